This is an optimization exercise on Yosys and OpenROAD, whose aim is a short achievable clock period and few clock cycles per item, not a production implementation. At most, simulation tests tie the RTL to the original design; equivalence was not proved. The runs stand in the order in which they began. Some may have run side by side, so a run need not build on the results above it, and the first need not be the original design. The series may have gaps, and a smaller design here may also do less where the tests do not look. For runs 1 to 7, 10 and 15 to 24, only the layout was checked, not whether the RTL still works. The flow treats the clock pin as an ideal source, which a real chip does not have. Power is estimated from default activity; no workload was simulated.

===== config.mk =====
export PLATFORM = sky130hd
export DESIGN_NAME = tx_core
export DESIGN_NICKNAME = tx_core
export VERILOG_FILES = /design/flow/design.v
export SDC_FILE = /design/flow/constraint.sdc
export NUM_CORES = 4
export LEC_CHECK = 0
export CAP_MARGIN = 20
export CORE_MARGIN = 2
export CORE_UTILIZATION = 40
export SLEW_MARGIN = 20

===== constraint.sdc =====
create_clock -name core_clock -period 9.0 [get_ports {clock}]
set_input_delay 1.8000 -clock core_clock [delete_from_list [all_inputs] [get_ports {clock}]]
set_output_delay 1.8000 -clock core_clock [all_outputs]
set_load 0.01 [all_outputs]

===== design.v =====
package tx_pkg;
	localparam int WORD_WIDTH = 32;
	localparam int ADDR_WIDTH = 32;
	localparam int LEN_WIDTH = 8;
	localparam int CSUM_WIDTH = 16;
	localparam int REG_ADDR_WIDTH = 4;
	localparam int DESC_WIDTH = ADDR_WIDTH + LEN_WIDTH;
	typedef logic [WORD_WIDTH-1:0] word_t;
	typedef logic [ADDR_WIDTH-1:0] addr_t;
	typedef logic [LEN_WIDTH-1:0] len_t;
	typedef logic [CSUM_WIDTH-1:0] csum_t;
	typedef logic [DESC_WIDTH-1:0] desc_t;
	typedef logic [REG_ADDR_WIDTH-1:0] reg_addr_t;
	localparam reg_addr_t REG_CTRL = 4'h0;
	localparam reg_addr_t REG_DESC_ADDR = 4'h4;
	localparam reg_addr_t REG_DESC_LEN = 4'h8;
	localparam reg_addr_t REG_STATUS = 4'hC;
	localparam int CTRL_EN_BIT = 0;
	localparam int CTRL_IRQ_EN_BIT = 1;
	localparam int DESC_FIFO_DEPTH = 4;
	localparam int META_FIFO_DEPTH = 4;
	localparam int CSUM_FIFO_DEPTH = 4;
	localparam int DATA_FIFO_DEPTH = 16;
	localparam int DATA_COUNT_WIDTH = $clog2(DATA_FIFO_DEPTH + 1);
	typedef enum logic [1:0] {
		S_IDLE,
		S_FETCH,
		S_READ,
		S_LAST
	} ctrl_state_t;
endpackage
`timescale 1ns/1ns
module tx_fifo #(
	parameter int WIDTH = 8,
	parameter int DEPTH = 4
) (
	input wire logic clock,
	input wire logic arst_n_i,
	input wire logic push_i,
	input wire logic [WIDTH-1:0] push_data_i,
	input wire logic pop_i,
	output logic [WIDTH-1:0] head_o,
	output logic empty_o,
	output logic full_o,
	output logic [$clog2(DEPTH+1)-1:0] count_o
);
	localparam int PTR_WIDTH = (DEPTH > 1) ? $clog2(DEPTH) : 1;
	localparam int CNT_WIDTH = $clog2(DEPTH + 1);
	logic [WIDTH-1:0] mem [DEPTH];
	logic [PTR_WIDTH-1:0] wr_ptr_q;
	logic [PTR_WIDTH-1:0] rd_ptr_q;
	logic [CNT_WIDTH-1:0] count_q;
	logic do_push;
	logic do_pop;
	logic [PTR_WIDTH-1:0] wr_ptr_next;
	logic [PTR_WIDTH-1:0] rd_ptr_next;
	assign wr_ptr_next = (wr_ptr_q == PTR_WIDTH'(DEPTH - 1)) ? '0 : wr_ptr_q + 1'b1;
	assign rd_ptr_next = (rd_ptr_q == PTR_WIDTH'(DEPTH - 1)) ? '0 : rd_ptr_q + 1'b1;
	assign do_push = push_i && !full_o;
	assign do_pop = pop_i && !empty_o;
	always_ff @(posedge clock) begin
		if (do_push)
			mem[wr_ptr_q] <= push_data_i;
	end
	always_ff @(posedge clock or negedge arst_n_i) begin
		if (!arst_n_i) begin
			wr_ptr_q <= '0;
			rd_ptr_q <= '0;
			count_q <= '0;
		end else begin
			if (do_push)
				wr_ptr_q <= wr_ptr_next;
			if (do_pop)
				rd_ptr_q <= rd_ptr_next;
			case ({do_push, do_pop})
				2'b10: count_q <= count_q + 1'b1;
				2'b01: count_q <= count_q - 1'b1;
				default: ;
			endcase
		end
	end
	assign head_o = mem[rd_ptr_q];
	assign empty_o = (count_q == '0);
	assign full_o = (count_q == CNT_WIDTH'(DEPTH));
	assign count_o = count_q;
endmodule
`timescale 1ns/1ns
module tx_mmr (
	input wire logic clock,
	input wire logic arst_n_i,
	input wire logic reg_wr_en_i,
	input tx_pkg::reg_addr_t reg_addr_i,
	input tx_pkg::word_t reg_wr_data_i,
	input wire logic desc_full_i,
	input wire logic frame_done_i,
	output tx_pkg::word_t reg_rd_data_o,
	output logic enable_o,
	output logic desc_push_o,
	output tx_pkg::desc_t desc_o,
	output logic channel_irq_o
);
	logic enable_q;
	logic irq_en_q;
	tx_pkg::addr_t desc_addr_q;
	logic pending_q;
	logic [7:0] frame_cnt_q;
	logic wr_ctrl;
	logic wr_addr;
	logic wr_len;
	logic wr_status;
	assign wr_ctrl = reg_wr_en_i && (reg_addr_i == tx_pkg::REG_CTRL);
	assign wr_addr = reg_wr_en_i && (reg_addr_i == tx_pkg::REG_DESC_ADDR);
	assign wr_len = reg_wr_en_i && (reg_addr_i == tx_pkg::REG_DESC_LEN);
	assign wr_status = reg_wr_en_i && (reg_addr_i == tx_pkg::REG_STATUS);
	always_ff @(posedge clock or negedge arst_n_i) begin
		if (!arst_n_i) begin
			enable_q <= 1'b0;
			irq_en_q <= 1'b0;
			desc_addr_q <= '0;
			pending_q <= 1'b0;
			frame_cnt_q <= '0;
		end else begin
			if (wr_ctrl) begin
				enable_q <= reg_wr_data_i[tx_pkg::CTRL_EN_BIT];
				irq_en_q <= reg_wr_data_i[tx_pkg::CTRL_IRQ_EN_BIT];
			end
			if (wr_addr)
				desc_addr_q <= reg_wr_data_i;
			if (frame_done_i)
				frame_cnt_q <= frame_cnt_q + 8'd1;
			if (frame_done_i)
				pending_q <= 1'b1;
			else if (wr_status && reg_wr_data_i[0])
				pending_q <= 1'b0;
		end
	end
	assign desc_push_o = wr_len && !desc_full_i;
	assign desc_o = {desc_addr_q, reg_wr_data_i[tx_pkg::LEN_WIDTH-1:0]};
	always_comb begin
		reg_rd_data_o = '0;
		case (reg_addr_i)
			tx_pkg::REG_CTRL: begin
				reg_rd_data_o[tx_pkg::CTRL_EN_BIT] = enable_q;
				reg_rd_data_o[tx_pkg::CTRL_IRQ_EN_BIT] = irq_en_q;
			end
			tx_pkg::REG_DESC_ADDR: reg_rd_data_o = desc_addr_q;
			tx_pkg::REG_STATUS: begin
				reg_rd_data_o[0] = pending_q;
				reg_rd_data_o[15:8] = frame_cnt_q;
				reg_rd_data_o[16] = desc_full_i;
			end
			default: ;
		endcase
	end
	assign enable_o = enable_q;
	assign channel_irq_o = pending_q && irq_en_q;
endmodule
`timescale 1ns/1ns
module tx_ctrl (
	input wire logic clock,
	input wire logic arst_n_i,
	input wire logic enable_i,
	input wire logic desc_empty_i,
	input tx_pkg::desc_t desc_i,
	input wire logic meta_full_i,
	input wire logic [tx_pkg::DATA_COUNT_WIDTH-1:0] data_count_i,
	input wire logic csum_full_i,
	input tx_pkg::word_t mem_rd_data_i,
	output logic desc_pop_o,
	output logic meta_push_o,
	output tx_pkg::len_t meta_len_o,
	output logic mem_rd_en_o,
	output tx_pkg::addr_t mem_addr_o,
	output logic word_valid_o,
	output tx_pkg::word_t word_o,
	output logic sof_o,
	output logic eof_o
);
	tx_pkg::ctrl_state_t state_q;
	tx_pkg::ctrl_state_t state_d;
	tx_pkg::addr_t addr_q;
	tx_pkg::len_t remain_q;
	logic first_q;
	logic room;
	logic issue;
	tx_pkg::addr_t desc_addr;
	tx_pkg::len_t desc_len;
	assign desc_addr = desc_i[tx_pkg::DESC_WIDTH-1:tx_pkg::LEN_WIDTH];
	assign desc_len = desc_i[tx_pkg::LEN_WIDTH-1:0];
	assign room = (data_count_i <= tx_pkg::DATA_COUNT_WIDTH'(tx_pkg::DATA_FIFO_DEPTH - 2));
	always_comb begin
		state_d = state_q;
		issue = 1'b0;
		case (state_q)
			tx_pkg::S_IDLE: begin
				if (enable_i && !desc_empty_i && !meta_full_i)
					state_d = tx_pkg::S_FETCH;
			end
			tx_pkg::S_FETCH: begin
				state_d = (desc_len == tx_pkg::LEN_WIDTH'(1)) ? tx_pkg::S_LAST : tx_pkg::S_READ;
			end
			tx_pkg::S_READ: begin
				issue = enable_i && room;
				if (issue && remain_q == tx_pkg::LEN_WIDTH'(2))
					state_d = tx_pkg::S_LAST;
			end
			tx_pkg::S_LAST: begin
				issue = enable_i && room && !csum_full_i;
				if (issue)
					state_d = tx_pkg::S_IDLE;
			end
			default: state_d = tx_pkg::S_IDLE;
		endcase
	end
	always_ff @(posedge clock or negedge arst_n_i) begin
		if (!arst_n_i) begin
			state_q <= tx_pkg::S_IDLE;
			remain_q <= '0;
			first_q <= 1'b0;
			word_valid_o <= 1'b0;
			sof_o <= 1'b0;
			eof_o <= 1'b0;
		end else begin
			state_q <= state_d;
			if (state_q == tx_pkg::S_FETCH) begin
				remain_q <= desc_len;
				first_q <= 1'b1;
			end else if (issue) begin
				remain_q <= remain_q - 1'b1;
				first_q <= 1'b0;
			end
			word_valid_o <= issue;
			sof_o <= issue && first_q;
			eof_o <= issue && (state_q == tx_pkg::S_LAST);
		end
	end
	always_ff @(posedge clock) begin
		if (state_q == tx_pkg::S_FETCH)
			addr_q <= desc_addr;
		else if (issue)
			addr_q <= addr_q + 32'd4;
	end
	assign desc_pop_o = (state_q == tx_pkg::S_FETCH);
	assign meta_push_o = (state_q == tx_pkg::S_FETCH);
	assign meta_len_o = desc_len;
	assign mem_rd_en_o = issue;
	assign mem_addr_o = addr_q;
	assign word_o = mem_rd_data_i;
endmodule
`timescale 1ns/1ns
module tx_csum (
	input wire logic clock,
	input wire logic arst_n_i,
	input wire logic word_valid_i,
	input tx_pkg::word_t word_i,
	input wire logic sof_i,
	input wire logic eof_i,
	output logic csum_push_o,
	output tx_pkg::csum_t csum_o
);
	localparam int SUM_WIDTH = tx_pkg::CSUM_WIDTH + 2;
	localparam int FOLD_WIDTH = tx_pkg::CSUM_WIDTH + 1;
	tx_pkg::csum_t sum_q;
	tx_pkg::csum_t base;
	logic [SUM_WIDTH-1:0] total;
	logic [FOLD_WIDTH-1:0] fold;
	tx_pkg::csum_t sum_d;
	assign base = sof_i ? '0 : sum_q;
	assign total = SUM_WIDTH'(base) + SUM_WIDTH'(word_i[tx_pkg::CSUM_WIDTH-1:0])
		+ SUM_WIDTH'(word_i[tx_pkg::WORD_WIDTH-1:tx_pkg::CSUM_WIDTH]);
	assign fold = FOLD_WIDTH'(total[tx_pkg::CSUM_WIDTH-1:0])
		+ FOLD_WIDTH'(total[SUM_WIDTH-1:tx_pkg::CSUM_WIDTH]);
	assign sum_d = fold[tx_pkg::CSUM_WIDTH-1:0] + tx_pkg::CSUM_WIDTH'(fold[tx_pkg::CSUM_WIDTH]);
	always_ff @(posedge clock) begin
		if (word_valid_i)
			sum_q <= sum_d;
	end
	always_ff @(posedge clock or negedge arst_n_i) begin
		if (!arst_n_i)
			csum_push_o <= 1'b0;
		else
			csum_push_o <= word_valid_i && eof_i;
	end
	assign csum_o = ~sum_q;
endmodule
`timescale 1ns/1ns
module tx_core (
	input wire logic clock,
	input wire logic arst_n_i,
	input wire logic reg_wr_en_i,
	input tx_pkg::reg_addr_t reg_addr_i,
	input tx_pkg::word_t reg_wr_data_i,
	output tx_pkg::word_t reg_rd_data_o,
	output logic mem_rd_en_o,
	output tx_pkg::addr_t mem_addr_o,
	input tx_pkg::word_t mem_rd_data_i,
	input wire logic meta_rd_en_i,
	output tx_pkg::len_t meta_data_o,
	output logic meta_empty_o,
	input wire logic data_rd_en_i,
	output tx_pkg::word_t data_o,
	output logic data_empty_o,
	input wire logic csum_rd_en_i,
	output tx_pkg::csum_t csum_o,
	output logic csum_empty_o,
	output logic channel_irq_o
);
	logic enable;
	logic desc_push;
	tx_pkg::desc_t desc_in;
	logic desc_pop;
	tx_pkg::desc_t desc_head;
	logic desc_empty;
	logic desc_full;
	logic meta_push;
	tx_pkg::len_t meta_len;
	logic meta_full;
	logic [tx_pkg::DATA_COUNT_WIDTH-1:0] data_count;
	logic data_full;
	logic word_valid;
	tx_pkg::word_t word;
	logic sof;
	logic eof;
	logic csum_push;
	tx_pkg::csum_t csum_val;
	logic csum_full;
	logic frame_done;
	assign frame_done = csum_push;
	tx_mmr tx_mmr_0 (
		.clock, .arst_n_i,
		.reg_wr_en_i, .reg_addr_i, .reg_wr_data_i, .reg_rd_data_o,
		.desc_full_i(desc_full), .frame_done_i(frame_done),
		.enable_o(enable), .desc_push_o(desc_push), .desc_o(desc_in),
		.channel_irq_o
	);
	tx_ctrl tx_ctrl_0 (
		.clock, .arst_n_i,
		.enable_i(enable), .desc_empty_i(desc_empty), .desc_i(desc_head),
		.meta_full_i(meta_full), .data_count_i(data_count), .csum_full_i(csum_full),
		.mem_rd_data_i,
		.desc_pop_o(desc_pop), .meta_push_o(meta_push), .meta_len_o(meta_len),
		.mem_rd_en_o, .mem_addr_o,
		.word_valid_o(word_valid), .word_o(word), .sof_o(sof), .eof_o(eof)
	);
	tx_csum tx_csum_0 (
		.clock, .arst_n_i,
		.word_valid_i(word_valid), .word_i(word), .sof_i(sof), .eof_i(eof),
		.csum_push_o(csum_push), .csum_o(csum_val)
	);
	tx_fifo #(.WIDTH(tx_pkg::DESC_WIDTH), .DEPTH(tx_pkg::DESC_FIFO_DEPTH)) desc_fifo (
		.clock, .arst_n_i,
		.push_i(desc_push), .push_data_i(desc_in), .pop_i(desc_pop),
		.head_o(desc_head), .empty_o(desc_empty), .full_o(desc_full), .count_o()
	);
	tx_fifo #(.WIDTH(tx_pkg::LEN_WIDTH), .DEPTH(tx_pkg::META_FIFO_DEPTH)) meta_fifo (
		.clock, .arst_n_i,
		.push_i(meta_push), .push_data_i(meta_len), .pop_i(meta_rd_en_i),
		.head_o(meta_data_o), .empty_o(meta_empty_o), .full_o(meta_full), .count_o()
	);
	tx_fifo #(.WIDTH(tx_pkg::WORD_WIDTH), .DEPTH(tx_pkg::DATA_FIFO_DEPTH)) data_fifo (
		.clock, .arst_n_i,
		.push_i(word_valid), .push_data_i(word), .pop_i(data_rd_en_i),
		.head_o(data_o), .empty_o(data_empty_o), .full_o(data_full), .count_o(data_count)
	);
	tx_fifo #(.WIDTH(tx_pkg::CSUM_WIDTH), .DEPTH(tx_pkg::CSUM_FIFO_DEPTH)) csum_fifo (
		.clock, .arst_n_i,
		.push_i(csum_push), .push_data_i(csum_val), .pop_i(csum_rd_en_i),
		.head_o(csum_o), .empty_o(csum_empty_o), .full_o(csum_full), .count_o()
	);
endmodule

===== run.sh =====
#!/bin/bash
# synth_recipe.tcl (not shown) runs the flow's synth.tcl, then flattens the netlist and writes it again
# the make line also repeats each setting of config.mk as NAME=value (left out here)
make -C /OpenROAD-flow-scripts/flow DESIGN_CONFIG=/design/flow/config.mk WORK_HOME=/design/flow/orfs CLKGATE_MAP_FILE= SYNTH_SCRIPT=/design/flow/synth_recipe.tcl finish

==> reports/metrics.yaml, run 1 <==
die:
  pin_count: 199
  core_mm2: 0.09473
  die_h_um: 312.7
  start_util_pct: 40.23
  num_rows: 113
  die_w_um: 312.7
  die_area_mm2: 0.09776
worst_setup_path:
  crit_family: "simple AND/OR/NAND/NOR gates"
  critical_path.startpoint_type: "input pin"
  end_kind: "flip-flop"
  crit_start: "mem_rd_data_i[0]"
  cp.arrival_ps: 8830
  slowest_stage: "clkdlybuf4s50_1"
  regToRegSetupSlack_ps: 1350
  cp.required_ps: 9410
  crit_top_cell: "ha_1"
  cp_num_buf_inv: 2
  crit_fanout: 6
  crit_type: "in2reg"
  max_stage_delay_ps: 630
  r2r-start: "tx_ctrl_0.sof_o$_DFF_PN0_"
yosys:
  yosysWarnings: 7
  yosysMostFrequentCell: "edfxtp_1"
  synthTopCellsByCount: "edfxtp_1, nand2_1, mux4_2, o21ai_0, mux2i_1"
  yosysTopAreaCellShare_pct: 64.30
  yosys_most_used_dff: "edfxtp_1"
  synth_area_mm2: 0.03811
  ys_top_cells_by_area: "edfxtp_1, mux4_2, dfrtp_1, mux2i_1, ha_1"
  syn-instance-count: 2276
  ys_async_sr_fraction_pct: 10.13
  yosysTopAreaCell: "edfxtp_1"
  yosysSeqAreaShare_pct: 70.34
  syn_nets: 2428
  avgSynthCellArea_um2: 16.74
  synth_seq_cells: 908
  ys_types: 75
  synth-edff-count: 816
finish:
  drive_gt1_share_pct: 17.01
  syn2layout_area_growth_pct: 18.06
  final_cells: 3881
  fin_area_mm2: 0.04499
  finish.utilization_pct: 47.50
  nNetsFinal: 2688
  fillers: 8047
  antenna_cells: 0
timing:
  slew_headroom_pct: 31.02
  final-setup-viol-count: 0
  period_share_pct: 93.55
  min_period_ps: 8420
  fin_worst_skew_ps: 51.34
  tightestPinTransition_ps: 1027
  clock.fmax_mhz: 118.8
  maxSlewViolCount: 0
  finalHoldViolations: 0
  rsz0062_at_grt: "false"
  fin_tns_setup_ps: 0
detailed_routing:
  via_per_inst: 5.420
  totalWireLength_mm: 92.54
  drt_pass1_iterations: 6
  postRouteAntennaNets: 0
  drtIter0Drc: 1622
  wl_per_cell_um: 23.84
  dr_total_vias: 21040
  drc: 0
placed_design:
  place_area_mm2: 0.04191
  dp_hpwl_mm: 53.52
  place_inst: 3704
  io_buffers: 198
  gp_congestion: 0.8675
clock_network:
  clk_pin_slew_ps: 60
  ctsLongestPathBuffers: 3
  root_buffer: "clkbuf_16"
  htree_levels: 3
  numCtsBuffers: 95
  ctsResizeCount: 0
  clock_sinks: 908
  cts_hold_buf: 0
  cts_tree: "done"
  clk_latency_ps: 670
  cts_setup_buffers: 0
grt:
  antenna_found_initial: 5
  grt_pass1_vias: 21960
  grt_pass1_wl_mm: 139.1
  grt_max_degree: 121
  grt_use_total_pct: 19.04
  grt_overflow: 0
pwr:
  p_leak_nw: 15.43
  p_per_area_mw_per_mm2: 324.1
  ir_drop_v: 0.0002464
run_status:
  status: "complete, no violations"
min_path:
  hold_path.class: "reg2reg"
  hold_start: "tx_ctrl_0.eof_o$_DFF_PN0_"
job:
  maxCapViolCount: 0
[state kept, by name, summed over array words and instances, names as in the netlist, 3 cells and up]
signal,cells
csum_fifo.count_q,3
csum_fifo.mem,64
data_fifo.count_q,5
data_fifo.mem,512
data_fifo.rd_ptr_q,4
data_fifo.wr_ptr_q,4
desc_fifo.count_q,3
desc_fifo.mem,160
meta_fifo.count_q,3
meta_fifo.mem,32
tx_csum_0.sum_q,16
tx_ctrl_0.addr_q,32
tx_ctrl_0.remain_q,8
tx_mmr_0.desc_addr_q,32
tx_mmr_0.frame_cnt_q,8
[cell usage in the layout, fill, tap and decap left out, types with 6 or more instances in the layout]
cell | netlist | routed
nor2b_1 | 9 | 8
a21o_1 | 14 | 14
buf_4 | 1 | 58
clkinv_1 | 0 | 18
and3_1 | 20 | 20
nor2_4 | 0 | 13
a22oi_1 | 33 | 33
and2_2 | 1 | 6
and2_1 | 35 | 30
edfxtp_1 | 816 | 816
mux4_2 | 128 | 128
mux2_2 | 68 | 68
o21a_1 | 6 | 6
bufinv_16 | 0 | 7
dfrtp_1 | 92 | 86
fa_1 | 7 | 7
nor3_1 | 24 | 20
nand4_1 | 10 | 10
o21ai_0 | 128 | 128
clkbuf_1 | 64 | 23
ha_1 | 71 | 70
nand3_1 | 32 | 32
mux2i_1 | 112 | 112
xor2_1 | 42 | 42
xnor2_1 | 56 | 56
clkdlybuf4s50_1 | 0 | 197
nand2_1 | 141 | 140
nor2_1 | 79 | 66
nand2b_1 | 15 | 15
inv_1 | 71 | 71
clkinv_2 | 0 | 18
a21oi_1 | 55 | 55
or3_1 | 7 | 7
clkbuf_16 | 0 | 96
a221oi_1 | 33 | 33
[metrics by stage]
step	hold slack (ps)	setup WS, ps	total power [mW]
finish	457.2	580.4	14.58
global route	490.0	57.29	15.38
CTS	461.9	612.6	14.73
detailed placement	447.4	-60.85	10.86
global placement	447.7	178.2	10.73
floorplan	433.7	988.6	8.911
[final cells by class]
type                    instances  area [um2]  area share, %
clock buffers                 121        2516          5.592
clock inverters                56       549.3          1.221
repair buffers                256        2427          5.395
well taps                    1265        1583          3.518
multi-input cells            1204       10830          24.08
flip-flops and latches        908       26820          59.61
inverters                      71       266.5         0.5923
[power breakdown]
group	switching, mW	internal [mW]	total (mW)
combinational	2.77	2.35	5.12
clock	1.64	2.20	3.83
sequential	0.519	5.11	5.63
[logic make-up (layout without fill, tap and decap cells)]
kind of cell    count (synthesis)  count (layout)  share of synthesized area (%)
compound gates                314             314                          5.292
fa+ha+maj                      78              78                          2.699
mux                           308             308                          12.52
buf+inv                       164             504                          1.628
simple gates                  405             405                          5.204
xor+xnor                       99              99                          2.324
flops                         908             908                          70.34
[worst paths after layout]
kind,to,cells past startpoint
max,tx_csum_0.sum_q[15]$_DFFE_PP_,36
min,tx_csum_0.csum_push_o$_DFF_PN0_,1
max reg2reg,tx_csum_0.sum_q[15]$_DFFE_PP_,36
min reg2reg,tx_csum_0.csum_push_o$_DFF_PN0_,1
max in group asynchronous,csum_fifo.rd_ptr_q[0]$_DFFE_PN0P_,2
min in group asynchronous,tx_mmr_0.desc_addr_q[3]$_DFFE_PN0P_,1
[layer usage]
layer	wire length [um]	global-route usage (%)
met4	2192	5.492
met3	5903	3.791
met1	37430	24.10
met2	46960	33.21
met5	57	0
[worst register-to-register path: cells and delay by family (launching register included)]
kind                       cells  cell delay [ps]
AOI/OAI and AO/OA             11             1700
adders and majority gates      6             1480
DFF                            1              600
and+or+nand+nor               15             3120
xor gates and xnor gates       3              450
buffers and inverters          1               50
==> inputs of run 2 (changes only) <==
==> design.v (replaced) <==
package tx_pkg;
	localparam int WORD_WIDTH = 32;
	localparam int ADDR_WIDTH = 32;
	localparam int LEN_WIDTH = 8;
	localparam int CSUM_WIDTH = 16;
	localparam int REG_ADDR_WIDTH = 4;
	localparam int DESC_WIDTH = ADDR_WIDTH + LEN_WIDTH;
	localparam int ACC_WIDTH = CSUM_WIDTH + 10;
	typedef logic [WORD_WIDTH-1:0] word_t;
	typedef logic [ADDR_WIDTH-1:0] addr_t;
	typedef logic [LEN_WIDTH-1:0] len_t;
	typedef logic [CSUM_WIDTH-1:0] csum_t;
	typedef logic [DESC_WIDTH-1:0] desc_t;
	typedef logic [REG_ADDR_WIDTH-1:0] reg_addr_t;
	localparam reg_addr_t REG_CTRL = 4'h0;
	localparam reg_addr_t REG_DESC_ADDR = 4'h4;
	localparam reg_addr_t REG_DESC_LEN = 4'h8;
	localparam reg_addr_t REG_STATUS = 4'hC;
	localparam int CTRL_EN_BIT = 0;
	localparam int CTRL_IRQ_EN_BIT = 1;
	localparam int DESC_FIFO_DEPTH = 8;
	localparam int META_FIFO_DEPTH = 4;
	localparam int CSUM_FIFO_DEPTH = 4;
	localparam int DATA_FIFO_DEPTH = 16;
endpackage
`timescale 1ns/1ns
module tx_fifo #(
	parameter int WIDTH = 8,
	parameter int DEPTH = 4
) (
	input wire logic clock,
	input wire logic arst_n_i,
	input wire logic push_i,
	input wire logic [WIDTH-1:0] push_data_i,
	input wire logic pop_i,
	output logic [WIDTH-1:0] head_o,
	output logic empty_o,
	output logic full_o
);
	localparam int PTR_WIDTH = (DEPTH > 1) ? $clog2(DEPTH) : 1;
	localparam int CNT_WIDTH = $clog2(DEPTH + 1);
	logic [WIDTH-1:0] mem [DEPTH];
	logic [PTR_WIDTH-1:0] wr_ptr_q;
	logic [PTR_WIDTH-1:0] rd_ptr_q;
	logic [CNT_WIDTH-1:0] count_q;
	logic head_v_q;
	logic [WIDTH-1:0] head_q;
	logic do_push;
	logic load;
	logic stored;
	logic [PTR_WIDTH-1:0] wr_ptr_next;
	logic [PTR_WIDTH-1:0] rd_ptr_next;
	assign wr_ptr_next = (wr_ptr_q == PTR_WIDTH'(DEPTH - 1)) ? '0 : wr_ptr_q + 1'b1;
	assign rd_ptr_next = (rd_ptr_q == PTR_WIDTH'(DEPTH - 1)) ? '0 : rd_ptr_q + 1'b1;
	assign do_push = push_i && !full_o;
	assign stored = (count_q != '0);
	assign load = (!head_v_q || pop_i) && (stored || do_push);
	always_ff @(posedge clock) begin
		if (do_push)
			mem[wr_ptr_q] <= push_data_i;
	end
	always_ff @(posedge clock) begin
		if (load)
			head_q <= stored ? mem[rd_ptr_q] : push_data_i;
	end
	always_ff @(posedge clock or negedge arst_n_i) begin
		if (!arst_n_i) begin
			wr_ptr_q <= '0;
			rd_ptr_q <= '0;
			count_q <= '0;
			head_v_q <= 1'b0;
			full_o <= 1'b0;
		end else begin
			if (do_push)
				wr_ptr_q <= wr_ptr_next;
			if (load)
				rd_ptr_q <= rd_ptr_next;
			case ({do_push, load})
				2'b10: count_q <= count_q + 1'b1;
				2'b01: count_q <= count_q - 1'b1;
				default: ;
			endcase
			if (load)
				head_v_q <= 1'b1;
			else if (pop_i)
				head_v_q <= 1'b0;
			case ({do_push, load})
				2'b10: full_o <= (count_q == CNT_WIDTH'(DEPTH - 1));
				2'b01: full_o <= 1'b0;
				default: ;
			endcase
		end
	end
	assign head_o = head_q;
	assign empty_o = !head_v_q;
endmodule
`timescale 1ns/1ns
module tx_mmr (
	input wire logic clock,
	input wire logic arst_n_i,
	input wire logic reg_wr_en_i,
	input tx_pkg::reg_addr_t reg_addr_i,
	input tx_pkg::word_t reg_wr_data_i,
	input wire logic desc_full_i,
	input wire logic frame_done_i,
	output tx_pkg::word_t reg_rd_data_o,
	output logic enable_o,
	output logic disable_o,
	output logic desc_push_o,
	output tx_pkg::desc_t desc_o,
	output logic channel_irq_o
);
	logic enable_q;
	logic irq_en_q;
	tx_pkg::addr_t desc_addr_q;
	logic pending_q;
	logic [7:0] frame_cnt_q;
	logic wr_ctrl;
	logic wr_addr;
	logic wr_len;
	logic wr_status;
	logic pending_d;
	logic irq_en_d;
	assign wr_ctrl = reg_wr_en_i && (reg_addr_i == tx_pkg::REG_CTRL);
	assign wr_addr = reg_wr_en_i && (reg_addr_i == tx_pkg::REG_DESC_ADDR);
	assign wr_len = reg_wr_en_i && (reg_addr_i == tx_pkg::REG_DESC_LEN);
	assign wr_status = reg_wr_en_i && (reg_addr_i == tx_pkg::REG_STATUS);
	assign pending_d = frame_done_i || (pending_q && !(wr_status && reg_wr_data_i[0]));
	assign irq_en_d = wr_ctrl ? reg_wr_data_i[tx_pkg::CTRL_IRQ_EN_BIT] : irq_en_q;
	always_ff @(posedge clock or negedge arst_n_i) begin
		if (!arst_n_i) begin
			enable_q <= 1'b0;
			irq_en_q <= 1'b0;
			desc_addr_q <= '0;
			pending_q <= 1'b0;
			frame_cnt_q <= '0;
		end else begin
			if (wr_ctrl)
				enable_q <= reg_wr_data_i[tx_pkg::CTRL_EN_BIT];
			irq_en_q <= irq_en_d;
			if (wr_addr)
				desc_addr_q <= reg_wr_data_i;
			if (frame_done_i)
				frame_cnt_q <= frame_cnt_q + 8'd1;
			pending_q <= pending_d;
		end
	end
	assign desc_push_o = wr_len && !desc_full_i;
	assign desc_o = {desc_addr_q, reg_wr_data_i[tx_pkg::LEN_WIDTH-1:0]};
	always_comb begin
		reg_rd_data_o = '0;
		case (reg_addr_i)
			tx_pkg::REG_CTRL: begin
				reg_rd_data_o[tx_pkg::CTRL_EN_BIT] = enable_q;
				reg_rd_data_o[tx_pkg::CTRL_IRQ_EN_BIT] = irq_en_q;
			end
			tx_pkg::REG_DESC_ADDR: reg_rd_data_o = desc_addr_q;
			tx_pkg::REG_STATUS: begin
				reg_rd_data_o[0] = pending_q;
				reg_rd_data_o[15:8] = frame_cnt_q;
				reg_rd_data_o[16] = desc_full_i;
			end
			default: ;
		endcase
	end
	assign enable_o = enable_q;
	assign disable_o = wr_ctrl && !reg_wr_data_i[tx_pkg::CTRL_EN_BIT];
	assign channel_irq_o = pending_q && irq_en_q;
endmodule
`timescale 1ns/1ns
module tx_ctrl (
	input wire logic clock,
	input wire logic arst_n_i,
	input wire logic enable_i,
	input wire logic disable_i,
	input wire logic desc_empty_i,
	input tx_pkg::desc_t desc_i,
	input wire logic meta_pop_i,
	input wire logic data_pop_i,
	input wire logic csum_pop_i,
	input tx_pkg::word_t mem_rd_data_i,
	output logic desc_pop_o,
	output logic meta_push_o,
	output tx_pkg::len_t meta_len_o,
	output logic mem_rd_en_o,
	output tx_pkg::addr_t mem_addr_o,
	output logic word_valid_o,
	output tx_pkg::word_t word_o,
	output logic sof_o,
	output logic eof_o
);
	localparam int META_CAP = tx_pkg::META_FIFO_DEPTH + 1;
	localparam int CSUM_CAP = tx_pkg::CSUM_FIFO_DEPTH + 1;
	localparam int DATA_CAP = tx_pkg::DATA_FIFO_DEPTH + 1;
	localparam int META_CW = $clog2(META_CAP + 1);
	localparam int CSUM_CW = $clog2(CSUM_CAP + 1);
	localparam int DATA_CW = $clog2(DATA_CAP + 1);
	tx_pkg::addr_t addr_q;
	tx_pkg::len_t rem_q;
	logic act_q;
	logic first_q;
	logic rd_en_q;
	logic ret_v_q;
	logic ret_sof_q;
	logic ret_eof_q;
	logic [META_CW-1:0] meta_used_q;
	logic [CSUM_CW-1:0] csum_used_q;
	logic [DATA_CW-1:0] data_used_q;
	tx_pkg::addr_t desc_addr;
	tx_pkg::len_t desc_len;
	logic last;
	logic free;
	logic load;
	logic act_d;
	logic rd_en_d;
	assign desc_addr = desc_i[tx_pkg::DESC_WIDTH-1:tx_pkg::LEN_WIDTH];
	assign desc_len = desc_i[tx_pkg::LEN_WIDTH-1:0];
	assign last = (rem_q == '0);
	assign free = !act_q || (rd_en_q && last);
	assign load = free && !desc_empty_i
		&& (meta_used_q != META_CW'(META_CAP)) && (csum_used_q != CSUM_CW'(CSUM_CAP));
	assign act_d = load || (act_q && !(rd_en_q && last));
	assign rd_en_d = act_d && enable_i && !disable_i && (data_used_q != DATA_CW'(DATA_CAP));
	always_ff @(posedge clock or negedge arst_n_i) begin
		if (!arst_n_i) begin
			act_q <= 1'b0;
			rd_en_q <= 1'b0;
			ret_v_q <= 1'b0;
			ret_sof_q <= 1'b0;
			ret_eof_q <= 1'b0;
			word_valid_o <= 1'b0;
			sof_o <= 1'b0;
			eof_o <= 1'b0;
			meta_used_q <= '0;
			csum_used_q <= '0;
			data_used_q <= '0;
			rem_q <= '0;
			first_q <= 1'b0;
		end else begin
			act_q <= act_d;
			rd_en_q <= rd_en_d;
			if (load) begin
				rem_q <= desc_len - 1'b1;
				first_q <= 1'b1;
			end else if (rd_en_q) begin
				rem_q <= rem_q - 1'b1;
				first_q <= 1'b0;
			end
			ret_v_q <= rd_en_q;
			ret_sof_q <= rd_en_q && first_q;
			ret_eof_q <= rd_en_q && last;
			word_valid_o <= ret_v_q;
			sof_o <= ret_sof_q;
			eof_o <= ret_eof_q;
			case ({load, meta_pop_i})
				2'b10: meta_used_q <= meta_used_q + 1'b1;
				2'b01: meta_used_q <= meta_used_q - 1'b1;
				default: ;
			endcase
			case ({load, csum_pop_i})
				2'b10: csum_used_q <= csum_used_q + 1'b1;
				2'b01: csum_used_q <= csum_used_q - 1'b1;
				default: ;
			endcase
			case ({rd_en_d, data_pop_i})
				2'b10: data_used_q <= data_used_q + 1'b1;
				2'b01: data_used_q <= data_used_q - 1'b1;
				default: ;
			endcase
		end
	end
	always_ff @(posedge clock) begin
		if (load)
			addr_q <= desc_addr;
		else if (rd_en_q)
			addr_q <= addr_q + 32'd4;
		word_o <= mem_rd_data_i;
	end
	assign desc_pop_o = load;
	assign meta_push_o = load;
	assign meta_len_o = desc_len;
	assign mem_rd_en_o = rd_en_q;
	assign mem_addr_o = addr_q;
endmodule
`timescale 1ns/1ns
module tx_csum (
	input wire logic clock,
	input wire logic arst_n_i,
	input wire logic word_valid_i,
	input tx_pkg::word_t word_i,
	input wire logic sof_i,
	input wire logic eof_i,
	output logic csum_push_o,
	output tx_pkg::csum_t csum_o
);
	localparam int AW = tx_pkg::ACC_WIDTH;
	localparam int CW = tx_pkg::CSUM_WIDTH;
	localparam int FW = CW + 1;
	logic [AW-1:0] acc_q;
	logic [AW-1:0] base;
	logic [FW-1:0] fold1;
	tx_pkg::csum_t fold2;
	assign base = sof_i ? '0 : acc_q;
	always_ff @(posedge clock) begin
		if (word_valid_i)
			acc_q <= base + AW'(word_i[CW-1:0]) + AW'(word_i[tx_pkg::WORD_WIDTH-1:CW]);
	end
	always_ff @(posedge clock or negedge arst_n_i) begin
		if (!arst_n_i)
			csum_push_o <= 1'b0;
		else
			csum_push_o <= word_valid_i && eof_i;
	end
	assign fold1 = FW'(acc_q[CW-1:0]) + FW'(acc_q[AW-1:CW]);
	assign fold2 = fold1[CW-1:0] + CW'(fold1[CW]);
	assign csum_o = ~fold2;
endmodule
`timescale 1ns/1ns
module tx_core (
	input wire logic clock,
	input wire logic arst_n_i,
	input wire logic reg_wr_en_i,
	input tx_pkg::reg_addr_t reg_addr_i,
	input tx_pkg::word_t reg_wr_data_i,
	output tx_pkg::word_t reg_rd_data_o,
	output logic mem_rd_en_o,
	output tx_pkg::addr_t mem_addr_o,
	input tx_pkg::word_t mem_rd_data_i,
	input wire logic meta_rd_en_i,
	output tx_pkg::len_t meta_data_o,
	output logic meta_empty_o,
	input wire logic data_rd_en_i,
	output tx_pkg::word_t data_o,
	output logic data_empty_o,
	input wire logic csum_rd_en_i,
	output tx_pkg::csum_t csum_o,
	output logic csum_empty_o,
	output logic channel_irq_o
);
	logic enable;
	logic disable_now;
	logic desc_push;
	tx_pkg::desc_t desc_in;
	logic desc_pop;
	tx_pkg::desc_t desc_head;
	logic desc_empty;
	logic desc_full;
	logic meta_push;
	tx_pkg::len_t meta_len;
	logic word_valid;
	tx_pkg::word_t word;
	logic sof;
	logic eof;
	logic csum_push;
	tx_pkg::csum_t csum_val;
	logic frame_done;
	logic meta_pop;
	logic data_pop;
	logic csum_pop;
	assign frame_done = csum_push;
	assign meta_pop = meta_rd_en_i && !meta_empty_o;
	assign data_pop = data_rd_en_i && !data_empty_o;
	assign csum_pop = csum_rd_en_i && !csum_empty_o;
	tx_mmr tx_mmr_0 (
		.clock, .arst_n_i,
		.reg_wr_en_i, .reg_addr_i, .reg_wr_data_i, .reg_rd_data_o,
		.desc_full_i(desc_full), .frame_done_i(frame_done),
		.enable_o(enable), .disable_o(disable_now), .desc_push_o(desc_push), .desc_o(desc_in),
		.channel_irq_o
	);
	tx_ctrl tx_ctrl_0 (
		.clock, .arst_n_i,
		.enable_i(enable), .disable_i(disable_now), .desc_empty_i(desc_empty), .desc_i(desc_head),
		.meta_pop_i(meta_pop), .data_pop_i(data_pop), .csum_pop_i(csum_pop),
		.mem_rd_data_i,
		.desc_pop_o(desc_pop), .meta_push_o(meta_push), .meta_len_o(meta_len),
		.mem_rd_en_o, .mem_addr_o,
		.word_valid_o(word_valid), .word_o(word), .sof_o(sof), .eof_o(eof)
	);
	tx_csum tx_csum_0 (
		.clock, .arst_n_i,
		.word_valid_i(word_valid), .word_i(word), .sof_i(sof), .eof_i(eof),
		.csum_push_o(csum_push), .csum_o(csum_val)
	);
	tx_fifo #(.WIDTH(tx_pkg::DESC_WIDTH), .DEPTH(tx_pkg::DESC_FIFO_DEPTH)) desc_fifo (
		.clock, .arst_n_i,
		.push_i(desc_push), .push_data_i(desc_in), .pop_i(desc_pop),
		.head_o(desc_head), .empty_o(desc_empty), .full_o(desc_full)
	);
	tx_fifo #(.WIDTH(tx_pkg::LEN_WIDTH), .DEPTH(tx_pkg::META_FIFO_DEPTH)) meta_fifo (
		.clock, .arst_n_i,
		.push_i(meta_push), .push_data_i(meta_len), .pop_i(meta_rd_en_i),
		.head_o(meta_data_o), .empty_o(meta_empty_o), .full_o()
	);
	tx_fifo #(.WIDTH(tx_pkg::WORD_WIDTH), .DEPTH(tx_pkg::DATA_FIFO_DEPTH)) data_fifo (
		.clock, .arst_n_i,
		.push_i(word_valid), .push_data_i(word), .pop_i(data_rd_en_i),
		.head_o(data_o), .empty_o(data_empty_o), .full_o()
	);
	tx_fifo #(.WIDTH(tx_pkg::CSUM_WIDTH), .DEPTH(tx_pkg::CSUM_FIFO_DEPTH)) csum_fifo (
		.clock, .arst_n_i,
		.push_i(csum_push), .push_data_i(csum_val), .pop_i(csum_rd_en_i),
		.head_o(csum_o), .empty_o(csum_empty_o), .full_o()
	);
endmodule
--- a/config.mk
+++ b/config.mk
@@ -5,7 +5,9 @@
 export SDC_FILE = /design/flow/constraint.sdc
 export NUM_CORES = 4
 export LEC_CHECK = 0
+export ABC_CLOCK_PERIOD_IN_PS = 4000
 export CAP_MARGIN = 20
 export CORE_MARGIN = 2
 export CORE_UTILIZATION = 40
+export SETUP_SLACK_MARGIN = 5
 export SLEW_MARGIN = 20
==> run 2 against run 1 <==
Effect of this change:
- synthesized cell count up 31%
- power up 28%
- largest power group unchanged
- routed wire length up 27%
- final area up 32%
- still clean on timing, DRC and antenna
- critical endpoint is now reg_rd_data_o[8]
- highest routed layer is now met4
- first-iteration DRC count up 46%
- maximum frequency up 83%
- die area up 32%
- critical path depth down 29
- non-clock buffer count up 22
==> reports/metrics.yaml, run 2 <==
detailed_routing:
  drc: 0  # unchanged
  totalWireLength_mm: 118.0  # +27%
  drtIter0Drc: 2371  # +46%
  postRouteAntennaNets: 0  # unchanged
  drt_pass1_iterations: 5  # -1
  dr_total_vias: 27020  # +28%
  via_per_inst: 5.371  # -0.91%
  wl_per_cell_um: 23.45  # -1.7%
yosys:
  synth_seq_cells: 1231  # +36%
  yosysTopAreaCellShare_pct: 64.31  # about the same
  yosysTopAreaCell: "edfxtp_1"
  yosys_most_used_dff: "edfxtp_1"
  ys_async_sr_fraction_pct: 9.504  # -0.63 points
  syn-instance-count: 2989  # +31%
  yosysWarnings: 7  # unchanged
  synthTopCellsByCount: "edfxtp_1, nand2_1, mux2i_1, mux4_2, o21ai_0"
  avgSynthCellArea_um2: 16.90  # +0.95%
  ys_types: 75  # unchanged
  syn_nets: 3153  # +30%
  yosysMostFrequentCell: "edfxtp_1"
  synth-edff-count: 1082  # +33%
  ys_top_cells_by_area: "edfxtp_1, mux4_2, dfrtp_1, mux2i_1, nand2_1"
  synth_area_mm2: 0.05053  # +33%
  yosysSeqAreaShare_pct: 71.37  # +1.0 points
clock_network:
  cts_hold_buf: 0  # unchanged
  numCtsBuffers: 133  # +40%
  ctsLongestPathBuffers: 3  # unchanged
  clock_sinks: 1231  # +36%
  htree_levels: 4  # +1
  clk_pin_slew_ps: 60  # about the same
  root_buffer: "clkbuf_16"
  clk_latency_ps: 760  # +90 ps
  cts_tree: "done"
worst_setup_path:
  end_kind: "output port"
  cp.required_ps: 7200  # -2210 ps
  crit_top_cell: "buf_6"
  slowest_stage: "nor3_4"
  crit_type: "in2out"
  crit_fanout: 5  # -1
  regToRegSetupSlack_ps: 5110  # +3760 ps
  cp.arrival_ps: 2810  # -6020 ps
  r2r-end: "tx_csum_0.acc_q[25]$_DFFE_PP_"
  max_stage_delay_ps: 180  # -450 ps
  worst_r2r_path_depth: 14  # -61%
  critical_path.startpoint_type: "input pin"
  crit_chain: "buf_12 > nor3_4 > buf_6 > and2_4 > buf_6 > a22o_1 > buf_2"
  r2r-start: "tx_csum_0.acc_q[1]$_DFFE_PP_"
placed_design:
  gp_congestion: 0.7678  # -11%
  dp_hpwl_mm: 65.16  # +22%
  io_buffers: 198  # unchanged
finish:
  reg_top3: "data_fifo.mem: 512 flops, desc_fifo.mem: 320 flops, csum_fifo.mem: 64 flops"
  drive_gt1_share_pct: 19.02  # +2.0 points
  regMostFlops: "data_fifo.mem"
  nNetsFinal: 3433  # +28%
  final_common_cell: "edfxtp_1"
  syn2layout_area_growth_pct: 17.58
  largest_reg_flops: 512  # unchanged
  mostFrequentLayoutCells: "edfxtp_1, nand2_1, mux2i_1, mux4_2, o21ai_0"
  antenna_cells: 0  # unchanged
timing:
  maxSlewViolCount: 0  # unchanged
  period_share_pct: 51.20  # -42 points
  fin_worst_skew_ps: 28.03  # -23.30 ps
  fin_tns_setup_ps: 0  # unchanged
  slew_headroom_pct: 25.96  # -5.1 points
  min_period_ps: 4608  # -3812 ps
  rsz0062_at_grt: "true"
  tightestPinTransition_ps: 1107  # +79.29 ps
  finalHoldViolations: 0  # unchanged
  final-setup-viol-count: 0  # unchanged
  clock.fmax_mhz: 217.0  # +83%
grt:
  antenna_found_initial: 3  # -2
  grt_use_total_pct: 18.06  # -0.98 points
  grt_pass1_wl_mm: 174.3  # +25%
  grt_pass1_vias: 26920  # +23%
  grt_overflow: 0  # unchanged
  grt_max_degree: 83  # -31%
pwr:
  ir_drop_v: 0.0001924  # -22%
  p_per_area_mw_per_mm2: 315.0  # -2.8%
  power_mw: 18.71  # +28%
  p_leak_nw: 20.29  # +32%
die:
  start_util_pct: 40.29  # +0.058 points
  num_rows: 130  # +15%
  core_mm2: 0.1254  # +32%
  die_h_um: 359.4  # +15%
  die_w_um: 359.4  # +15%
  die_area_mm2: 0.1292  # +32%
  pin_count: 199  # unchanged
min_path:
  whs_path_depth: 0  # -1
  hold_end: "tx_ctrl_0.sof_o$_DFF_PN0_"
  hold_path.class: "reg2reg"
  hold_start: "tx_ctrl_0.ret_sof_q$_DFF_PN0_"
job:
  maxCapViolCount: 0  # unchanged
run_status:
  status: "complete, no violations"
run 2: changes by cell type after synthesis, sizes merged, moves of 32 or more:
cell    change
nand2     +106
dfxtp      +32
a221oi     -32
mux4       +40
o21ai      +35
nor2       +46
edfxtp    +266
mux2i      +73
o221ai     +63
run 2: worst max-delay path: cells and delay by family:
family	cells	cell delay [ps]
AO/OA/AOI/OAI	1	130
buffers and inverters	4	500
AND/OR/NAND/NOR	2	360
run 2: logic make-up after synthesis:
family                     Yosys count  share of synthesized area (%)
and+or+nand+nor                    604                          5.634
xor gates and xnor gates           115                          2.008
muxes                              414                          12.52
DFF                               1231                          71.37
AOI/OAI and AO/OA                  339                          4.383
buffers and inverters              196                          1.486
adders and majority gates           90                          2.600
run 2: metal layers:
layer  part of all wire [%]  vias up  global-route usage [%]  wire [um]
met1                     45    13870                   25.68      52720
met5                      0        -                       0          0
li1                       -    12170                       -          -
met4                    2.0        0                   5.182       2374
met2                     47      827                   28.41      55510
met3                    6.2      154                   3.430       7357
run 2: worst max path at each step:
| stage | startpoint | to | slack (ps) | cells past startpoint |
|---|---|---|---|---|
| after detailed placement | reg_addr_i[3] | reg_rd_data_o[16] | 2810 | 5 |
| after global placement | reg_addr_i[3] | reg_rd_data_o[15] | 2850 | 5 |
| after global routing | reg_addr_i[1] | reg_rd_data_o[8] | 4360 | 7 |
| after CTS | reg_addr_i[0] | reg_rd_data_o[8] | 4410 | 7 |
| after floorplan | reg_addr_i[0] | reg_rd_data_o[10] | 4710 | 4 |
| final | reg_addr_i[1] | reg_rd_data_o[8] | 4390 | 7 |
run 2: final cells by class:
type / count / area, um2
inverters: 60 / 235.2
fillers: 10510 / 66000
multi-input cells: 1565 / 14070
clock buffers: 182 / 3686
repair buffers: 278 / 2575
well taps: 1650 / 2064
clock inverters: 65 / 683.2
flip-flops and latches: 1231 / 36090
run 2: what timing repair did:
| item | in CTS | in global routing |
|---|---|---|
| gates cloned | 5 | 1 |
| resized for setup | 196 | 31 |
| pin swaps | 6 | 15 |
| setup endpoints to repair | 439 | 54 |
| setup buffers | 16 | 11 |
run 2: power breakdown:
group | leakage, nW | internal (mW) | total, mW | switching, mW
registers | 11.5 | 7.22 | 7.98 | 0.754
clock network | 2.14 | 3.14 | 5.41 | 2.27
logic | 6.60 | 2.46 | 5.33 | 2.87
total | 20.3 | 12.8 | 18.7 | 5.89
run 2: stage by stage:
| stage | worst slack (ps) | hold WS, ps | util [%] | cell area (um2) | instances |
|---|---|---|---|---|---|
| CTS | 4407 | 358.3 | 47.21 | 59200 | 5019 |
| floorplan | 4715 | 331.2 | - | 50730 | 2989 |
| detailed placement | 2807 | 336.5 | 43.60 | 54670 | 4751 |
| global placement | 2852 | 334.9 | 43.60 | 54670 | 4751 |
| global route | 4357 | 360.6 | 47.37 | 59410 | 5031 |
| finish | 4392 | 357.5 | 47.37 | 59410 | 5031 |
==> inputs of run 3 (changes only) <==
--- a/design.v
+++ b/design.v
@@ -18,10 +18,10 @@
 	localparam reg_addr_t REG_STATUS = 4'hC;
 	localparam int CTRL_EN_BIT = 0;
 	localparam int CTRL_IRQ_EN_BIT = 1;
-	localparam int DESC_FIFO_DEPTH = 8;
+	localparam int DESC_FIFO_DEPTH = 4;
 	localparam int META_FIFO_DEPTH = 4;
 	localparam int CSUM_FIFO_DEPTH = 4;
-	localparam int DATA_FIFO_DEPTH = 16;
+	localparam int DATA_FIFO_DEPTH = 7;
 endpackage
 `timescale 1ns/1ns
 module tx_fifo #(
--- a/config.mk
+++ b/config.mk
@@ -8,6 +8,6 @@
 export ABC_CLOCK_PERIOD_IN_PS = 4000
 export CAP_MARGIN = 20
 export CORE_MARGIN = 2
-export CORE_UTILIZATION = 40
+export CORE_UTILIZATION = 60
 export SETUP_SLACK_MARGIN = 5
 export SLEW_MARGIN = 20
==> run 3 against run 2 <==
Effect of this change:
- still clean
- non-clock buffer count down 12
- sequential power shrank 33%
- combinational power shrank 23%
- count of clock-buffer cells in the layout decreased by 80
- first-iteration DRC count fell by 47%
- critical endpoint unchanged
- highest routed layer unchanged
==> reports/metrics.yaml, run 3 <==
placed_design:
  dp_hpwl_mm: 43.29  # -34%
  place_area_mm2: 0.03569  # -35%
  gp_congestion: 0.8539  # +11%
  io_buffers: 198  # unchanged
detailed_routing:
  dr_total_vias: 18020  # -33%
  routedLengthMet1_mm: 28.43  # -46%
  topRoutingLayerUsed: "met4"
  routed-wl-met2_mm: 36.38  # -34%
  route.met3.wl_mm: 3.018  # -59%
  postRouteAntennaNets: 0  # unchanged
  drc: 0  # unchanged
  wl_per_cell_um: 22.73  # -3.1%
  drt_pass1_iterations: 5  # unchanged
  via_per_inst: 5.870  # +9.3%
  totalWireLength_mm: 69.76  # -41%
  drtIter0Drc: 1257  # -47%
worst_setup_path:
  crit_family: "buffers and inverters"
  crit_type: "in2out"
  cp.required_ps: 7200  # about the same
  cp_num_buf_inv: 4  # unchanged
  crit_chain: "buf_12 > nor3_4 > buf_6 > buf_16 > and2_4 > a22o_1 > buf_2"
  max_stage_delay_ps: 240  # +60 ps
  critical_path.startpoint_type: "input pin"
  slowest_stage: "nor3_4"
  cp.arrival_ps: 2870  # +60 ps
  end_kind: "output port"
  crit_fanout: 5  # unchanged
clock_network:
  htree_levels: 3  # -1
  numCtsBuffers: 78  # -41%
  cts_tree: "done"
  cts_hold_buf: 0  # unchanged
  clock_sinks: 775  # -37%
  ctsLongestPathBuffers: 3  # unchanged
  root_buffer: "clkbuf_16"
  clk_pin_slew_ps: 50  # about the same
  clk_latency_ps: 610  # -150 ps
pwr:
  power_mw: 12.64  # -32%
  p_leak_nw: 13.97  # -31%
  ir_drop_v: 0.0001989  # +3.4%
  p_per_area_mw_per_mm2: 326.6  # +3.7%
timing:
  finalHoldViolations: 0  # unchanged
  clock.fmax_mhz: 214.2  # -1.3%
  holdWs_ps: 344.7  # -12.83 ps
  period_share_pct: 51.87  # +0.67 points
  min_period_ps: 4668  # +60.47 ps
  slew_headroom_pct: 32.17  # +6.2 points
  maxSlewViolCount: 0  # unchanged
  fin_worst_skew_ps: 20.98  # -7.057 ps
  fin_tns_setup_ps: 0  # unchanged
  final-setup-viol-count: 0  # unchanged
  rsz0062_at_grt: "true"
  tightestPinTransition_ps: 1018  # -89.12 ps
grt:
  grt_overflow: 0  # unchanged
  grt_use_total_pct: 25.24  # +7.2 points
  grt_max_degree: 79  # -4.8%
  grt_pass1_vias: 18590  # -31%
  antenna_found_initial: 0  # -3
  grt_pass1_wl_mm: 107.3  # -38%
finish:
  fin_area_mm2: 0.03871  # -35%
  nNetsFinal: 2465  # -28%
  regMostFlops: "data_fifo.mem"
  reg_top3: "data_fifo.mem: 224 flops, desc_fifo.mem: 160 flops, csum_fifo.mem: 64 flops"
  drive_gt1_share_pct: 21.24  # +2.2 points
  syn2layout_area_growth_pct: 18.10
  largest_reg_flops: 224  # -56%
  mostFrequentLayoutCells: "edfxtp_1, clkdlybuf4s50_1, nand2_1, dfrtp_1, mux2_2"
  antenna_cells: 0  # unchanged
  final_common_cell: "edfxtp_1"
yosys:
  ys_types: 68  # -9.3%
  yosysWarnings: 7  # unchanged
  yosysMostFrequentCell: "edfxtp_1"
  syn-instance-count: 2050  # -31%
  avgSynthCellArea_um2: 15.99  # -5.4%
  yosysSeqAreaShare_pct: 68.36  # -3.0 points
  syn_nets: 2204  # -30%
  ys_top_cells_by_area: "edfxtp_1, dfrtp_1, mux4_2, mux2_2, mux2i_1"
  synth-edff-count: 634  # -41%
  yosys_most_used_dff: "edfxtp_1"
  synth_seq_cells: 775  # -37%
  yosysTopAreaCellShare_pct: 58.08  # -6.2 points
  synth_area_mm2: 0.03278  # -35%
  synthTopCellsByCount: "edfxtp_1, nand2_1, dfrtp_1, mux2_2, nor2_1"
  ys_async_sr_fraction_pct: 14.06  # +4.6 points
  yosysTopAreaCell: "edfxtp_1"
job:
  maxCapViolCount: 0  # unchanged
die:
  die_w_um: 237.7  # -34%
  pin_count: 199  # unchanged
  start_util_pct: 60.79  # +21 points
  num_rows: 85  # -35%
  die_area_mm2: 0.05652  # -56%
  core_mm2: 0.05392  # -57%
  die_h_um: 237.7  # -34%
min_path:
  hold_path.class: "reg2reg"
run_status:
  status: "complete, no violations"
==> run 3: logic make-up after synthesis <==
kind of cell    share of synthesized area [%]
compound gates                          4.718
mux                                     12.59
xor+xnor                                2.882
simple gates                            6.065
buf+inv                                 1.763
flops                                   68.36
fa+ha+maj                               3.626
==> run 3: final cells by class <==
type / count / area, um2
multi-input combinational: 1123 / 10180
fill: 3442 / 15210
sequential: 775 / 22410
inverter: 67 / 255.2
timing repair buffer: 266 / 2460
clock inverter: 40 / 385.4
clock buffer: 102 / 2145
tap: 696 / 870.8
==> run 3: stage by stage <==
step | std cells | setup WS [ps] | util, %
final | 3069 | 4332 | 71.80
after global routing | 3069 | 4300 | 71.80
after CTS | 3049 | 4342 | 71.28
after detailed placement | 2887 | 2752 | 66.18
after global placement | 2887 | 2875 | 66.17
after floorplan | 2050 | 4715 | -
==> run 3: path summary, 6_finish.rpt <==
path / startpoint / end / slack, ps / cells after the start
worst max-delay path: reg_addr_i[0] / reg_rd_data_o[8] / 4330 / 7
worst min-delay path: tx_ctrl_0.ret_eof_q$_DFF_PN0_ / tx_ctrl_0.eof_o$_DFF_PN0_ / 340 / 0
worst max register to register: tx_csum_0.acc_q[0]$_DFFE_PP_ / csum_fifo.head_q[14]$_DFFE_PP_ / 5170 / 18
worst min register to register: tx_ctrl_0.ret_eof_q$_DFF_PN0_ / tx_ctrl_0.eof_o$_DFF_PN0_ / 340 / 0
max in group asynchronous: arst_n_i / data_fifo.rd_ptr_q[0]$_DFFE_PN0P_ / 6780 / 2
min in group asynchronous: arst_n_i / tx_mmr_0.desc_addr_q[17]$_DFFE_PN0P_ / 1080 / 1
==> run 3: repair_timing <==
action,in CTS,in global routing
endpoints found under the setup margin,201,53
pin swaps,11,20
resized for setup,200,25
setup buffers,17,20
cloned,3,0
==> run 3: metal layers <==
| metal | vias to the layer above | global-route usage, % |
|---|---|---|
| met5 | - | 0 |
| met4 | 0 | 7.833 |
| met3 | 102 | 3.914 |
| met2 | 406 | 44.17 |
| met1 | 9216 | 32.76 |
| li1 | 8292 | - |
==> run 3: worst reg2reg max path: cells and delay by family, from the launching register on <==
family	cells	cell delay, ps
AO/OA/AOI/OAI	6	1180
adder cells (fa/ha/maj)	4	830
AND/OR/NAND/NOR	5	720
flip-flops	1	410
multiplexers	1	280
XOR/XNOR	1	130
buffers and inverters	1	40
==> run 3: report_power, final <==
part	switching [mW]	leakage [nW]	internal, mW	total [mW]
logic	2.13	5.34	1.98	4.11
clock network	1.33	1.23	1.86	3.19
registers	0.554	7.40	4.79	5.35
==> inputs of run 4 (changes only) <==
--- a/config.mk
+++ b/config.mk
@@ -5,7 +5,7 @@
 export SDC_FILE = /design/flow/constraint.sdc
 export NUM_CORES = 4
 export LEC_CHECK = 0
-export ABC_CLOCK_PERIOD_IN_PS = 4000
+export ABC_CLOCK_PERIOD_IN_PS = 100
 export CAP_MARGIN = 20
 export CORE_MARGIN = 2
 export CORE_UTILIZATION = 60
==> run 4 against run 3 <==
Effect of this change:
- final area is the same
- sequential cell count is the same
- clock power is essentially flat
- global-route usage is the same
- critical path type unchanged
- highest routed layer unchanged
==> reports/metrics.yaml, run 4 <==
timing:
  tightestPinTransition_ps: 1018  # unchanged
  setup_ws_ps: 4332  # unchanged
  slew_headroom_pct: 32.17  # unchanged
  maxSlewViolCount: 0  # unchanged
  min_period_ps: 4668  # unchanged
  fin_worst_skew_ps: 20.98  # unchanged
  rsz0062_at_grt: "true"
  period_share_pct: 51.87  # unchanged
  holdWs_ps: 344.7  # unchanged
  final-setup-viol-count: 0  # unchanged
  clock.fmax_mhz: 214.2  # unchanged
  fin_tns_setup_ps: 0  # unchanged
  finalHoldViolations: 0  # unchanged
worst_setup_path:
  cp.arrival_ps: 2870  # about the same
  regToRegSetupSlack_ps: 5170  # about the same
  r2r-start: "tx_csum_0.acc_q[0]$_DFFE_PP_"
  crit_fanout: 5  # unchanged
  worst_r2r_path_depth: 18  # unchanged
  critical_path.startpoint_type: "input pin"
  crit_type: "in2out"
  end_kind: "output port"
  cp.required_ps: 7200  # about the same
  r2r-end: "csum_fifo.head_q[14]$_DFFE_PP_"
yosys:
  syn-instance-count: 2050  # unchanged
  ys_top_cells_by_area: "edfxtp_1, dfrtp_1, mux4_2, mux2_2, mux2i_1"
  syn_nets: 2204  # unchanged
  yosysTopAreaCellShare_pct: 58.08  # unchanged
  synthTopCellsByCount: "edfxtp_1, nand2_1, dfrtp_1, mux2_2, nor2_1"
  yosysTopAreaCell: "edfxtp_1"
  yosys_most_used_dff: "edfxtp_1"
  avgSynthCellArea_um2: 15.99  # unchanged
  yosysMostFrequentCell: "edfxtp_1"
  synth_area_mm2: 0.03278  # unchanged
  synth-edff-count: 634  # unchanged
  synth_seq_cells: 775  # unchanged
  ys_async_sr_fraction_pct: 14.06  # unchanged
  yosysWarnings: 7  # unchanged
  ys_types: 68  # unchanged
  yosysSeqAreaShare_pct: 68.36  # unchanged
finish:
  regMostFlops: "data_fifo.mem"
  antenna_cells: 0  # unchanged
  syn2layout_area_growth_pct: 18.10  # unchanged
  nNetsFinal: 2465  # unchanged
  mostFrequentLayoutCells: "edfxtp_1, clkdlybuf4s50_1, nand2_1, dfrtp_1, mux2_2"
  drive_gt1_share_pct: 21.24  # unchanged
  largest_reg_flops: 224  # unchanged
  final_common_cell: "edfxtp_1"
  fin_area_mm2: 0.03871  # unchanged
  reg_top3: "data_fifo.mem: 224 flops, desc_fifo.mem: 160 flops, csum_fifo.mem: 64 flops"
clock_network:
  cts_tree: "done"
  htree_levels: 3  # unchanged
  cts_hold_buf: 0  # unchanged
  ctsLongestPathBuffers: 3  # unchanged
  numCtsBuffers: 78  # unchanged
  clk_latency_ps: 610  # about the same
  clk_pin_slew_ps: 50  # about the same
  clock_sinks: 775  # unchanged
  root_buffer: "clkbuf_16"
min_path:
  hold_start: "tx_ctrl_0.ret_eof_q$_DFF_PN0_"
  whs_path_depth: 0  # unchanged
  hold_end: "tx_ctrl_0.eof_o$_DFF_PN0_"
  hold_path.class: "reg2reg"
detailed_routing:
  drc: 0  # unchanged
  drt_pass1_iterations: 5  # unchanged
  via_per_inst: 5.870  # unchanged
  drtIter0Drc: 1257  # unchanged
  totalWireLength_mm: 69.76  # unchanged
  postRouteAntennaNets: 0  # unchanged
  wl_per_cell_um: 22.73  # unchanged
  dr_total_vias: 18020  # unchanged
grt:
  grt_pass1_vias: 18590  # unchanged
  grt_max_degree: 79  # unchanged
  grt_pass1_wl_mm: 107.3  # unchanged
  antenna_found_initial: 0  # unchanged
  grt_overflow: 0  # unchanged
  grt_use_total_pct: 25.24  # unchanged
pwr:
  p_leak_nw: 13.97  # unchanged
  power_mw: 12.64  # unchanged
  ir_drop_v: 0.0001989  # unchanged
  p_per_area_mw_per_mm2: 326.6  # unchanged
die:
  pin_count: 199  # unchanged
  start_util_pct: 60.79  # unchanged
  core_mm2: 0.05392  # unchanged
  die_w_um: 237.7  # unchanged
  num_rows: 85  # unchanged
  die_h_um: 237.7  # unchanged
  die_area_mm2: 0.05652  # unchanged
job:
  maxCapViolCount: 0  # unchanged
placed_design:
  io_buffers: 198  # unchanged
  dpl_worst_slack_ps: 2752  # unchanged
  dp_hpwl_mm: 43.29  # unchanged
  place_area_mm2: 0.03569  # unchanged
  gp_congestion: 0.8539  # unchanged
run_status:
  status: "complete, no violations"
## run 4: cell counts after synthesis
No cell type changed its count.
## run 4: routing by layer
metal	global-route usage (%)	vias to the layer above	part of all wire [%]
met5	0	-	0
met4	7.833	0	2.8
met3	3.914	102	4.3
met2	44.17	406	52
met1	32.76	9216	41
li1	-	8292	-
## run 4: cell type report
cell class | count | area [um2]
multi-input cells | 1123 | 10180
repair buffers | 266 | 2460
inverters | 67 | 255.2
fillers | 3442 | 15210
flip-flops and latches | 775 | 22410
clock inverters | 40 | 385.4
well taps | 696 | 870.8
clock buffers | 102 | 2145
## run 4: report_power, final
part	total, mW	internal, mW	switching, mW
Sequential	5.35	4.79	0.554
Clock	3.19	1.86	1.33
Combinational	4.11	1.98	2.13
## run 4: kinds of logic after synthesis
| kind of cell | after synthesis | share of synthesized area [%] |
|---|---|---|
| buf+inv | 154 | 1.763 |
| fa+ha+maj | 80 | 3.626 |
| compound gates | 244 | 4.718 |
| flops | 775 | 68.36 |
| xor+xnor | 107 | 2.882 |
| simple gates | 411 | 6.065 |
| mux | 279 | 12.59 |
## run 4: critical path, cell delays in order
cell and delay [ps]:
buf_12 110, nor3_4 240, buf_6 150, buf_16 110
and2_4 180, a22o_1 140, buf_2 120
## run 4: stage by stage
stage	cells	utilization, %
3_5_place_dp	2887	66.18
4_1_cts	3049	71.28
5_1_grt	3069	71.80
3_3_place_gp	2887	66.17
2_1_floorplan	2050	-
6_report	3069	71.80
## run 4: how the worst max path moves through the flow
stage,to,depth (start not counted),from,slack [ps]
6_report,reg_rd_data_o[8],7,reg_addr_i[0],4330
5_1_grt,reg_rd_data_o[13],7,reg_addr_i[0],4300
4_1_cts,reg_rd_data_o[8],7,reg_addr_i[1],4340
3_5_place_dp,reg_rd_data_o[9],5,reg_addr_i[3],2750
3_3_place_gp,reg_rd_data_o[14],5,reg_addr_i[3],2880
2_1_floorplan,reg_rd_data_o[10],4,reg_addr_i[3],4720
## run 4: timing repair
action / CTS / global route
setup buffers: 17 / 20
endpoints found under the setup margin: 201 / 53
cloned: 3 / 0
gates resized for setup: 200 / 25
pin swaps: 11 / 20
==> inputs of run 5 (changes only) <==
--- a/design.v
+++ b/design.v
@@ -213,6 +213,7 @@
 	logic load;
 	logic act_d;
 	logic rd_en_d;
+	logic room;
 	assign desc_addr = desc_i[tx_pkg::DESC_WIDTH-1:tx_pkg::LEN_WIDTH];
 	assign desc_len = desc_i[tx_pkg::LEN_WIDTH-1:0];
 	assign last = (rem_q == '0);
@@ -220,7 +221,9 @@
 	assign load = free && !desc_empty_i
 		&& (meta_used_q != META_CW'(META_CAP)) && (csum_used_q != CSUM_CW'(CSUM_CAP));
 	assign act_d = load || (act_q && !(rd_en_q && last));
-	assign rd_en_d = act_d && enable_i && !disable_i && (data_used_q != DATA_CW'(DATA_CAP));
+	assign room = (data_used_q < DATA_CW'(DATA_CAP - 1))
+		|| ((data_used_q == DATA_CW'(DATA_CAP - 1)) && !rd_en_q);
+	assign rd_en_d = act_d && enable_i && !disable_i && room;
 	always_ff @(posedge clock or negedge arst_n_i) begin
 		if (!arst_n_i) begin
 			act_q <= 1'b0;
@@ -262,7 +265,7 @@
 				2'b01: csum_used_q <= csum_used_q - 1'b1;
 				default: ;
 			endcase
-			case ({rd_en_d, data_pop_i})
+			case ({rd_en_q, data_pop_i})
 				2'b10: data_used_q <= data_used_q + 1'b1;
 				2'b01: data_used_q <= data_used_q - 1'b1;
 				default: ;
@@ -293,17 +296,18 @@
 	output logic csum_push_o,
 	output tx_pkg::csum_t csum_o
 );
-	localparam int AW = tx_pkg::ACC_WIDTH;
 	localparam int CW = tx_pkg::CSUM_WIDTH;
+	localparam int AW = CW + 2;
 	localparam int FW = CW + 1;
 	logic [AW-1:0] acc_q;
 	logic [AW-1:0] base;
-	logic [FW-1:0] fold1;
-	tx_pkg::csum_t fold2;
+	logic [FW-1:0] fold;
+	tx_pkg::csum_t sum;
 	assign base = sof_i ? '0 : acc_q;
 	always_ff @(posedge clock) begin
 		if (word_valid_i)
-			acc_q <= base + AW'(word_i[CW-1:0]) + AW'(word_i[tx_pkg::WORD_WIDTH-1:CW]);
+			acc_q <= AW'(base[CW-1:0]) + AW'(base[AW-1:CW])
+				+ AW'(word_i[CW-1:0]) + AW'(word_i[tx_pkg::WORD_WIDTH-1:CW]);
 	end
 	always_ff @(posedge clock or negedge arst_n_i) begin
 		if (!arst_n_i)
@@ -311,9 +315,9 @@
 		else
 			csum_push_o <= word_valid_i && eof_i;
 	end
-	assign fold1 = FW'(acc_q[CW-1:0]) + FW'(acc_q[AW-1:CW]);
-	assign fold2 = fold1[CW-1:0] + CW'(fold1[CW]);
-	assign csum_o = ~fold2;
+	assign fold = FW'(acc_q[CW-1:0]) + FW'(acc_q[AW-1:CW]);
+	assign sum = fold[CW] ? CW'(fold[1:0] + 2'd1) : fold[CW-1:0];
+	assign csum_o = ~sum;
 endmodule
 `timescale 1ns/1ns
 module tx_core (
--- a/config.mk
+++ b/config.mk
@@ -5,9 +5,9 @@
 export SDC_FILE = /design/flow/constraint.sdc
 export NUM_CORES = 4
 export LEC_CHECK = 0
-export ABC_CLOCK_PERIOD_IN_PS = 100
 export CAP_MARGIN = 20
 export CORE_MARGIN = 2
 export CORE_UTILIZATION = 60
 export SETUP_SLACK_MARGIN = 5
 export SLEW_MARGIN = 20
+export TNS_END_PERCENT = 100
==> run 5 against run 4 <==
Effect of this change:
- still clean
- synthesized cell count is 2.1% lower
- synthesized area is 1.9% lower
- count of clock-buffer cells in the layout is 9 higher
- die area is 1.9% lower
- final cell count is 1.9% lower
- register-to-register slack hardly changed
- critical path depth stayed put
- sequential power is 4.5% lower
- worst hold slack better by 2.1 ps
- setup slack better by 30 ps
- critical endpoint is now reg_rd_data_o[14]
- highest routed layer is now met5
==> reports/metrics.yaml, run 5 <==
yosys:
  synthTopCellsByCount: "edfxtp_1, nand2_1, o21ai_0, dfrtp_1, mux2_2"
  synth_seq_cells: 767  # -1.0%
  yosys_most_used_dff: "edfxtp_1"
  yosysWarnings: 7  # unchanged
  avgSynthCellArea_um2: 16.03  # +0.27%
  yosysTopAreaCell: "edfxtp_1"
  ys_top_cells_by_area: "edfxtp_1, dfrtp_1, mux4_2, mux2_2, mux2i_1"
  syn-instance-count: 2006  # -2.1%
  synth_area_mm2: 0.03216  # -1.9%
  synth-edff-count: 626  # -1.3%
  syn_nets: 2154  # -2.3%
  yosysTopAreaCellShare_pct: 58.45  # +0.37 points
  yosysMostFrequentCell: "edfxtp_1"
  ys_types: 56  # -18%
  ys_async_sr_fraction_pct: 14.21  # +0.15 points
  yosysSeqAreaShare_pct: 68.92  # +0.56 points
timing:
  fin_tns_setup_ps: 0  # unchanged
  tightestPinTransition_ps: 1012  # -5.423 ps
  clock.fmax_mhz: 215.6  # +0.65%
  final-setup-viol-count: 0  # unchanged
  finalHoldViolations: 0  # unchanged
  slew_headroom_pct: 32.53  # +0.36 points
  min_period_ps: 4638  # -30.01 ps
  period_share_pct: 51.54  # -0.33 points
  rsz0062_at_grt: "true"
  maxSlewViolCount: 0  # unchanged
  fin_worst_skew_ps: 19.45  # -1.532 ps
detailed_routing:
  dr_total_vias: 17600  # -2.3%
  drtIter0Drc: 1172  # -6.8%
  wl_per_cell_um: 22.62  # -0.46%
  drt_pass1_iterations: 5  # unchanged
  totalWireLength_mm: 68.15  # -2.3%
  drc: 0  # unchanged
  postRouteAntennaNets: 0  # unchanged
  via_per_inst: 5.844  # -0.45%
die:
  die_area_mm2: 0.05547  # -1.9%
  num_rows: 84  # -1.2%
  die_h_um: 235.5  # -0.93%
  die_w_um: 235.5  # -0.93%
  start_util_pct: 60.96  # +0.17 points
  pin_count: 199  # unchanged
  core_mm2: 0.05276  # -2.2%
worst_setup_path:
  crit_top_cell: "buf_12"
  crit_chain: "buf_12 > nor3_4 > buf_12 > and2_4 > buf_6 > a22o_1 > buf_2"
  worst_r2r_path_depth: 18  # unchanged
  critical_path.startpoint_type: "input pin"
  crit_type: "in2out"
  cp.arrival_ps: 2840  # -30 ps
  end_kind: "output port"
  r2r-end: "tx_csum_0.acc_q[16]$_DFFE_PP_"
  slowest_stage: "nor3_4"
  r2r-start: "tx_csum_0.acc_q[17]$_DFFE_PP_"
  crit_fanout: 5  # unchanged
  regToRegSetupSlack_ps: 5160  # about the same
  max_stage_delay_ps: 220  # -20 ps
  cp.required_ps: 7200  # about the same
clock_network:
  clock_sinks: 767  # -1.0%
  cts_hold_buf: 0  # unchanged
  ctsLongestPathBuffers: 3  # unchanged
  clk_pin_slew_ps: 60  # about the same
  htree_levels: 3  # unchanged
  numCtsBuffers: 77  # -1.3%
  root_buffer: "clkbuf_16"
  clk_latency_ps: 620  # about the same
  cts_tree: "done"
job:
  maxCapViolCount: 0  # unchanged
placed_design:
  place_area_mm2: 0.03499  # -2.0%
  io_buffers: 198  # unchanged
  gp_congestion: 0.8442  # -1.1%
  dp_hpwl_mm: 41.61  # -3.9%
min_path:
  hold_path.class: "reg2reg"
  whs_path_depth: 0  # unchanged
  hold_end: "tx_ctrl_0.eof_o$_DFF_PN0_"
  hold_start: "tx_ctrl_0.ret_eof_q$_DFF_PN0_"
finish:
  fin_area_mm2: 0.03816  # -1.4%
  drive_gt1_share_pct: 21.77  # +0.53 points
  syn2layout_area_growth_pct: 18.63
  finish.utilization_pct: 72.32  # +0.52 points
  nNetsFinal: 2408  # -2.3%
  antenna_cells: 0  # unchanged
  regMostFlops: "data_fifo.mem"
  mostFrequentLayoutCells: "edfxtp_1, clkdlybuf4s50_1, nand2_1, o21ai_0"
  reg_top3: "data_fifo.mem: 224 flops, desc_fifo.mem: 160 flops, csum_fifo.mem: 64 flops"
  multi_input_area_mm2: 0.009654  # -5.2%
  fillers: 3379  # -1.8%
  seqCellArea_mm2: 0.02218  # -1.1%
  final_common_cell: "edfxtp_1"
  largest_reg_flops: 224  # unchanged
pwr:
  p_leak_nw: 13.86  # -0.81%
  ir_drop_v: 0.0002114  # +6.3%
  power_mw: 12.13  # -4.1%
  p_per_area_mw_per_mm2: 317.8  # -2.7%
grt:
  grt_max_degree: 84  # +6.3%
  antenna_found_initial: 2  # +2
  grt_pass1_wl_mm: 105.8  # -1.4%
  grt_pass1_vias: 18150  # -2.4%
  grt_overflow: 0  # unchanged
  grt_use_total_pct: 25.12  # -0.12 points
run_status:
  status: "complete, no violations"
## run 5: cell count changes in the layout (fill, tap and decap cells not counted), moves of 13 or more
cell	previous run	this run
a21oi_1	63	16
nor2_1	94	50
inv_1	62	97
nand2_1	127	155
o21ai_0	89	113
nor2b_1	20	7
## run 5: final cells by class
class                   instances  area share (%)
inverters                     105           1.059
flip-flops and latches        767           58.12
repair inverters                2         0.03279
clock buffers                 111           5.899
repair buffers                256           6.168
clock inverters                32           1.161
multi-input cells            1051           25.30
well taps                     688           2.256
## run 5: kinds of logic after synthesis
| family | after synthesis | synth area share (%) |
|---|---|---|
| mux | 278 | 12.82 |
| fa+ha+maj | 74 | 3.486 |
| buf+inv | 191 | 2.280 |
| flops | 767 | 68.92 |
| simple gates | 398 | 6.084 |
| xor+xnor | 104 | 2.832 |
| compound gates | 194 | 3.575 |
## run 5: how the worst max path moves through the flow
stage,from,endpoint,slack (ps)
after detailed placement,reg_addr_i[2],reg_rd_data_o[14],2940
after global routing,reg_addr_i[3],reg_rd_data_o[14],4320
final,reg_addr_i[3],reg_rd_data_o[14],4360
after floorplan,reg_addr_i[3],reg_rd_data_o[10],4710
after CTS,reg_addr_i[1],reg_rd_data_o[14],4370
after global placement,reg_addr_i[2],reg_rd_data_o[15],3020
## run 5: metal layers
layer | vias up | share of wire [%] | track usage (%)
li1 | 8017 | - | -
met1 | 8944 | 41 | 32.78
met2 | 499 | 50 | 42.50
met3 | 139 | 5.2 | 4.339
met4 | 2 | 3.5 | 9.882
met5 | - | 0.012 | 0
## run 5: power by group
group / internal (mW) / total, mW / switching, mW
Sequential: 4.61 / 5.11 / 0.502
Combinational: 1.81 / 3.66 / 1.84
Clock: 2.04 / 3.36 / 1.32
## run 5: metrics by stage
stage	hold WS [ps]	cells	setup slack, ps
after floorplan	331.2	2006	4715
after global placement	333.2	2831	3022
after detailed placement	337.8	2831	2943
after CTS	350.3	3001	4375
after global routing	355.5	3012	4323
final	346.7	3012	4362
## run 5: timing repair
| action | 4_1_cts | 5_1_grt |
|---|---|---|
| resized for setup | 187 | 44 |
| gates cloned | 6 | 0 |
| pin swaps | 10 | 19 |
| endpoints found under the setup margin | 116 | 43 |
| setup buffers | 21 | 11 |
## run 5: critical path, delay by kind of cell
family                 cells  cell delay, ps
AO/OA/AOI/OAI              1             140
AND/OR/NAND/NOR            2             390
buffers and inverters      4             510
==> inputs of run 6 (changes only) <==
--- a/design.v
+++ b/design.v
@@ -147,26 +147,45 @@
 	end
 	assign desc_push_o = wr_len && !desc_full_i;
 	assign desc_o = {desc_addr_q, reg_wr_data_i[tx_pkg::LEN_WIDTH-1:0]};
+	tx_pkg::word_t rd_ctrl;
+	tx_pkg::word_t rd_status;
 	always_comb begin
-		reg_rd_data_o = '0;
-		case (reg_addr_i)
-			tx_pkg::REG_CTRL: begin
-				reg_rd_data_o[tx_pkg::CTRL_EN_BIT] = enable_q;
-				reg_rd_data_o[tx_pkg::CTRL_IRQ_EN_BIT] = irq_en_q;
-			end
-			tx_pkg::REG_DESC_ADDR: reg_rd_data_o = desc_addr_q;
-			tx_pkg::REG_STATUS: begin
-				reg_rd_data_o[0] = pending_q;
-				reg_rd_data_o[15:8] = frame_cnt_q;
-				reg_rd_data_o[16] = desc_full_i;
-			end
-			default: ;
-		endcase
+		rd_ctrl = '0;
+		rd_ctrl[tx_pkg::CTRL_EN_BIT] = enable_q;
+		rd_ctrl[tx_pkg::CTRL_IRQ_EN_BIT] = irq_en_q;
+		rd_status = '0;
+		rd_status[0] = pending_q;
+		rd_status[15:8] = frame_cnt_q;
+		rd_status[16] = desc_full_i;
+	end
+	for (genvar i = 0; i < tx_pkg::WORD_WIDTH; i++) begin : g_rd
+		tx_rdbit #(
+			.HAS_CTRL(i == tx_pkg::CTRL_EN_BIT || i == tx_pkg::CTRL_IRQ_EN_BIT),
+			.HAS_STATUS(i == 0 || (i >= 8 && i <= 16))
+		) rd_bit (
+			.addr_i(reg_addr_i),
+			.ctrl_i(rd_ctrl[i]), .desc_addr_i(desc_addr_q[i]), .status_i(rd_status[i]),
+			.rd_o(reg_rd_data_o[i])
+		);
 	end
 	assign enable_o = enable_q;
 	assign disable_o = wr_ctrl && !reg_wr_data_i[tx_pkg::CTRL_EN_BIT];
 	assign channel_irq_o = pending_q && irq_en_q;
 endmodule
+module tx_rdbit #(
+	parameter bit HAS_CTRL = 1'b0,
+	parameter bit HAS_STATUS = 1'b0
+) (
+	input tx_pkg::reg_addr_t addr_i,
+	input wire logic ctrl_i,
+	input wire logic desc_addr_i,
+	input wire logic status_i,
+	output logic rd_o
+);
+	assign rd_o = (HAS_CTRL && addr_i == tx_pkg::REG_CTRL && ctrl_i)
+		|| (addr_i == tx_pkg::REG_DESC_ADDR && desc_addr_i)
+		|| (HAS_STATUS && addr_i == tx_pkg::REG_STATUS && status_i);
+endmodule
 `timescale 1ns/1ns
 module tx_ctrl (
 	input wire logic clock,
--- a/config.mk
+++ b/config.mk
@@ -10,4 +10,6 @@
 export CORE_UTILIZATION = 60
 export SETUP_SLACK_MARGIN = 5
 export SLEW_MARGIN = 20
+export SYNTH_HIERARCHICAL = 1
+export SYNTH_MINIMUM_KEEP_SIZE = 0
 export TNS_END_PERCENT = 100
==> run 6 against run 5 <==
Effect of this change:
- sequential cell count is the same
- sequential power shrank 1%
- worst hold slack gained 4.9 ps
- non-clock buffer count shrank 7
- clock skew shrank 6.6 ps
- critical path type unchanged
- largest cell class unchanged
- largest power group unchanged
==> reports/metrics.yaml, run 6 <==
grt:
  grt_pass1_vias: 18380  # +1.3%
  grt_pass1_wl_mm: 108.0  # +2.1%
  grt_overflow: 0  # unchanged
  grtUsageMet3_pct: 5.476  # +1.1 points
  grt_use_met2_pct: 42.22  # -0.27 points
  antenna_found_initial: 3  # +1
  grt.busiest_layer: "met2"
  use_met1_pct: 32.81  # about the same
  grt_max_degree: 71  # -15%
  grt_use_total_pct: 25.19  # +0.066 points
finish:
  nNetsFinal: 2409  # +0.042%
  final_common_cell: "edfxtp_1"
  largest_reg_flops: 224  # unchanged
  reg_top3: "data_fifo.mem: 224 flops, desc_fifo.mem: 160 flops, csum_fifo.mem: 64 flops"
  drive_gt1_share_pct: 23.30  # +1.5 points
  multi_input_area_mm2: 0.01049  # +8.7%
  regMostFlops: "data_fifo.mem"
  antenna_cells: 0  # unchanged
  syn2layout_area_growth_pct: 17.06
  seqCellArea_mm2: 0.02218  # about the same
  mostFrequentLayoutCells: "edfxtp_1, clkdlybuf4s50_1, dfrtp_1, mux2_2"
  final_cells: 3057  # +1.5%
  fillers: 3678  # +8.8%
timing:
  tightestPinTransition_ps: 1022  # +9.668 ps
  slew_headroom_pct: 31.51  # -1.0 points
  period_share_pct: 50.27  # -1.3 points
  maxSlewViolCount: 0  # unchanged
  rsz0062_at_grt: "true"
  finalHoldViolations: 0  # unchanged
  fin_worst_skew_ps: 12.88  # -6.569 ps
  final-setup-viol-count: 0  # unchanged
  min_period_ps: 4524  # -114.4 ps
  fin_tns_setup_ps: 0  # unchanged
  clock.fmax_mhz: 221.0  # +2.5%
worst_setup_path:
  cp.required_ps: 7200  # about the same
  cp_num_buf_inv: 3  # -1
  crit_top_cell: "buf_12"
  slowest_stage: "a2111oi_4"
  crit_type: "in2out"
  max_stage_delay_ps: 310  # +90 ps
  crit_chain: "buf_12 > buf_12 > mux2i_4 > a2111oi_4 > buf_2"
  cp.arrival_ps: 2720  # -120 ps
  crit_family: "buffers and inverters"
  critical_path.startpoint_type: "input pin"
  crit_fanout: 3  # -2
  end_kind: "output port"
die:
  num_rows: 86  # +2.4%
  die_w_um: 239.9  # +1.8%
  start_util_pct: 60.58  # -0.38 points
  die_area_mm2: 0.05753  # +3.7%
  die_h_um: 239.9  # +1.8%
  core_mm2: 0.05509  # +4.4%
  pin_count: 199  # unchanged
clock_network:
  clock_sinks: 767  # unchanged
  numCtsBuffers: 79  # +2.6%
  clk_pin_slew_ps: 50  # about the same
  ctsLongestPathBuffers: 3  # unchanged
  htree_levels: 3  # unchanged
  clk_latency_ps: 610  # about the same
  cts_tree: "done"
  root_buffer: "clkbuf_16"
  cts_hold_buf: 0  # unchanged
job:
  maxCapViolCount: 0  # unchanged
detailed_routing:
  via_per_inst: 5.815  # -0.49%
  drtIter0Drc: 1216  # +3.8%
  postRouteAntennaNets: 0  # unchanged
  dr_total_vias: 17780  # +0.99%
  drc: 0  # unchanged
  drt_pass1_iterations: 5  # unchanged
  wl_per_cell_um: 23.06  # +1.9%
  totalWireLength_mm: 70.50  # +3.4%
yosys:
  syn_nets: 2166  # +0.56%
  synth_area_mm2: 0.03338  # +3.8%
  syn-instance-count: 2001  # -0.25%
  yosysWarnings: 13  # +6
  avgSynthCellArea_um2: 16.68  # +4.0%
placed_design:
  place_inst: 2884  # +1.9%
  gp_congestion: 0.8575  # +1.6%
  dp_hpwl_mm: 41.92  # +0.74%
  io_buffers: 198  # unchanged
pwr:
  ir_drop_v: 0.0001838  # -13%
  p_leak_nw: 14.14  # +2.0%
  p_per_area_mw_per_mm2: 287.8  # -9.4%
run_status:
  status: "complete, no violations"
min_path:
  hold_path.class: "reg2reg"
## run 6: report_power, final
part           internal [mW]  total, mW  switching, mW
Combinational           1.41       2.80           1.39
Clock                   2.05       3.40           1.35
Sequential              4.51       5.05          0.542
## run 6: worst reg2reg max path, cell delays in order (launching register included)
cell and delay [ps]:
dfrtp_2 530, nand2b_1 220, fa_1 490, inv_1 60
fa_1 470, ha_1 240, fa_1 420, a21o_1 210
a221o_1 340, o311ai_2 320, o21ba_1 170, xnor2_1 60
## run 6: area by class of cell
cell class,count,area share (%)
Clock buffer,109,5.764
Timing Repair Buffer,249,6.299
Sequential cell,767,56.78
Tap cell,748,2.395
Multi-Input combinational cell,1074,26.86
Clock inverter,37,1.195
Inverter,73,0.7077
## run 6: worst paths after layout
kind,start,to,slack [ps],depth (start not counted)
max in group asynchronous,arst_n_i,data_fifo.rd_ptr_q[2]$_DFFE_PN0P_,6380,2
min reg2reg,tx_ctrl_0.ret_eof_q$_DFF_PN0_,tx_ctrl_0.eof_o$_DFF_PN0_,350,0
max,reg_addr_i[2],reg_rd_data_o[0],4480,5
min,tx_ctrl_0.ret_eof_q$_DFF_PN0_,tx_ctrl_0.eof_o$_DFF_PN0_,350,0
max reg2reg,tx_ctrl_0.sof_o$_DFF_PN0_,tx_csum_0.acc_q[15]$_DFFE_PP_,5220,11
min in group asynchronous,arst_n_i,tx_mmr_0.desc_addr_q[17]$_DFFE_PN0P_,1280,1
## run 6: through the flow
| stage | utilization [%] | hold slack [ps] | worst slack [ps] | total power [mW] | cell area, um2 |
|---|---|---|---|---|---|
| after floorplan | - | 331.2 | 4704 | 6.988 | 33450 |
| after global placement | 65.32 | 333.4 | 3469 | 7.834 | 35990 |
| after detailed placement | 65.32 | 334.7 | 3453 | 7.912 | 35990 |
| after CTS | 70.60 | 350.5 | 4423 | 11.34 | 38900 |
| after global routing | 70.92 | 369.7 | 4460 | 11.81 | 39070 |
| final | 70.92 | 351.7 | 4476 | 11.25 | 39070 |
## run 6: repair_timing
action                                  4_1_cts  5_1_grt
gates cloned                                  5        1
resized for setup                           173       16
setup buffers                                12        8
pin swaps                                     4        3
endpoints found under the setup margin       65       37
## run 6: per-layer routing
layer | part of all wire [%] | vias up
met4 | 3.0 | 4
li1 | - | 8095
met3 | 6.0 | 124
met1 | 41 | 9076
met2 | 50 | 477
met5 | 0.035 | -
==> inputs of run 7 (changes only) <==
==> flow/run.sh (new file) <==
#!/bin/bash
# The standard layout, with the register read port's pins placed as one group
set -uo pipefail
here=$(pwd)
bash standard.sh PRE_IO_PLACEMENT_TCL="$here/flow/pre_io.tcl" > "$here/standard.log" 2>&1
status=$?
tail -5 "$here/standard.log"
exit $status
==> flow/pre_io.tcl (new file) <==
# Keep the register read port together: the address pins in the middle
# of the read data pins, so the read mux sits in one small area
set_io_pin_constraint -group -order -pin_names {reg_rd_data_o[0] reg_rd_data_o[1] reg_rd_data_o[2] reg_rd_data_o[3] reg_rd_data_o[4] reg_rd_data_o[5] reg_rd_data_o[6] reg_rd_data_o[7] reg_rd_data_o[8] reg_rd_data_o[9] reg_rd_data_o[10] reg_rd_data_o[11] reg_rd_data_o[12] reg_rd_data_o[13] reg_rd_data_o[14] reg_rd_data_o[15] reg_addr_i[0] reg_addr_i[1] reg_addr_i[2] reg_addr_i[3] reg_rd_data_o[16] reg_rd_data_o[17] reg_rd_data_o[18] reg_rd_data_o[19] reg_rd_data_o[20] reg_rd_data_o[21] reg_rd_data_o[22] reg_rd_data_o[23] reg_rd_data_o[24] reg_rd_data_o[25] reg_rd_data_o[26] reg_rd_data_o[27] reg_rd_data_o[28] reg_rd_data_o[29] reg_rd_data_o[30] reg_rd_data_o[31]}
==> standard.sh (new file) <==
#!/bin/bash
# synth_recipe.tcl (not shown) runs the flow's synth.tcl, then flattens the netlist and writes it again
# the make line also repeats each setting of config.mk as NAME=value (left out here)
make -C /OpenROAD-flow-scripts/flow DESIGN_CONFIG=/design/flow/config.mk WORK_HOME=/design/flow/orfs CLKGATE_MAP_FILE= SYNTH_SCRIPT=/design/flow/synth_recipe.tcl "${@:-finish}"
removed: run.sh
==> run 7 against run 6 <==
Effect of this change:
- synthesized area stayed put
- clock skew is 4.3 ps higher
- highest routed layer is now met4
- critical path depth stayed put
- largest cell class unchanged
- critical endpoint is now reg_rd_data_o[14]
- critical path type unchanged
- first-iteration DRC count is 1.5% higher
- sequential cell count stayed put
- routed wire length is 1.3% higher
- setup slack better by 100 ps
- core utilization is 0.25 points higher
==> reports/metrics.yaml, run 7 <==
grt:
  grt_max_degree: 71  # unchanged
  grt_pass1_vias: 18310  # -0.37%
  antenna_found_initial: 1  # -2
  grt_use_total_pct: 25.33  # +0.14 points
  grt_overflow: 0  # unchanged
  grt_pass1_wl_mm: 108.8  # +0.74%
timing:
  slew_headroom_pct: 25.52  # -6.0 points
  rsz0062_at_grt: "true"
  fin_tns_setup_ps: 0  # unchanged
  period_share_pct: 49.15  # -1.1 points
  maxSlewViolCount: 0  # unchanged
  min_period_ps: 4424  # -100.0 ps
  tightestPinTransition_ps: 1117  # +95.37 ps
  clock.fmax_mhz: 226.0  # +2.3%
  final-setup-viol-count: 0  # unchanged
  finalHoldViolations: 0  # unchanged
  fin_worst_skew_ps: 17.13  # +4.255 ps
worst_setup_path:
  crit_type: "in2out"
  cp.arrival_ps: 2620  # -100 ps
  cp.required_ps: 7200  # about the same
  crit_fanout: 6  # +3
  end_kind: "output port"
  critical_path.startpoint_type: "input pin"
clock_network:
  numCtsBuffers: 78  # -1.3%
  clk_latency_ps: 620  # about the same
  root_buffer: "clkbuf_16"
  clk_pin_slew_ps: 60  # about the same
  cts_tree: "done"
  clock_sinks: 767  # unchanged
  htree_levels: 3  # unchanged
  cts_hold_buf: 0  # unchanged
  ctsLongestPathBuffers: 3  # unchanged
pwr:
  power_mw: 11.29  # +0.35%
  ir_drop_v: 0.0001718  # -6.5%
  p_per_area_mw_per_mm2: 287.8  # about the same
  p_leak_nw: 14.15  # about the same
finish:
  largest_reg_flops: 224  # unchanged
  drive_gt1_share_pct: 23.83  # +0.53 points
  seqCellArea_mm2: 0.02218  # about the same
  mostFrequentLayoutCells: "edfxtp_1, clkdlybuf4s50_1, dfrtp_1, mux2_2, mux4_2"
  final_common_cell: "edfxtp_1"
  multi_input_area_mm2: 0.01067  # +1.7%
  reg_top3: "data_fifo.mem: 224 flops, desc_fifo.mem: 160 flops, csum_fifo.mem: 64 flops"
  syn2layout_area_growth_pct: 17.47
  nNetsFinal: 2399  # -0.42%
  regMostFlops: "data_fifo.mem"
  fillers: 3631  # -1.3%
detailed_routing:
  dr_total_vias: 17960  # +1.0%
  routedLengthMet1_mm: 29.53  # +2.0%
  totalWireLength_mm: 71.40  # +1.3%
  wl_per_cell_um: 23.42  # +1.5%
  drtIter0Drc: 1234  # +1.5%
  routed-wl-met2_mm: 35.94  # +2.3%
  topRoutingLayerUsed: "met4"
  drt_pass1_iterations: 5  # unchanged
  postRouteAntennaNets: 0  # unchanged
  via_per_inst: 5.890  # +1.3%
  drc: 0  # unchanged
  route.met3.wl_mm: 4.047  # -4.3%
placed_design:
  gp_congestion: 0.8855  # +3.3%
  dp_hpwl_mm: 44.09  # +5.2%
  io_buffers: 198  # unchanged
die:
  die_h_um: 239.9  # unchanged
  start_util_pct: 60.58  # unchanged
  core_mm2: 0.05509  # unchanged
  num_rows: 86  # unchanged
  pin_count: 199  # unchanged
  die_area_mm2: 0.05753  # unchanged
  die_w_um: 239.9  # unchanged
yosys:
  syn-instance-count: 2001  # unchanged
  yosysWarnings: 13  # unchanged
  synth_area_mm2: 0.03338  # unchanged
  syn_nets: 2166  # unchanged
  avgSynthCellArea_um2: 16.68  # unchanged
min_path:
  hold_path.class: "reg2reg"
run_status:
  status: "complete, no violations"
job:
  maxCapViolCount: 0  # unchanged
run 7: cell count changes in the layout (fill, tap and decap cells not counted), moves of 4 or more:
| cell | delta |
|---|---|
| clkinv_4 | +4 |
| clkbuf_1 | +5 |
| clkbuf_8 | -4 |
| nor2_4 | +19 |
| buf_6 | -4 |
| buf_8 | -4 |
| clkinv_1 | -6 |
| buf_4 | -4 |
| nor2_1 | -20 |
run 7: final timing paths:
check                                              start                              endpoint  slack [ps]  cells past startpoint
max                                        reg_addr_i[3]                     reg_rd_data_o[14]        4580                      5
max reg2reg                    tx_ctrl_0.sof_o$_DFF_PN0_         tx_csum_0.acc_q[15]$_DFFE_PP_        5160                     11
max in group asynchronous                       arst_n_i     data_fifo.rd_ptr_q[0]$_DFFE_PN0P_        6380                      2
min                        tx_ctrl_0.ret_sof_q$_DFF_PN0_             tx_ctrl_0.sof_o$_DFF_PN0_         350                      0
min in group asynchronous                       arst_n_i  tx_mmr_0.desc_addr_q[12]$_DFFE_PN0P_        1240                      1
min reg2reg                tx_ctrl_0.ret_sof_q$_DFF_PN0_             tx_ctrl_0.sof_o$_DFF_PN0_         350                      0
run 7: area by class of cell:
class                      count  area share, %
sequential                   767          56.58
multi-input combinational   1075          27.21
timing repair buffer         239          6.172
clock buffer                 111          5.744
tap                          748          2.387
clock inverter                35          1.200
inverter                      73         0.7053
antenna                        1       0.006383
run 7: per-stage QoR:
stage	cell area [um2]	hold slack [ps]	util, %	instances	setup WS, ps
after global placement	36000	332.5	65.34	2884	3068
after detailed placement	36000	335.5	65.35	2884	2979
after global routing	39200	357.0	71.16	3048	4522
after CTS	39000	350.2	70.80	3046	4567
after floorplan	33450	331.2	-	2001	4704
final	39210	345.2	71.16	3049	4576
run 7: routing by layer:
layer | up-vias | track usage (%)
li1 | 8086 | -
met1 | 9269 | 33.57
met2 | 497 | 42.85
met3 | 108 | 4.569
met4 | 0 | 8.244
met5 | - | 0
run 7: report_power, final:
part           internal, mW  total [mW]  switching (mW)  leakage (nW)
Sequential             4.51        5.01           0.505          7.28
Combinational          1.41        2.88            1.47          5.54
Clock                  2.05        3.39            1.35          1.32
run 7: worst max-delay path, cell delays in order:
cell     delay (ps)
buf_16          120
buf_12          130
mux2i_1         150
nor4b_4         240
buf_2           190
run 7: repair_timing:
item / CTS / global route
setup endpoints to repair: 203 / 111
resized for setup: 198 / 45
cloned: 9 / 0
setup buffers: 7 / 2
pin swaps: 23 / 5
==> inputs of run 8 (changes only) <==
--- a/design.v
+++ b/design.v
@@ -182,9 +182,41 @@
 	input wire logic status_i,
 	output logic rd_o
 );
-	assign rd_o = (HAS_CTRL && addr_i == tx_pkg::REG_CTRL && ctrl_i)
-		|| (addr_i == tx_pkg::REG_DESC_ADDR && desc_addr_i)
-		|| (HAS_STATUS && addr_i == tx_pkg::REG_STATUS && status_i);
+	if (HAS_STATUS && !HAS_CTRL) begin : g_two
+		logic low_zero;
+		logic sel_n;
+		logic val_n;
+		tx_nor2 low_nor (.a(addr_i[1]), .b(addr_i[0]), .y(low_zero));
+		tx_nand2 sel_nand (.a(addr_i[2]), .b(low_zero), .y(sel_n));
+		tx_mux2i val_mux (.s(addr_i[3]), .a0(desc_addr_i), .a1(status_i), .y(val_n));
+		tx_nor2 out_nor (.a(sel_n), .b(val_n), .y(rd_o));
+	end else begin : g_any
+		assign rd_o = (HAS_CTRL && addr_i == tx_pkg::REG_CTRL && ctrl_i)
+			|| (addr_i == tx_pkg::REG_DESC_ADDR && desc_addr_i)
+			|| (HAS_STATUS && addr_i == tx_pkg::REG_STATUS && status_i);
+	end
+endmodule
+module tx_nor2 (
+	input wire logic a,
+	input wire logic b,
+	output logic y
+);
+	assign y = !(a || b);
+endmodule
+module tx_nand2 (
+	input wire logic a,
+	input wire logic b,
+	output logic y
+);
+	assign y = !(a && b);
+endmodule
+module tx_mux2i (
+	input wire logic s,
+	input wire logic a0,
+	input wire logic a1,
+	output logic y
+);
+	assign y = !(s ? a1 : a0);
 endmodule
 `timescale 1ns/1ns
 module tx_ctrl (
--- a/config.mk
+++ b/config.mk
@@ -7,7 +7,7 @@
 export LEC_CHECK = 0
 export CAP_MARGIN = 20
 export CORE_MARGIN = 2
-export CORE_UTILIZATION = 60
+export CORE_UTILIZATION = 75
 export SETUP_SLACK_MARGIN = 5
 export SLEW_MARGIN = 20
 export SYNTH_HIERARCHICAL = 1
==> run 8 against run 7 <==
Effect of this change:
- routed wire length is 12% higher
- maximum frequency shrank 0.78%
- combinational power is 5% higher
- critical path depth shrank 1
- synthesized area about the same
- setup slack got worse by 35 ps
- global-route usage is 8.6 points higher
- die area is 20% lower
- sequential power grew 0.8%
- critical path type unchanged
- critical endpoint is now reg_rd_data_o[0]
- highest routed layer is now met5
==> reports/metrics.yaml, run 8 <==
run_status:
  status: "complete, no violations"
finish:
  mostFrequentLayoutCells: "edfxtp_1, clkdlybuf4s50_1, dfrtp_1, mux2_2, mux4_2"
  final_cells: 2910  # -4.6%
  regMostFlops: "data_fifo.mem"
  largest_reg_flops: 224  # unchanged
  nNetsFinal: 2422  # +0.96%
  fin_area_mm2: 0.03884  # -0.93%
  drive_gt1_share_pct: 22.62  # -1.2 points
  syn2layout_area_growth_pct: 16.47
  final_common_cell: "edfxtp_1"
  fillers: 1670  # -54%
  reg_top3: "data_fifo.mem: 224 flops, desc_fifo.mem: 160 flops, csum_fifo.mem: 64 flops"
worst_setup_path:
  slowest_stage: "a2111oi_4"
  r2r-end: "tx_csum_0.acc_q[15]$_DFFE_PP_"
  regToRegSetupSlack_ps: 5200  # +40 ps
  r2r-start: "tx_ctrl_0.sof_o$_DFF_PN0_"
  worst_r2r_path_depth: 11  # unchanged
  crit_chain: "buf_16 > mux2i_4 > a2111oi_4 > buf_2"
  cp.required_ps: 7200  # about the same
  endpoint: "reg_rd_data_o[0]"
  crit_fanout: 5  # -1
  cp.arrival_ps: 2660  # +40 ps
  end_kind: "output port"
  crit_start: "reg_addr_i[2]"
  max_stage_delay_ps: 340  # +100 ps
  crit_type: "in2out"
  critical_path.startpoint_type: "input pin"
yosys:
  syn_nets: 2186  # +0.92%
  avgSynthCellArea_um2: 16.50  # -1.1%
  yosysWarnings: 13  # unchanged
  syn-instance-count: 2021  # +1.0%
  synth_area_mm2: 0.03335  # about the same
detailed_routing:
  postRouteAntennaNets: 0  # unchanged
  drt_pass1_iterations: 6  # +1
  drc: 0  # unchanged
  dr_total_vias: 19220  # +7.0%
  via_per_inst: 6.605  # +12%
  drtIter0Drc: 2348  # +90%
  wl_per_cell_um: 27.54  # +18%
  totalWireLength_mm: 80.15  # +12%
timing:
  final-setup-viol-count: 0  # unchanged
  holdWs_ps: 348.3  # +3.100 ps
  rsz0062_at_grt: "true"
  setup_ws_ps: 4541  # -34.58 ps
  clock.fmax_mhz: 224.3  # -0.78%
  min_period_ps: 4459  # +34.58 ps
  tightestPinTransition_ps: 1109  # -8.026 ps
  fin_worst_skew_ps: 24.59  # +7.458 ps
  finalHoldViolations: 0  # unchanged
  slew_headroom_pct: 26.06  # +0.54 points
  maxSlewViolCount: 0  # unchanged
  fin_tns_setup_ps: 0  # unchanged
  period_share_pct: 49.54  # +0.38 points
pwr:
  ir_drop_v: 0.0001905  # +11%
  p_leak_nw: 14.16  # about the same
  p_per_area_mw_per_mm2: 289.6  # +0.61%
die:
  start_util_pct: 75.75  # +15 points
  die_w_um: 214.9  # -10%
  die_area_mm2: 0.04617  # -20%
  pin_count: 199  # unchanged
  die_h_um: 214.9  # -10%
  num_rows: 77  # -10%
  core_mm2: 0.04403  # -20%
grt:
  grt_use_total_pct: 33.97  # +8.6 points
  antenna_found_initial: 3  # +2
  grt_pass1_wl_mm: 117.4  # +7.9%
  grt_overflow: 0  # unchanged
  grt_max_degree: 69  # -2.8%
  grt_pass1_vias: 19760  # +7.9%
min_path:
  hold_path.class: "reg2reg"
placed_design:
  dp_hpwl_mm: 44.22  # +0.28%
  gp_congestion: 0.8394  # -5.2%
  dpl_worst_slack_ps: 2950  # -28.72 ps
  io_buffers: 198  # unchanged
  place_inst: 2740  # -5.0%
  place_area_mm2: 0.03571  # -0.82%
clock_network:
  clk_pin_slew_ps: 60  # about the same
  clock_sinks: 767  # unchanged
  htree_levels: 3  # unchanged
  numCtsBuffers: 75  # -3.8%
  root_buffer: "clkbuf_16"
  ctsLongestPathBuffers: 3  # unchanged
  cts_hold_buf: 0  # unchanged
  clk_latency_ps: 620  # about the same
  cts_tree: "done"
job:
  maxCapViolCount: 0  # unchanged
run 8: cell types whose count changed in the layout (fill, tap and decap cells not counted), sizes merged, moves of 5 or more:
cell   change
nand4      +5
nor2      +15
xor2       -5
nor4b     -10
run 8: worst max-delay path: cells and delay by family:
kind | cells | cell delay, ps
muxes | 1 | 190
AOI/OAI and AO/OA | 1 | 340
buffers and inverters | 2 | 320
run 8: metrics by stage:
| stage | power, mW | utilization (%) |
|---|---|---|
| final | 11.25 | 88.22 |
| after global routing | 11.69 | 88.21 |
| after CTS | 11.18 | 87.39 |
| after detailed placement | 7.957 | 81.10 |
| after global placement | 7.783 | 81.10 |
| after floorplan | 6.985 | - |
run 8: what timing repair did:
action / in CTS / in global routing
setup endpoints to repair: 278 / 118
pin swaps: 14 / 17
gates resized for setup: 198 / 37
gates cloned: 8 / 8
setup buffers: 9 / 6
run 8: layout make-up:
cell class,instances,area (um2),share of cell area [%]
Sequential cell,767,22180,57.10
Multi-Input combinational cell,1094,10550,27.17
Timing Repair Buffer,247,2606,6.710
Clock buffer,111,2187,5.631
Tap cell,592,740.7,1.907
Inverter,72,289.0,0.7441
Clock inverter,26,281.5,0.7248
Antenna cell,1,2.502,0.006443
run 8: how the worst min path moves through the flow:
stage                                  start                                to  slack, ps  cells after the start
3_5_place_dp   tx_ctrl_0.ret_eof_q$_DFF_PN0_         tx_ctrl_0.eof_o$_DFF_PN0_        330                      0
5_1_grt        tx_ctrl_0.ret_eof_q$_DFF_PN0_         tx_ctrl_0.eof_o$_DFF_PN0_        350                      0
4_1_cts        tx_ctrl_0.ret_eof_q$_DFF_PN0_         tx_ctrl_0.eof_o$_DFF_PN0_        350                      0
6_report       tx_ctrl_0.ret_eof_q$_DFF_PN0_         tx_ctrl_0.eof_o$_DFF_PN0_        350                      0
2_1_floorplan  tx_ctrl_0.ret_eof_q$_DFF_PN0_         tx_ctrl_0.eof_o$_DFF_PN0_        330                      0
3_3_place_gp     tx_ctrl_0.ret_v_q$_DFF_PN0_  tx_ctrl_0.word_valid_o$_DFF_PN0_        330                      0
run 8: power by group:
group	switching [mW]	internal [mW]	total, mW
sequential	0.541	4.51	5.05
clock	1.32	1.86	3.18
combinational	1.59	1.43	3.02
total	3.45	7.80	11.2
run 8: metal layers:
metal,wire length (um),track usage (%),part of all wire [%],vias to the layer above
li1,-,-,-,8167
met1,27790,43.39,35,9658
met2,41770,58.80,52,1124
met3,6538,6.143,8.2,269
met4,4038,13.03,5.0,2
met5,11,0,0.014,-
Testbench counts for the RTL of run 8, summed over its fixed seeds: cycles 12,358, frames 1,200.
==> inputs of run 9 (changes only) <==
--- a/config.mk
+++ b/config.mk
@@ -7,7 +7,7 @@
 export LEC_CHECK = 0
 export CAP_MARGIN = 20
 export CORE_MARGIN = 2
-export CORE_UTILIZATION = 75
+export CORE_UTILIZATION = 60
 export SETUP_SLACK_MARGIN = 5
 export SLEW_MARGIN = 20
 export SYNTH_HIERARCHICAL = 1
==> run 9 against run 8 <==
Effect of this change:
- still clean on timing, DRC and antenna
- final area up 0.75%
- clock skew down 6.1 ps
- non-clock buffer count down 4
- power down 0.20%
- final cell count up 5.4%
- clock power up 5%
- sequential share of layout area down 0.42 points
- setup slack better by 73 ps
- maximum frequency up 1.7%
- synthesized cell count unchanged
- critical path depth up 1
==> reports/metrics.yaml, run 9 <==
timing:
  final-setup-viol-count: 0  # unchanged
  maxSlewViolCount: 0  # unchanged
  fin_tns_setup_ps: 0  # unchanged
  clock.fmax_mhz: 228.0  # +1.7%
  period_share_pct: 48.73  # -0.81 points
  min_period_ps: 4385  # -73.13 ps
  slew_headroom_pct: 25.01  # -1.0 points
  rsz0062_at_grt: "true"
  tightestPinTransition_ps: 1125  # +15.71 ps
  finalHoldViolations: 0  # unchanged
  fin_worst_skew_ps: 18.51  # -6.079 ps
worst_setup_path:
  cp.arrival_ps: 2590  # -70 ps
  end_kind: "output port"
  max_stage_delay_ps: 280  # -60 ps
  crit_top_cell: "buf_12"
  crit_fanout: 6  # +1
  critical_path.startpoint_type: "input pin"
  slowest_stage: "and4b_1"
  crit_chain: "buf_16 > buf_12 > buf_12 > and4b_1 > buf_2"
  crit_type: "in2out"
  cp.required_ps: 7200  # about the same
  worst_r2r_path_depth: 11  # unchanged
grt:
  grt_overflow: 0  # unchanged
  antenna_found_initial: 1  # -2
  grt_max_degree: 75  # +8.7%
  grt_pass1_wl_mm: 108.8  # -7.2%
  grt_use_total_pct: 25.25  # -8.7 points
  grt_pass1_vias: 18620  # -5.8%
detailed_routing:
  via_per_inst: 5.897  # -11%
  drtIter0Drc: 1265  # -46%
  totalWireLength_mm: 70.79  # -12%
  drc: 0  # unchanged
  drt_pass1_iterations: 5  # -1
  dr_total_vias: 18090  # -5.9%
  postRouteAntennaNets: 0  # unchanged
  wl_per_cell_um: 23.08  # -16%
yosys:
  yosysWarnings: 13  # unchanged
  avgSynthCellArea_um2: 16.50  # unchanged
  syn-instance-count: 2021  # unchanged
  synth_area_mm2: 0.03335  # unchanged
  syn_nets: 2186  # unchanged
finish:
  antenna_cells: 0  # -1
  regMostFlops: "data_fifo.mem"
  drive_gt1_share_pct: 22.60  # about the same
  reg_top3: "data_fifo.mem: 224 flops, desc_fifo.mem: 160 flops, csum_fifo.mem: 64 flops"
  final_cells: 3067  # +5.4%
  fin_area_mm2: 0.03913  # +0.75%
  largest_reg_flops: 224  # unchanged
  syn2layout_area_growth_pct: 17.34
  nNetsFinal: 2419  # -0.12%
  mostFrequentLayoutCells: "edfxtp_1, clkdlybuf4s50_1, dfrtp_1, nor2_1, mux2_2"
  final_common_cell: "edfxtp_1"
clock_network:
  clk_pin_slew_ps: 60  # about the same
  cts_tree: "done"
  numCtsBuffers: 77  # +2.7%
  htree_levels: 3  # unchanged
  ctsLongestPathBuffers: 3  # unchanged
  clock_sinks: 767  # unchanged
  root_buffer: "clkbuf_16"
  clk_latency_ps: 610  # about the same
pwr:
  combPwrFrac_pct: 26.0  # -0.9 points
  p_seq_share_pct: 44.3  # -0.6 points
  intPower_mw: 7.909  # +1.4%
  p_leak_nw: 14.23  # +0.50%
  p_clk_share_pct: 29.7  # +1.4 points
  p_sw_share_pct: 29.55  # -1.1 points
  power_mw: 11.23  # -0.20%
  p_per_area_mw_per_mm2: 286.8  # -0.95%
  p_sw_mw: 3.317  # -3.9%
  ir_drop_v: 0.0001894  # -0.58%
die:
  die_area_mm2: 0.05748  # +25%
  num_rows: 86  # +12%
  core_mm2: 0.05499  # +25%
  die_h_um: 239.8  # +12%
  pin_count: 199  # unchanged
  die_w_um: 239.8  # +12%
  start_util_pct: 60.65  # -15 points
placed_design:
  gp_congestion: 0.8580  # +2.2%
  place_area_mm2: 0.03591  # +0.57%
  io_buffers: 198  # unchanged
  place_inst: 2894  # +5.6%
  dp_hpwl_mm: 43.53  # -1.6%
run_status:
  status: "complete, no violations"
min_path:
  whs_path_depth: 0  # unchanged
  hold_path.class: "reg2reg"
job:
  maxCapViolCount: 0  # unchanged
-- run 9: metrics by stage --
stage / util, % / hold slack [ps] / setup WS (ps)
after floorplan: - / 331.2 / 4704
after global placement: 65.29 / 332.4 / 3024
after detailed placement: 65.31 / 336.3 / 2931
after CTS: 70.86 / 350.1 / 4629
after global routing: 71.17 / 362.1 / 4584
final: 71.17 / 349.5 / 4615
-- run 9: power by group through the flow --
stage | clock [mW] | combinational (mW) | sequential, mW
floorplan | 0 | 2.12 | 4.87
global placement | 0 | 2.83 | 5.03
detailed placement | 0 | 2.90 | 5.04
CTS | 3.39 | 2.94 | 4.98
global route | 3.51 | 3.23 | 5.03
finish | 3.33 | 2.92 | 4.97
-- run 9: what timing repair did --
action / 4_1_cts / 5_1_grt
endpoints found under the setup margin: 278 / 38
gates cloned: 10 / 2
pin swaps: 16 / 8
hold buffers: 0 / 0
setup buffers: 11 / 6
gates resized for setup: 193 / 15
-- run 9: path summary, 6_finish.rpt --
check	startpoint	to	slack, ps
worst max-delay path	reg_addr_i[3]	reg_rd_data_o[21]	4610
worst min-delay path	tx_ctrl_0.ret_eof_q$_DFF_PN0_	tx_ctrl_0.eof_o$_DFF_PN0_	350
worst max register to register	tx_ctrl_0.sof_o$_DFF_PN0_	tx_csum_0.acc_q[15]$_DFFE_PP_	5210
worst min register to register	tx_ctrl_0.ret_eof_q$_DFF_PN0_	tx_ctrl_0.eof_o$_DFF_PN0_	350
max in group asynchronous	arst_n_i	csum_fifo.rd_ptr_q[0]$_DFFE_PN0P_	6670
min in group asynchronous	arst_n_i	tx_mmr_0.desc_addr_q[9]$_DFFE_PN0P_	1160
-- run 9: final cells by class --
type / count / area, um2
fill: 3543 / 15850
clock inverter: 38 / 391.6
tap: 748 / 935.9
multi-input combinational: 1093 / 10500
timing repair buffer: 243 / 2566
clock buffer: 106 / 2276
inverter: 72 / 285.3
sequential: 767 / 22180
-- run 9: critical path: cells and delay by family --
kind | cells | cell delay, ps
buffers and inverters | 4 | 510
and+or+nand+nor | 1 | 280
-- run 9: layer usage --
metal / vias to the layer above / wire (um) / track usage, %
li1: 8179 / - / -
met1: 9217 / 29800 / 34.14
met2: 558 / 34840 / 41.83
met3: 129 / 4023 / 4.529
met4: 2 / 2110 / 8.409
met5: - / 12 / 0
==> inputs of run 10 (changes only) <==
--- a/design.v
+++ b/design.v
@@ -158,65 +158,60 @@
 		rd_status[15:8] = frame_cnt_q;
 		rd_status[16] = desc_full_i;
 	end
-	for (genvar i = 0; i < tx_pkg::WORD_WIDTH; i++) begin : g_rd
-		tx_rdbit #(
-			.HAS_CTRL(i == tx_pkg::CTRL_EN_BIT || i == tx_pkg::CTRL_IRQ_EN_BIT),
-			.HAS_STATUS(i == 0 || (i >= 8 && i <= 16))
-		) rd_bit (
-			.addr_i(reg_addr_i),
-			.ctrl_i(rd_ctrl[i]), .desc_addr_i(desc_addr_q[i]), .status_i(rd_status[i]),
-			.rd_o(reg_rd_data_o[i])
-		);
+	for (genvar g = 0; g < tx_pkg::WORD_WIDTH / 8; g++) begin : g_grp
+		logic sel_ctrl;
+		logic sel_addr;
+		logic sel_status;
+		tx_rdsel #(.ADDR(tx_pkg::REG_DESC_ADDR)) addr_dec (.addr_i(reg_addr_i), .sel_o(sel_addr));
+		if (g == 0) begin : g_ctrl
+			tx_rdsel #(.ADDR(tx_pkg::REG_CTRL)) ctrl_dec (.addr_i(reg_addr_i), .sel_o(sel_ctrl));
+		end else begin : g_no_ctrl
+			assign sel_ctrl = 1'b0;
+		end
+		if (g <= 2) begin : g_status
+			tx_rdsel #(.ADDR(tx_pkg::REG_STATUS)) status_dec (.addr_i(reg_addr_i), .sel_o(sel_status));
+		end else begin : g_no_status
+			assign sel_status = 1'b0;
+		end
+		for (genvar j = 0; j < 8; j++) begin : g_bit
+			localparam int I = 8 * g + j;
+			tx_rdbit #(
+				.HAS_CTRL(I == tx_pkg::CTRL_EN_BIT || I == tx_pkg::CTRL_IRQ_EN_BIT),
+				.HAS_STATUS(I == 0 || (I >= 8 && I <= 16))
+			) rd_bit (
+				.sel_ctrl_i(sel_ctrl), .sel_addr_i(sel_addr), .sel_status_i(sel_status),
+				.ctrl_i(rd_ctrl[I]), .desc_addr_i(desc_addr_q[I]), .status_i(rd_status[I]),
+				.rd_o(reg_rd_data_o[I])
+			);
+		end
 	end
 	assign enable_o = enable_q;
 	assign disable_o = wr_ctrl && !reg_wr_data_i[tx_pkg::CTRL_EN_BIT];
 	assign channel_irq_o = pending_q && irq_en_q;
 endmodule
+module tx_rdsel #(
+	parameter tx_pkg::reg_addr_t ADDR = '0
+) (
+	input tx_pkg::reg_addr_t addr_i,
+	output logic sel_o
+);
+	assign sel_o = (addr_i == ADDR);
+endmodule
 module tx_rdbit #(
 	parameter bit HAS_CTRL = 1'b0,
 	parameter bit HAS_STATUS = 1'b0
 ) (
-	input tx_pkg::reg_addr_t addr_i,
+	input wire logic sel_ctrl_i,
+	input wire logic sel_addr_i,
+	input wire logic sel_status_i,
 	input wire logic ctrl_i,
 	input wire logic desc_addr_i,
 	input wire logic status_i,
 	output logic rd_o
 );
-	if (HAS_STATUS && !HAS_CTRL) begin : g_two
-		logic low_zero;
-		logic sel_n;
-		logic val_n;
-		tx_nor2 low_nor (.a(addr_i[1]), .b(addr_i[0]), .y(low_zero));
-		tx_nand2 sel_nand (.a(addr_i[2]), .b(low_zero), .y(sel_n));
-		tx_mux2i val_mux (.s(addr_i[3]), .a0(desc_addr_i), .a1(status_i), .y(val_n));
-		tx_nor2 out_nor (.a(sel_n), .b(val_n), .y(rd_o));
-	end else begin : g_any
-		assign rd_o = (HAS_CTRL && addr_i == tx_pkg::REG_CTRL && ctrl_i)
-			|| (addr_i == tx_pkg::REG_DESC_ADDR && desc_addr_i)
-			|| (HAS_STATUS && addr_i == tx_pkg::REG_STATUS && status_i);
-	end
-endmodule
-module tx_nor2 (
-	input wire logic a,
-	input wire logic b,
-	output logic y
-);
-	assign y = !(a || b);
-endmodule
-module tx_nand2 (
-	input wire logic a,
-	input wire logic b,
-	output logic y
-);
-	assign y = !(a && b);
-endmodule
-module tx_mux2i (
-	input wire logic s,
-	input wire logic a0,
-	input wire logic a1,
-	output logic y
-);
-	assign y = !(s ? a1 : a0);
+	assign rd_o = (HAS_CTRL && sel_ctrl_i && ctrl_i)
+		|| (sel_addr_i && desc_addr_i)
+		|| (HAS_STATUS && sel_status_i && status_i);
 endmodule
 `timescale 1ns/1ns
 module tx_ctrl (
==> run 10 against run 9 <==
Effect of this change:
- first-iteration DRC count down 17%
- final area shrank 1.1%
- power fell by 2.1%
- highest routed layer unchanged
- setup slack worse by 300 ps
- via count down 2.6%
- register-to-register slack got worse by 40 ps
- die area shrank 0.72%
- clock power decreased by 6.0%
- largest power group unchanged
==> reports/metrics.yaml, run 10 <==
clock_network:
  clk_pin_slew_ps: 60  # about the same
  htree_levels: 3  # unchanged
  numCtsBuffers: 77  # unchanged
  clock_sinks: 767  # unchanged
  clk_latency_ps: 600  # about the same
  ctsLongestPathBuffers: 3  # unchanged
  cts_tree: "done"
  root_buffer: "clkbuf_16"
worst_setup_path:
  crit_fanout: 6  # unchanged
  end_kind: "output port"
  cp.required_ps: 7200  # about the same
  cp.arrival_ps: 2880  # +290 ps
  crit_type: "in2out"
  regToRegSetupSlack_ps: 5170  # -40 ps
  critical_path.startpoint_type: "input pin"
finish:
  drive_gt1_share_pct: 23.86  # +1.3 points
  fillers: 3503  # -1.1%
  nNetsFinal: 2385  # -1.4%
  mostFrequentLayoutCells: "edfxtp_1, clkdlybuf4s50_1, dfrtp_1, mux2_2, mux4_2"
  regMostFlops: "data_fifo.mem"
  final_common_cell: "edfxtp_1"
  antenna_cells: 0  # unchanged
  syn2layout_area_growth_pct: 16.95
  reg_top3: "data_fifo.mem: 224 flops, desc_fifo.mem: 160 flops, csum_fifo.mem: 64 flops"
  largest_reg_flops: 224  # unchanged
  final_cells: 2984  # -2.7%
  seqCellArea_mm2: 0.02218  # about the same
  multi_input_area_mm2: 0.01028  # -2.1%
timing:
  fin_worst_skew_ps: 18.45  # -0.06250 ps
  rsz0062_at_grt: "true"
  min_period_ps: 4685  # +299.6 ps
  tightestPinTransition_ps: 1080  # -44.63 ps
  finalHoldViolations: 0  # unchanged
  final-setup-viol-count: 0  # unchanged
  maxSlewViolCount: 0  # unchanged
  holdWs_ps: 350.0  # +0.5330 ps
  clock.fmax_mhz: 213.4  # -6.4%
  period_share_pct: 52.06  # +3.3 points
  slew_headroom_pct: 27.73  # +2.7 points
  fin_tns_setup_ps: 0  # unchanged
min_path:
  hold_path.class: "reg2reg"
grt:
  grt_pass1_vias: 18130  # -2.7%
  grt_pass1_wl_mm: 106.3  # -2.3%
  grt_max_degree: 69  # -8.0%
  grt_use_total_pct: 24.69  # -0.56 points
  antenna_found_initial: 2  # +1
  grt_overflow: 0  # unchanged
yosys:
  syn_nets: 2138  # -2.2%
  synth_area_mm2: 0.03311  # -0.73%
  avgSynthCellArea_um2: 16.78  # +1.7%
  yosysWarnings: 13  # unchanged
  syn-instance-count: 1973  # -2.4%
detailed_routing:
  postRouteAntennaNets: 0  # unchanged
  totalWireLength_mm: 69.11  # -2.4%
  dr_total_vias: 17610  # -2.6%
  drtIter0Drc: 1044  # -17%
  drt_pass1_iterations: 5  # unchanged
  via_per_inst: 5.902  # about the same
  drc: 0  # unchanged
  wl_per_cell_um: 23.16  # +0.35%
placed_design:
  dp_hpwl_mm: 42.68  # -2.0%
  io_buffers: 198  # unchanged
  gp_congestion: 0.8443  # -1.6%
  place_inst: 2805  # -3.1%
pwr:
  ir_drop_v: 0.0002011  # +6.2%
  p_per_area_mw_per_mm2: 283.8  # -1.1%
  p_leak_nw: 14.03  # -1.5%
run_status:
  status: "complete, no violations"
die:
  die_area_mm2: 0.05707  # -0.72%
  core_mm2: 0.05477  # -0.39%
  num_rows: 86  # unchanged
  start_util_pct: 60.44  # -0.21 points
  die_h_um: 238.9  # -0.36%
  pin_count: 199  # unchanged
  die_w_um: 238.9  # -0.36%
job:
  maxCapViolCount: 0  # unchanged
## run 10: critical path, stage by stage
cell	delay, ps
buf_12	120
buf_12	120
nor4b_4	220
buf_4	200
buf_6	110
a22o_1	170
buf_2	150
## run 10: through the flow
step                instance area [um2]  power (mW)  utilization, %  worst slack, ps
finish                            38720       10.99           70.69             4315
global route                      38720       11.56           70.69             4306
CTS                               38480       11.07           70.26             4442
detailed placement                35690       7.919           65.16             3247
global placement                  35690       7.835           65.16             3310
floorplan                         33250       6.983               -             4695
## run 10: final timing paths
path	from	cells past startpoint	to
setup reg to reg	tx_ctrl_0.word_o[17]$_DFF_P_	11	tx_csum_0.acc_q[15]$_DFFE_PP_
max in group asynchronous	arst_n_i	2	data_fifo.rd_ptr_q[0]$_DFFE_PN0P_
hold / removal	tx_ctrl_0.ret_sof_q$_DFF_PN0_	0	tx_ctrl_0.sof_o$_DFF_PN0_
min in group asynchronous	arst_n_i	1	tx_mmr_0.frame_cnt_q[1]$_DFFE_PN0P_
hold reg to reg	tx_ctrl_0.ret_sof_q$_DFF_PN0_	0	tx_ctrl_0.sof_o$_DFF_PN0_
setup / recovery	reg_addr_i[1]	7	reg_rd_data_o[14]
## run 10: metal layers
| layer | wire length [um] | track usage, % |
|---|---|---|
| met4 | 1989 | 8.220 |
| met3 | 3473 | 4.261 |
| met2 | 34580 | 41.43 |
| met1 | 29030 | 33.09 |
| met5 | 33 | 0 |
## run 10: repair_timing
action / in CTS / in global routing
pin swaps: 11 / 8
hold buffers: 0 / 0
endpoints found under the setup margin: 242 / 38
cloned: 2 / 1
setup buffers: 22 / 15
gates resized for setup: 202 / 13
## run 10: final cells by class
class / instances / area share (%)
Sequential cell: 767 / 57.30
Multi-Input combinational cell: 1046 / 26.55
Timing Repair Buffer: 255 / 6.783
Clock buffer: 109 / 5.574
Tap cell: 704 / 2.275
Clock inverter: 30 / 0.8079
Inverter: 73 / 0.7174
## run 10: where the power goes
| group | internal (mW) | total [mW] | switching, mW |
|---|---|---|---|
| clock | 1.84 | 3.13 | 1.29 |
| combinational | 1.40 | 2.81 | 1.41 |
| sequential | 4.51 | 5.05 | 0.542 |
==> inputs of run 11 (changes only) <==
==> design.v: back to that of run 8 <==
==> flow/run.sh (replaced) <==
#!/bin/bash
# The standard layout, with the register read port's pins placed as one group
set -uo pipefail
here=$(pwd)
bash standard.sh PRE_IO_PLACEMENT_TCL="$here/flow/pre_io.tcl" SETUP_MOVE_SEQUENCE=unbuffer,sizeup,swap,clone > "$here/standard.log" 2>&1
status=$?
tail -5 "$here/standard.log"
exit $status
==> run 11 against run 10 <==
Effect of this change:
- synthesized area rose by 0.74%
- via count rose by 3.0%
- routed wire length rose by 3.7%
- worst hold slack barely moved
- register-to-register slack improved by 40 ps
- global-route usage rose by 0.66 points
- first-iteration DRC count rose by 14%
- critical path type unchanged
- critical endpoint is now reg_rd_data_o[0]
==> reports/metrics.yaml, run 11 <==
die:
  start_util_pct: 60.65  # +0.21 points
  die_area_mm2: 0.05748  # +0.73%
  die_w_um: 239.8  # +0.36%
  num_rows: 86  # unchanged
  pin_count: 199  # unchanged
  die_h_um: 239.8  # +0.36%
  core_mm2: 0.05499  # +0.39%
placed_design:
  dp_hpwl_mm: 43.53  # +2.0%
  gp_congestion: 0.8580  # +1.6%
  io_buffers: 198  # unchanged
  place_inst: 2894  # +3.2%
finish:
  final_cells: 3057  # +2.4%
  final_common_cell: "edfxtp_1"
  largest_reg_flops: 224  # unchanged
  antenna_cells: 0  # unchanged
  regMostFlops: "data_fifo.mem"
  mostFrequentLayoutCells: "edfxtp_1, clkdlybuf4s50_1, dfrtp_1, mux2_2"
  syn2layout_area_growth_pct: 17.35
  fillers: 3557  # +1.5%
  nNetsFinal: 2409  # +1.0%
  drive_gt1_share_pct: 22.82  # -1.0 points
  reg_top3: "data_fifo.mem: 224 flops, desc_fifo.mem: 160 flops, csum_fifo.mem: 64 flops"
detailed_routing:
  totalWireLength_mm: 71.65  # +3.7%
  dr_total_vias: 18130  # +3.0%
  drt_pass1_iterations: 7  # +2
  wl_per_cell_um: 23.44  # +1.2%
  drtIter0Drc: 1191  # +14%
  postRouteAntennaNets: 0  # unchanged
  drc: 0  # unchanged
  via_per_inst: 5.931  # +0.50%
timing:
  rsz0062_at_grt: "true"
  finalHoldViolations: 0  # unchanged
  min_period_ps: 4382  # -302.9 ps
  clock.fmax_mhz: 228.2  # +6.9%
  slew_headroom_pct: 24.02  # -3.7 points
  tightestPinTransition_ps: 1140  # +59.59 ps
  fin_worst_skew_ps: 17.63  # -0.8208 ps
  period_share_pct: 48.69  # -3.4 points
  final-setup-viol-count: 0  # unchanged
  maxSlewViolCount: 0  # unchanged
  fin_tns_setup_ps: 0  # unchanged
job:
  maxCapViolCount: 0  # unchanged
clock_network:
  clk_latency_ps: 610  # about the same
  cts_tree: "done"
  cts_setup_buffers: 0  # -100%
  ctsLongestPathBuffers: 3  # unchanged
  clock_sinks: 767  # unchanged
  clk_pin_slew_ps: 60  # about the same
  numCtsBuffers: 77  # unchanged
  htree_levels: 3  # unchanged
  root_buffer: "clkbuf_16"
run_status:
  status: "complete, no violations"
worst_setup_path:
  crit_family: "buffers and inverters"
  regToRegSetupSlack_ps: 5210  # +40 ps
  cp.arrival_ps: 2580  # -300 ps
  critical_path.startpoint_type: "input pin"
  max_stage_delay_ps: 290  # +70 ps
  end_kind: "output port"
  cp.required_ps: 7200  # about the same
  crit_chain: "buf_16 > mux2i_4 > a2111oi_4 > buf_2"
  slowest_stage: "a2111oi_4"
  cp_num_buf_inv: 2  # -3
  crit_fanout: 5  # -1
  r2r-end: "tx_csum_0.acc_q[15]$_DFFE_PP_"
  worst_r2r_path_depth: 11  # unchanged
  r2r-start: "tx_ctrl_0.sof_o$_DFF_PN0_"
  crit_type: "in2out"
min_path:
  hold_end: "tx_ctrl_0.eof_o$_DFF_PN0_"
  whs_path_depth: 0  # unchanged
  hold_start: "tx_ctrl_0.ret_eof_q$_DFF_PN0_"
  hold_path.class: "reg2reg"
grt:
  grt_max_degree: 75  # +8.7%
  grt_pass1_wl_mm: 109.2  # +2.7%
  antenna_found_initial: 1  # -1
  grt_pass1_vias: 18650  # +2.9%
  grt_use_total_pct: 25.35  # +0.66 points
  grt_overflow: 0  # unchanged
pwr:
  p_leak_nw: 14.19  # +1.2%
  power_mw: 11.23  # +2.2%
  p_per_area_mw_per_mm2: 286.9  # +1.1%
  ir_drop_v: 0.0001954  # -2.8%
yosys:
  syn_nets: 2186  # +2.2%
  synth_area_mm2: 0.03335  # +0.74%
  avgSynthCellArea_um2: 16.50  # -1.7%
  yosysWarnings: 13  # unchanged
  syn-instance-count: 2021  # +2.4%
[run 11: cell count changes in the layout (fill, tap and decap cells not counted), sizes merged, moves of 4 or more]
cell   delta
mux2i    +11
and4b    +21
inv       +4
and3      -4
xor2      -4
a22o     -10
nor2     +40
nor4b     -5
and2     -21
nand2     +8
buf      -29
[run 11: layout make-up]
cell class	count	area, um2	area share (%)
well taps	748	935.9	2.391
clock buffers	106	2276	5.815
flip-flops and latches	767	22180	56.68
multi-input cells	1096	10570	27.01
repair inverters	1	11.26	0.02877
inverters	72	299.0	0.7641
repair buffers	229	2472	6.317
clock inverters	38	391.6	1.001
[run 11: repair_timing]
action / 4_1_cts / 5_1_grt
hold buffers: 0 / 0
gates cloned: 14 / 5
endpoints found under the setup margin: 278 / 39
gates resized for setup: 199 / 24
pin swaps: 19 / 16
[run 11: worst register-to-register path, stage by stage, from the launching register on]
cell and delay (ps):
dfrtp_2 520, nand2b_1 210, fa_1 480, inv_1 60, fa_1 480, ha_1 250, fa_1 420, a21o_1 210
a221o_1 340, o311ai_2 310, o21ba_1 190, xnor2_1 70
[run 11: metrics by stage]
| stage | util, % | setup slack, ps | instance area [um2] | hold slack [ps] |
|---|---|---|---|---|
| floorplan | - | 4704 | 33430 | 331.2 |
| global placement | 65.29 | 3024 | 35900 | 332.4 |
| detailed placement | 65.31 | 2931 | 35910 | 336.3 |
| CTS | 70.86 | 4622 | 38960 | 350.1 |
| global route | 71.18 | 4575 | 39140 | 362.1 |
| finish | 71.18 | 4618 | 39140 | 349.6 |
[run 11: how the worst max path moves through the flow]
| stage | startpoint | end | cells past startpoint |
|---|---|---|---|
| finish | reg_addr_i[2] | reg_rd_data_o[0] | 4 |
| detailed placement | reg_addr_i[2] | reg_rd_data_o[0] | 4 |
| global route | reg_addr_i[2] | reg_rd_data_o[0] | 4 |
| CTS | reg_addr_i[2] | reg_rd_data_o[0] | 4 |
| global placement | reg_addr_i[2] | reg_rd_data_o[0] | 4 |
| floorplan | reg_addr_i[1] | desc_fifo.count_q[2]$_DFFE_PN0P_ | 12 |
[run 11: routing by layer]
layer / global-route usage, % / share of wire [%]
met2: 41.41 / 50
met5: 0 / 0.017
met4: 9.583 / 3.3
met3: 4.737 / 5.5
met1: 34.20 / 42
[run 11: power breakdown]
part | total (mW) | switching [mW] | internal, mW
logic | 2.93 | 1.51 | 1.42
clock network | 3.33 | 1.34 | 1.98
registers | 4.98 | 0.467 | 4.51
total | 11.2 | 3.32 | 7.91
Testbench counts for the RTL of run 11, summed over its fixed seeds: cycles 12,358, frames 1,200.
==> inputs of run 12 (changes only) <==
==> flow/run.sh (replaced) <==
#!/bin/bash
# The standard layout, with the register read port's pins placed as one group
set -uo pipefail
here=$(pwd)
bash standard.sh PRE_IO_PLACEMENT_TCL="$here/flow/pre_io.tcl" SETUP_MOVE_SEQUENCE=unbuffer,sizeup,swap > "$here/standard.log" 2>&1
status=$?
tail -5 "$here/standard.log"
exit $status
==> run 12 against run 11 <==
Effect of this change:
- still clean
- clock power hardly changed
- count of clock-buffer cells in the layout is the same
- clock skew barely moved
- synthesized area is the same
- power shrank 0.21%
- synthesized cell count did not move
- global-route usage decreased by 0.47 points
- core utilization is 0.72 points lower
- register-to-register slack lost 90 ps
- routed wire length decreased by 3.4%
- worst hold slack about the same
- largest power group unchanged
==> reports/metrics.yaml, run 12 <==
min_path:
  hold_path.class: "reg2reg"
worst_setup_path:
  crit_chain: "buf_16 > buf_12 > inv_4 > a2111oi_4 > buf_2"
  slowest_stage: "a2111oi_4"
  cp.arrival_ps: 2630  # +50 ps
  crit_family: "buffers and inverters"
  cp.required_ps: 7200  # about the same
  end_kind: "output port"
  cp_num_buf_inv: 4  # +2
  crit_fanout: 26  # +21
  crit_type: "in2out"
  max_stage_delay_ps: 310  # +20 ps
  critical_path.startpoint_type: "input pin"
die:
  pin_count: 199  # unchanged
  core_mm2: 0.05499  # unchanged
  num_rows: 86  # unchanged
  die_h_um: 239.8  # unchanged
  die_area_mm2: 0.05748  # unchanged
  start_util_pct: 60.65  # unchanged
  die_w_um: 239.8  # unchanged
clock_network:
  cts_tree: "done"
  clk_pin_slew_ps: 60  # about the same
  ctsLongestPathBuffers: 3  # unchanged
  root_buffer: "clkbuf_16"
  htree_levels: 3  # unchanged
  cts_hold_buf: 0  # unchanged
  clk_latency_ps: 610  # about the same
  clock_sinks: 767  # unchanged
  numCtsBuffers: 77  # unchanged
yosys:
  avgSynthCellArea_um2: 16.50  # unchanged
  syn_nets: 2186  # unchanged
  synth_area_mm2: 0.03335  # unchanged
  syn-instance-count: 2021  # unchanged
  yosysWarnings: 13  # unchanged
finish:
  antenna_cells: 0  # unchanged
  regMostFlops: "data_fifo.mem"
  syn2layout_area_growth_pct: 16.17
  mostFrequentLayoutCells: "edfxtp_1, clkdlybuf4s50_1, dfrtp_1, mux2_2, mux4_2"
  final_common_cell: "edfxtp_1"
  drive_gt1_share_pct: 22.36  # -0.47 points
  nNetsFinal: 2390  # -0.79%
  fillers: 3616  # +1.7%
  largest_reg_flops: 224  # unchanged
  reg_top3: "data_fifo.mem: 224 flops, desc_fifo.mem: 160 flops, csum_fifo.mem: 64 flops"
grt:
  grt_overflow: 0  # unchanged
  grt_pass1_wl_mm: 107.3  # -1.7%
  grt_max_degree: 75  # unchanged
  grt_use_total_pct: 24.88  # -0.47 points
  antenna_found_initial: 1  # unchanged
  grt_pass1_vias: 18400  # -1.3%
timing:
  fin_worst_skew_ps: 17.75  # +0.1216 ps
  period_share_pct: 49.19  # +0.50 points
  clock.fmax_mhz: 225.9  # -1.0%
  min_period_ps: 4427  # +44.79 ps
  finalHoldViolations: 0  # unchanged
  fin_tns_setup_ps: 0  # unchanged
  slew_headroom_pct: 24.64  # +0.62 points
  rsz0062_at_grt: "true"
  tightestPinTransition_ps: 1130  # -9.327 ps
  final-setup-viol-count: 0  # unchanged
  maxSlewViolCount: 0  # unchanged
placed_design:
  dp_hpwl_mm: 43.53  # unchanged
  gp_congestion: 0.8580  # unchanged
  io_buffers: 198  # unchanged
detailed_routing:
  drt_pass1_iterations: 5  # -2
  totalWireLength_mm: 69.22  # -3.4%
  dr_total_vias: 17800  # -1.8%
  postRouteAntennaNets: 0  # unchanged
  drtIter0Drc: 1155  # -3.0%
  wl_per_cell_um: 22.79  # -2.8%
  drc: 0  # unchanged
  via_per_inst: 5.860  # -1.2%
pwr:
  ir_drop_v: 0.0001899  # -2.8%
  p_leak_nw: 13.98  # -1.5%
  p_per_area_mw_per_mm2: 289.2  # +0.80%
  power_mw: 11.20  # -0.21%
run_status:
  status: "complete, no violations"
job:
  maxCapViolCount: 0  # unchanged
-- run 12: worst register-to-register path, cell delays in order, from the launching register on --
cell and delay, ps:
dfrtp_2 470, or4b_4 540, o41ai_4 430, nand2_4 310
clkinv_16 250, and2b_4 240, clkinvlp_4 180, a21oi_4 450
ha_4 220, xor2_1 70, ha_2 180, a21oi_2 120
mux2i_1 220, xnor2_1 130
-- run 12: power breakdown --
part           switching (mW)  leakage (nW)  total (mW)  internal [mW]
Clock                    1.35          1.31        3.33           1.98
Combinational            1.50          5.39        2.90           1.40
Sequential              0.464          7.28        4.97           4.51
Total                    3.31          14.0        11.2           7.89
-- run 12: final timing paths --
| check | from | endpoint | slack, ps | cells past startpoint |
|---|---|---|---|---|
| worst min register to register | tx_ctrl_0.ret_eof_q$_DFF_PN0_ | tx_ctrl_0.eof_o$_DFF_PN0_ | 350 | 0 |
| max in group asynchronous | arst_n_i | csum_fifo.rd_ptr_q[0]$_DFFE_PN0P_ | 6670 | 2 |
| worst min-delay path | tx_ctrl_0.ret_eof_q$_DFF_PN0_ | tx_ctrl_0.eof_o$_DFF_PN0_ | 350 | 0 |
| min in group asynchronous | arst_n_i | tx_mmr_0.desc_addr_q[14]$_DFFE_PN0P_ | 1160 | 1 |
| worst max-delay path | reg_addr_i[3] | reg_rd_data_o[0] | 4570 | 5 |
| worst max register to register | tx_ctrl_0.rd_en_q$_DFF_PN0_ | meta_fifo.count_q[2]$_DFFE_PN0P_ | 5120 | 13 |
-- run 12: layer usage --
layer  vias to the layer above  wire length [um]  GRT usage [%]
li1                       8109                 -              -
met1                      9064             29170          33.83
met2                       513             34210          41.05
met3                       115              4050          4.656
met4                         2              1776          7.898
met5                         -                10              0
-- run 12: stage by stage --
stage / util [%] / instance area [um2] / setup WS [ps] / hold slack, ps / std cells
floorplan: - / 33430 / 4704 / 331.2 / 2021
global placement: 65.29 / 35900 / 3024 / 332.4 / 2894
detailed placement: 65.31 / 35910 / 2931 / 336.3 / 2894
CTS: 70.16 / 38580 / 4571 / 350.1 / 3038
global route: 70.46 / 38740 / 4513 / 362.1 / 3038
finish: 70.46 / 38740 / 4573 / 349.5 / 3038
-- run 12: timing repair --
item,CTS,global route
hold endpoints to repair,0,0
gates resized for setup,191,38
pin swaps,32,19
setup endpoints to repair,278,39
setup buffers,0,0
-- run 12: cell type report --
cell class	instances	area [um2]	area share, %
clock buffers	106	2276	5.875
clock inverters	38	391.6	1.011
inverters	72	305.3	0.7880
multi-input cells	1093	10610	27.40
flip-flops and latches	767	22180	57.26
well taps	748	935.9	2.416
repair buffers	214	2037	5.258
==> inputs of run 13 (changes only) <==
==> flow/run.sh (replaced) <==
#!/bin/bash
# The standard layout, with the register read port's pins placed as one group
set -uo pipefail
here=$(pwd)
bash standard.sh PRE_IO_PLACEMENT_TCL="$here/flow/pre_io.tcl" SETUP_MOVE_SEQUENCE=unbuffer,sizeup,swap,clone > "$here/standard.log" 2>&1
status=$?
tail -5 "$here/standard.log"
exit $status
--- a/config.mk
+++ b/config.mk
@@ -5,11 +5,11 @@
 export SDC_FILE = /design/flow/constraint.sdc
 export NUM_CORES = 4
 export LEC_CHECK = 0
-export CAP_MARGIN = 20
+export CAP_MARGIN = 0
 export CORE_MARGIN = 2
 export CORE_UTILIZATION = 60
 export SETUP_SLACK_MARGIN = 5
-export SLEW_MARGIN = 20
+export SLEW_MARGIN = 0
 export SYNTH_HIERARCHICAL = 1
 export SYNTH_MINIMUM_KEEP_SIZE = 0
 export TNS_END_PERCENT = 100
==> run 13 against run 12 <==
Effect of this change:
- register-to-register slack improved by 30 ps
- highest routed layer unchanged
- sequential power barely moved
- first-iteration DRC count rose by 16%
- count of clock-buffer cells in the layout rose by 6
- maximum frequency rose by 1.0%
- final area rose by 0.81%
- synthesized area did not move
- die area did not move
- clock skew fell by 3.1 ps
==> reports/metrics.yaml, run 13 <==
run_status:
  status: "complete, no violations"
clock_network:
  root_buffer: "clkbuf_16"
  clk_latency_ps: 620  # about the same
  clk_pin_slew_ps: 60  # about the same
  ctsLongestPathBuffers: 3  # unchanged
  clock_sinks: 767  # unchanged
  cts_setup_buffers: 0  # unchanged
  numCtsBuffers: 79  # +2.6%
  cts_hold_buf: 0  # unchanged
  cts_tree: "done"
  htree_levels: 3  # unchanged
pwr:
  p_per_area_mw_per_mm2: 284.8  # -1.5%
  power_mw: 11.12  # -0.71%
  ir_drop_v: 0.0002051  # +8.0%
  p_leak_nw: 14.19  # +1.5%
worst_setup_path:
  crit_type: "in2out"
  cp.arrival_ps: 2580  # -50 ps
  critical_path.startpoint_type: "input pin"
  cp.required_ps: 7200  # about the same
  endpoint: "reg_rd_data_o[0]"
  r2r-end: "tx_csum_0.acc_q[15]$_DFFE_PP_"
  r2r-start: "tx_ctrl_0.word_o[17]$_DFF_P_"
  worst_r2r_path_depth: 11  # -2
  end_kind: "output port"
  regToRegSetupSlack_ps: 5150  # +30 ps
  crit_fanout: 5  # -81%
  crit_start: "reg_addr_i[2]"
finish:
  regMostFlops: "data_fifo.mem"
  fillers: 3576  # -1.1%
  drive_gt1_share_pct: 22.31  # -0.045 points
  reg_top3: "data_fifo.mem: 224 flops, desc_fifo.mem: 160 flops, csum_fifo.mem: 64 flops"
  nNetsFinal: 2415  # +1.0%
  final_common_cell: "edfxtp_1"
  syn2layout_area_growth_pct: 17.11
  mostFrequentLayoutCells: "edfxtp_1, clkdlybuf4s50_1, dfrtp_1, nor2_1, mux2_2"
  largest_reg_flops: 224  # unchanged
  antenna_cells: 0  # unchanged
yosys:
  yosysWarnings: 13  # unchanged
  syn_nets: 2186  # unchanged
  synth_area_mm2: 0.03335  # unchanged
  avgSynthCellArea_um2: 16.50  # unchanged
  syn-instance-count: 2021  # unchanged
detailed_routing:
  via_per_inst: 5.934  # +1.3%
  drt_pass1_iterations: 5  # unchanged
  totalWireLength_mm: 71.75  # +3.7%
  drc: 0  # unchanged
  drtIter0Drc: 1344  # +16%
  wl_per_cell_um: 23.41  # +2.7%
  postRouteAntennaNets: 0  # unchanged
  dr_total_vias: 18190  # +2.2%
timing:
  tightestPinTransition_ps: 1309  # +178.7 ps
  maxSlewViolCount: 0  # unchanged
  holdWs_ps: 340.8  # -8.647 ps
  period_share_pct: 48.68  # -0.51 points
  final-setup-viol-count: 0  # unchanged
  finalHoldViolations: 0  # unchanged
  clock.fmax_mhz: 228.2  # +1.0%
  fin_tns_setup_ps: 0  # unchanged
  fin_worst_skew_ps: 14.61  # -3.140 ps
  min_period_ps: 4381  # -45.70 ps
  rsz0062_at_grt: "true"
  slew_headroom_pct: 12.25  # -12 points
die:
  pin_count: 199  # unchanged
  start_util_pct: 60.65  # unchanged
  num_rows: 86  # unchanged
  die_w_um: 239.8  # unchanged
  die_area_mm2: 0.05748  # unchanged
  core_mm2: 0.05499  # unchanged
  die_h_um: 239.8  # unchanged
grt:
  antenna_found_initial: 2  # +1
  grt_pass1_wl_mm: 108.9  # +1.5%
  grt_pass1_vias: 18630  # +1.3%
  grt_max_degree: 75  # unchanged
  grt_overflow: 0  # unchanged
  grt_use_total_pct: 25.25  # +0.37 points
placed_design:
  dp_hpwl_mm: 43.67  # +0.33%
  gp_congestion: 0.8580  # unchanged
  io_buffers: 198  # unchanged
min_path:
  hold_start: "tx_ctrl_0.ret_v_q$_DFF_PN0_"
  hold_path.class: "reg2reg"
job:
  maxCapViolCount: 0  # unchanged
[run 13: worst min path at each step]
stage	to	slack [ps]	depth (start not counted)
global placement	tx_ctrl_0.word_valid_o$_DFF_PN0_	330	0
floorplan	tx_ctrl_0.eof_o$_DFF_PN0_	330	0
detailed placement	tx_ctrl_0.word_valid_o$_DFF_PN0_	330	0
global route	tx_ctrl_0.eof_o$_DFF_PN0_	350	0
finish	tx_ctrl_0.word_valid_o$_DFF_PN0_	340	0
CTS	tx_ctrl_0.word_valid_o$_DFF_PN0_	340	0
[run 13: critical path, stage by stage]
cell       delay (ps)
buf_16            120
mux2i_4           180
a2111oi_4         290
buf_2             190
[run 13: report_power, final]
part,switching (mW),leakage [nW],internal (mW),total [mW]
registers,0.463,7.28,4.51,4.97
clock network,1.32,1.28,1.91,3.23
logic,1.51,5.63,1.42,2.92
total,3.29,14.2,7.84,11.1
[run 13: cell type report]
type	count	area, um2	share of cell area, %
tap	748	935.9	2.396
clock inverter	36	316.6	0.8105
multi-input combinational	1096	10510	26.92
sequential	767	22180	56.79
inverter	72	299.0	0.7657
timing repair buffer	231	2501	6.404
clock buffer	112	2277	5.831
timing repair inverter	3	33.78	0.08650
[run 13: repair_timing]
| action | 4_1_cts | 5_1_grt |
|---|---|---|
| hold endpoints to repair | 0 | 0 |
| gates cloned | 14 | 8 |
| pin swaps | 17 | 16 |
| gates resized for setup | 194 | 16 |
| setup endpoints to repair | 277 | 38 |
[run 13: metrics by stage]
step	worst slack [ps]	cells	instance area, um2	utilization (%)
after floorplan	4704	2021	33430	-
after global placement	3024	2894	35900	65.29
after detailed placement	2943	2895	35910	65.31
after CTS	4624	3057	38870	70.69
after global routing	4574	3065	39060	71.03
final	4619	3065	39060	71.03
[run 13: routing by layer]
layer / share of wire (%) / routed length [um] / global-route usage [%]
met5: 0.026 / 19 / 0
met1: 41 / 29640 / 33.84
met2: 50 / 36020 / 42.35
met3: 5.9 / 4221 / 4.668
met4: 2.6 / 1852 / 7.803
==> inputs of run 14 (changes only) <==
==> flow/run.sh (replaced) <==
#!/bin/bash
# The standard layout, with the register read port's pins placed as one group
set -uo pipefail
here=$(pwd)
bash standard.sh PRE_IO_PLACEMENT_TCL="$here/flow/pre_io.tcl" SETUP_MOVE_SEQUENCE=unbuffer,sizeup,swap > "$here/standard.log" 2>&1
status=$?
tail -5 "$here/standard.log"
exit $status
==> run 14 against run 13 <==
Effect of this change:
- final cell count fell by 0.72%
- synthesized area unchanged
- combinational power hardly changed
- first-iteration DRC count decreased by 15%
- synthesized cell count did not move
- worst hold slack got worse by 1.2 ps
- sequential power is essentially flat
- sequential share of layout area increased by 0.67 points
- clock power is essentially flat
- die area stayed put
==> reports/metrics.yaml, run 14 <==
clock_network:
  htree_levels: 3  # unchanged
  numCtsBuffers: 79  # unchanged
  cts_tree: "done"
  clock_sinks: 767  # unchanged
  clk_latency_ps: 620  # about the same
  cts_hold_buf: 0  # unchanged
  cts_setup_buffers: 0  # unchanged
  ctsLongestPathBuffers: 3  # unchanged
  clk_pin_slew_ps: 60  # about the same
  root_buffer: "clkbuf_16"
finish:
  antenna_cells: 0  # unchanged
  reg_top3: "data_fifo.mem: 224 flops, desc_fifo.mem: 160 flops, csum_fifo.mem: 64 flops"
  syn2layout_area_growth_pct: 15.75
  final_common_cell: "edfxtp_1"
  fillers: 3641  # +1.8%
  mostFrequentLayoutCells: "edfxtp_1, clkdlybuf4s50_1, dfrtp_1, mux2_2"
  drive_gt1_share_pct: 22.00  # -0.31 points
  regMostFlops: "data_fifo.mem"
  nNetsFinal: 2393  # -0.91%
  largest_reg_flops: 224  # unchanged
  fin_area_mm2: 0.03860  # -1.2%
detailed_routing:
  drc: 0  # unchanged
  drtIter0Drc: 1136  # -15%
  totalWireLength_mm: 69.31  # -3.4%
  postRouteAntennaNets: 0  # unchanged
  dr_total_vias: 17840  # -1.9%
  drt_pass1_iterations: 8  # +3
  wl_per_cell_um: 22.78  # -2.7%
  via_per_inst: 5.862  # -1.2%
die:
  die_h_um: 239.8  # unchanged
  die_w_um: 239.8  # unchanged
  pin_count: 199  # unchanged
  start_util_pct: 60.65  # unchanged
  die_area_mm2: 0.05748  # unchanged
  num_rows: 86  # unchanged
  core_mm2: 0.05499  # unchanged
timing:
  slew_headroom_pct: 11.81  # -0.44 points
  holdWs_ps: 339.6  # -1.211 ps
  min_period_ps: 4423  # +41.51 ps
  tightestPinTransition_ps: 1316  # +6.556 ps
  period_share_pct: 49.14  # +0.46 points
  finalHoldViolations: 0  # unchanged
  maxSlewViolCount: 0  # unchanged
  fin_worst_skew_ps: 13.83  # -0.7825 ps
  rsz0062_at_grt: "true"
  clock.fmax_mhz: 226.1  # -0.94%
  final-setup-viol-count: 0  # unchanged
  fin_tns_setup_ps: 0  # unchanged
worst_setup_path:
  end_kind: "output port"
  crit_type: "in2out"
  r2r-end: "tx_csum_0.acc_q[15]$_DFFE_PP_"
  regToRegSetupSlack_ps: 5160  # about the same
  crit_chain: "buf_16 > buf_12 > inv_4 > a2111oi_4 > buf_2"
  critical_path.startpoint_type: "input pin"
  slowest_stage: "a2111oi_4"
  worst_r2r_path_depth: 11  # unchanged
  crit_fanout: 26  # +21
  r2r-start: "tx_ctrl_0.word_o[17]$_DFF_P_"
  endpoint: "reg_rd_data_o[0]"
  cp.required_ps: 7200  # about the same
  max_stage_delay_ps: 310  # +20 ps
  cp.arrival_ps: 2620  # +40 ps
  crit_start: "reg_addr_i[3]"
yosys:
  syn-instance-count: 2021  # unchanged
  synth_area_mm2: 0.03335  # unchanged
  yosysWarnings: 13  # unchanged
  syn_nets: 2186  # unchanged
  avgSynthCellArea_um2: 16.50  # unchanged
grt:
  grt_pass1_vias: 18410  # -1.2%
  grt_max_degree: 75  # unchanged
  grt_overflow: 0  # unchanged
  grt_pass1_wl_mm: 107.0  # -1.7%
  antenna_found_initial: 1  # -1
  grt_use_total_pct: 24.85  # -0.41 points
pwr:
  p_per_area_mw_per_mm2: 287.4  # +0.93%
  p_leak_nw: 13.94  # -1.7%
  ir_drop_v: 0.0002049  # -0.12%
placed_design:
  place_area_mm2: 0.03591  # unchanged
  io_buffers: 198  # unchanged
  gp_congestion: 0.8580  # unchanged
  dp_hpwl_mm: 43.67  # unchanged
run_status:
  status: "complete, no violations"
job:
  maxCapViolCount: 0  # unchanged
min_path:
  hold_path.class: "reg2reg"
## run 14: changes by cell type in the layout (fill, tap and decap cells not counted), moves of 2 or more
cell       previous run  this run
nor2_1               96        88
buf_16               13         3
bufbuf_16             4         0
ha_1                 68        66
clkbuf_16            87        84
nand2_2               4         2
inv_8                 3         0
nor2_4                7        15
## run 14: final cells by class
class	instances	area, um2	area share [%]
inverter	72	305.3	0.7909
timing repair buffer	215	2041	5.287
sequential	767	22180	57.46
multi-input combinational	1093	10550	27.32
clock buffer	112	2277	5.899
clock inverter	36	316.6	0.8201
tap	748	935.9	2.425
## run 14: worst min-delay path by stage
| stage | end | depth (start not counted) | startpoint | slack, ps |
|---|---|---|---|---|
| finish | tx_ctrl_0.word_valid_o$_DFF_PN0_ | 0 | tx_ctrl_0.ret_v_q$_DFF_PN0_ | 340 |
| global route | tx_ctrl_0.eof_o$_DFF_PN0_ | 0 | tx_ctrl_0.ret_eof_q$_DFF_PN0_ | 350 |
| CTS | tx_ctrl_0.word_valid_o$_DFF_PN0_ | 0 | tx_ctrl_0.ret_v_q$_DFF_PN0_ | 340 |
| detailed placement | tx_ctrl_0.word_valid_o$_DFF_PN0_ | 0 | tx_ctrl_0.ret_v_q$_DFF_PN0_ | 330 |
| global placement | tx_ctrl_0.word_valid_o$_DFF_PN0_ | 0 | tx_ctrl_0.ret_v_q$_DFF_PN0_ | 330 |
| floorplan | tx_ctrl_0.eof_o$_DFF_PN0_ | 0 | tx_ctrl_0.ret_eof_q$_DFF_PN0_ | 330 |
## run 14: timing repair
action | in CTS | in global routing
pin swaps | 32 | 8
setup endpoints to repair | 277 | 38
gates resized for setup | 189 | 29
## run 14: stage by stage
| step | worst slack (ps) | total power, mW | utilization [%] | std cells |
|---|---|---|---|---|
| floorplan | 4704 | 6.985 | - | 2021 |
| global placement | 3024 | 7.859 | 65.29 | 2894 |
| detailed placement | 2943 | 7.935 | 65.31 | 2895 |
| CTS | 4577 | 11.18 | 70.01 | 3043 |
| global route | 4511 | 11.67 | 70.20 | 3043 |
| finish | 4577 | 11.10 | 70.20 | 3043 |
## run 14: critical path: cells and delay by family
family          cells  cell delay, ps
buf+inv             4             500
compound gates      1             310
## run 14: layer usage
layer	global-route usage, %	vias to the layer above	wire [um]
li1	-	8100	-
met1	32.95	9188	29310
met2	41.31	449	34360
met3	5.152	98	3865
met4	8.314	2	1769
met5	0	-	13
## run 14: power by group
group	switching [mW]	internal, mW	leakage, nW	total [mW]
clock	1.31	1.91	1.28	3.23
sequential	0.461	4.51	7.28	4.97
combinational	1.50	1.40	5.38	2.90
total	3.27	7.82	13.9	11.1
==> inputs of run 15 (changes only) <==
--- a/design.v
+++ b/design.v
@@ -282,9 +282,6 @@
 			ret_v_q <= 1'b0;
 			ret_sof_q <= 1'b0;
 			ret_eof_q <= 1'b0;
-			word_valid_o <= 1'b0;
-			sof_o <= 1'b0;
-			eof_o <= 1'b0;
 			meta_used_q <= '0;
 			csum_used_q <= '0;
 			data_used_q <= '0;
@@ -303,9 +300,6 @@
 			ret_v_q <= rd_en_q;
 			ret_sof_q <= rd_en_q && first_q;
 			ret_eof_q <= rd_en_q && last;
-			word_valid_o <= ret_v_q;
-			sof_o <= ret_sof_q;
-			eof_o <= ret_eof_q;
 			case ({load, meta_pop_i})
 				2'b10: meta_used_q <= meta_used_q + 1'b1;
 				2'b01: meta_used_q <= meta_used_q - 1'b1;
@@ -328,13 +322,16 @@
 			addr_q <= desc_addr;
 		else if (rd_en_q)
 			addr_q <= addr_q + 32'd4;
-		word_o <= mem_rd_data_i;
 	end
 	assign desc_pop_o = load;
 	assign meta_push_o = load;
 	assign meta_len_o = desc_len;
 	assign mem_rd_en_o = rd_en_q;
 	assign mem_addr_o = addr_q;
+	assign word_valid_o = ret_v_q;
+	assign sof_o = ret_sof_q;
+	assign eof_o = ret_eof_q;
+	assign word_o = mem_rd_data_i;
 endmodule
 `timescale 1ns/1ns
 module tx_csum (
@@ -352,21 +349,18 @@
 	localparam int FW = CW + 1;
 	logic [AW-1:0] acc_q;
 	logic [AW-1:0] base;
+	logic [AW-1:0] acc_d;
 	logic [FW-1:0] fold;
 	tx_pkg::csum_t sum;
 	assign base = sof_i ? '0 : acc_q;
+	assign acc_d = AW'(base[CW-1:0]) + AW'(base[AW-1:CW])
+		+ AW'(word_i[CW-1:0]) + AW'(word_i[tx_pkg::WORD_WIDTH-1:CW]);
 	always_ff @(posedge clock) begin
 		if (word_valid_i)
-			acc_q <= AW'(base[CW-1:0]) + AW'(base[AW-1:CW])
-				+ AW'(word_i[CW-1:0]) + AW'(word_i[tx_pkg::WORD_WIDTH-1:CW]);
+			acc_q <= acc_d;
 	end
-	always_ff @(posedge clock or negedge arst_n_i) begin
-		if (!arst_n_i)
-			csum_push_o <= 1'b0;
-		else
-			csum_push_o <= word_valid_i && eof_i;
-	end
-	assign fold = FW'(acc_q[CW-1:0]) + FW'(acc_q[AW-1:CW]);
+	assign csum_push_o = word_valid_i && eof_i;
+	assign fold = FW'(acc_d[CW-1:0]) + FW'(acc_d[AW-1:CW]);
 	assign sum = fold[CW] ? CW'(fold[1:0] + 2'd1) : fold[CW-1:0];
 	assign csum_o = ~sum;
 endmodule
@@ -400,6 +394,9 @@
 	tx_pkg::desc_t desc_head;
 	logic desc_empty;
 	logic desc_full;
+	logic desc_avail;
+	tx_pkg::desc_t desc_next;
+	logic desc_store;
 	logic meta_push;
 	tx_pkg::len_t meta_len;
 	logic word_valid;
@@ -425,7 +422,7 @@
 	);
 	tx_ctrl tx_ctrl_0 (
 		.clock, .arst_n_i,
-		.enable_i(enable), .disable_i(disable_now), .desc_empty_i(desc_empty), .desc_i(desc_head),
+		.enable_i(enable), .disable_i(disable_now), .desc_empty_i(!desc_avail), .desc_i(desc_next),
 		.meta_pop_i(meta_pop), .data_pop_i(data_pop), .csum_pop_i(csum_pop),
 		.mem_rd_data_i,
 		.desc_pop_o(desc_pop), .meta_push_o(meta_push), .meta_len_o(meta_len),
@@ -437,9 +434,12 @@
 		.word_valid_i(word_valid), .word_i(word), .sof_i(sof), .eof_i(eof),
 		.csum_push_o(csum_push), .csum_o(csum_val)
 	);
+	assign desc_avail = !desc_empty || desc_push;
+	assign desc_next = desc_empty ? desc_in : desc_head;
+	assign desc_store = desc_push && !(desc_empty && desc_pop);
 	tx_fifo #(.WIDTH(tx_pkg::DESC_WIDTH), .DEPTH(tx_pkg::DESC_FIFO_DEPTH)) desc_fifo (
 		.clock, .arst_n_i,
-		.push_i(desc_push), .push_data_i(desc_in), .pop_i(desc_pop),
+		.push_i(desc_store), .push_data_i(desc_in), .pop_i(desc_pop),
 		.head_o(desc_head), .empty_o(desc_empty), .full_o(desc_full)
 	);
 	tx_fifo #(.WIDTH(tx_pkg::LEN_WIDTH), .DEPTH(tx_pkg::META_FIFO_DEPTH)) meta_fifo (
==> flow/run.sh (replaced) <==
#!/bin/bash
# The standard layout, with the register read port's pins placed as one group
set -uo pipefail
here=$(pwd)
bash standard.sh PRE_IO_PLACEMENT_TCL="$here/flow/pre_io.tcl" > "$here/standard.log" 2>&1
status=$?
tail -5 "$here/standard.log"
exit $status
--- a/config.mk
+++ b/config.mk
@@ -5,11 +5,11 @@
 export SDC_FILE = /design/flow/constraint.sdc
 export NUM_CORES = 4
 export LEC_CHECK = 0
-export CAP_MARGIN = 0
+export CAP_MARGIN = 20
 export CORE_MARGIN = 2
 export CORE_UTILIZATION = 60
 export SETUP_SLACK_MARGIN = 5
-export SLEW_MARGIN = 0
+export SLEW_MARGIN = 20
 export SYNTH_HIERARCHICAL = 1
 export SYNTH_MINIMUM_KEEP_SIZE = 0
 export TNS_END_PERCENT = 100
==> run 15 against run 14 <==
Effect of this change:
- first-iteration DRC count is 38% higher
- count of clock-buffer cells in the layout fell by 21
- largest power group is now combinational cells
- sequential cell count is 36 lower
- critical path type is now in2reg
- sequential power increased by 4%
==> reports/metrics.yaml, run 15 <==
grt:
  grt_use_met2_pct: 48.94  # +7.6 points
  grt_pass1_vias: 19680  # +6.9%
  use_met1_pct: 36.69  # +3.7 points
  antenna_found_initial: 1  # unchanged
  grt_pass1_wl_mm: 120.8  # +13%
  grt_overflow: 0  # unchanged
  grtUsageMet3_pct: 4.815  # -0.34 points
  grt_use_total_pct: 28.23  # +3.4 points
  grt.busiest_layer: "met2"
  grt_max_degree: 67  # -11%
timing:
  fin_worst_skew_ps: 24.50  # +10.67 ps
  holdWs_ps: 464.0  # +124.4 ps
  rsz0062_at_grt: "true"
  min_period_ps: 6222  # +1799 ps
  finalHoldViolations: 0  # unchanged
  period_share_pct: 69.13  # +20 points
  tightestPinTransition_ps: 950.0  # -365.6 ps
  maxSlewViolCount: 0  # unchanged
  final-setup-viol-count: 0  # unchanged
  clock.fmax_mhz: 160.7  # -29%
  slew_headroom_pct: 36.66  # +25 points
  fin_tns_setup_ps: 0  # unchanged
clock_network:
  ctsLongestPathBuffers: 3  # unchanged
  clk_pin_slew_ps: 60  # about the same
  cts_tree: "done"
  htree_levels: 3  # unchanged
  numCtsBuffers: 76  # -3.8%
  clk_latency_ps: 620  # about the same
  root_buffer: "clkbuf_16"
  clock_sinks: 731  # -4.7%
finish:
  regMostFlops: "data_fifo.mem"
  drive_gt1_share_pct: 35.43  # +13 points
  nNetsFinal: 2573  # +7.5%
  syn2layout_area_growth_pct: 23.03
  reg_top3: "data_fifo.mem: 224 flops, desc_fifo.mem: 160 flops, csum_fifo.mem: 64 flops"
  largest_reg_flops: 224  # unchanged
  fin_area_mm2: 0.04148  # +7.5%
  final_cells: 3215  # +5.7%
  antenna_cells: 0  # unchanged
  final_common_cell: "edfxtp_1"
  fillers: 3333  # -8.5%
  mostFrequentLayoutCells: "edfxtp_1, clkdlybuf4s50_1, buf_4, mux2_4, dfrtp_1"
worst_setup_path:
  r2r-start: "tx_ctrl_0.ret_sof_q$_DFF_PN0_"
  end_kind: "flip-flop"
  regToRegSetupSlack_ps: 3100  # -2060 ps
  worst_r2r_path_depth: 21  # +10
  crit_fanout: 5  # -81%
  crit_type: "in2reg"
  cp.arrival_ps: 6580  # +3960 ps
  critical_path.startpoint_type: "input pin"
  cp.required_ps: 9360  # +2160 ps
  r2r-end: "csum_fifo.head_q[1]$_DFFE_PP_"
yosys:
  synth_area_mm2: 0.03372  # +1.1%
  syn-instance-count: 2062  # +2.0%
  avgSynthCellArea_um2: 16.35  # -0.91%
  syn_nets: 2227  # +1.9%
  yosysWarnings: 13  # unchanged
die:
  die_h_um: 241.1  # +0.54%
  pin_count: 199  # unchanged
  die_w_um: 241.1  # +0.54%
  num_rows: 86  # unchanged
  die_area_mm2: 0.05811  # +1.1%
  start_util_pct: 60.96  # +0.31 points
  core_mm2: 0.05531  # +0.59%
detailed_routing:
  totalWireLength_mm: 83.35  # +20%
  drtIter0Drc: 1568  # +38%
  via_per_inst: 6.028  # +2.8%
  dr_total_vias: 19380  # +8.7%
  drt_pass1_iterations: 5  # -3
  wl_per_cell_um: 25.93  # +14%
  drc: 0  # unchanged
  postRouteAntennaNets: 0  # unchanged
min_path:
  hold_path.class: "reg2reg"
  hold_start: "tx_ctrl_0.meta_used_q[2]$_DFFE_PN0P_"
  whs_path_depth: 1  # +1
  hold_end: "tx_ctrl_0.meta_used_q[2]$_DFFE_PN0P_"
pwr:
  ir_drop_v: 0.0002540  # +24%
  p_leak_nw: 15.13  # +8.5%
  p_per_area_mw_per_mm2: 349.1  # +21%
placed_design:
  io_buffers: 198  # unchanged
  place_inst: 2909  # +0.48%
  place_area_mm2: 0.03627  # +0.99%
  gp_congestion: 0.8867  # +3.3%
  dp_hpwl_mm: 45.62  # +4.5%
run_status:
  status: "complete, no violations"
job:
  maxCapViolCount: 0  # unchanged
==> run 15: how the worst max path moves through the flow <==
stage / depth (start not counted) / to / slack [ps] / startpoint
5_1_grt: 22 / csum_fifo.head_q[1]$_DFFE_PP_ / 2630 / mem_rd_data_i[3]
3_5_place_dp: 22 / csum_fifo.head_q[2]$_DFFE_PP_ / 1200 / mem_rd_data_i[5]
2_1_floorplan: 23 / csum_fifo.head_q[2]$_DFFE_PP_ / 2380 / mem_rd_data_i[5]
4_1_cts: 22 / csum_fifo.head_q[1]$_DFFE_PP_ / 2970 / mem_rd_data_i[1]
3_3_place_gp: 22 / csum_fifo.head_q[2]$_DFFE_PP_ / 1270 / mem_rd_data_i[5]
6_report: 22 / csum_fifo.head_q[1]$_DFFE_PP_ / 2780 / mem_rd_data_i[1]
==> run 15: through the flow <==
| stage | setup slack (ps) | power, mW | utilization [%] |
|---|---|---|---|
| after floorplan | 2379 | 8.223 | - |
| after global placement | 1275 | 9.575 | 65.57 |
| after detailed placement | 1203 | 9.704 | 65.57 |
| after CTS | 2973 | 13.79 | 72.87 |
| after global routing | 2625 | 15.10 | 75.00 |
| final | 2778 | 14.48 | 75.00 |
==> run 15: report_power, final <==
| group | switching (mW) | total [mW] | internal (mW) | leakage (nW) |
|---|---|---|---|---|
| Clock | 1.31 | 3.18 | 1.87 | 1.22 |
| Sequential | 0.536 | 5.15 | 4.62 | 6.97 |
| Combinational | 3.11 | 6.15 | 3.04 | 6.94 |
==> run 15: cell type report <==
| class | instances | area (um2) | share of cell area [%] |
|---|---|---|---|
| Inverter | 74 | 311.5 | 0.7511 |
| Timing Repair Buffer | 386 | 3959 | 9.544 |
| Clock buffer | 91 | 2022 | 4.875 |
| Timing Repair inverter | 4 | 57.56 | 0.1388 |
| Sequential cell | 731 | 21440 | 51.69 |
| Tap cell | 748 | 935.9 | 2.256 |
| Clock inverter | 46 | 479.2 | 1.155 |
| Multi-Input combinational cell | 1135 | 12270 | 29.59 |
==> run 15: worst max-delay path, stage by stage <==
cell and delay (ps):
buf_12 80, inv_4 30, fa_1 590, fa_2 450
inv_2 70, ha_4 140, inv_2 40, fa_2 370
nor2b_4 160, o311ai_4 110, a21oi_2 230, o41ai_2 130
nor2b_1 170, o21ai_2 90, nor2b_4 150, fa_2 430
nor3_4 240, nand4_4 140, nor4b_4 380, nand4_4 230
mux2i_4 280, mux2_4 260
==> run 15: per-layer routing <==
metal / vias to the layer above / routed length, um
li1: 8521 / -
met3: 135 / 4905
met2: 687 / 43070
met5: - / 0
met4: 0 / 2437
met1: 10040 / 32940
==> run 15: what timing repair did <==
action,CTS,global route
gates resized for setup,464,156
hold buffers,0,0
hold endpoints to repair,0,0
cloned,14,8
pin swaps,72,77
setup buffers,97,50
endpoints found under the setup margin,454,403
==> inputs of run 16 (changes only) <==
--- a/design.v
+++ b/design.v
@@ -345,22 +345,31 @@
 	output tx_pkg::csum_t csum_o
 );
 	localparam int CW = tx_pkg::CSUM_WIDTH;
-	localparam int AW = CW + 2;
-	localparam int FW = CW + 1;
-	logic [AW-1:0] acc_q;
-	logic [AW-1:0] base;
-	logic [AW-1:0] acc_d;
-	logic [FW-1:0] fold;
+	localparam int AW = CW + 1;
+	localparam int TW = CW + 2;
+	logic [AW-1:0] lo_q;
+	logic [AW-1:0] hi_q;
+	logic [AW-1:0] lo_base;
+	logic [AW-1:0] hi_base;
+	logic [TW-1:0] total;
+	logic [AW-1:0] fold;
 	tx_pkg::csum_t sum;
-	assign base = sof_i ? '0 : acc_q;
-	assign acc_d = AW'(base[CW-1:0]) + AW'(base[AW-1:CW])
-		+ AW'(word_i[CW-1:0]) + AW'(word_i[tx_pkg::WORD_WIDTH-1:CW]);
+	assign lo_base = sof_i ? '0 : lo_q;
+	assign hi_base = sof_i ? '0 : hi_q;
 	always_ff @(posedge clock) begin
-		if (word_valid_i)
-			acc_q <= acc_d;
+		if (word_valid_i) begin
+			lo_q <= AW'(lo_base[CW-1:0]) + AW'(word_i[CW-1:0]) + AW'(lo_base[CW]);
+			hi_q <= AW'(hi_base[CW-1:0]) + AW'(word_i[tx_pkg::WORD_WIDTH-1:CW]) + AW'(hi_base[CW]);
+		end
 	end
-	assign csum_push_o = word_valid_i && eof_i;
-	assign fold = FW'(acc_d[CW-1:0]) + FW'(acc_d[AW-1:CW]);
+	always_ff @(posedge clock or negedge arst_n_i) begin
+		if (!arst_n_i)
+			csum_push_o <= 1'b0;
+		else
+			csum_push_o <= word_valid_i && eof_i;
+	end
+	assign total = TW'(lo_q[CW-1:0]) + TW'(hi_q[CW-1:0]) + TW'(lo_q[CW]) + TW'(hi_q[CW]);
+	assign fold = AW'(total[CW-1:0]) + AW'(total[TW-1:CW]);
 	assign sum = fold[CW] ? CW'(fold[1:0] + 2'd1) : fold[CW-1:0];
 	assign csum_o = ~sum;
 endmodule
==> run 16 against run 15 <==
Effect of this change:
- count of clock-buffer cells in the layout grew 18
- register-to-register slack improved by 910 ps
- sequential cell count up 17
==> reports/metrics.yaml, run 16 <==
finish:
  syn2layout_area_growth_pct: 21.03
  mostFrequentLayoutCells: "edfxtp_1, clkdlybuf4s50_1, mux2_4, dfrtp_1, nor2_1"
  regMostFlops: "data_fifo.mem"
  seqCellArea_mm2: 0.02194  # +2.3%
  drive_gt1_share_pct: 30.06  # -5.4 points
  final_cells: 3361  # +4.5%
  fillers: 3591  # +7.7%
  reg_top3: "data_fifo.mem: 224 flops, desc_fifo.mem: 160 flops, csum_fifo.mem: 64 flops"
  nNetsFinal: 2715  # +5.5%
  final_common_cell: "edfxtp_1"
  largest_reg_flops: 224  # unchanged
  multi_input_area_mm2: 0.01297  # +5.7%
die:
  die_area_mm2: 0.06052  # +4.2%
  start_util_pct: 60.79  # -0.17 points
  die_w_um: 246.0  # +2.1%
  pin_count: 199  # unchanged
  num_rows: 88  # +2.3%
  core_mm2: 0.05781  # +4.5%
  die_h_um: 246.0  # +2.1%
detailed_routing:
  drtIter0Drc: 1481  # -5.5%
  drt_pass1_iterations: 5  # unchanged
  wl_per_cell_um: 24.44  # -5.7%
  postRouteAntennaNets: 0  # unchanged
  via_per_inst: 6.025  # about the same
  dr_total_vias: 20250  # +4.5%
  drc: 0  # unchanged
  totalWireLength_mm: 82.14  # -1.5%
placed_design:
  place_inst: 3090  # +6.2%
  gp_congestion: 0.8439  # -4.8%
  dpl_worst_slack_ps: 2773  # +1570 ps
  io_buffers: 198  # unchanged
  dp_hpwl_mm: 48.21  # +5.7%
timing:
  clock.fmax_mhz: 200.5  # +25%
  setup_ws_ps: 4013  # +1235 ps
  slew_headroom_pct: 25.08  # -12 points
  period_share_pct: 55.42  # -14 points
  tightestPinTransition_ps: 1124  # +173.7 ps
  fin_tns_setup_ps: 0  # unchanged
  maxSlewViolCount: 0  # unchanged
  finalHoldViolations: 0  # unchanged
  holdWs_ps: 461.2  # -2.815 ps
  final-setup-viol-count: 0  # unchanged
  min_period_ps: 4987  # -1235 ps
  fin_worst_skew_ps: 17.85  # -6.646 ps
  rsz0062_at_grt: "true"
pwr:
  power_mw: 12.94  # -11%
  p_per_area_mw_per_mm2: 304.4  # -13%
  p_leak_nw: 15.47  # +2.2%
  ir_drop_v: 0.0001888  # -26%
grt:
  grt_max_degree: 67  # unchanged
  grtUsageMet3_pct: 5.915  # +1.1 points
  use_met1_pct: 34.94  # -1.8 points
  grt_overflow: 0  # unchanged
  grt.busiest_layer: "met2"
  grt_use_total_pct: 26.27  # -2.0 points
  grt_pass1_vias: 20550  # +4.4%
  grt_pass1_wl_mm: 120.0  # -0.69%
  grt_use_met2_pct: 43.17  # -5.8 points
  antenna_found_initial: 6  # +5
clock_network:
  clk_pin_slew_ps: 60  # about the same
  ctsLongestPathBuffers: 3  # unchanged
  clk_latency_ps: 610  # about the same
  root_buffer: "clkbuf_16"
  htree_levels: 3  # unchanged
  cts_hold_buf: 0  # unchanged
  numCtsBuffers: 78  # +2.6%
  clock_sinks: 748  # +2.3%
  cts_tree: "done"
yosys:
  syn-instance-count: 2230  # +8.1%
  yosysWarnings: 13  # unchanged
  syn_nets: 2413  # +8.4%
  avgSynthCellArea_um2: 15.76  # -3.6%
  synth_area_mm2: 0.03514  # +4.2%
worst_setup_path:
  crit_type: "reg2reg"
  critical_path.startpoint_type: "flip-flop"
  crit_fanout: 4  # -1
  cp.required_ps: 9360  # about the same
  cp.arrival_ps: 5350  # -1230 ps
  end_kind: "flip-flop"
job:
  maxCapViolCount: 0  # unchanged
run_status:
  status: "complete, no violations"
min_path:
  hold_path.class: "reg2reg"
run 16: what timing repair did:
| item | in CTS | in global routing |
|---|---|---|
| pin swaps | 57 | 65 |
| resized for setup | 319 | 141 |
| setup endpoints to repair | 454 | 429 |
| setup buffers | 69 | 32 |
| cloned | 9 | 16 |
run 16: stage by stage:
| stage | area (um2) | util (%) |
|---|---|---|
| floorplan | 35490 | - |
| global placement | 37670 | 65.18 |
| detailed placement | 37700 | 65.21 |
| CTS | 41400 | 71.63 |
| global route | 42530 | 73.58 |
| finish | 42530 | 73.58 |
run 16: routing by layer:
metal	share of wire, %	wire (um)	vias to the layer above
met5	0.061	50	-
met4	3.3	2708	8
met3	6.7	5483	158
met1	40	33060	10330
li1	-	-	9094
met2	50	40840	664
run 16: critical path: stages, from the launching register on:
cell and delay (ps):
edfxtp_1 420, fa_1 560, ha_2 180, inv_2 40
fa_2 360, nor2b_4 150, o221a_4 200, o221ai_4 100
a21o_1 220, a21oi_2 160, o21ai_2 100, o311ai_4 340
ha_2 260, fa_2 190, and2_4 140, nand4_1 140
nor4_2 220, and4_4 300, nand3_4 140, o22a_1 270
mux2_4 250
run 16: power by group:
| part | total [mW] | leakage (nW) | switching [mW] | internal, mW |
|---|---|---|---|---|
| combinational | 4.54 | 7.09 | 2.28 | 2.26 |
| sequential | 5.17 | 7.14 | 0.540 | 4.63 |
| clock | 3.23 | 1.24 | 1.32 | 1.90 |
run 16: path summary, 6_finish.rpt:
kind / startpoint / to / slack [ps] / cells past startpoint
max reg2reg: tx_csum_0.lo_q[0]$_DFFE_PP_ / csum_fifo.head_q[2]$_DFFE_PP_ / 4010 / 20
max: tx_csum_0.lo_q[0]$_DFFE_PP_ / csum_fifo.head_q[2]$_DFFE_PP_ / 4010 / 20
min in group asynchronous: arst_n_i / tx_mmr_0.desc_addr_q[25]$_DFFE_PN0P_ / 1240 / 1
min reg2reg: tx_ctrl_0.meta_used_q[2]$_DFFE_PN0P_ / tx_ctrl_0.meta_used_q[2]$_DFFE_PN0P_ / 460 / 1
min: tx_ctrl_0.meta_used_q[2]$_DFFE_PN0P_ / tx_ctrl_0.meta_used_q[2]$_DFFE_PN0P_ / 460 / 1
max in group asynchronous: arst_n_i / data_fifo.rd_ptr_q[1]$_DFFE_PN0P_ / 6410 / 2
run 16: cell type report:
type                    count  share of cell area, %
inverters                  50                 0.5442
flip-flops and latches    748                  51.59
well taps                 765                  2.251
diodes                      1               0.005884
repair inverters            6                 0.2059
multi-input cells        1301                  30.50
clock inverters            34                 0.9355
clock buffers             109                  5.054
repair buffers            347                  8.905
==> inputs of run 17 (changes only) <==
--- a/design.v
+++ b/design.v
@@ -345,33 +345,42 @@
 	output tx_pkg::csum_t csum_o
 );
 	localparam int CW = tx_pkg::CSUM_WIDTH;
-	localparam int AW = CW + 1;
-	localparam int TW = CW + 2;
-	logic [AW-1:0] lo_q;
-	logic [AW-1:0] hi_q;
-	logic [AW-1:0] lo_base;
-	logic [AW-1:0] hi_base;
-	logic [TW-1:0] total;
-	logic [AW-1:0] fold;
-	tx_pkg::csum_t sum;
-	assign lo_base = sof_i ? '0 : lo_q;
-	assign hi_base = sof_i ? '0 : hi_q;
+	localparam int HW = CW + 1;
+	logic [HW-1:0] half_sum;
+	tx_pkg::csum_t word_sum;
+	tx_pkg::csum_t word_q;
+	logic word_v_q;
+	logic word_sof_q;
+	logic word_eof_q;
+	tx_pkg::csum_t acc_q;
+	tx_pkg::csum_t base;
+	logic [HW-1:0] run_sum;
+	tx_pkg::csum_t acc_d;
+	assign half_sum = HW'(word_i[CW-1:0]) + HW'(word_i[tx_pkg::WORD_WIDTH-1:CW]);
+	assign word_sum = half_sum[CW-1:0] + CW'(half_sum[CW]);
 	always_ff @(posedge clock) begin
-		if (word_valid_i) begin
-			lo_q <= AW'(lo_base[CW-1:0]) + AW'(word_i[CW-1:0]) + AW'(lo_base[CW]);
-			hi_q <= AW'(hi_base[CW-1:0]) + AW'(word_i[tx_pkg::WORD_WIDTH-1:CW]) + AW'(hi_base[CW]);
-		end
+		word_q <= word_sum;
 	end
 	always_ff @(posedge clock or negedge arst_n_i) begin
-		if (!arst_n_i)
-			csum_push_o <= 1'b0;
-		else
-			csum_push_o <= word_valid_i && eof_i;
+		if (!arst_n_i) begin
+			word_v_q <= 1'b0;
+			word_sof_q <= 1'b0;
+			word_eof_q <= 1'b0;
+		end else begin
+			word_v_q <= word_valid_i;
+			word_sof_q <= word_valid_i && sof_i;
+			word_eof_q <= word_valid_i && eof_i;
+		end
+	end
+	assign base = word_sof_q ? '0 : acc_q;
+	assign run_sum = HW'(base) + HW'(word_q);
+	assign acc_d = run_sum[CW-1:0] + CW'(run_sum[CW]);
+	always_ff @(posedge clock) begin
+		if (word_v_q)
+			acc_q <= acc_d;
 	end
-	assign total = TW'(lo_q[CW-1:0]) + TW'(hi_q[CW-1:0]) + TW'(lo_q[CW]) + TW'(hi_q[CW]);
-	assign fold = AW'(total[CW-1:0]) + AW'(total[TW-1:CW]);
-	assign sum = fold[CW] ? CW'(fold[1:0] + 2'd1) : fold[CW-1:0];
-	assign csum_o = ~sum;
+	assign csum_push_o = word_v_q && word_eof_q;
+	assign csum_o = ~acc_d;
 endmodule
 `timescale 1ns/1ns
 module tx_core (
==> flow/run.sh (replaced) <==
#!/bin/bash
# The standard layout, with the register read port's pins placed as one group
set -uo pipefail
here=$(pwd)
bash standard.sh PRE_IO_PLACEMENT_TCL="$here/flow/pre_io.tcl" SETUP_MOVE_SEQUENCE=unbuffer,sizeup,swap,clone > "$here/standard.log" 2>&1
status=$?
tail -5 "$here/standard.log"
exit $status
--- a/config.mk
+++ b/config.mk
@@ -5,11 +5,11 @@
 export SDC_FILE = /design/flow/constraint.sdc
 export NUM_CORES = 4
 export LEC_CHECK = 0
-export CAP_MARGIN = 20
+export CAP_MARGIN = 0
 export CORE_MARGIN = 2
 export CORE_UTILIZATION = 60
 export SETUP_SLACK_MARGIN = 5
-export SLEW_MARGIN = 20
+export SLEW_MARGIN = 0
 export SYNTH_HIERARCHICAL = 1
 export SYNTH_MINIMUM_KEEP_SIZE = 0
 export TNS_END_PERCENT = 100
==> run 17 against run 16 <==
Effect of this change:
- still clean on timing, DRC and antenna
- combinational power fell by 22%
- sequential power is 3% lower
- first-iteration DRC count is 13% lower
- clock skew grew 9.6 ps
- critical endpoint is now meta_fifo.count_q[2]$_DFFE_PN0P_
==> reports/metrics.yaml, run 17 <==
finish:
  multi_input_area_mm2: 0.01252  # -3.5%
  regMostFlops: "data_fifo.mem"
  drive_gt1_share_pct: 29.46  # -0.60 points
  final_common_cell: "edfxtp_1"
  reg_top3: "data_fifo.mem: 224 flops, desc_fifo.mem: 160 flops, csum_fifo.mem: 64 flops"
  mostFrequentLayoutCells: "edfxtp_1, clkdlybuf4s50_1, mux2_4, dfrtp_1"
  fillers: 3694  # +2.9%
  largest_reg_flops: 224  # unchanged
  syn2layout_area_growth_pct: 19.06
  nNetsFinal: 2477  # -8.8%
  seqCellArea_mm2: 0.02178  # -0.76%
yosys:
  synth_area_mm2: 0.03425  # -2.5%
  syn-instance-count: 2118  # -5.0%
  avgSynthCellArea_um2: 16.17  # +2.6%
  yosysWarnings: 13  # unchanged
  syn_nets: 2268  # -6.0%
detailed_routing:
  drt_pass1_iterations: 5  # unchanged
  dr_total_vias: 19000  # -6.2%
  via_per_inst: 6.031  # about the same
  totalWireLength_mm: 76.73  # -6.6%
  drc: 0  # unchanged
  wl_per_cell_um: 24.36  # -0.33%
  drtIter0Drc: 1286  # -13%
  postRouteAntennaNets: 0  # unchanged
min_path:
  hold_path.class: "reg2reg"
clock_network:
  clk_pin_slew_ps: 60  # about the same
  ctsLongestPathBuffers: 3  # unchanged
  clock_sinks: 748  # unchanged
  cts_tree: "done"
  cts_hold_buf: 0  # unchanged
  htree_levels: 3  # unchanged
  root_buffer: "clkbuf_16"
  numCtsBuffers: 77  # -1.3%
  clk_latency_ps: 620  # about the same
worst_setup_path:
  crit_type: "in2reg"
  cp.required_ps: 9530  # +170 ps
  critical_path.startpoint_type: "input pin"
  cp.arrival_ps: 5170  # -180 ps
  end_kind: "flip-flop"
  regToRegSetupSlack_ps: 4500  # +490 ps
  crit_fanout: 8  # +4
run_status:
  status: "complete, no violations"
job:
  maxCapViolCount: 0  # unchanged
grt:
  grt_use_total_pct: 26.61  # +0.34 points
  grt_pass1_vias: 19770  # -3.8%
  grt_max_degree: 73  # +9.0%
  grt_overflow: 0  # unchanged
  grt_pass1_wl_mm: 118.9  # -0.90%
  antenna_found_initial: 4  # -2
pwr:
  ir_drop_v: 0.0001765  # -6.5%
  p_per_area_mw_per_mm2: 286.1  # -6.0%
  p_leak_nw: 14.60  # -5.6%
die:
  die_w_um: 242.9  # -1.3%
  core_mm2: 0.05639  # -2.5%
  pin_count: 199  # unchanged
  num_rows: 87  # -1.1%
  start_util_pct: 60.75  # about the same
  die_h_um: 242.9  # -1.3%
  die_area_mm2: 0.05902  # -2.5%
timing:
  rsz0062_at_grt: "true"
  tightestPinTransition_ps: 1247  # +123.5 ps
  finalHoldViolations: 0  # unchanged
  fin_worst_skew_ps: 27.49  # +9.638 ps
  slew_headroom_pct: 16.58  # -8.5 points
  period_share_pct: 51.53  # -3.9 points
  setup_ws_ps: 4362  # +349.8 ps
  min_period_ps: 4638  # -349.8 ps
  fin_tns_setup_ps: 0  # unchanged
  maxSlewViolCount: 0  # unchanged
  holdWs_ps: 462.8  # +1.577 ps
  final-setup-viol-count: 0  # unchanged
  clock.fmax_mhz: 215.6  # +7.5%
placed_design:
  gp_congestion: 0.8625  # +2.2%
  dp_hpwl_mm: 46.62  # -3.3%
  io_buffers: 198  # unchanged
  dpl_worst_slack_ps: 2579  # -193.3 ps
[run 17: metrics by stage]
step | power (mW) | instances | utilization (%) | area, um2
global placement | 8.136 | 2976 | 65.00 | 36650
global route | 12.24 | 3147 | 72.31 | 40780
finish | 11.67 | 3150 | 72.33 | 40780
floorplan | 7.218 | 2118 | - | 34460
CTS | 11.67 | 3144 | 71.79 | 40480
detailed placement | 8.234 | 2976 | 65.00 | 36650
[run 17: power breakdown]
part           switching (mW)  total [mW]  internal [mW]  leakage [nW]
Combinational            1.79        3.52           1.73          6.27
Sequential              0.494        5.03           4.54          7.12
Clock                    1.28        3.12           1.84          1.20
[run 17: per-layer routing]
layer	track usage, %	share of wire (%)	up-vias
met2	45.23	51	586
met4	10.29	3.6	2
met1	34.59	40	9761
met5	0	0.017	-
li1	-	-	8512
met3	4.379	5.8	137
[run 17: path summary, 6_finish.rpt]
kind	startpoint	endpoint	cells after the start
max	reg_wr_en_i	meta_fifo.count_q[2]$_DFFE_PN0P_	17
max in group asynchronous	arst_n_i	tx_csum_0.word_sof_q$_DFF_PN0_	2
min reg2reg	tx_ctrl_0.meta_used_q[2]$_DFFE_PN0P_	tx_ctrl_0.meta_used_q[2]$_DFFE_PN0P_	1
min	tx_ctrl_0.meta_used_q[2]$_DFFE_PN0P_	tx_ctrl_0.meta_used_q[2]$_DFFE_PN0P_	1
min in group asynchronous	arst_n_i	tx_mmr_0.desc_addr_q[25]$_DFFE_PN0P_	1
max reg2reg	tx_csum_0.word_sof_q$_DFF_PN0_	csum_fifo.head_q[15]$_DFFE_PP_	18
[run 17: layout make-up]
| class | count | share of cell area [%] |
|---|---|---|
| Antenna cell | 4 | 0.02454 |
| Clock buffer | 120 | 5.602 |
| Clock inverter | 22 | 0.5123 |
| Inverter | 46 | 0.5185 |
| Multi-Input combinational cell | 1204 | 30.70 |
| Sequential cell | 748 | 53.39 |
| Tap cell | 756 | 2.319 |
| Timing Repair Buffer | 246 | 6.768 |
| Timing Repair inverter | 4 | 0.1595 |
[run 17: critical path, cell delays in order]
cell and delay, ps:
clkdlybuf4s15_2 230, nor3b_4 220, nand2_2 90, nor3_4 260
nor2b_4 90, nor3_4 480, nand2_8 260, clkinv_16 130
and2b_4 220, inv_8 60, a21oi_4 320, ha_4 220
xor2_2 80, ha_4 180, a21oi_2 120, mux2i_1 240
xnor2_1 130
[run 17: timing repair]
action,4_1_cts,5_1_grt
setup buffers,0,0
pin swaps,61,46
gates cloned,26,2
gates resized for setup,410,83
setup endpoints to repair,467,375
==> inputs of run 18 (changes only) <==
==> flow/run.sh (replaced) <==
#!/bin/bash
# The standard layout, with the register read port's pins placed as one group
set -uo pipefail
here=$(pwd)
bash standard.sh PRE_IO_PLACEMENT_TCL="$here/flow/pre_io.tcl" > "$here/standard.log" 2>&1
status=$?
tail -5 "$here/standard.log"
exit $status
--- a/config.mk
+++ b/config.mk
@@ -5,11 +5,11 @@
 export SDC_FILE = /design/flow/constraint.sdc
 export NUM_CORES = 4
 export LEC_CHECK = 0
-export CAP_MARGIN = 0
+export CAP_MARGIN = 20
 export CORE_MARGIN = 2
 export CORE_UTILIZATION = 60
 export SETUP_SLACK_MARGIN = 5
-export SLEW_MARGIN = 0
+export SLEW_MARGIN = 20
 export SYNTH_HIERARCHICAL = 1
 export SYNTH_MINIMUM_KEEP_SIZE = 0
 export TNS_END_PERCENT = 100
==> run 18 against run 17 <==
Effect of this change:
- final cell count up 3.1%
- power up 2.9%
- global-route usage down 0.34 points
- final area up 1.9%
- sequential power about the same
- die area unchanged
- via count up 1.1%
- routed wire length up 1.2%
- sequential cell count unchanged
- critical path type is now in2out
- largest cell class unchanged
==> reports/metrics.yaml, run 18 <==
worst_setup_path:
  cp.arrival_ps: 2710  # -2460 ps
  slowest_stage: "a2111oi_4"
  r2r-end: "csum_fifo.head_q[14]$_DFFE_PP_"
  crit_type: "in2out"
  max_stage_delay_ps: 300  # -180 ps
  critical_path.startpoint_type: "input pin"
  crit_fanout: 6  # -2
  crit_family: "buffers and inverters"
  regToRegSetupSlack_ps: 4820  # +320 ps
  cp.required_ps: 7200  # -2330 ps
  crit_chain: "buf_8 > buf_12 > mux2i_4 > a2111oi_4 > buf_4"
  cp_num_buf_inv: 3  # unchanged
  worst_r2r_path_depth: 19  # +1
  r2r-start: "tx_csum_0.word_sof_q$_DFF_PN0_"
  end_kind: "output port"
detailed_routing:
  route.met3.wl_mm: 4.125  # -7.1%
  wl_per_cell_um: 23.90  # -1.9%
  drt_pass1_iterations: 5  # unchanged
  topRoutingLayerUsed: "met5"
  via_per_inst: 5.914  # -1.9%
  routed-wl-met2_mm: 40.51  # +4.1%
  postRouteAntennaNets: 0  # unchanged
  drc: 0  # unchanged
  dr_total_vias: 19220  # +1.1%
  routedLengthMet1_mm: 30.42  # -0.49%
  drtIter0Drc: 1195  # -7.1%
  totalWireLength_mm: 77.64  # +1.2%
timing:
  slew_headroom_pct: 33.82  # +17 points
  final-setup-viol-count: 0  # unchanged
  fin_tns_setup_ps: 0  # unchanged
  holdWs_ps: 464.3  # +1.531 ps
  tightestPinTransition_ps: 989.3  # -257.9 ps
  clock.fmax_mhz: 221.9  # +2.9%
  setup_ws_ps: 4494  # +131.3 ps
  finalHoldViolations: 0  # unchanged
  maxSlewViolCount: 0  # unchanged
  rsz0062_at_grt: "true"
  fin_worst_skew_ps: 14.19  # -13.30 ps
  period_share_pct: 50.07  # -1.5 points
  min_period_ps: 4506  # -131.3 ps
yosys:
  syn-instance-count: 2118  # unchanged
  syn_nets: 2268  # unchanged
  yosysWarnings: 13  # unchanged
  avgSynthCellArea_um2: 16.17  # unchanged
  synth_area_mm2: 0.03425  # unchanged
finish:
  drive_gt1_share_pct: 32.56  # +3.1 points
  syn2layout_area_growth_pct: 21.29
  reg_top3: "data_fifo.mem: 224 flops, desc_fifo.mem: 160 flops, csum_fifo.mem: 64 flops"
  final_common_cell: "edfxtp_1"
  final_cells: 3249  # +3.1%
  mostFrequentLayoutCells: "edfxtp_1, clkdlybuf4s50_1, mux2_4, buf_4, nor2_1"
  nNetsFinal: 2577  # +4.0%
  fillers: 3593  # -2.7%
  regMostFlops: "data_fifo.mem"
  largest_reg_flops: 224  # unchanged
die:
  core_mm2: 0.05639  # unchanged
  pin_count: 199  # unchanged
  num_rows: 87  # unchanged
  die_h_um: 242.9  # unchanged
  die_w_um: 242.9  # unchanged
  die_area_mm2: 0.05902  # unchanged
  start_util_pct: 60.75  # unchanged
clock_network:
  numCtsBuffers: 77  # unchanged
  clk_latency_ps: 620  # about the same
  ctsLongestPathBuffers: 3  # unchanged
  cts_hold_buf: 0  # unchanged
  htree_levels: 3  # unchanged
  cts_tree: "done"
  root_buffer: "clkbuf_16"
  clock_sinks: 748  # unchanged
  clk_pin_slew_ps: 60  # about the same
min_path:
  whs_path_depth: 1  # unchanged
  hold_path.class: "reg2reg"
  hold_start: "tx_ctrl_0.meta_used_q[2]$_DFFE_PN0P_"
  hold_end: "tx_ctrl_0.meta_used_q[2]$_DFFE_PN0P_"
placed_design:
  dp_hpwl_mm: 46.51  # -0.24%
  gp_congestion: 0.8625  # unchanged
  dpl_worst_slack_ps: 2545  # -34.51 ps
  place_inst: 2976  # unchanged
  io_buffers: 198  # unchanged
grt:
  grt_max_degree: 73  # unchanged
  grt_pass1_wl_mm: 117.8  # -0.96%
  grt_overflow: 0  # unchanged
  antenna_found_initial: 2  # -2
  grt_pass1_vias: 19870  # +0.51%
  grt_use_total_pct: 26.27  # -0.34 points
job:
  maxCapViolCount: 0  # unchanged
run_status:
  status: "complete, no violations"
pwr:
  p_per_area_mw_per_mm2: 289.0  # +1.0%
  p_leak_nw: 15.13  # +3.6%
  ir_drop_v: 0.0001828  # +3.6%
  power_mw: 12.01  # +2.9%
run 18: timing repair:
item                                    4_1_cts  5_1_grt
setup buffers                                58       52
pin swaps                                    59       53
gates resized for setup                     417      150
cloned                                       12        5
endpoints found under the setup margin      467      278
run 18: cell type report:
| class | count | area, um2 | area share, % |
|---|---|---|---|
| Tap cell | 756 | 945.9 | 2.277 |
| Clock buffer | 109 | 2210 | 5.318 |
| Inverter | 46 | 203.9 | 0.4909 |
| Timing Repair Buffer | 353 | 3588 | 8.637 |
| Timing Repair inverter | 2 | 32.53 | 0.07830 |
| Multi-Input combinational cell | 1199 | 12470 | 30.02 |
| Antenna cell | 2 | 5.005 | 0.01205 |
| Clock inverter | 34 | 312.8 | 0.7529 |
| Sequential cell | 748 | 21770 | 52.41 |
run 18: worst reg2reg max path, cell delays in order, from the launching register on:
cell      delay (ps)
dfrtp_2          460
nor2b_4          150
ha_4             150
fa_2             210
a21o_1           210
a221oi_4         100
o41ai_4          300
o311a_4          250
o21ai_2           50
a21oi_1          160
o21ai_1           70
nand2b_1         210
ha_4             210
buf_6            110
ha_4             150
nand2_4           70
nor3_4           310
nand4_1          230
xor2_2           260
mux2_4           280
run 18: worst max path at each step:
stage | start | end | slack, ps | depth (start not counted)
2_1_floorplan | reg_wr_en_i | desc_fifo.count_q[1]$_DFFE_PN0P_ | 4080 | 16
3_3_place_gp | reg_addr_i[1] | meta_fifo.count_q[2]$_DFFE_PN0P_ | 2720 | 18
3_5_place_dp | reg_addr_i[1] | meta_fifo.count_q[2]$_DFFE_PN0P_ | 2540 | 18
4_1_cts | reg_addr_i[2] | reg_rd_data_o[0] | 4420 | 5
5_1_grt | reg_addr_i[2] | reg_rd_data_o[0] | 4450 | 5
6_report | reg_addr_i[2] | reg_rd_data_o[0] | 4490 | 5
run 18: stage by stage:
stage,util (%),area (um2)
after floorplan,-,34460
after global placement,65.00,36650
after detailed placement,65.02,36660
after CTS,71.92,40550
after global routing,73.68,41540
final,73.68,41550
run 18: per-layer routing:
| layer | vias up | track usage (%) |
|---|---|---|
| li1 | 8696 | - |
| met2 | 559 | 45.95 |
| met3 | 128 | 4.334 |
| met4 | 2 | 9.816 |
| met5 | - | 0 |
| met1 | 9831 | 33.09 |
run 18: report_power, final:
part	internal, mW	total, mW	switching (mW)
clock network	1.86	3.16	1.30
logic	1.96	3.81	1.85
registers	4.54	5.03	0.499
total	8.36	12.0	3.65
==> inputs of run 19 (changes only) <==
--- a/design.v
+++ b/design.v
@@ -412,9 +412,6 @@
 	tx_pkg::desc_t desc_head;
 	logic desc_empty;
 	logic desc_full;
-	logic desc_avail;
-	tx_pkg::desc_t desc_next;
-	logic desc_store;
 	logic meta_push;
 	tx_pkg::len_t meta_len;
 	logic word_valid;
@@ -440,7 +437,7 @@
 	);
 	tx_ctrl tx_ctrl_0 (
 		.clock, .arst_n_i,
-		.enable_i(enable), .disable_i(disable_now), .desc_empty_i(!desc_avail), .desc_i(desc_next),
+		.enable_i(enable), .disable_i(disable_now), .desc_empty_i(desc_empty), .desc_i(desc_head),
 		.meta_pop_i(meta_pop), .data_pop_i(data_pop), .csum_pop_i(csum_pop),
 		.mem_rd_data_i,
 		.desc_pop_o(desc_pop), .meta_push_o(meta_push), .meta_len_o(meta_len),
@@ -452,12 +449,9 @@
 		.word_valid_i(word_valid), .word_i(word), .sof_i(sof), .eof_i(eof),
 		.csum_push_o(csum_push), .csum_o(csum_val)
 	);
-	assign desc_avail = !desc_empty || desc_push;
-	assign desc_next = desc_empty ? desc_in : desc_head;
-	assign desc_store = desc_push && !(desc_empty && desc_pop);
 	tx_fifo #(.WIDTH(tx_pkg::DESC_WIDTH), .DEPTH(tx_pkg::DESC_FIFO_DEPTH)) desc_fifo (
 		.clock, .arst_n_i,
-		.push_i(desc_store), .push_data_i(desc_in), .pop_i(desc_pop),
+		.push_i(desc_push), .push_data_i(desc_in), .pop_i(desc_pop),
 		.head_o(desc_head), .empty_o(desc_empty), .full_o(desc_full)
 	);
 	tx_fifo #(.WIDTH(tx_pkg::LEN_WIDTH), .DEPTH(tx_pkg::META_FIFO_DEPTH)) meta_fifo (
==> flow/run.sh (replaced) <==
#!/bin/bash
# The standard layout, with two changes for the register read port:
# its pins are placed as one group, and after placement each address
# input is driven straight from its (upsized) input buffer. Timing
# repair then only sizes and swaps cells, without inserting buffers.
set -uo pipefail
here=$(pwd)
bash standard.sh \
	PRE_IO_PLACEMENT_TCL="$here/flow/pre_io.tcl" \
	POST_RESIZE_TCL="$here/flow/fixaddr.tcl" \
	SETUP_MOVE_SEQUENCE=unbuffer,sizeup,swap \
	> "$here/standard.log" 2>&1
status=$?
tail -5 "$here/standard.log"
exit $status
==> flow/fixaddr.tcl (new file) <==
# Drive each register-address input straight from its input buffer:
# remove the buffers between that buffer and the read mux, then give the
# input buffer the strongest size
proc my_fix_addr_nets {} {
  set block [ord::get_db_block]
  foreach port [get_ports reg_addr_i*] {
    set pnet [$block findNet [get_full_name $port]]
    set inbuf ""
    foreach it [$pnet getITerms] {
      if {[$it isInputSignal]} { set inbuf [$it getInst] }
    }
    if {$inbuf eq ""} { continue }
    set todo {}
    foreach it [$inbuf getITerms] {
      if {[$it isOutputSignal]} { set onet [$it getNet] }
    }
    set front [list $onet]
    while {[llength $front]} {
      set n [lindex $front 0]
      set front [lrange $front 1 end]
      foreach it [$n getITerms] {
        if {![$it isInputSignal]} { continue }
        set inst [$it getInst]
        set m [[$inst getMaster] getName]
        if {[string match "sky130_fd_sc_hd__buf_*" $m] || [string match "sky130_fd_sc_hd__clkbuf_*" $m]} {
          lappend todo [$inst getName]
          foreach ot [$inst getITerms] {
            if {[$ot isOutputSignal]} { lappend front [$ot getNet] }
          }
        }
      }
    }
    puts "addr net [get_full_name $port]: input buffer [$inbuf getName], removing [llength $todo] buffers"
    if {[llength $todo]} { remove_buffers [get_cells $todo] }
    replace_cell [get_cells [$inbuf getName]] sky130_fd_sc_hd__buf_16
  }
}

my_fix_addr_nets
==> run 19 against run 18 <==
Effect of this change:
- die area fell by 2.2%
- still clean
- sequential share of layout area rose by 3.3 points
- non-clock buffer count fell by 131
- critical path type unchanged
==> reports/metrics.yaml, run 19 <==
die:
  die_area_mm2: 0.05770  # -2.2%
  core_mm2: 0.05509  # -2.3%
  die_h_um: 240.2  # -1.1%
  die_w_um: 240.2  # -1.1%
  num_rows: 86  # -1.1%
  pin_count: 199  # unchanged
  start_util_pct: 60.76  # about the same
detailed_routing:
  routedLengthMet1_mm: 29.86  # -1.8%
  topRoutingLayerUsed: "met5"
  postRouteAntennaNets: 0  # unchanged
  wl_per_cell_um: 23.40  # -2.1%
  route.met3.wl_mm: 4.397  # +6.6%
  via_per_inst: 5.928  # +0.24%
  routed-wl-met2_mm: 36.10  # -11%
  totalWireLength_mm: 71.88  # -7.4%
  drt_pass1_iterations: 5  # unchanged
  drtIter0Drc: 1233  # +3.2%
  drc: 0  # unchanged
  dr_total_vias: 18210  # -5.3%
grt:
  antenna_found_initial: 4  # +2
  grt_max_degree: 67  # -8.2%
  grt_use_total_pct: 25.45  # -0.83 points
  grt_pass1_vias: 18620  # -6.3%
  grt_overflow: 0  # unchanged
  grt_pass1_wl_mm: 109.8  # -6.8%
finish:
  syn2layout_area_growth_pct: 16.82
  final_common_cell: "edfxtp_1"
  drive_gt1_share_pct: 27.13  # -5.4 points
  mostFrequentLayoutCells: "edfxtp_1, clkdlybuf4s50_1, dfrtp_1, mux4_2, nand2_1"
  largest_reg_flops: 224  # unchanged
  fillers: 3663  # +1.9%
  nNetsFinal: 2408  # -6.6%
  regMostFlops: "data_fifo.mem"
  reg_top3: "data_fifo.mem: 224 flops, desc_fifo.mem: 160 flops, csum_fifo.mem: 64 flops"
  fin_area_mm2: 0.03911  # -5.9%
timing:
  rsz0062_at_grt: "true"
  clock.fmax_mhz: 225.8  # +1.7%
  fin_worst_skew_ps: 22.47  # +8.275 ps
  slew_headroom_pct: 30.60  # -3.2 points
  finalHoldViolations: 0  # unchanged
  fin_tns_setup_ps: 0  # unchanged
  period_share_pct: 49.21  # -0.86 points
  tightestPinTransition_ps: 1041  # +51.72 ps
  setup_ws_ps: 4571  # +77.23 ps
  min_period_ps: 4429  # -77.23 ps
  final-setup-viol-count: 0  # unchanged
  maxSlewViolCount: 0  # unchanged
placed_design:
  io_buffers: 198  # unchanged
  dpl_worst_slack_ps: 3400  # +855.7 ps
  gp_congestion: 0.8490  # -1.6%
  place_area_mm2: 0.03596  # -1.9%
  dp_hpwl_mm: 44.60  # -4.1%
worst_setup_path:
  end_kind: "output port"
  crit_cells: 4  # -1
  crit_family: "buffers and inverters"
  worst_r2r_path_depth: 18  # -1
  crit_type: "in2out"
  cp_num_buf_inv: 2  # -1
  cp.arrival_ps: 2630  # -80 ps
  crit_fanout: 37  # +31
  cp.required_ps: 7200  # about the same
  r2r-end: "csum_fifo.head_q[15]$_DFFE_PP_"
  slowest_stage: "a2111oi_4"
  r2r-start: "tx_csum_0.word_sof_q$_DFF_PN0_"
  crit_start: "reg_addr_i[2]"
  endpoint: "reg_rd_data_o[0]"
  critical_path.startpoint_type: "input pin"
  crit_chain: "buf_16 > mux2i_1 > a2111oi_4 > buf_2"
  regToRegSetupSlack_ps: 4600  # -220 ps
  max_stage_delay_ps: 320  # +20 ps
pwr:
  combPwrFrac_pct: 27.2  # -4.5 points
  p_per_area_mw_per_mm2: 282.9  # -2.1%
  p_leak_nw: 13.88  # -8.2%
  power_mw: 11.06  # -7.8%
  p_clk_share_pct: 28.5  # +2.1 points
  intPower_mw: 7.759  # -7.2%
  p_sw_mw: 3.304  # -9.4%
  ir_drop_v: 0.0001714  # -6.2%
  p_seq_share_pct: 44.3  # +2.4 points
  p_sw_share_pct: 29.87  # -0.52 points
min_path:
  hold_path.class: "reg2reg"
  whs_path_depth: 1  # unchanged
  hold_start: "tx_ctrl_0.ret_sof_q$_DFF_PN0_"
yosys:
  yosysWarnings: 13  # unchanged
  avgSynthCellArea_um2: 16.14  # -0.20%
  syn_nets: 2224  # -1.9%
  syn-instance-count: 2074  # -2.1%
  synth_area_mm2: 0.03347  # -2.3%
clock_network:
  numCtsBuffers: 79  # +2.6%
  ctsLongestPathBuffers: 3  # unchanged
  clk_pin_slew_ps: 60  # about the same
  clock_sinks: 748  # unchanged
  root_buffer: "clkbuf_16"
  cts_tree: "done"
  cts_hold_buf: 0  # unchanged
  htree_levels: 3  # unchanged
  clk_latency_ps: 620  # about the same
run_status:
  status: "complete, no violations"
job:
  maxCapViolCount: 0  # unchanged
==> run 19: worst min-delay path by stage <==
stage	endpoint	slack (ps)
finish	tx_csum_0.word_sof_q$_DFF_PN0_	460
detailed placement	tx_csum_0.word_sof_q$_DFF_PN0_	440
global placement	tx_csum_0.word_sof_q$_DFF_PN0_	430
floorplan	tx_csum_0.word_v_q$_DFF_PN0_	400
global route	tx_csum_0.word_sof_q$_DFF_PN0_	460
CTS	tx_csum_0.word_sof_q$_DFF_PN0_	450
==> run 19: layout make-up <==
type                       instances  area, um2  area share (%)
antenna                            1      2.502        0.006399
clock buffer                     108       2190           5.599
clock inverter                    37      326.6          0.8351
inverter                          43      172.7          0.4415
multi-input combinational       1164      11680           29.87
sequential                       748      21780           55.69
tap                              748      935.9           2.393
timing repair buffer             222       2022           5.171
==> run 19: power groups by stage <==
| stage | Combinational (mW) | Sequential [mW] | Clock [mW] |
|---|---|---|---|
| after floorplan | 2.05 | 4.79 | 0 |
| after global placement | 2.71 | 4.96 | 0 |
| after detailed placement | 2.79 | 4.97 | 0 |
| after CTS | 2.97 | 4.91 | 3.21 |
| after global routing | 3.28 | 4.95 | 3.35 |
| final | 3.01 | 4.90 | 3.16 |
==> run 19: worst reg2reg max path: cells and delay by family (launching register included) <==
family | cells | cell delay, ps
flip-flops | 1 | 550
adder cells (fa/ha/maj) | 3 | 820
XOR/XNOR | 1 | 280
multiplexers | 1 | 290
AO/OA/AOI/OAI | 7 | 1400
AND/OR/NAND/NOR | 6 | 830
==> run 19: timing repair <==
action,CTS,global route
setup endpoints to repair,168,131
gates resized for setup,286,129
pin swaps,37,53
setup buffers,0,0
endpoints found under the hold margin,0,0
==> run 19: metrics by stage <==
stage | std cells | util [%] | hold WS, ps
3_3_place_gp | 2928 | 65.20 | 435.0
4_1_cts | 3069 | 70.50 | 450.7
5_1_grt | 3070 | 70.98 | 457.6
6_report | 3071 | 70.98 | 456.2
2_1_floorplan | 2074 | - | 404.5
3_5_place_dp | 2924 | 65.27 | 442.9
==> run 19: metal layers <==
metal	GRT usage, %	up-vias
met1	33.93	9315
met2	42.85	534
met4	7.717	4
met3	4.776	96
met5	0	-
li1	-	8257
==> inputs of run 20 (changes only) <==
--- a/flow/run.sh
+++ b/flow/run.sh
@@ -8,7 +8,7 @@
 bash standard.sh \
 	PRE_IO_PLACEMENT_TCL="$here/flow/pre_io.tcl" \
 	POST_RESIZE_TCL="$here/flow/fixaddr.tcl" \
-	SETUP_MOVE_SEQUENCE=unbuffer,sizeup,swap \
+	SETUP_MOVE_SEQUENCE=unbuffer,sizeup,swap,clone \
 	> "$here/standard.log" 2>&1
 status=$?
 tail -5 "$here/standard.log"
==> run 20 against run 19 <==
Effect of this change:
- die area stayed put
- clock power hardly changed
- power is 0.42% higher
- routed wire length is 4.3% higher
- critical endpoint is now csum_fifo.head_q[15]$_DFFE_PP_
==> reports/metrics.yaml, run 20 <==
finish:
  largest_reg_flops: 224  # unchanged
  regMostFlops: "data_fifo.mem"
  reg_top3: "data_fifo.mem: 224 flops, desc_fifo.mem: 160 flops, csum_fifo.mem: 64 flops"
  drive_gt1_share_pct: 28.15  # +1.0 points
  multi_input_area_mm2: 0.01175  # +0.62%
  final_common_cell: "edfxtp_1"
  mostFrequentLayoutCells: "edfxtp_1, clkdlybuf4s50_1, dfrtp_1, mux4_2, clkbuf_16"
  finish.utilization_pct: 72.23  # +1.2 points
  fin_area_mm2: 0.03979  # +1.8%
  fillers: 3529  # -3.7%
  syn2layout_area_growth_pct: 18.87
  seqCellArea_mm2: 0.02178  # unchanged
  nNetsFinal: 2434  # +1.1%
worst_setup_path:
  r2r-end: "csum_fifo.head_q[15]$_DFFE_PP_"
  cp.arrival_ps: 4770  # +2140 ps
  end_kind: "flip-flop"
  worst_r2r_path_depth: 18  # unchanged
  crit_chain: "nor2b_1 > ha_2 > fa_2 > a21o_1 > a221oi_4 > o41ai_4 > o311a_4 > o21ai_2 > a21oi_2 > o21ai_1 > nand2b_1 > ha_4 > nand3_4 > nor3_4 > and2_1 > and4_4 > xor3_2 > mux2_4"
  regToRegSetupSlack_ps: 4590  # about the same
  cp_num_buf_inv: 0  # -2
  crit_family: "compound AO/OA/AOI/OAI gates"
  critical_path.startpoint_type: "flip-flop"
  slowest_stage: "dfrtp_2"
  r2r-start: "tx_csum_0.word_sof_q$_DFF_PN0_"
  cp.required_ps: 9360  # +2160 ps
  crit_fanout: 16  # -57%
  max_stage_delay_ps: 550  # +230 ps
  crit_type: "reg2reg"
die:
  num_rows: 86  # unchanged
  die_h_um: 240.2  # unchanged
  die_w_um: 240.2  # unchanged
  start_util_pct: 60.76  # unchanged
  pin_count: 199  # unchanged
  core_mm2: 0.05509  # unchanged
  die_area_mm2: 0.05770  # unchanged
clock_network:
  clk_pin_slew_ps: 60  # about the same
  htree_levels: 3  # unchanged
  ctsLongestPathBuffers: 3  # unchanged
  clock_sinks: 748  # unchanged
  cts_tree: "done"
  cts_setup_buffers: 0  # unchanged
  clk_latency_ps: 620  # about the same
  numCtsBuffers: 79  # unchanged
  root_buffer: "clkbuf_16"
  cts_hold_buf: 0  # unchanged
pwr:
  p_leak_nw: 14.19  # +2.2%
  ir_drop_v: 0.0001712  # -0.16%
  p_per_area_mw_per_mm2: 279.2  # -1.3%
placed_design:
  io_buffers: 198  # unchanged
  gp_congestion: 0.8490  # unchanged
  dpl_worst_slack_ps: 3400  # unchanged
  place_area_mm2: 0.03596  # unchanged
  dp_hpwl_mm: 44.60  # unchanged
yosys:
  synth_area_mm2: 0.03347  # unchanged
  syn_nets: 2224  # unchanged
  yosysWarnings: 13  # unchanged
  avgSynthCellArea_um2: 16.14  # unchanged
  syn-instance-count: 2074  # unchanged
timing:
  fin_tns_setup_ps: 0  # unchanged
  holdWs_ps: 456.4  # +0.2290 ps
  tightestPinTransition_ps: 1052  # +10.50 ps
  min_period_ps: 4410  # -19.54 ps
  rsz0062_at_grt: "true"
  setup_ws_ps: 4590  # +19.54 ps
  clock.fmax_mhz: 226.8  # +0.44%
  period_share_pct: 48.99  # -0.22 points
  finalHoldViolations: 0  # unchanged
  maxSlewViolCount: 0  # unchanged
  slew_headroom_pct: 29.90  # -0.70 points
  final-setup-viol-count: 0  # unchanged
  fin_worst_skew_ps: 23.16  # +0.6879 ps
detailed_routing:
  postRouteAntennaNets: 0  # unchanged
  drc: 0  # unchanged
  totalWireLength_mm: 74.96  # +4.3%
  wl_per_cell_um: 24.20  # +3.4%
  drtIter0Drc: 1290  # +4.6%
  via_per_inst: 5.993  # +1.1%
  drt_pass1_iterations: 4  # -1
  dr_total_vias: 18560  # +1.9%
grt:
  grt_max_degree: 67  # unchanged
  grt_use_total_pct: 26.21  # +0.77 points
  grt_overflow: 0  # unchanged
  antenna_found_initial: 3  # -1
  grt_pass1_wl_mm: 113.3  # +3.2%
  grt_pass1_vias: 19040  # +2.3%
job:
  maxCapViolCount: 0  # unchanged
min_path:
  whs_path_depth: 1  # unchanged
  hold_end: "tx_csum_0.word_sof_q$_DFF_PN0_"
  hold_path.class: "reg2reg"
  hold_start: "tx_ctrl_0.ret_sof_q$_DFF_PN0_"
run_status:
  status: "complete, no violations"
## run 20: stage by stage
step	instances	power, mW
after global routing	3096	11.62
final	3097	11.11
after detailed placement	2924	7.759
after floorplan	2074	6.830
after global placement	2928	7.666
after CTS	3091	11.12
## run 20: worst max path at each step
| stage | depth (start not counted) | endpoint | from | slack (ps) |
|---|---|---|---|---|
| 2_1_floorplan | 17 | tx_csum_0.word_q[14]$_DFF_P_ | mem_rd_data_i[16] | 4350 |
| 3_3_place_gp | 12 | desc_fifo.count_q[2]$_DFFE_PN0P_ | reg_addr_i[3] | 3220 |
| 3_5_place_dp | 17 | tx_csum_0.word_q[14]$_DFF_P_ | mem_rd_data_i[0] | 3400 |
| 4_1_cts | 18 | csum_fifo.head_q[14]$_DFFE_PP_ | tx_csum_0.word_sof_q$_DFF_PN0_ | 4480 |
| 5_1_grt | 18 | csum_fifo.head_q[14]$_DFFE_PP_ | tx_csum_0.word_sof_q$_DFF_PN0_ | 4390 |
| 6_report | 18 | csum_fifo.head_q[15]$_DFFE_PP_ | tx_csum_0.word_sof_q$_DFF_PN0_ | 4590 |
## run 20: final cells by class
cell class	count	area share, %
Antenna cell	1	0.006289
Clock buffer	108	5.503
Clock inverter	37	0.8207
Inverter	43	0.4245
Multi-Input combinational cell	1168	29.53
Sequential cell	748	54.72
Tap cell	748	2.352
Timing Repair Buffer	244	6.635
## run 20: repair_timing
item                       4_1_cts  5_1_grt
gates resized for setup        309      120
pin swaps                       65       53
cloned                          22        4
setup endpoints to repair      168      201
## run 20: metal layers
layer / track usage, % / share of wire, %
met5: 0 / 0.036
met3: 4.466 / 5.6
met2: 43.99 / 50
met4: 8.940 / 2.6
met1: 34.99 / 41
## run 20: where the power goes
group / internal (mW) / total [mW] / leakage, nW / switching (mW)
combinational: 1.47 / 3.05 / 5.85 / 1.58
sequential: 4.47 / 4.91 / 7.11 / 0.440
clock: 1.85 / 3.16 / 1.22 / 1.31
total: 7.79 / 11.1 / 14.2 / 3.32
==> inputs of run 21 (changes only) <==
--- a/design.v
+++ b/design.v
@@ -190,10 +190,24 @@
 		tx_nand2 sel_nand (.a(addr_i[2]), .b(low_zero), .y(sel_n));
 		tx_mux2i val_mux (.s(addr_i[3]), .a0(desc_addr_i), .a1(status_i), .y(val_n));
 		tx_nor2 out_nor (.a(sel_n), .b(val_n), .y(rd_o));
-	end else begin : g_any
-		assign rd_o = (HAS_CTRL && addr_i == tx_pkg::REG_CTRL && ctrl_i)
-			|| (addr_i == tx_pkg::REG_DESC_ADDR && desc_addr_i)
-			|| (HAS_STATUS && addr_i == tx_pkg::REG_STATUS && status_i);
+	end else if (HAS_STATUS && HAS_CTRL) begin : g_three
+		logic hi_n;
+		logic lo_n;
+		logic val_n;
+		logic low_any;
+		tx_mux2i hi_mux (.s(addr_i[3]), .a0(desc_addr_i), .a1(status_i), .y(hi_n));
+		tx_nand2b lo_nand (.a_n(addr_i[3]), .b(ctrl_i), .y(lo_n));
+		tx_mux2 val_mux (.s(addr_i[2]), .a0(lo_n), .a1(hi_n), .y(val_n));
+		tx_or2 low_or (.a(addr_i[1]), .b(addr_i[0]), .y(low_any));
+		tx_nor2 out_nor (.a(val_n), .b(low_any), .y(rd_o));
+	end else if (HAS_CTRL) begin : g_ctrl
+		logic other;
+		logic val_n;
+		tx_or3 other_or (.a(addr_i[3]), .b(addr_i[1]), .c(addr_i[0]), .y(other));
+		tx_mux2i val_mux (.s(addr_i[2]), .a0(ctrl_i), .a1(desc_addr_i), .y(val_n));
+		tx_nor2 out_nor (.a(other), .b(val_n), .y(rd_o));
+	end else begin : g_one
+		assign rd_o = (addr_i == tx_pkg::REG_DESC_ADDR && desc_addr_i);
 	end
 endmodule
 module tx_nor2 (
@@ -218,6 +232,36 @@
 );
 	assign y = !(s ? a1 : a0);
 endmodule
+module tx_nand2b (
+	input wire logic a_n,
+	input wire logic b,
+	output logic y
+);
+	assign y = !(!a_n && b);
+endmodule
+module tx_or2 (
+	input wire logic a,
+	input wire logic b,
+	output logic y
+);
+	assign y = a || b;
+endmodule
+module tx_or3 (
+	input wire logic a,
+	input wire logic b,
+	input wire logic c,
+	output logic y
+);
+	assign y = a || b || c;
+endmodule
+module tx_mux2 (
+	input wire logic s,
+	input wire logic a0,
+	input wire logic a1,
+	output logic y
+);
+	assign y = s ? a1 : a0;
+endmodule
 `timescale 1ns/1ns
 module tx_ctrl (
 	input wire logic clock,
==> flow/run.sh (replaced) <==
#!/bin/bash
# The standard layout, with two changes for the register read port:
# its pins are placed as one group, and after placement each address
# input is driven straight from its (upsized) input buffer, a net that
# later timing repair leaves alone.
set -uo pipefail
here=$(pwd)
bash standard.sh \
	PRE_IO_PLACEMENT_TCL="$here/flow/pre_io.tcl" \
	POST_RESIZE_TCL="$here/flow/fixaddr.tcl" \
	> "$here/standard.log" 2>&1
status=$?
tail -5 "$here/standard.log"
exit $status
--- a/flow/fixaddr.tcl
+++ b/flow/fixaddr.tcl
@@ -1,6 +1,6 @@
 # Drive each register-address input straight from its input buffer:
-# remove the buffers between that buffer and the read mux, then give the
-# input buffer the strongest size
+# remove the buffers between that buffer and the read mux, give the
+# input buffer the strongest size, and mark its net don't-touch
 proc my_fix_addr_nets {} {
   set block [ord::get_db_block]
   foreach port [get_ports reg_addr_i*] {
@@ -33,6 +33,8 @@
     puts "addr net [get_full_name $port]: input buffer [$inbuf getName], removing [llength $todo] buffers"
     if {[llength $todo]} { remove_buffers [get_cells $todo] }
     replace_cell [get_cells [$inbuf getName]] sky130_fd_sc_hd__buf_16
+    # and keep later timing repair from buffering it again
+    set_dont_touch [get_nets [$onet getName]]
   }
 }
 
==> run 21 against run 20 <==
Effect of this change:
- clock power up 1%
- critical path depth down 13
- worst hold slack worse by 9.2 ps
- non-clock buffer count up 39
- clock skew up 0.92 ps
==> reports/metrics.yaml, run 21 <==
grt:
  grt.busiest_layer: "met2"
  grtUsageMet3_pct: 4.558  # +0.092 points
  grt_max_degree: 69  # +3.0%
  antenna_found_initial: 2  # -1
  grt_pass1_vias: 18470  # -3.0%
  grt_use_met2_pct: 41.76  # -2.2 points
  use_met1_pct: 33.14  # -1.9 points
  grt_use_total_pct: 24.73  # -1.5 points
  grt_pass1_wl_mm: 107.4  # -5.2%
  grt_overflow: 0  # unchanged
worst_setup_path:
  r2r-start: "tx_csum_0.word_sof_q$_DFF_PN0_"
  cp_num_buf_inv: 2  # +2
  critical_path.startpoint_type: "input pin"
  end_kind: "output port"
  cp.required_ps: 7200  # -2160 ps
  max_stage_delay_ps: 280  # -270 ps
  crit_type: "in2out"
  crit_cells: 5  # -13
  crit_fanout: 36  # +20
  cp.arrival_ps: 2590  # -2180 ps
  regToRegSetupSlack_ps: 4840  # +250 ps
  r2r-end: "csum_fifo.head_q[14]$_DFFE_PP_"
  endpoint: "reg_rd_data_o[0]"
  crit_start: "reg_addr_i[3]"
  crit_chain: "buf_16 > nand2b_4 > mux2_4 > nor2_4 > buf_6"
  worst_r2r_path_depth: 18  # unchanged
  crit_family: "multiplexers"
  slowest_stage: "mux2_4"
placed_design:
  dpl_worst_slack_ps: 3481  # +80.71 ps
  place_area_mm2: 0.03598  # about the same
  dp_hpwl_mm: 43.51  # -2.4%
  gp_congestion: 0.8596  # +1.2%
  io_buffers: 198  # unchanged
  place_inst: 2921  # -0.10%
finish:
  fillers: 3609  # +2.3%
  drive_gt1_share_pct: 27.96  # -0.19 points
  largest_reg_flops: 224  # unchanged
  mostFrequentLayoutCells: "edfxtp_1, clkdlybuf4s50_1, nor2_1, dfrtp_1, mux4_2"
  syn2layout_area_growth_pct: 17.84
  nNetsFinal: 2464  # +1.2%
  fin_area_mm2: 0.03953  # -0.66%
  regMostFlops: "data_fifo.mem"
  final_common_cell: "edfxtp_1"
  final_cells: 3126  # +0.94%
  reg_top3: "data_fifo.mem: 224 flops, desc_fifo.mem: 160 flops, csum_fifo.mem: 64 flops"
  finish.utilization_pct: 71.61  # -0.62 points
  antenna_cells: 0  # -1
detailed_routing:
  drt_pass1_iterations: 5  # +1
  wl_per_cell_um: 22.80  # -5.8%
  via_per_inst: 5.843  # -2.5%
  postRouteAntennaNets: 0  # unchanged
  dr_total_vias: 18260  # -1.6%
  drc: 0  # unchanged
  totalWireLength_mm: 71.27  # -4.9%
  drtIter0Drc: 1050  # -19%
timing:
  finalHoldViolations: 0  # unchanged
  slew_headroom_pct: 25.29  # -4.6 points
  final-setup-viol-count: 0  # unchanged
  fin_tns_setup_ps: 0  # unchanged
  fin_worst_skew_ps: 24.08  # +0.9207 ps
  maxSlewViolCount: 0  # unchanged
  period_share_pct: 48.83  # -0.17 points
  holdWs_ps: 447.2  # -9.244 ps
  rsz0062_at_grt: "true"
  min_period_ps: 4394  # -15.20 ps
  clock.fmax_mhz: 227.6  # +0.35%
  setup_ws_ps: 4606  # +15.20 ps
  tightestPinTransition_ps: 1117  # +65.53 ps
clock_network:
  numCtsBuffers: 77  # -2.5%
  htree_levels: 3  # unchanged
  clk_pin_slew_ps: 50  # about the same
  root_buffer: "clkbuf_16"
  clock_sinks: 748  # unchanged
  ctsLongestPathBuffers: 3  # unchanged
  clk_latency_ps: 620  # about the same
  cts_hold_buf: 0  # unchanged
  cts_tree: "done"
pwr:
  p_leak_nw: 14.21  # +0.16%
  p_per_area_mw_per_mm2: 285.6  # +2.3%
  ir_drop_v: 0.0001999  # +17%
  power_mw: 11.29  # +1.6%
die:
  core_mm2: 0.05520  # +0.20%
  pin_count: 199  # unchanged
  num_rows: 86  # unchanged
  die_h_um: 240.4  # +0.10%
  die_area_mm2: 0.05781  # +0.20%
  start_util_pct: 60.77  # about the same
  die_w_um: 240.4  # +0.10%
min_path:
  hold_path.class: "reg2reg"
yosys:
  syn_nets: 2221  # -0.13%
  syn-instance-count: 2071  # -0.14%
  synth_area_mm2: 0.03354  # +0.21%
  avgSynthCellArea_um2: 16.20  # +0.35%
  yosysWarnings: 13  # unchanged
run_status:
  status: "complete, no violations"
job:
  maxCapViolCount: 0  # unchanged
[run 21: worst register-to-register path, stage by stage (launching register included)]
cell      delay (ps)
dfrtp_2          460
buf_6            160
nor2b_1           60
ha_1             350
nand2_1          110
o41ai_4          470
o311a_4          240
o21ai_2           70
a21oi_2          120
o21ai_1           80
nand2b_1         180
ha_4             200
buf_6            110
ha_4             140
nand2_4           60
nor3_4           310
nand4_1          250
xor2_2           270
mux2_2           300
[run 21: layout make-up]
cell class              count  area (um2)  share of cell area, %
clock buffers             103        2186                  5.530
multi-input cells        1164       11550                  29.22
inverters                  40       165.2                 0.4178
clock inverters            40       372.9                 0.9432
repair buffers            283        2542                  6.432
flip-flops and latches    748       21780                  55.09
well taps                 748       935.9                  2.368
[run 21: report_power, final]
| group | total (mW) | leakage, nW | switching [mW] | internal [mW] |
|---|---|---|---|---|
| clock | 3.20 | 1.25 | 1.31 | 1.88 |
| combinational | 3.20 | 5.84 | 1.61 | 1.59 |
| sequential | 4.89 | 7.11 | 0.428 | 4.47 |
| total | 11.3 | 14.2 | 3.35 | 7.94 |
[run 21: how the worst min path moves through the flow]
stage	start	end	slack, ps	cells past startpoint
floorplan	tx_ctrl_0.ret_v_q$_DFF_PN0_	tx_csum_0.word_v_q$_DFF_PN0_	400	0
global placement	tx_ctrl_0.ret_sof_q$_DFF_PN0_	tx_csum_0.word_sof_q$_DFF_PN0_	440	1
detailed placement	tx_ctrl_0.ret_sof_q$_DFF_PN0_	tx_csum_0.word_sof_q$_DFF_PN0_	440	1
CTS	tx_ctrl_0.ret_sof_q$_DFF_PN0_	tx_csum_0.word_sof_q$_DFF_PN0_	450	1
global route	tx_ctrl_0.ret_sof_q$_DFF_PN0_	tx_csum_0.word_sof_q$_DFF_PN0_	460	1
finish	tx_ctrl_0.ret_sof_q$_DFF_PN0_	tx_csum_0.word_sof_q$_DFF_PN0_	450	1
[run 21: repair_timing]
item | CTS | global route
pin swaps | 40 | 43
resized for setup | 294 | 111
endpoints found under the setup margin | 168 | 143
setup buffers | 21 | 41
[run 21: layer usage]
layer / part of all wire [%] / wire [um] / vias to the layer above
li1: - / - / 8362
met1: 42 / 29880 / 9330
met2: 51 / 36060 / 477
met3: 5.6 / 3969 / 91
met4: 1.9 / 1344 / 4
met5: 0.034 / 24 / -
==> inputs of run 22 (changes only) <==
--- a/flow/run.sh
+++ b/flow/run.sh
@@ -8,6 +8,7 @@
 bash standard.sh \
 	PRE_IO_PLACEMENT_TCL="$here/flow/pre_io.tcl" \
 	POST_RESIZE_TCL="$here/flow/fixaddr.tcl" \
+	SETUP_MOVE_SEQUENCE=unbuffer,sizeup,swap,clone \
 	> "$here/standard.log" 2>&1
 status=$?
 tail -5 "$here/standard.log"
==> run 22 against run 21 <==
Effect of this change:
- still clean on timing, DRC and antenna
- critical endpoint is now reg_rd_data_o[1]
- worst hold slack about the same
- critical path depth decreased by 1
- global-route usage about the same
- maximum frequency is 0.72% lower
- sequential share of layout area is 0.45 points higher
- register-to-register slack worse by 130 ps
- final cell count down 1.8%
==> reports/metrics.yaml, run 22 <==
worst_setup_path:
  cp.required_ps: 7200  # about the same
  crit_start: "reg_addr_i[1]"
  end_kind: "output port"
  cp.arrival_ps: 2630  # +40 ps
  max_stage_delay_ps: 410  # +130 ps
  critical_path.startpoint_type: "input pin"
  worst_r2r_path_depth: 18  # unchanged
  crit_fanout: 34  # -5.6%
  r2r-start: "tx_csum_0.word_sof_q$_DFF_PN0_"
  crit_chain: "buf_16 > or3_4 > nor2_2 > buf_2"
  slowest_stage: "or3_4"
  crit_type: "in2out"
timing:
  maxSlewViolCount: 0  # unchanged
  fin_worst_skew_ps: 24.42  # +0.3406 ps
  clock.fmax_mhz: 225.9  # -0.72%
  rsz0062_at_grt: "true"
  min_period_ps: 4426  # +31.75 ps
  slew_headroom_pct: 24.30  # -0.98 points
  tightestPinTransition_ps: 1132  # +14.70 ps
  final-setup-viol-count: 0  # unchanged
  setup_ws_ps: 4574  # -31.75 ps
  period_share_pct: 49.18  # +0.35 points
  finalHoldViolations: 0  # unchanged
  fin_tns_setup_ps: 0  # unchanged
min_path:
  whs_path_depth: 1  # unchanged
  hold_path.class: "reg2reg"
  hold_start: "tx_ctrl_0.ret_sof_q$_DFF_PN0_"
detailed_routing:
  drt_pass1_iterations: 5  # unchanged
  drtIter0Drc: 1000  # -4.8%
  dr_total_vias: 18130  # -0.72%
  via_per_inst: 5.904  # +1.1%
  drc: 0  # unchanged
  wl_per_cell_um: 23.09  # +1.3%
  totalWireLength_mm: 70.92  # -0.49%
  postRouteAntennaNets: 0  # unchanged
yosys:
  syn-instance-count: 2071  # unchanged
  avgSynthCellArea_um2: 16.20  # unchanged
  synth_area_mm2: 0.03354  # unchanged
  syn_nets: 2221  # unchanged
  yosysWarnings: 13  # unchanged
grt:
  grt_pass1_wl_mm: 107.3  # about the same
  grt_use_total_pct: 24.76  # about the same
  antenna_found_initial: 3  # +1
  grt_overflow: 0  # unchanged
  grt_pass1_vias: 18420  # -0.29%
  grt_max_degree: 69  # unchanged
placed_design:
  place_inst: 2921  # unchanged
  dpl_worst_slack_ps: 3481  # unchanged
  dp_hpwl_mm: 43.51  # unchanged
  io_buffers: 198  # unchanged
  gp_congestion: 0.8596  # unchanged
die:
  start_util_pct: 60.77  # unchanged
  num_rows: 86  # unchanged
  die_area_mm2: 0.05781  # unchanged
  die_h_um: 240.4  # unchanged
  core_mm2: 0.05520  # unchanged
  die_w_um: 240.4  # unchanged
  pin_count: 199  # unchanged
clock_network:
  htree_levels: 3  # unchanged
  clock_sinks: 748  # unchanged
  numCtsBuffers: 77  # unchanged
  clk_pin_slew_ps: 50  # about the same
  clk_latency_ps: 620  # about the same
  cts_setup_buffers: 0  # -100%
  ctsLongestPathBuffers: 3  # unchanged
  root_buffer: "clkbuf_16"
  cts_tree: "done"
finish:
  finish.utilization_pct: 71.04  # -0.57 points
  mostFrequentLayoutCells: "edfxtp_1, clkdlybuf4s50_1, dfrtp_1, mux4_2, nand2_1"
  reg_top3: "data_fifo.mem: 224 flops, desc_fifo.mem: 160 flops, csum_fifo.mem: 64 flops"
  syn2layout_area_growth_pct: 16.90
  regMostFlops: "data_fifo.mem"
  final_cells: 3071  # -1.8%
  largest_reg_flops: 224  # unchanged
  nNetsFinal: 2408  # -2.3%
  drive_gt1_share_pct: 27.05  # -0.92 points
  final_common_cell: "edfxtp_1"
pwr:
  p_per_area_mw_per_mm2: 282.2  # -1.2%
  p_leak_nw: 13.94  # -1.9%
  ir_drop_v: 0.0002031  # +1.6%
  power_mw: 11.07  # -2.0%
job:
  maxCapViolCount: 0  # unchanged
run_status:
  status: "complete, no violations"
-- run 22: changes by cell type in the layout (fill, tap and decap cells not counted), sizes merged, moves of 2 or more --
cell	previous run	this run
buf	138	71
clkbuf	109	114
a21oi	29	32
bufbuf	0	2
clkdlybuf4s50	134	136
dlymetal6s2s	2	0
-- run 22: per-layer routing --
metal / vias to the layer above / global-route usage (%) / routed length (um)
met1: 9291 / 33.06 / 29820
li1: 8272 / - / -
met2: 464 / 41.60 / 35610
met5: - / 0 / 40
met3: 99 / 4.707 / 3937
met4: 6 / 7.359 / 1525
-- run 22: report_power, final --
group / total [mW] / leakage [nW] / internal, mW / switching, mW
Sequential: 4.89 / 7.11 / 4.46 / 0.428
Clock: 3.20 / 1.25 / 1.88 / 1.31
Combinational: 2.97 / 5.57 / 1.44 / 1.54
-- run 22: stage by stage --
stage	cell area [um2]	hold WS, ps
6_report	39210	447.2
5_1_grt	39210	463.1
4_1_cts	38900	451.0
3_5_place_dp	35980	438.8
3_3_place_gp	35920	437.7
2_1_floorplan	33670	404.5
-- run 22: path summary, 6_finish.rpt --
kind | endpoint | slack, ps
setup / recovery | reg_rd_data_o[1] | 4570
hold / removal | tx_csum_0.word_sof_q$_DFF_PN0_ | 450
setup reg to reg | csum_fifo.head_q[15]$_DFFE_PP_ | 4710
hold reg to reg | tx_csum_0.word_sof_q$_DFF_PN0_ | 450
max in group asynchronous | data_fifo.rd_ptr_q[1]$_DFFE_PN0P_ | 6320
min in group asynchronous | tx_mmr_0.desc_addr_q[19]$_DFFE_PN0P_ | 1220
-- run 22: cell type report --
type	count	area, um2
flip-flops and latches	748	21780
well taps	748	935.9
clock inverters	40	372.9
multi-input cells	1167	11670
clock buffers	103	2186
repair buffers	223	2076
diodes	1	2.502
repair inverters	1	11.26
fillers	3630	15990
inverters	40	181.4
-- run 22: repair_timing --
action                                  in CTS  in global routing
gates cloned                                 4                  2
hold buffers                                 0                  0
pin swaps                                   31                 27
gates resized for setup                    280                119
endpoints found under the setup margin     168                158
-- run 22: critical path: cells and delay by family --
family | cells | cell delay (ps)
buffers and inverters | 2 | 340
AND/OR/NAND/NOR | 2 | 490
==> inputs of run 23 (changes only) <==
--- a/flow/run.sh
+++ b/flow/run.sh
@@ -8,7 +8,7 @@
 bash standard.sh \
 	PRE_IO_PLACEMENT_TCL="$here/flow/pre_io.tcl" \
 	POST_RESIZE_TCL="$here/flow/fixaddr.tcl" \
-	SETUP_MOVE_SEQUENCE=unbuffer,sizeup,swap,clone \
+	POST_CTS_TCL="$here/flow/sizeaddr.tcl" \
 	> "$here/standard.log" 2>&1
 status=$?
 tail -5 "$here/standard.log"
==> flow/sizeaddr.tcl (new file) <==
# After clock tree synthesis: let timing repair resize the cells on the
# register-address nets (sizing and pin swaps only), then keep the nets
# don't-touch again so no buffers are added to them later
set addr_nets {}
foreach port [get_ports reg_addr_i*] {
  foreach pin [get_pins -of_objects [get_nets -of_objects $port]] {
    set inst [get_cells -of_objects $pin]
    foreach opin [get_pins -of_objects $inst -filter "direction == output"] {
      lappend addr_nets [get_nets -of_objects $opin]
    }
  }
}
estimate_parasitics -placement
unset_dont_touch $addr_nets
repair_timing -setup -setup_margin 5 -sequence "sizeup,swap" -verbose
set_dont_touch $addr_nets
detailed_placement
==> run 23 against run 22 <==
Effect of this change:
- the run now fails in 4_1_cts
- synthesized cell count is the same
- synthesized area unchanged
==> reports/metrics.yaml, run 23 <==
placed_design:
  dp_hpwl_mm: 43.51  # unchanged
  gp_congestion: 0.8596  # unchanged
  place_area_mm2: 0.03598  # unchanged
  dpl_worst_slack_ps: 3481  # unchanged
  io_buffers: 198  # unchanged
  place_inst: 2921  # unchanged
die:
  num_rows: 86  # unchanged
  die_h_um: 240.4  # unchanged
  die_w_um: 240.4  # unchanged
  start_util_pct: 60.77  # unchanged
  pin_count: 199  # unchanged
yosys:
  avgSynthCellArea_um2: 16.20  # unchanged
  syn-instance-count: 2071  # unchanged
  synth_area_mm2: 0.03354  # unchanged
  yosysWarnings: 13  # unchanged
  syn_nets: 2221  # unchanged
run_status:
  status: "did not finish"
  toolErrorMsg: "[ERROR STA-0100] unsupported object type Port."
  lastStage: "4_1_cts"
clock_network:
  clock_sinks: 748  # unchanged
run 23: worst max-delay path by stage:
stage	cells after the start	endpoint	slack (ps)
floorplan	17	tx_csum_0.word_q[14]$_DFF_P_	4350
detailed placement	17	tx_csum_0.word_q[14]$_DFF_P_	3480
global placement	5	reg_rd_data_o[0]	3020
run 23: power groups by stage:
stage / clock, mW / combinational (mW) / sequential (mW)
2_1_floorplan: 0 / 2.05 / 4.79
3_3_place_gp: 0 / 2.70 / 4.95
3_5_place_dp: 0 / 2.77 / 4.96
==> inputs of run 24 (changes only) <==
--- a/flow/sizeaddr.tcl
+++ b/flow/sizeaddr.tcl
@@ -3,7 +3,7 @@
 # don't-touch again so no buffers are added to them later
 set addr_nets {}
 foreach port [get_ports reg_addr_i*] {
-  foreach pin [get_pins -of_objects [get_nets -of_objects $port]] {
+  foreach pin [get_pins -of_objects [get_nets [get_full_name $port]]] {
     set inst [get_cells -of_objects $pin]
     foreach opin [get_pins -of_objects $inst -filter "direction == output"] {
       lappend addr_nets [get_nets -of_objects $opin]
==> run 24 against run 23 <==
Effect of this change:
- now clean on timing, DRC and antenna
- synthesized cell count is the same
- synthesized area unchanged
==> reports/metrics.yaml, run 24 <==
grt:
  grt_max_degree: 69
  grt_use_total_pct: 24.76
  grt_overflow: 0
  grt_pass1_vias: 18530
  grt_pass1_wl_mm: 107.8
  antenna_found_initial: 2
worst_setup_path:
  crit_cells: 5
  endpoint: "reg_rd_data_o[0]"
  crit_start: "reg_addr_i[3]"
  crit_fanout: 36
  r2r-start: "tx_csum_0.word_sof_q$_DFF_PN0_"
  crit_type: "in2out"
  crit_chain: "buf_16 > nand2b_4 > mux2_4 > nor2_4 > buf_6"
  max_stage_delay_ps: 280
  end_kind: "output port"
  cp.required_ps: 7200
  crit_family: "multiplexers"
  r2r-end: "csum_fifo.head_q[14]$_DFFE_PP_"
  slowest_stage: "mux2_4"
  cp.arrival_ps: 2600
  cp_num_buf_inv: 2
  regToRegSetupSlack_ps: 4910
  worst_r2r_path_depth: 18
  critical_path.startpoint_type: "input pin"
yosys:
  avgSynthCellArea_um2: 16.20  # unchanged
  syn_nets: 2221  # unchanged
  yosysWarnings: 13  # unchanged
  syn-instance-count: 2071  # unchanged
  synth_area_mm2: 0.03354  # unchanged
die:
  num_rows: 86  # unchanged
  die_w_um: 240.4  # unchanged
  pin_count: 199  # unchanged
  die_h_um: 240.4  # unchanged
  start_util_pct: 60.77  # unchanged
  die_area_mm2: 0.05781
  core_mm2: 0.05520
clock_network:
  clock_sinks: 748  # unchanged
  clk_pin_slew_ps: 50
  cts_tree: "done"
  clk_latency_ps: 620
pwr:
  p_per_area_mw_per_mm2: 285.1
  p_leak_nw: 14.14
  ir_drop_v: 0.0002010
finish:
  reg_top3: "data_fifo.mem: 224 flops, desc_fifo.mem: 160 flops, csum_fifo.mem: 64 flops"
  regMostFlops: "data_fifo.mem"
  final_common_cell: "edfxtp_1"
  syn2layout_area_growth_pct: 17.45
  drive_gt1_share_pct: 27.47
  nNetsFinal: 2449
  fillers: 3618
  final_cells: 3111
  mostFrequentLayoutCells: "edfxtp_1, clkdlybuf4s50_1, dfrtp_1, nor2_1, mux4_2"
  largest_reg_flops: 224
  antenna_cells: 0
timing:
  clock.fmax_mhz: 227.2
  tightestPinTransition_ps: 1106
  maxSlewViolCount: 0
  min_period_ps: 4402
  final-setup-viol-count: 0
  fin_tns_setup_ps: 0
  slew_headroom_pct: 26.02
  rsz0062_at_grt: "true"
  finalHoldViolations: 0
  fin_worst_skew_ps: 25.78
  period_share_pct: 48.91
  setup_ws_ps: 4598
min_path:
  hold_path.class: "reg2reg"
  hold_start: "tx_ctrl_0.ret_sof_q$_DFF_PN0_"
job:
  maxCapViolCount: 0
placed_design:
  io_buffers: 198  # unchanged
  dpl_worst_slack_ps: 3481  # unchanged
  place_inst: 2921  # unchanged
  gp_congestion: 0.8596  # unchanged
  dp_hpwl_mm: 43.51  # unchanged
detailed_routing:
  drt_pass1_iterations: 5
  totalWireLength_mm: 70.78
  drtIter0Drc: 1059
  dr_total_vias: 18210
  wl_per_cell_um: 22.75
  drc: 0
  postRouteAntennaNets: 0
  via_per_inst: 5.855
run_status:
  status: "complete, no violations"
==> run 24: per-layer routing <==
layer | wire (um) | global-route usage, % | share of wire (%) | vias to the layer above
met3 | 3957 | 4.294 | 5.6 | 90
met2 | 35760 | 42.01 | 51 | 462
met5 | 12 | 0 | 0.017 | -
met4 | 1308 | 6.606 | 1.8 | 2
li1 | - | - | - | 8338
met1 | 29740 | 33.31 | 42 | 9322
==> run 24: cell type report <==
class | instances | area [um2] | share of cell area (%)
inverters | 40 | 165.2 | 0.4192
clock buffers | 103 | 2186 | 5.549
multi-input cells | 1164 | 11550 | 29.33
clock inverters | 40 | 372.9 | 0.9465
flip-flops and latches | 748 | 21780 | 55.28
well taps | 748 | 935.9 | 2.376
repair buffers | 268 | 2405 | 6.104
==> run 24: how the worst min path moves through the flow <==
stage                                     end  cells after the start
2_1_floorplan    tx_csum_0.word_v_q$_DFF_PN0_                      0
3_3_place_gp   tx_csum_0.word_sof_q$_DFF_PN0_                      1
3_5_place_dp   tx_csum_0.word_sof_q$_DFF_PN0_                      1
5_1_grt        tx_csum_0.word_sof_q$_DFF_PN0_                      1
6_report       tx_csum_0.word_sof_q$_DFF_PN0_                      1
==> run 24: report_power, final <==
part | switching, mW | total [mW] | internal, mW
combinational | 1.58 | 3.14 | 1.56
clock | 1.31 | 3.20 | 1.88
sequential | 0.427 | 4.89 | 4.47
total | 3.32 | 11.2 | 7.91
==> run 24: metrics by stage <==
stage	hold WS [ps]	utilization, %	total power [mW]	cell area (um2)
floorplan	404.5	-	6.835	33670
global placement	437.7	65.08	7.652	35920
detailed placement	438.8	65.18	7.739	35980
global route	463.0	71.37	11.75	39400
finish	447.2	71.37	11.23	39400

[port drivers added, routing unchanged]
How much do the figures lean on ideal ports? The routed layouts below were timed once more, with nothing changed but the port constraints. Step 1 assumes that a clkbuf_16 drives the clock port and a buf_2 every other input. Step 2 adds t to the input delays and takes it off the output delays; t is the mean of the earliest and latest rising clock arrival at the registers after step 1. Input paths then give back, and output paths get back, about the clock's delay inside the block. Three values: no drivers, after step 1, after step 2; two values: the first two.
run | t (ns) | slack for setup (ns) | clock arrival spread, ns | worst data-port slew with drivers (ns) | pins driven straight from the clock port
run 1 | 0.712 | 0.580 / 0.626 / -0.086 | 0.056 / 0.056 | 0.12 | 1
run 2 | 0.821 | 4.392 / 4.347 / 4.327 | 0.029 / 0.029 | 0.08 | 1
run 3 | 0.663 | 4.332 / 4.283 / 4.283 | 0.021 / 0.021 | 0.06 | 1
run 4 | 0.663 | 4.332 / 4.283 / 4.283 | 0.021 / 0.021 | 0.06 | 1
run 5 | 0.677 | 4.362 / 4.316 / 4.316 | 0.020 / 0.019 | 0.10 | 1
run 6 | 0.669 | 4.476 / 4.408 / 4.408 | 0.018 / 0.017 | 0.12 | 1
run 7 | 0.669 | 4.576 / 4.506 / 4.506 | 0.017 / 0.017 | 0.18 | 1
run 8 | 0.667 | 4.541 / 4.347 / 4.339 | 0.031 / 0.031 | 0.25 | 1
run 9 | 0.663 | 4.615 / 4.479 / 4.479 | 0.026 / 0.027 | 0.28 | 1
run 10 | 0.653 | 4.315 / 4.266 / 4.266 | 0.020 / 0.020 | 0.10 | 1
run 11 | 0.662 | 4.618 / 4.393 / 4.393 | 0.023 / 0.024 | 0.39 | 1
run 12 | 0.663 | 4.573 / 4.483 / 4.483 | 0.025 / 0.025 | 0.10 | 1
run 13 | 0.675 | 4.619 / 4.407 / 4.407 | 0.018 / 0.017 | 0.39 | 1
run 14 | 0.668 | 4.577 / 4.489 / 4.489 | 0.018 / 0.018 | 0.10 | 1
run 15 | 0.669 | 2.778 / 2.755 / 2.085 | 0.025 / 0.025 | 0.10 | 1
run 16 | 0.670 | 4.013 / 4.013 / 3.969 | 0.018 / 0.018 | 0.13 | 1
run 17 | 0.665 | 4.362 / 4.384 / 3.718 | 0.030 / 0.029 | 0.18 | 1
run 18 | 0.675 | 4.494 / 4.454 / 4.207 | 0.017 / 0.017 | 0.10 | 1
run 19 | 0.673 | 4.571 / 4.508 / 3.991 | 0.024 / 0.023 | 0.13 | 1
run 20 | 0.671 | 4.590 / 4.237 / 4.039 | 0.024 / 0.024 | 0.53 | 1
run 21 | 0.666 | 4.606 / 4.541 / 4.218 | 0.025 / 0.024 | 0.12 | 1
run 22 | 0.668 | 4.574 / 4.509 / 4.070 | 0.024 / 0.024 | 0.14 | 1
run 24 | 0.665 | 4.598 / 4.530 / 4.183 | 0.026 / 0.026 | 0.13 | 1
With both steps, setup timing fails in run 1, where it was met with ideal ports. The setup slack of run 15, which loses most, moves by -0.023 ns with the drivers and by -0.693 ns with both steps.
